This design comes from an exercise in tuning for a short achievable clock period and few clock cycles on the open sky130 flow, not from production work.
At most, simulation tests tie the RTL to the original design; equivalence was not proved.
The runs stand in the order in which they began. Some may have run side by side, so a run need not build on the results above it, and the first need not be the original design.
The series may have gaps, and a smaller design here may also do less where the tests do not look.
Function not checked in runs 4 and 5: the RTL went through the layout flow alone.
Power and IR drop assume default switching activity.

===== flow/run.sh =====
#!/bin/bash
# synth_recipe.tcl (not shown) runs the flow's synth.tcl, then flattens the netlist and writes it again
# the make line also repeats each setting of config.mk as NAME=value (left out here)
make -C /OpenROAD-flow-scripts/flow DESIGN_CONFIG=/design/flow/config.mk WORK_HOME=/design/flow/orfs CLKGATE_MAP_FILE= SYNTH_SCRIPT=/design/flow/synth_recipe.tcl finish

===== flow/config.mk =====
export PLATFORM = sky130hd
export DESIGN_NAME = cache_top
export DESIGN_NICKNAME = cache_top
export VERILOG_FILES = /design/flow/design.v
export SDC_FILE = /design/flow/constraint.sdc
export NUM_CORES = 4
export LEC_CHECK = 0
export CAP_MARGIN = 20
export CORE_MARGIN = 2
export CORE_UTILIZATION = 40
export SLEW_MARGIN = 20

===== flow/constraint.sdc =====
create_clock -name core_clock -period 4.2 [get_ports {clk}]
set_input_delay 0.8400 -clock core_clock [delete_from_list [all_inputs] [get_ports {clk}]]
set_output_delay 0.8400 -clock core_clock [all_outputs]
set_load 0.01 [all_outputs]

===== flow/design.v =====
package cache_pkg;
    localparam int ADDR_WIDTH   = 16;
    localparam int DATA_WIDTH   = 32;
    localparam int BE_WIDTH     = DATA_WIDTH / 8;
    localparam int NUM_WAYS     = 2;
    localparam int NUM_SETS     = 8;
    localparam int INDEX_WIDTH  = 3;
    localparam int OFFSET_WIDTH = 2;
    localparam int TAG_WIDTH    = ADDR_WIDTH - INDEX_WIDTH - OFFSET_WIDTH;
    localparam int COUNT_WIDTH  = 32;
    typedef struct packed {
        logic [TAG_WIDTH-1:0]    tag;
        logic [INDEX_WIDTH-1:0]  index;
        logic [OFFSET_WIDTH-1:0] offset;
    } cache_addr_fields_t;
    typedef union packed {
        logic [ADDR_WIDTH-1:0] word;
        cache_addr_fields_t    fields;
    } cache_addr_t;
    typedef enum logic [2:0] {
        IDLE,
        LOOKUP,
        HIT_RESP,
        WB_REQ,
        WB_WAIT,
        FILL_REQ,
        FILL_WAIT,
        RESP
    } ctrl_state_t;
endpackage
`timescale 1ns/1ps
import cache_pkg::*;
module cache_store (
    input  logic                                clk,
    input  logic                                rst_n,
    input  logic                                lookup_i,
    input  cache_pkg::cache_addr_t              lookup_addr_i,
    input  logic                                write_i,
    input  logic                                write_way_i,
    input  logic [cache_pkg::BE_WIDTH-1:0]      write_be_i,
    input  logic [cache_pkg::DATA_WIDTH-1:0]    write_data_i,
    input  logic                                write_dirty_i,
    input  logic                                touch_i,
    input  logic                                touch_way_i,
    output logic                                hit_o,
    output logic                                hit_way_o,
    output logic [cache_pkg::DATA_WIDTH-1:0]    rdata_o,
    output logic                                victim_way_o,
    output logic                                victim_dirty_o,
    output logic [cache_pkg::TAG_WIDTH-1:0]     victim_tag_o,
    output logic [cache_pkg::DATA_WIDTH-1:0]    victim_data_o
);
    logic [TAG_WIDTH-1:0]   tag_mem  [NUM_WAYS][NUM_SETS];
    logic [DATA_WIDTH-1:0]  data_mem [NUM_WAYS][NUM_SETS];
    logic [NUM_WAYS-1:0]    valid_q  [NUM_SETS];
    logic [NUM_WAYS-1:0]    dirty_q  [NUM_SETS];
    logic [NUM_SETS-1:0]    mru_q;
    logic [INDEX_WIDTH-1:0] idx;
    logic [NUM_WAYS-1:0]    way_hit;
    logic                   vict_way;
    assign idx = lookup_addr_i.fields.index;
    always_comb
    begin
        for (int w = 0; w < NUM_WAYS; w++)
        begin
            way_hit[w] = valid_q[idx][w] && (tag_mem[w][idx] == lookup_addr_i.fields.tag);
        end
    end
    always_comb
    begin
        if (!valid_q[idx][0])
            vict_way = 1'b0;
        else if (!valid_q[idx][1])
            vict_way = 1'b1;
        else
            vict_way = ~mru_q[idx];
    end
    always_ff @(posedge clk)
    begin
        if (!rst_n)
        begin
            hit_o          <= 1'b0;
            hit_way_o      <= 1'b0;
            victim_way_o   <= 1'b0;
            victim_dirty_o <= 1'b0;
        end
        else if (lookup_i)
        begin
            hit_o          <= |way_hit;
            hit_way_o      <= way_hit[1];
            victim_way_o   <= vict_way;
            victim_dirty_o <= valid_q[idx][vict_way] && dirty_q[idx][vict_way];
        end
    end
    always_ff @(posedge clk)
    begin
        if (lookup_i)
        begin
            rdata_o       <= data_mem[way_hit[1]][idx];
            victim_tag_o  <= tag_mem[vict_way][idx];
            victim_data_o <= data_mem[vict_way][idx];
        end
    end
    always_ff @(posedge clk)
    begin
        if (!rst_n)
        begin
            for (int s = 0; s < NUM_SETS; s++)
            begin
                valid_q[s] <= '0;
                dirty_q[s] <= '0;
            end
            mru_q <= '0;
        end
        else
        begin
            if (write_i)
            begin
                valid_q[idx][write_way_i] <= 1'b1;
                dirty_q[idx][write_way_i] <= write_dirty_i;
            end
            if (touch_i)
                mru_q[idx] <= touch_way_i;
        end
    end
    always_ff @(posedge clk)
    begin
        if (write_i)
        begin
            tag_mem[write_way_i][idx] <= lookup_addr_i.fields.tag;
            for (int b = 0; b < BE_WIDTH; b++)
            begin
                if (write_be_i[b])
                    data_mem[write_way_i][idx][8*b +: 8] <= write_data_i[8*b +: 8];
            end
        end
    end
endmodule
`timescale 1ns/1ps
import cache_pkg::*;
module cache_counters (
    input  logic                                clk,
    input  logic                                rst_n,
    input  logic                                hit_i,
    input  logic                                miss_i,
    input  logic                                mem_txn_i,
    output logic [cache_pkg::COUNT_WIDTH-1:0]   hit_count_o,
    output logic [cache_pkg::COUNT_WIDTH-1:0]   miss_count_o,
    output logic [cache_pkg::COUNT_WIDTH-1:0]   mem_txn_count_o
);
    logic [2:0]             inc;
    logic [COUNT_WIDTH-1:0] count_q [3];
    assign inc = {mem_txn_i, miss_i, hit_i};
    always_ff @(posedge clk)
    begin
        if (!rst_n)
        begin
            for (int i = 0; i < 3; i++)
            begin
                count_q[i] <= '0;
            end
        end
        else
        begin
            for (int i = 0; i < 3; i++)
            begin
                if (inc[i] && count_q[i] != '1)
                    count_q[i] <= count_q[i] + 1'b1;
            end
        end
    end
    assign hit_count_o     = count_q[0];
    assign miss_count_o    = count_q[1];
    assign mem_txn_count_o = count_q[2];
endmodule
`timescale 1ns/1ps
import cache_pkg::*;
module cache_ctrl (
    input  logic                                clk,
    input  logic                                rst_n,
    input  logic                                proc_req_i,
    input  logic [cache_pkg::ADDR_WIDTH-1:0]    proc_addr_i,
    input  logic                                proc_we_i,
    input  logic [cache_pkg::BE_WIDTH-1:0]      proc_be_i,
    input  logic [cache_pkg::DATA_WIDTH-1:0]    proc_wdata_i,
    output logic                                proc_gnt_o,
    output logic                                proc_rvalid_o,
    output logic [cache_pkg::DATA_WIDTH-1:0]    proc_rdata_o,
    output logic                                mem_req_o,
    output logic [cache_pkg::ADDR_WIDTH-1:0]    mem_addr_o,
    output logic                                mem_we_o,
    output logic [cache_pkg::BE_WIDTH-1:0]      mem_be_o,
    output logic [cache_pkg::DATA_WIDTH-1:0]    mem_wdata_o,
    input  logic                                mem_gnt_i,
    input  logic                                mem_rvalid_i,
    input  logic [cache_pkg::DATA_WIDTH-1:0]    mem_rdata_i,
    output logic                                lookup_o,
    output cache_pkg::cache_addr_t              lookup_addr_o,
    output logic                                write_o,
    output logic                                write_way_o,
    output logic [cache_pkg::BE_WIDTH-1:0]      write_be_o,
    output logic [cache_pkg::DATA_WIDTH-1:0]    write_data_o,
    output logic                                write_dirty_o,
    output logic                                touch_o,
    output logic                                touch_way_o,
    input  logic                                hit_i,
    input  logic                                hit_way_i,
    input  logic [cache_pkg::DATA_WIDTH-1:0]    rdata_i,
    input  logic                                victim_way_i,
    input  logic                                victim_dirty_i,
    input  logic [cache_pkg::TAG_WIDTH-1:0]     victim_tag_i,
    input  logic [cache_pkg::DATA_WIDTH-1:0]    victim_data_i,
    output logic                                hit_o,
    output logic                                miss_o,
    output logic                                mem_txn_o
);
    cache_pkg::ctrl_state_t            state;
    cache_pkg::cache_addr_t            addr_q;
    logic                   we_q;
    logic [BE_WIDTH-1:0]    be_q;
    logic [DATA_WIDTH-1:0]  wdata_q;
    cache_pkg::cache_addr_t            fill_addr;
    cache_pkg::cache_addr_t            wb_addr;
    logic [DATA_WIDTH-1:0]  merged;
    assign lookup_o = (state == IDLE) && proc_req_i;
    always_comb
    begin
        if (state == IDLE)
            lookup_addr_o.word = proc_addr_i;
        else
            lookup_addr_o = addr_q;
    end
    always_comb
    begin
        fill_addr                = addr_q;
        fill_addr.fields.offset  = '0;
        wb_addr.fields.tag       = victim_tag_i;
        wb_addr.fields.index     = addr_q.fields.index;
        wb_addr.fields.offset    = '0;
    end
    always_comb
    begin
        for (int b = 0; b < BE_WIDTH; b++)
        begin
            if (we_q && be_q[b])
                merged[8*b +: 8] = wdata_q[8*b +: 8];
            else
                merged[8*b +: 8] = mem_rdata_i[8*b +: 8];
        end
    end
    always_comb
    begin
        write_o       = 1'b0;
        touch_o       = 1'b0;
        write_way_o   = victim_way_i;
        write_be_o    = '1;
        write_data_o  = merged;
        write_dirty_o = we_q;
        if (state == LOOKUP && hit_i)
        begin
            touch_o       = 1'b1;
            write_o       = we_q;
            write_way_o   = hit_way_i;
            write_be_o    = be_q;
            write_data_o  = wdata_q;
            write_dirty_o = 1'b1;
        end
        else if (state == FILL_WAIT && mem_rvalid_i)
        begin
            write_o = 1'b1;
            touch_o = 1'b1;
        end
    end
    assign touch_way_o = write_way_o;
    assign proc_gnt_o  = (state == HIT_RESP) || (state == RESP);
    assign mem_be_o    = '1;
    assign hit_o       = (state == LOOKUP) && hit_i;
    assign miss_o      = (state == LOOKUP) && !hit_i;
    assign mem_txn_o   = mem_req_o && mem_gnt_i;
    always_ff @(posedge clk)
    begin
        if (!rst_n)
        begin
            state         <= IDLE;
            mem_req_o     <= 1'b0;
            proc_rvalid_o <= 1'b0;
        end
        else
        begin
            proc_rvalid_o <= 1'b0;
            unique case (state)
                IDLE:
                begin
                    if (proc_req_i)
                        state <= LOOKUP;
                end
                LOOKUP:
                begin
                    if (hit_i)
                        state <= HIT_RESP;
                    else
                    begin
                        mem_req_o <= 1'b1;
                        state     <= victim_dirty_i ? WB_REQ : FILL_REQ;
                    end
                end
                HIT_RESP, RESP:
                begin
                    proc_rvalid_o <= 1'b1;
                    state         <= IDLE;
                end
                WB_REQ:
                begin
                    if (mem_gnt_i)
                    begin
                        mem_req_o <= 1'b0;
                        state     <= WB_WAIT;
                    end
                end
                WB_WAIT:
                begin
                    if (mem_rvalid_i)
                    begin
                        mem_req_o <= 1'b1;
                        state     <= FILL_REQ;
                    end
                end
                FILL_REQ:
                begin
                    if (mem_gnt_i)
                    begin
                        mem_req_o <= 1'b0;
                        state     <= FILL_WAIT;
                    end
                end
                FILL_WAIT:
                begin
                    if (mem_rvalid_i)
                        state <= RESP;
                end
            endcase
        end
    end
    always_ff @(posedge clk)
    begin
        if (state == IDLE && proc_req_i)
        begin
            addr_q.word <= proc_addr_i;
            we_q        <= proc_we_i;
            be_q        <= proc_be_i;
            wdata_q     <= proc_wdata_i;
        end
        if (state == LOOKUP && !hit_i)
        begin
            mem_addr_o  <= victim_dirty_i ? wb_addr.word : fill_addr.word;
            mem_we_o    <= victim_dirty_i;
            mem_wdata_o <= victim_data_i;
        end
        if (state == WB_WAIT && mem_rvalid_i)
        begin
            mem_addr_o <= fill_addr.word;
            mem_we_o   <= 1'b0;
        end
        if (state == FILL_WAIT && mem_rvalid_i)
            proc_rdata_o <= we_q ? '0 : mem_rdata_i;
        if (state == HIT_RESP)
            proc_rdata_o <= we_q ? '0 : rdata_i;
    end
endmodule
`timescale 1ns/1ps
import cache_pkg::*;
module cache_top (
    input  logic                                clk,
    input  logic                                rst_n,
    input  logic                                proc_req_i,
    input  logic [cache_pkg::ADDR_WIDTH-1:0]    proc_addr_i,
    input  logic                                proc_we_i,
    input  logic [cache_pkg::BE_WIDTH-1:0]      proc_be_i,
    input  logic [cache_pkg::DATA_WIDTH-1:0]    proc_wdata_i,
    output logic                                proc_gnt_o,
    output logic                                proc_rvalid_o,
    output logic [cache_pkg::DATA_WIDTH-1:0]    proc_rdata_o,
    output logic                                mem_req_o,
    output logic [cache_pkg::ADDR_WIDTH-1:0]    mem_addr_o,
    output logic                                mem_we_o,
    output logic [cache_pkg::BE_WIDTH-1:0]      mem_be_o,
    output logic [cache_pkg::DATA_WIDTH-1:0]    mem_wdata_o,
    input  logic                                mem_gnt_i,
    input  logic                                mem_rvalid_i,
    input  logic [cache_pkg::DATA_WIDTH-1:0]    mem_rdata_i,
    output logic [cache_pkg::COUNT_WIDTH-1:0]   hit_count_o,
    output logic [cache_pkg::COUNT_WIDTH-1:0]   miss_count_o,
    output logic [cache_pkg::COUNT_WIDTH-1:0]   mem_txn_count_o
);
    logic                   lookup;
    cache_pkg::cache_addr_t            lookup_addr;
    logic                   write;
    logic                   write_way;
    logic [BE_WIDTH-1:0]    write_be;
    logic [DATA_WIDTH-1:0]  write_data;
    logic                   write_dirty;
    logic                   touch;
    logic                   touch_way;
    logic                   hit;
    logic                   hit_way;
    logic [DATA_WIDTH-1:0]  rdata;
    logic                   victim_way;
    logic                   victim_dirty;
    logic [TAG_WIDTH-1:0]   victim_tag;
    logic [DATA_WIDTH-1:0]  victim_data;
    logic                   hit_evt;
    logic                   miss_evt;
    logic                   mem_txn_evt;
    cache_ctrl u_ctrl (
        .clk            (clk),
        .rst_n          (rst_n),
        .proc_req_i     (proc_req_i),
        .proc_addr_i    (proc_addr_i),
        .proc_we_i      (proc_we_i),
        .proc_be_i      (proc_be_i),
        .proc_wdata_i   (proc_wdata_i),
        .proc_gnt_o     (proc_gnt_o),
        .proc_rvalid_o  (proc_rvalid_o),
        .proc_rdata_o   (proc_rdata_o),
        .mem_req_o      (mem_req_o),
        .mem_addr_o     (mem_addr_o),
        .mem_we_o       (mem_we_o),
        .mem_be_o       (mem_be_o),
        .mem_wdata_o    (mem_wdata_o),
        .mem_gnt_i      (mem_gnt_i),
        .mem_rvalid_i   (mem_rvalid_i),
        .mem_rdata_i    (mem_rdata_i),
        .lookup_o       (lookup),
        .lookup_addr_o  (lookup_addr),
        .write_o        (write),
        .write_way_o    (write_way),
        .write_be_o     (write_be),
        .write_data_o   (write_data),
        .write_dirty_o  (write_dirty),
        .touch_o        (touch),
        .touch_way_o    (touch_way),
        .hit_i          (hit),
        .hit_way_i      (hit_way),
        .rdata_i        (rdata),
        .victim_way_i   (victim_way),
        .victim_dirty_i (victim_dirty),
        .victim_tag_i   (victim_tag),
        .victim_data_i  (victim_data),
        .hit_o          (hit_evt),
        .miss_o         (miss_evt),
        .mem_txn_o      (mem_txn_evt)
    );
    cache_store u_store (
        .clk            (clk),
        .rst_n          (rst_n),
        .lookup_i       (lookup),
        .lookup_addr_i  (lookup_addr),
        .write_i        (write),
        .write_way_i    (write_way),
        .write_be_i     (write_be),
        .write_data_i   (write_data),
        .write_dirty_i  (write_dirty),
        .touch_i        (touch),
        .touch_way_i    (touch_way),
        .hit_o          (hit),
        .hit_way_o      (hit_way),
        .rdata_o        (rdata),
        .victim_way_o   (victim_way),
        .victim_dirty_o (victim_dirty),
        .victim_tag_o   (victim_tag),
        .victim_data_o  (victim_data)
    );
    cache_counters u_counters (
        .clk             (clk),
        .rst_n           (rst_n),
        .hit_i           (hit_evt),
        .miss_i          (miss_evt),
        .mem_txn_i       (mem_txn_evt),
        .hit_count_o     (hit_count_o),
        .miss_count_o    (miss_count_o),
        .mem_txn_count_o (mem_txn_count_o)
    );
endmodule

==> impl_results.md, run 1 <==
- X dimension of the die: 324 um
- Routed Antenna Nets: 0
- Post-synth top cells: edfxtp_1, nand2_1, nor2_1
- Yosys warns: 4
- Finished Cell Area: 49900 um2
- F_max: 0.250 GHz
- Max clock buf depth: 3
- Row Count: 117
- Drt total wl: 111 mm
- Leakage: 16.8 nW
- Ys async rst share: 0
- Final GP Congestion: 0.836
- Largest net degree at the start of global routing: 129
- Combinational share of power: 0.169
- Clock power share: 0.358
- Vias in the first global route: 25.7k
- DR WL/cell: 23.9 um
- Post-CTS setup buffer count: 0
- Setup Viol. Count Final: 0
- Crit-path cells: clkdlybuf4s50_1, or4b_4, nand2_2, nand2_1, a32o_1, or3_1, a2111oi_2, nand4_1, nor4_4, buf_12, mux2_2
- FILL cells: 8611
- Least-Margin Pin Slew: 1.17 ns
- CTS tree: built
- Layout Nets: 3305
- Synth Instances: 2772
- Peak supply drop: 0.379 mV
- Share of cells above drive strength 1: 0.145
- CTS root buf: clkbuf_16
- Post-synth EDFFs: 924
- Post-detail-place hpwl: 69.9 mm
- Die ar.: 105000 um2
- Worst min-delay path class: reg -> reg
- Critical Path Start Type: input pin
- Netlist Area Pre-Place: 40900 um2
- Register bit total from synthesis: 1038
- Switching share of power: 0.265
- Residual DRC: 0
- Minimum clock period: 4.01 ns
- Global route overflow: 0
- Top FF cell, synth: edfxtp_1
- Fin util: 0.491
- Worst skew pair latency: 0.70 ns
- Synth area leader: edfxtp_1
- Post-DP Area: 46400 um2
- DRT Pass-1 Iters: 5
- Footprint of the multi-input gates: 10200 um2
- Max Slew Vio Count: 0
- H-tree depth: 3
- Synth cell types: 70
- Initial antenna violation count: 5
- Mean Syn Cell Area: 14.7 um2
- Final Hold Vio Count: 0
- Critical path's slowest cell: a2111oi_2
- Die Y: 324 um
- CTS buffer count: 107
- RSZ-0062 raised after global routing: no
- Area growth from synthesis to final layout: 22.0%
- Max FO, Critical Path: 14
- Hold Buf Count CTS: 0
- Via count: 25.8k
- Post-CTS sizing: 0
- Share of the synthesized area in the top cell type: 0.679
- Tot GR Track Use: 0.207
- Net switching power figure: 6.84 mW
- Synth top area cells: edfxtp_1, dfxtp_1, a22oi_1
- Final period util: 0.954
- First-pass GRT wire length: 162 mm
- Clock Skew: 0.0316 ns
- Status: no timing/DRC/antenna violations
- Detailed Route Iter0 Violations: 2471
- Crit end category: register
- Core Region: 102000 um2
- Drt via density: 5.53
- Total of max-cap violations: 0
- Critical path type: in -> reg
- Initial Utilization: 0.402
- Arr. time, crit path: 4.44 ns
- Slowest cell delay on critical path: 0.53 ns
- Relative slew slack: 0.221
- Clk sink count: 1038
- Register area share after synthesis: 0.735
- IO Port Bufs: 265
- Most frequent cell after synthesis: edfxtp_1
- Power Internal: 19.0 mW
- Reg area: 30000 um2
- PD cells: 517 nW/um2
- Clk slew on worst S/H paths: 0.06 ns
- IO Pins: 274
- CP required: 4.63 ns
- Sequential Power Share: 0.473
==> kinds of logic (layout without fill, tap and decap cells) <==
group                    Yosys count  after routing  share of synthesized area
AO/OA/AOI/OAI                    502            502                     0.0884
multiplexers                     169            169                     0.0444
flip-flops                      1038           1038                      0.735
XOR/XNOR                          96             96                     0.0206
AND/OR/NAND/NOR                  763            763                     0.0897
adder cells (fa/ha/maj)            8              8                    0.00245
other                              2              7                   0.000184
buffers and inverters            194            716                     0.0198
==> routing by layer <==
metal / track usage / up-vias / share of wire
met1: 0.280 / 13000 / 0.42
met4: 0.0735 / 4 / 0.029
met2: 0.336 / 1008 / 0.47
met3: 0.0381 / 198 / 0.074
met5: 0 / - / 0.00024
li1: - / 11600 / -
==> registers in the layout (all words and copies together), names as in the netlist, 8 cells and up <==
| register | count |
|---|---|
| u_ctrl.mem_wdata_o | 32 |
| u_ctrl.addr_q | 14 |
| u_ctrl.proc_rdata_o | 32 |
| u_store.valid_q | 16 |
| u_store.tag_mem | 176 |
| u_ctrl.wdata_q | 32 |
| u_store.mru_q | 8 |
| u_counters.count_q | 96 |
| u_store.data_mem | 512 |
| u_store.dirty_q | 16 |
| u_store.rdata_o | 32 |
| u_ctrl.mem_addr_o | 14 |
| u_store.victim_data_o | 32 |
| u_store.victim_tag_o | 11 |
==> power by group through the flow <==
stage	Clock, mW	Sequential, mW	Combinational [mW]
global placement	0	12.4	4.26
global route	9.79	12.2	4.66
finish	9.23	12.2	4.35
floorplan	0	12.4	2.43
CTS	9.41	12.2	4.36
detailed placement	0	12.4	4.34
==> cell usage in the layout, fill, tap and decap left out, types with 7 or more instances in the layout <==
cell type and count:
edfxtp_1 924, clkdlybuf4s50_1 265, nand2_1 233, buf_4 202
nor2_1 198, a22oi_1 171, dfxtp_1 114, clkbuf_16 108
mux2i_1 90, a21oi_1 70, mux2_2 69, and3_1 65
nand3_1 53, a22o_1 50, a221oi_1 50, o21ai_0 50
xor2_1 50, xnor2_1 46, nand4_1 44, o22ai_1 40
nor3_1 38, inv_1 36, clkbuf_1 24, or3_1 23
and2_1 23, clkinv_2 19, and4_1 17, clkinv_1 15
nand2b_1 14, nor3b_1 11, nand3b_1 10, buf_12 10
clkbuf_8 9, ha_1 8, o221ai_1 7, a31oi_1 7
==> layout make-up <==
type,count,area share
sequential,1038,0.602
multi-input combinational,1544,0.204
timing repair buffer,477,0.0876
clock buffer,141,0.0585
tap,1368,0.0343
clock inverter,59,0.0105
inverter,39,0.00301
antenna,1,0.0000502
==> path summary, 6_finish.rpt <==
kind | start | to | slack [ns] | cells past startpoint
max reg2reg | u_ctrl.state[2] | u_store.rdata_o[13] | 0.20 | 11
min reg2reg | u_store.victim_data_o[1] | u_ctrl.mem_wdata_o[1] | 0.41 | 0
max | proc_addr_i[2] | u_store.rdata_o[13] | 0.19 | 11
min | u_store.victim_data_o[1] | u_ctrl.mem_wdata_o[1] | 0.41 | 0
==> per-stage QoR <==
step	hold slack [ns]	setup TNS (ns)	power (mW)	setup WS, ns	instances
2_1_floorplan	0.400	0	14.9	0.0894	2776
3_3_place_gp	0.405	-20.88	16.7	-0.399	4466
3_5_place_dp	0.405	-25.98	16.8	-0.495	4466
4_1_cts	0.419	0	26.0	0.204	4666
5_1_grt	0.419	0	26.7	0.0220	4667
6_report	0.414	0	25.8	0.193	4667
==> critical path, delay by kind of cell <==
kind | cells | cell delay, ns
AO/OA/AOI/OAI | 2 | 0.78
AND/OR/NAND/NOR | 6 | 1.65
multiplexers | 1 | 0.36
buffers and inverters | 2 | 0.77
Testbench counts, summed over its fixed seeds: cycles 66,520.
==> inputs of run 2 (changes only) <==
==> flow/design.v (replaced) <==
package cache_pkg;
    localparam int ADDR_WIDTH   = 16;
    localparam int DATA_WIDTH   = 32;
    localparam int BE_WIDTH     = DATA_WIDTH / 8;
    localparam int NUM_WAYS     = 2;
    localparam int NUM_SETS     = 8;
    localparam int INDEX_WIDTH  = 3;
    localparam int OFFSET_WIDTH = 2;
    localparam int TAG_WIDTH    = ADDR_WIDTH - INDEX_WIDTH - OFFSET_WIDTH;
    localparam int COUNT_WIDTH  = 32;
    typedef struct packed {
        logic [TAG_WIDTH-1:0]    tag;
        logic [INDEX_WIDTH-1:0]  index;
        logic [OFFSET_WIDTH-1:0] offset;
    } cache_addr_fields_t;
    typedef union packed {
        logic [ADDR_WIDTH-1:0] word;
        cache_addr_fields_t    fields;
    } cache_addr_t;
    typedef enum logic [2:0] {
        IDLE,
        LOOKUP,
        HIT_RESP,
        WB_REQ,
        WB_WAIT,
        FILL_REQ,
        FILL_WAIT,
        RESP
    } ctrl_state_t;
endpackage
`timescale 1ns/1ps
import cache_pkg::*;
module cache_counters (
    input  logic                                clk,
    input  logic                                rst_n,
    input  logic                                hit_i,
    input  logic                                miss_i,
    input  logic                                mem_txn_i,
    output logic [cache_pkg::COUNT_WIDTH-1:0]   hit_count_o,
    output logic [cache_pkg::COUNT_WIDTH-1:0]   miss_count_o,
    output logic [cache_pkg::COUNT_WIDTH-1:0]   mem_txn_count_o
);
    logic [2:0]             inc_q;
    logic [COUNT_WIDTH-1:0] count_q [3];
    always_ff @(posedge clk)
    begin
        if (!rst_n)
        begin
            inc_q <= '0;
            for (int i = 0; i < 3; i++)
                count_q[i] <= '0;
        end
        else
        begin
            inc_q <= {mem_txn_i, miss_i, hit_i};
            for (int i = 0; i < 3; i++)
            begin
                if (inc_q[i] && count_q[i] != '1)
                    count_q[i] <= count_q[i] + 1'b1;
            end
        end
    end
    assign hit_count_o     = count_q[0];
    assign miss_count_o    = count_q[1];
    assign mem_txn_count_o = count_q[2];
endmodule
`timescale 1ns/1ps
import cache_pkg::*;
module cache_top (
    input  logic                                clk,
    input  logic                                rst_n,
    input  logic                                proc_req_i,
    input  logic [cache_pkg::ADDR_WIDTH-1:0]    proc_addr_i,
    input  logic                                proc_we_i,
    input  logic [cache_pkg::BE_WIDTH-1:0]      proc_be_i,
    input  logic [cache_pkg::DATA_WIDTH-1:0]    proc_wdata_i,
    output logic                                proc_gnt_o,
    output logic                                proc_rvalid_o,
    output logic [cache_pkg::DATA_WIDTH-1:0]    proc_rdata_o,
    output logic                                mem_req_o,
    output logic [cache_pkg::ADDR_WIDTH-1:0]    mem_addr_o,
    output logic                                mem_we_o,
    output logic [cache_pkg::BE_WIDTH-1:0]      mem_be_o,
    output logic [cache_pkg::DATA_WIDTH-1:0]    mem_wdata_o,
    input  logic                                mem_gnt_i,
    input  logic                                mem_rvalid_i,
    input  logic [cache_pkg::DATA_WIDTH-1:0]    mem_rdata_i,
    output logic [cache_pkg::COUNT_WIDTH-1:0]   hit_count_o,
    output logic [cache_pkg::COUNT_WIDTH-1:0]   miss_count_o,
    output logic [cache_pkg::COUNT_WIDTH-1:0]   mem_txn_count_o
);
    logic [TAG_WIDTH-1:0]   tag_q   [NUM_WAYS][NUM_SETS];
    logic [DATA_WIDTH-1:0]  data_q  [NUM_WAYS][NUM_SETS];
    logic [NUM_SETS-1:0]    valid_q [NUM_WAYS];
    logic [NUM_SETS-1:0]    dirty_q [NUM_WAYS];
    logic [NUM_SETS-1:0]    mru_q;
    typedef enum logic [2:0] {
        M_IDLE, M_WB_REQ, M_WB_WAIT, M_FILL_REQ, M_FILL_WAIT
    } mstate_t;
    mstate_t                mstate_q;
    logic                   mem_req_q;
    logic [INDEX_WIDTH-1:0] m_idx_q;
    logic [TAG_WIDTH-1:0]   m_tag_q;
    logic                   m_way_q;
    logic                   m_we_q;
    logic [BE_WIDTH-1:0]    m_be_q;
    logic [DATA_WIDTH-1:0]  m_wdata_q;
    logic                   s2_v_q;
    logic [INDEX_WIDTH-1:0] s2_idx_q;
    logic                   s2_way_q;
    logic                   s2_we_q;
    logic [BE_WIDTH-1:0]    s2_be_q;
    logic [DATA_WIDTH-1:0]  s2_wdata_q;
    logic [INDEX_WIDTH-1:0] in_idx;
    logic [TAG_WIDTH-1:0]   in_tag;
    logic                   fill_now;
    logic                   accept;
    logic                   gnt;
    logic [NUM_WAYS-1:0]    way_hit;
    logic                   hit_any;
    logic                   vict_way;
    logic                   vict_dirty;
    logic [TAG_WIDTH-1:0]   vict_tag;
    assign in_idx   = proc_addr_i[OFFSET_WIDTH +: INDEX_WIDTH];
    assign in_tag   = proc_addr_i[ADDR_WIDTH-1 -: TAG_WIDTH];
    assign fill_now = (mstate_q == M_FILL_WAIT) && mem_rvalid_i;
    assign accept   = (mstate_q == M_IDLE) || (fill_now && (in_idx != m_idx_q));
    assign gnt      = proc_req_i && accept;
    assign proc_gnt_o = gnt;
    always_comb
    begin
        for (int w = 0; w < NUM_WAYS; w++)
            way_hit[w] = valid_q[w][in_idx] && (tag_q[w][in_idx] == in_tag);
        hit_any = |way_hit;
        if (!valid_q[0][in_idx])
            vict_way = 1'b0;
        else if (!valid_q[1][in_idx])
            vict_way = 1'b1;
        else
            vict_way = ~mru_q[in_idx];
        vict_dirty = valid_q[vict_way][in_idx] && dirty_q[vict_way][in_idx];
        vict_tag   = tag_q[vict_way][in_idx];
    end
    logic [DATA_WIDTH-1:0]  fill_data;
    assign mem_req_o   = mem_req_q || ((mstate_q == M_WB_WAIT) && mem_rvalid_i);
    assign mem_be_o    = '1;
    assign mem_wdata_o = data_q[m_way_q][m_idx_q];
    always_comb
    begin
        for (int b = 0; b < BE_WIDTH; b++)
            fill_data[8*b +: 8] = (m_we_q && m_be_q[b]) ? m_wdata_q[8*b +: 8]
                                                        : mem_rdata_i[8*b +: 8];
    end
    always_ff @(posedge clk)
    begin
        if (!rst_n)
        begin
            mstate_q      <= M_IDLE;
            mem_req_q     <= 1'b0;
            s2_v_q        <= 1'b0;
            proc_rvalid_o <= 1'b0;
        end
        else
        begin
            s2_v_q        <= gnt && hit_any;
            proc_rvalid_o <= s2_v_q || fill_now;
            case (mstate_q)
                M_IDLE:
                    if (gnt && !hit_any)
                    begin
                        mem_req_q <= 1'b1;
                        mstate_q  <= vict_dirty ? M_WB_REQ : M_FILL_REQ;
                    end
                M_WB_REQ:
                    if (mem_gnt_i)
                    begin
                        mem_req_q <= 1'b0;
                        mstate_q  <= M_WB_WAIT;
                    end
                M_WB_WAIT:
                    if (mem_rvalid_i)
                    begin
                        mem_req_q <= 1'b1;
                        mstate_q  <= M_FILL_REQ;
                    end
                M_FILL_REQ:
                    if (mem_gnt_i)
                    begin
                        mem_req_q <= 1'b0;
                        mstate_q  <= M_FILL_WAIT;
                    end
                M_FILL_WAIT:
                    if (mem_rvalid_i)
                    begin
                        if (gnt && !hit_any)
                        begin
                            mem_req_q <= 1'b1;
                            mstate_q  <= vict_dirty ? M_WB_REQ : M_FILL_REQ;
                        end
                        else
                            mstate_q  <= M_IDLE;
                    end
                default:
                    mstate_q <= M_IDLE;
            endcase
        end
    end
    always_ff @(posedge clk)
    begin
        if (gnt)
        begin
            s2_idx_q   <= in_idx;
            s2_way_q   <= way_hit[1];
            s2_we_q    <= proc_we_i;
            s2_be_q    <= proc_be_i;
            s2_wdata_q <= proc_wdata_i;
        end
        if (gnt && !hit_any)
        begin
            m_idx_q    <= in_idx;
            m_tag_q    <= in_tag;
            m_way_q    <= vict_way;
            m_we_q     <= proc_we_i;
            m_be_q     <= proc_be_i;
            m_wdata_q  <= proc_wdata_i;
            mem_we_o   <= vict_dirty;
            mem_addr_o <= {(vict_dirty ? vict_tag : in_tag), in_idx, 2'b00};
        end
        else if (mstate_q == M_WB_REQ && mem_gnt_i)
        begin
            mem_we_o   <= 1'b0;
            mem_addr_o <= {m_tag_q, m_idx_q, 2'b00};
        end
        if (s2_v_q)
            proc_rdata_o <= s2_we_q ? '0 : data_q[s2_way_q][s2_idx_q];
        else if (fill_now)
            proc_rdata_o <= m_we_q ? '0 : mem_rdata_i;
    end
    always_ff @(posedge clk)
    begin
        if (!rst_n)
        begin
            for (int w = 0; w < NUM_WAYS; w++)
            begin
                valid_q[w] <= '0;
                dirty_q[w] <= '0;
            end
            mru_q <= '0;
        end
        else
        begin
            if (gnt && hit_any)
            begin
                mru_q[in_idx] <= way_hit[1];
                if (proc_we_i)
                    dirty_q[way_hit[1]][in_idx] <= 1'b1;
            end
            if (fill_now)
            begin
                valid_q[m_way_q][m_idx_q] <= 1'b1;
                dirty_q[m_way_q][m_idx_q] <= m_we_q;
                mru_q[m_idx_q]            <= m_way_q;
            end
        end
    end
    always_ff @(posedge clk)
    begin
        if (fill_now)
        begin
            tag_q[m_way_q][m_idx_q]  <= m_tag_q;
            data_q[m_way_q][m_idx_q] <= fill_data;
        end
        if (s2_v_q && s2_we_q)
        begin
            for (int b = 0; b < BE_WIDTH; b++)
                if (s2_be_q[b])
                    data_q[s2_way_q][s2_idx_q][8*b +: 8] <= s2_wdata_q[8*b +: 8];
        end
    end
    cache_counters u_counters (
        .clk             (clk),
        .rst_n           (rst_n),
        .hit_i           (gnt && hit_any),
        .miss_i          (gnt && !hit_any),
        .mem_txn_i       (mem_req_o && mem_gnt_i),
        .hit_count_o     (hit_count_o),
        .miss_count_o    (miss_count_o),
        .mem_txn_count_o (mem_txn_count_o)
    );
endmodule
==> run 2 against run 1 <==
Setup slack lost 0.093 ns. First-iteration DRC count increased by 55%. Still clean. Synthesized cell count grew 37%. Area after synthesis up 19%. Sequential share of layout area decreased by 11 points. Via count up 29%. Final area is 15% higher. Critical path depth down 6. Clock power up 2%. Sequential power shrank 8%. Core utilization shrank 1.6 points. Critical path type is now reg -> out.
==> impl_results.md, run 2 <==
- Met1 Use GR: 0.303
- Critical path's slowest cell: mux4_2
- Routed Antenna Nets: 0
- Worst min-delay path class: reg -> reg
- Final hold slack: 0.462 ns
- Initial antenna violation count: 4
- Most flops, register: data_q
- Top cell family by delay on the critical path: buffers and inverters
- Most frequent cell after synthesis: edfxtp_1
- Most Used Layer, Global Route: met2
- IO Pins: 274
- Register area share after synthesis: 0.577
- Commonest cells after routing, fill and taps aside: edfxtp_1, nor2_1, a21oi_1
- DRT Pass-1 Iters: 6
- Crit end category: output port
- Footprint of the multi-input gates: 19100 um2
- Post-detail-place hpwl: 96.0 mm
- Least-Margin Pin Slew: 0.997 ns
- Synth top area cells: edfxtp_1, mux4_2, a21oi_1
- FILL cells: 10.6k
- X dimension of the die: 353 um
- Row Count: 127
- Critical path type: reg -> out
- Area growth from synthesis to final layout: 17.4%
- Die ar.: 124000 um2
- Detailed Route Iter0 Violations: 3837
- CP bufs+invs: 3
- Top FF cell, synth: edfxtp_1
- Max reg flops: 512
- Slowest cell delay on critical path: 0.56 ns
- Initial Utilization: 0.405
- Share of cells above drive strength 1: 0.174
- Largest regs: data_q x512, tag_q x176, u_counters.count_q x96
- Reg area: 28100 um2
- Ys async rst share: 0
- Max FO, Critical Path: 17
- Synth cell types: 79
- Total of max-cap violations: 0
- CTS root buf: clkbuf_16
- Vias in the first global route: 32.0k
- Hold Buf Count CTS: 0
- Post-synth EDFFs: 860
- Minimum clock period: 4.10 ns
- Mean Syn Cell Area: 12.8 um2
- Core Region: 120000 um2
- CP required: 3.36 ns
- Clk slew on worst S/H paths: 0.06 ns
- CTS tree: built
- Most frequent CP cell: mux4_2
- M2 GR Usage: 0.380
- Drt via density: 5.82
- Flop2flop setup slack: 0.59 ns
- Status: no timing/DRC/antenna violations
- Clk sink count: 972
- Drt total wl: 148 mm
- H-tree depth: 3
- Share of the synthesized area in the top cell type: 0.531
- Synth area leader: edfxtp_1
- Register bit total from synthesis: 972
- First-pass GRT wire length: 214 mm
- Global route overflow: 0
- Final worst slack: 0.0993 ns
- Peak supply drop: 0.313 mV
- Clock Skew: 0.0338 ns
- Final GP Congestion: 0.868
- Arr. time, crit path: 3.26 ns
- IO Port Bufs: 265
- Final Hold Vio Count: 0
- Max clock buf depth: 3
- Crit-path cells: buf_12, buf_4, mux4_2, mux4_2, clkdlybuf4s50_1
- Final period util: 0.976
- Largest net degree at the start of global routing: 107
- F_max: 0.244 GHz
- CTS buffer count: 107
- Die Y: 353 um
- DP Worst Slack: 0.0927 ns
- Netlist Area Pre-Place: 48700 um2
- TNS Setup: 0 ns
- Layout Nets: 4145
- Critical Path Start Type: register
- Met3 GRT Util: 0.0566
- Setup Viol. Count Final: 0
- Yosys warns: 3
- PD cells: 415 nW/um2
- Residual DRC: 0
- Worst skew pair latency: 0.70 ns
- Tot GR Track Use: 0.231
- Via count: 33.4k
- Max Slew Vio Count: 0
- Relative slew slack: 0.329
- DR WL/cell: 25.8 um
- Most common cell after layout, fill and taps aside: edfxtp_1
- Post-synth top cells: edfxtp_1, nor2_1, a21oi_1
- Synth Instances: 3802
- Leakage: 19.9 nW
==> run 2: cells by family (layout without fill, tap and decap cells) <==
group | after synthesis | count (layout) | share of synthesized area
adder cells (fa/ha/maj) | 16 | 16 | 0.00411
flip-flops | 972 | 972 | 0.577
buffers and inverters | 383 | 701 | 0.0318
XOR/XNOR | 103 | 103 | 0.0185
other | 2 | 8 | 0.000154
AND/OR/NAND/NOR | 1184 | 1184 | 0.104
multiplexers | 484 | 484 | 0.193
AO/OA/AOI/OAI | 658 | 658 | 0.0716
==> run 2: worst register-to-register path: cells and delay by family (launching register included) <==
| family | cells | cell delay [ns] |
|---|---|---|
| buf+inv | 1 | 0.44 |
| flops | 1 | 0.52 |
| simple gates | 4 | 2.26 |
==> run 2: worst paths after layout <==
check,start,to,depth (start not counted)
setup / recovery,m_idx_q[0],mem_wdata_o[14],5
hold / removal,mem_req_q,mem_req_q,2
setup reg to reg,s2_idx_q[1],data_q[3][5],5
hold reg to reg,mem_req_q,mem_req_q,2
==> run 2: layout make-up <==
type,count,area share
flip-flops and latches,972,0.491
clock inverters,65,0.0109
clock buffers,129,0.0494
repair buffers,435,0.0742
well taps,1612,0.0353
multi-input cells,2451,0.334
inverters,72,0.00491
diodes,2,0.0000876
==> run 2: layer usage <==
layer	routed length, um	part of all wire	vias up
li1	-	-	14800
met1	58200	0.39	16700
met2	71500	0.48	1660
met3	14000	0.095	264
met4	4410	0.030	2
met5	11	0.000074	-
==> run 2: stage by stage <==
step            util  power (mW)  instance area (um2)  std cells
2_1_floorplan      -        13.2                48700       3806
3_3_place_gp   0.445        14.4                53500       5530
3_5_place_dp   0.445        14.4                53500       5530
4_1_cts        0.474        23.8                57000       5724
5_1_grt        0.475        24.4                57100       5738
6_report       0.475        23.7                57100       5738
==> run 2: repair_timing <==
item	CTS	global route
pin swaps	0	0
cloned	0	3
setup buffers	0	9
endpoints found under the setup margin	7	17
resized for setup	10	4
==> run 2: power breakdown <==
group          internal [mW]  leakage, nW  total, mW  switching [mW]
registers               10.9         8.73       11.2           0.300
clock network           5.43         1.68       9.40            3.96
logic                   1.45         9.54       3.13            1.69
Testbench counts for the RTL of run 2, summed over its fixed seeds: cycles 36,914.
==> inputs of run 3 (changes only) <==
==> flow/design.v (replaced) <==
package cache_pkg;
    localparam int ADDR_WIDTH   = 16;
    localparam int DATA_WIDTH   = 32;
    localparam int BE_WIDTH     = DATA_WIDTH / 8;
    localparam int NUM_WAYS     = 2;
    localparam int NUM_SETS     = 8;
    localparam int INDEX_WIDTH  = 3;
    localparam int OFFSET_WIDTH = 2;
    localparam int TAG_WIDTH    = ADDR_WIDTH - INDEX_WIDTH - OFFSET_WIDTH;
    localparam int COUNT_WIDTH  = 32;
    typedef struct packed {
        logic [TAG_WIDTH-1:0]    tag;
        logic [INDEX_WIDTH-1:0]  index;
        logic [OFFSET_WIDTH-1:0] offset;
    } cache_addr_fields_t;
    typedef union packed {
        logic [ADDR_WIDTH-1:0] word;
        cache_addr_fields_t    fields;
    } cache_addr_t;
    typedef enum logic [2:0] {
        IDLE,
        LOOKUP,
        HIT_RESP,
        WB_REQ,
        WB_WAIT,
        FILL_REQ,
        FILL_WAIT,
        RESP
    } ctrl_state_t;
endpackage
`timescale 1ns/1ps
import cache_pkg::*;
module cache_counters (
    input  logic                                clk,
    input  logic                                rst_n,
    input  logic                                hit_i,
    input  logic                                miss_i,
    input  logic                                mem_txn_i,
    output logic [cache_pkg::COUNT_WIDTH-1:0]   hit_count_o,
    output logic [cache_pkg::COUNT_WIDTH-1:0]   miss_count_o,
    output logic [cache_pkg::COUNT_WIDTH-1:0]   mem_txn_count_o
);
    logic [1:0]             inc_q;
    logic [2:0]             inc;
    logic [COUNT_WIDTH-1:0] count_q [3];
    always_ff @(posedge clk)
    begin
        if (!rst_n)
        begin
            inc_q <= '0;
            for (int i = 0; i < 3; i++)
                count_q[i] <= '0;
        end
        else
        begin
            inc_q <= {miss_i, hit_i};
            for (int i = 0; i < 3; i++)
            begin
                if (inc[i] && count_q[i] != '1)
                    count_q[i] <= count_q[i] + 1'b1;
            end
        end
    end
    assign inc = {mem_txn_i, inc_q};
    assign hit_count_o     = count_q[0];
    assign miss_count_o    = count_q[1];
    assign mem_txn_count_o = count_q[2];
endmodule
`timescale 1ns/1ps
import cache_pkg::*;
module cache_top (
    input  logic                                clk,
    input  logic                                rst_n,
    input  logic                                proc_req_i,
    input  logic [cache_pkg::ADDR_WIDTH-1:0]    proc_addr_i,
    input  logic                                proc_we_i,
    input  logic [cache_pkg::BE_WIDTH-1:0]      proc_be_i,
    input  logic [cache_pkg::DATA_WIDTH-1:0]    proc_wdata_i,
    output logic                                proc_gnt_o,
    output logic                                proc_rvalid_o,
    output logic [cache_pkg::DATA_WIDTH-1:0]    proc_rdata_o,
    output logic                                mem_req_o,
    output logic [cache_pkg::ADDR_WIDTH-1:0]    mem_addr_o,
    output logic                                mem_we_o,
    output logic [cache_pkg::BE_WIDTH-1:0]      mem_be_o,
    output logic [cache_pkg::DATA_WIDTH-1:0]    mem_wdata_o,
    input  logic                                mem_gnt_i,
    input  logic                                mem_rvalid_i,
    input  logic [cache_pkg::DATA_WIDTH-1:0]    mem_rdata_i,
    output logic [cache_pkg::COUNT_WIDTH-1:0]   hit_count_o,
    output logic [cache_pkg::COUNT_WIDTH-1:0]   miss_count_o,
    output logic [cache_pkg::COUNT_WIDTH-1:0]   mem_txn_count_o
);
    localparam int QDEPTH = 16;
    localparam int QW     = 4;     
    localparam int NP     = 4;
    localparam int PW     = 3;     
    localparam int WAW    = ADDR_WIDTH - OFFSET_WIDTH;
    logic [TAG_WIDTH-1:0]   tag_q   [NUM_WAYS][NUM_SETS];
    logic [DATA_WIDTH-1:0]  data_q  [NUM_WAYS][NUM_SETS];
    logic [NUM_SETS-1:0]    valid_q [NUM_WAYS];
    logic [NUM_SETS-1:0]    dirty_q [NUM_WAYS];
    logic [NUM_SETS-1:0]    mru_q;
    logic [NUM_SETS-1:0]    lpend_q [NUM_WAYS];
    logic [BE_WIDTH-1:0]    pmask_q [NUM_WAYS][NUM_SETS];
    logic                   r_v_q;
    logic [ADDR_WIDTH-1:0]  r_addr_q;
    logic                   r_we_q;
    logic [BE_WIDTH-1:0]    r_be_q;
    logic [DATA_WIDTH-1:0]  r_wdata_q;
    logic                   k_v_q;
    logic [ADDR_WIDTH-1:0]  k_addr_q;
    logic                   k_we_q;
    logic [BE_WIDTH-1:0]    k_be_q;
    logic [DATA_WIDTH-1:0]  k_wdata_q;
    logic                   st_wbreq_q;
    logic                   st_wbwait_q;
    logic                   st_fillreq_q;
    logic                   st_fillwait_q;
    logic                   mem_req_q;
    logic                   chain_q;
    logic [INDEX_WIDTH-1:0] a_idx_q;
    logic [TAG_WIDTH-1:0]   a_tag_q;
    logic                   a_way_q;
    logic [PW-1:0]          pq_cnt_q;
    logic [INDEX_WIDTH-1:0] p_idx_q   [NP];
    logic [TAG_WIDTH-1:0]   p_tag_q   [NP];
    logic                   p_way_q   [NP];
    logic                   p_vd_q    [NP];
    logic [WAW-1:0]         p_addr_q  [NP];
    logic [DATA_WIDTH-1:0]  p_vdata_q [NP];
    logic                   p_v;
    logic                   p_pop;
    logic                   p_push;
    logic [PW-1:0]          p_wr;
    logic [PW-1:0]          pq_cnt_d;
    logic                   s2_v_q;
    logic [INDEX_WIDTH-1:0] s2_idx_q;
    logic                   s2_way_q;
    logic                   s2_we_q;
    logic [BE_WIDTH-1:0]    s2_be_q;
    logic [DATA_WIDTH-1:0]  s2_wdata_q;
    logic [QW-1:0]          s2_ptr_q;
    logic [DATA_WIDTH-1:0]  rq_data_q [QDEPTH];
    logic [BE_WIDTH-1:0]    rq_mask_q [QDEPTH];
    logic [INDEX_WIDTH-1:0] rq_wset_q [QDEPTH];
    logic                   rq_wway_q [QDEPTH];
    logic [QDEPTH-1:0]      rq_wait_q;
    logic [QDEPTH-1:0]      rq_rdy_q;
    logic [QW-1:0]          rq_head_q;
    logic [QW-1:0]          rq_tail_q;
    logic [QW:0]            rq_cnt_q;
    logic                   pop;
    logic                   gnt;
    logic                   r_free;
    assign gnt        = proc_req_i && !k_v_q;
    assign proc_gnt_o = gnt;
    logic [INDEX_WIDTH-1:0] idx;
    logic [TAG_WIDTH-1:0]   tag;
    logic                   a_busy;
    logic                   fill_now;
    logic [NUM_WAYS-1:0]    way_hit;
    logic                   hit_any;
    logic                   lk_go;
    logic                   lk_hit;
    logic                   lk_miss;
    logic                   vict_way;
    logic                   vict_dirty;
    logic                   vict_pend;
    logic [TAG_WIDTH-1:0]   vict_tag;
    logic [DATA_WIDTH-1:0]  vict_data;
    logic [WAW-1:0]         first_addr;
    logic                   start_a;
    assign idx      = r_addr_q[OFFSET_WIDTH +: INDEX_WIDTH];
    assign tag      = r_addr_q[ADDR_WIDTH-1 -: TAG_WIDTH];
    assign a_busy   = st_wbreq_q || st_wbwait_q || st_fillreq_q || st_fillwait_q;
    assign fill_now = st_fillwait_q && mem_rvalid_i;
    always_comb
    begin
        for (int w = 0; w < NUM_WAYS; w++)
            way_hit[w] = valid_q[w][idx] && (tag_q[w][idx] == tag);
        hit_any = |way_hit;
        if (!valid_q[0][idx])
            vict_way = 1'b0;
        else if (!valid_q[1][idx])
            vict_way = 1'b1;
        else
            vict_way = ~mru_q[idx];
        vict_dirty = valid_q[vict_way][idx] && dirty_q[vict_way][idx];
        vict_pend  = lpend_q[vict_way][idx];
        vict_tag   = tag_q[vict_way][idx];
        vict_data  = data_q[vict_way][idx];
        if (s2_v_q && s2_we_q && (s2_idx_q == idx) && (s2_way_q == vict_way))
        begin
            for (int b = 0; b < BE_WIDTH; b++)
                if (s2_be_q[b])
                    vict_data[8*b +: 8] = s2_wdata_q[8*b +: 8];
        end
        first_addr = {(vict_dirty ? vict_tag : tag), idx};
    end
    assign p_v      = (pq_cnt_q != '0);
    assign lk_hit   = r_v_q && !rq_cnt_q[QW] && hit_any;
    assign lk_miss  = r_v_q && !rq_cnt_q[QW] && !hit_any && !vict_pend &&
                      (pq_cnt_q != PW'(NP));
    assign lk_go    = lk_hit || lk_miss;
    assign start_a  = lk_miss && (!a_busy || fill_now) && !p_v;
    assign p_pop    = fill_now && p_v;
    assign p_push   = lk_miss && !start_a;
    assign p_wr     = pq_cnt_q - PW'(p_pop);
    assign pq_cnt_d = pq_cnt_q + PW'(p_push) - PW'(p_pop);
    assign r_free   = !r_v_q || lk_go;
    always_ff @(posedge clk)
    begin
        if (!rst_n)
        begin
            r_v_q <= 1'b0;
            k_v_q <= 1'b0;
        end
        else
        begin
            if (r_free)
            begin
                r_v_q <= k_v_q || gnt;
                k_v_q <= 1'b0;
            end
            else if (gnt)
                k_v_q <= 1'b1;
        end
    end
    always_ff @(posedge clk)
    begin
        if (r_free)
        begin
            if (k_v_q)
            begin
                r_addr_q  <= k_addr_q;
                r_we_q    <= k_we_q;
                r_be_q    <= k_be_q;
                r_wdata_q <= k_wdata_q;
            end
            else
            begin
                r_addr_q  <= proc_addr_i;
                r_we_q    <= proc_we_i;
                r_be_q    <= proc_be_i;
                r_wdata_q <= proc_wdata_i;
            end
        end
        if (!k_v_q)
        begin
            k_addr_q  <= proc_addr_i;
            k_we_q    <= proc_we_i;
            k_be_q    <= proc_be_i;
            k_wdata_q <= proc_wdata_i;
        end
    end
    logic                   load_s1;
    logic                   load_p;
    logic                   load_afill;
    logic                   nx_wbreq;
    logic                   nx_wbwait;
    logic                   nx_fillreq;
    logic                   nx_fillwait;
    assign mem_req_o = mem_req_q || (mem_rvalid_i && chain_q);
    assign mem_be_o  = '1;
    assign load_s1    = start_a || (p_push && !p_v &&
                                    (st_fillwait_q || (st_fillreq_q && mem_gnt_i)));
    assign load_p     = st_fillreq_q && mem_gnt_i && p_v;
    assign load_afill = st_wbreq_q && mem_gnt_i;
    always_comb
    begin
        nx_wbreq    = st_wbreq_q && !mem_gnt_i;
        nx_wbwait   = (st_wbreq_q && mem_gnt_i) || (st_wbwait_q && !mem_rvalid_i);
        nx_fillreq  = (st_wbwait_q && mem_rvalid_i) || (st_fillreq_q && !mem_gnt_i);
        nx_fillwait = (st_fillreq_q && mem_gnt_i) || (st_fillwait_q && !mem_rvalid_i);
        if (p_pop)
        begin
            nx_wbreq   = p_vd_q[0];
            nx_fillreq = !p_vd_q[0];
        end
        else if (start_a)
        begin
            nx_wbreq   = vict_dirty;
            nx_fillreq = !vict_dirty;
        end
    end
    always_ff @(posedge clk)
    begin
        if (!rst_n)
        begin
            st_wbreq_q    <= 1'b0;
            st_wbwait_q   <= 1'b0;
            st_fillreq_q  <= 1'b0;
            st_fillwait_q <= 1'b0;
            mem_req_q     <= 1'b0;
            chain_q       <= 1'b0;
            pq_cnt_q      <= '0;
            s2_v_q        <= 1'b0;
        end
        else
        begin
            st_wbreq_q    <= nx_wbreq;
            st_wbwait_q   <= nx_wbwait;
            st_fillreq_q  <= nx_fillreq;
            st_fillwait_q <= nx_fillwait;
            mem_req_q     <= nx_wbreq || nx_fillreq;
            chain_q       <= nx_wbwait || (nx_fillwait && (pq_cnt_d != '0));
            pq_cnt_q      <= pq_cnt_d;
            s2_v_q        <= lk_go;
        end
    end
    always_ff @(posedge clk)
    begin
        if (lk_go)
        begin
            s2_idx_q   <= idx;
            s2_way_q   <= hit_any ? way_hit[1] : vict_way;
            s2_we_q    <= r_we_q;
            s2_be_q    <= r_be_q;
            s2_wdata_q <= r_wdata_q;
            s2_ptr_q   <= rq_tail_q;
        end
        if (start_a)
        begin
            a_idx_q    <= idx;
            a_tag_q    <= tag;
            a_way_q    <= vict_way;
        end
        else if (p_pop)
        begin
            a_idx_q    <= p_idx_q[0];
            a_tag_q    <= p_tag_q[0];
            a_way_q    <= p_way_q[0];
        end
        for (int i = 0; i < NP; i++)
        begin
            if (p_push && p_wr == PW'(i))
            begin
                p_idx_q[i]   <= idx;
                p_tag_q[i]   <= tag;
                p_way_q[i]   <= vict_way;
                p_vd_q[i]    <= vict_dirty;
                p_addr_q[i]  <= first_addr;
                p_vdata_q[i] <= vict_data;
            end
            else if (p_pop && i < NP - 1)
            begin
                p_idx_q[i]   <= p_idx_q[i+1];
                p_tag_q[i]   <= p_tag_q[i+1];
                p_way_q[i]   <= p_way_q[i+1];
                p_vd_q[i]    <= p_vd_q[i+1];
                p_addr_q[i]  <= p_addr_q[i+1];
                p_vdata_q[i] <= p_vdata_q[i+1];
            end
        end
        if (load_s1)
        begin
            mem_addr_o  <= {first_addr, 2'b00};
            mem_we_o    <= vict_dirty;
            mem_wdata_o <= vict_data;
        end
        else if (load_p)
        begin
            mem_addr_o  <= {p_addr_q[0], 2'b00};
            mem_we_o    <= p_vd_q[0];
            mem_wdata_o <= p_vdata_q[0];
        end
        else if (load_afill)
        begin
            mem_addr_o  <= {a_tag_q, a_idx_q, 2'b00};
            mem_we_o    <= 1'b0;
        end
    end
    logic [DATA_WIDTH-1:0]  s2_line;
    logic [BE_WIDTH-1:0]    s2_mask;
    logic                   s2_pend;
    logic                   s2_fill;
    logic [DATA_WIDTH-1:0]  s2_ans;
    always_comb
    begin
        s2_line = data_q[s2_way_q][s2_idx_q];
        s2_mask = pmask_q[s2_way_q][s2_idx_q];
        s2_pend = lpend_q[s2_way_q][s2_idx_q];
        s2_fill = fill_now && (a_idx_q == s2_idx_q) && (a_way_q == s2_way_q);
        s2_ans  = s2_line;
        if (s2_fill)
        begin
            for (int b = 0; b < BE_WIDTH; b++)
                if (!s2_mask[b])
                    s2_ans[8*b +: 8] = mem_rdata_i[8*b +: 8];
        end
        if (s2_we_q)
            s2_ans = '0;
    end
    assign pop = rq_rdy_q[rq_head_q];
    always_ff @(posedge clk)
    begin
        if (!rst_n)
        begin
            rq_rdy_q      <= '0;
            rq_wait_q     <= '0;
            rq_head_q     <= '0;
            rq_tail_q     <= '0;
            rq_cnt_q      <= '0;
            proc_rvalid_o <= 1'b0;
        end
        else
        begin
            proc_rvalid_o <= pop;
            if (lk_go)
                rq_tail_q <= rq_tail_q + 1'b1;
            if (pop)
            begin
                rq_head_q           <= rq_head_q + 1'b1;
                rq_rdy_q[rq_head_q] <= 1'b0;
            end
            rq_cnt_q <= rq_cnt_q + (QW+1)'(lk_go) - (QW+1)'(pop);
            if (fill_now)
            begin
                for (int i = 0; i < QDEPTH; i++)
                    if (rq_wait_q[i] && rq_wset_q[i] == a_idx_q && rq_wway_q[i] == a_way_q)
                    begin
                        rq_wait_q[i] <= 1'b0;
                        rq_rdy_q[i]  <= 1'b1;
                    end
            end
            if (s2_v_q)
            begin
                if (!s2_we_q && s2_pend && !s2_fill)
                    rq_wait_q[s2_ptr_q] <= 1'b1;
                else
                    rq_rdy_q[s2_ptr_q]  <= 1'b1;
            end
        end
    end
    always_ff @(posedge clk)
    begin
        if (pop)
            proc_rdata_o <= rq_data_q[rq_head_q];
        if (fill_now)
        begin
            for (int i = 0; i < QDEPTH; i++)
                if (rq_wait_q[i] && rq_wset_q[i] == a_idx_q && rq_wway_q[i] == a_way_q)
                    for (int b = 0; b < BE_WIDTH; b++)
                        if (!rq_mask_q[i][b])
                            rq_data_q[i][8*b +: 8] <= mem_rdata_i[8*b +: 8];
        end
        if (s2_v_q)
        begin
            rq_data_q[s2_ptr_q] <= s2_ans;
            rq_mask_q[s2_ptr_q] <= s2_mask;
            rq_wset_q[s2_ptr_q] <= s2_idx_q;
            rq_wway_q[s2_ptr_q] <= s2_way_q;
        end
    end
    always_ff @(posedge clk)
    begin
        if (!rst_n)
        begin
            for (int w = 0; w < NUM_WAYS; w++)
            begin
                valid_q[w] <= '0;
                dirty_q[w] <= '0;
                lpend_q[w] <= '0;
            end
            mru_q <= '0;
        end
        else
        begin
            if (fill_now)
                lpend_q[a_way_q][a_idx_q] <= 1'b0;
            if (lk_hit)
            begin
                mru_q[idx] <= way_hit[1];
                if (r_we_q)
                    dirty_q[way_hit[1]][idx] <= 1'b1;
            end
            if (lk_miss)
            begin
                valid_q[vict_way][idx] <= 1'b1;
                dirty_q[vict_way][idx] <= r_we_q;
                lpend_q[vict_way][idx] <= 1'b1;
                mru_q[idx]             <= vict_way;
            end
        end
    end
    always_ff @(posedge clk)
    begin
        if (lk_miss)
        begin
            tag_q[vict_way][idx]   <= tag;
            pmask_q[vict_way][idx] <= '0;
        end
        if (fill_now)
        begin
            for (int b = 0; b < BE_WIDTH; b++)
                if (!pmask_q[a_way_q][a_idx_q][b])
                    data_q[a_way_q][a_idx_q][8*b +: 8] <= mem_rdata_i[8*b +: 8];
        end
        if (s2_v_q && s2_we_q)
        begin
            for (int b = 0; b < BE_WIDTH; b++)
                if (s2_be_q[b])
                    data_q[s2_way_q][s2_idx_q][8*b +: 8] <= s2_wdata_q[8*b +: 8];
            if (s2_pend)
                pmask_q[s2_way_q][s2_idx_q] <= s2_mask | s2_be_q;
        end
    end
    cache_counters u_counters (
        .clk             (clk),
        .rst_n           (rst_n),
        .hit_i           (lk_hit),
        .miss_i          (lk_miss),
        .mem_txn_i       (mem_req_q && mem_gnt_i),
        .hit_count_o     (hit_count_o),
        .miss_count_o    (miss_count_o),
        .mem_txn_count_o (mem_txn_count_o)
    );
endmodule
==> run 3 against run 2 <==
The layout now fails its checks (setup timing). Combinational power grew to 2.7 times the previous value. Global-route usage is 0.83 points lower. Area after synthesis is 110% higher. Setup slack worse by 0.34 ns. Register-to-register slack worse by 0.83 ns. Critical endpoint is now chain_q.
==> impl_results.md, run 3 <==
- Final hold slack: 0.412 ns
- Row Count: 184
- Hold Crit Endpoint: s2_wdata_q[4]
- H-tree depth: 4
- Crit-path cells: buf_12, buf_12, buf_16, buf_6, mux4_2, mux2i_4, xor2_1, nand2_1, nor4_4, a21oi_2, and2_4, nand2_4, ha_4, inv_4, ha_4, inv_2, fa_2, xnor2_2, xnor2_1, or3b_4, a21o_1
- Leakage: 41.6 nW
- R2R Path End: chain_q
- Clock power share: 0.379
- Tot GR Track Use: 0.223
- Die ar.: 256000 um2
- Combinational share of power: 0.160
- Critical path's slowest cell: mux4_2
- Status: finished with violations
- CTS tree: built
- Vias in the first global route: 62.5k
- Yosys warns: 9
- DRT Pass-1 Iters: 7
- Routed Antenna Nets: 0
- Hold Crit Depth: 0
- Post-synth top cells: edfxtp_1, nand2_1, o21ai_0
- Detailed Route Iter0 Violations: 6576
- Area growth from synthesis to final layout: 17.6%
- Synth area leader: edfxtp_1
- DP Worst Slack: -0.518 ns
- Final period util: 1.06
- Worst Hold Launch: r_wdata_q[4]
- DR WL/cell: 26.3 um
- Largest net degree at the start of global routing: 135
- CTS buffer count: 222
- Switching share of power: 0.267
- Minimum clock period: 4.44 ns
- Ys async rst share: 0
- Most frequent cell after synthesis: edfxtp_1
- Drt total wl: 290 mm
- Via count: 62.6k
- Final worst slack: -0.239 ns
- Top cell family by delay on the critical path: simple AND/OR/NAND/NOR gates
- Core Region: 251000 um2
- Max FO, Critical Path: 7
- Die Y: 506 um
- TNS Setup: -0.278 ns
- Max clock buf depth: 3
- RSZ-0062 raised after global routing: yes
- Final GP Congestion: 0.893
- Commonest cells after routing, fill and taps aside: edfxtp_1, nand2_1, o21ai_0
- CTS root buf: clkbuf_16
- PD cells: 440 nW/um2
- Initial antenna violation count: 26
- Register area share after synthesis: 0.600
- Synth cell types: 90
- Critical R2R Launch: r_addr_q[2]
- CP bufs+invs: 6
- Max Slew Vio Count: 0
- Sequential Power Share: 0.461
- Share of the synthesized area in the top cell type: 0.556
- Initial Utilization: 0.401
- X dimension of the die: 506 um
- Arr. time, crit path: 5.20 ns
- Residual DRC: 0
- Final Hold Vio Count: 0
- Drt via density: 5.68
- Least-Margin Pin Slew: 1.11 ns
- F_max: 0.225 GHz
- Worst skew pair latency: 0.88 ns
- Net switching power figure: 13.9 mW
- Register bit total from synthesis: 2085
- Power Internal: 38.2 mW
- Worst min-delay path class: reg -> reg
- CP required: 4.96 ns
- Synth Instances: 6970
- IO Pins: 274
- Critical path type: reg -> reg
- Mean Syn Cell Area: 14.4 um2
- Post-synth EDFFs: 1866
- Relative slew slack: 0.261
- Layout Check Fails: setup timing
- Slowest cell delay on critical path: 0.46 ns
- Layout Nets: 7589
- Most common cell after layout, fill and taps aside: edfxtp_1
- Fin util: 0.472
- Global route overflow: 0
- Share of cells above drive strength 1: 0.300
- Clk slew on worst S/H paths: 0.06 ns
- Crit end category: register
- Post-detail-place hpwl: 200 mm
- Netlist Area Pre-Place: 101000 um2
- Flop2flop setup slack: -0.24 ns
- Clk sink count: 2085
- First-pass GRT wire length: 426 mm
- IO Port Bufs: 265
- Peak supply drop: 0.447 mV
- Critical Path Start Type: register
- Largest regs: data_q x512, rq_data_q x512, tag_q x176
- Top FF cell, synth: edfxtp_1
- Total of max-cap violations: 0
- Setup Viol. Count Final: 7
- Clock Skew: 0.0471 ns
- FF-to-FF path depth: 21
- Synth top area cells: edfxtp_1, mux4_2, mux2_2
run 3: timing repair:
| item | CTS | global route |
|---|---|---|
| cloned | 3 | 2 |
| endpoints found under the hold margin | 0 | 0 |
| gates resized for setup | 39 | 46 |
| endpoints found under the setup margin | 66 | 104 |
| hold buffers | 0 | 0 |
| pin swaps | 16 | 9 |
| setup buffers | 10 | 11 |
run 3: cell type report:
class	count	area (um2)
Multi-Input combinational cell	4067	37400
Timing Repair Buffer	868	8150
Tap cell	3348	4190
Clock buffer	303	6240
Clock inverter	115	1110
Fill cell	21800	133000
Sequential cell	2085	60400
Inverter	224	846
Antenna cell	10	25.0
run 3: layer usage:
metal / wire, um / track usage / vias up
met3: 21700 / 0.0369 / 467
li1: - / - / 27600
met2: 139000 / 0.361 / 2453
met1: 121000 / 0.310 / 32100
met5: 70 / 0 / -
met4: 8420 / 0.0653 / 10
run 3: power by group through the flow:
| stage | clock network [mW] | logic (mW) | registers, mW |
|---|---|---|---|
| global route | 20.9 | 8.84 | 24.1 |
| CTS | 20.1 | 8.09 | 24.0 |
| finish | 19.8 | 8.32 | 24.0 |
| detailed placement | 0 | 7.91 | 24.4 |
| floorplan | 0 | 4.70 | 24.1 |
| global placement | 0 | 7.79 | 24.4 |
run 3: worst max path at each step:
stage / slack (ns) / start / endpoint / depth (start not counted)
3_3_place_gp: -0.51 / r_addr_q[2] / chain_q / 19
5_1_grt: -0.40 / r_addr_q[2] / chain_q / 21
6_report: -0.24 / r_addr_q[2] / chain_q / 21
2_1_floorplan: -0.87 / r_addr_q[2] / p_addr_q[3][0] / 12
4_1_cts: -0.20 / r_addr_q[2] / chain_q / 21
3_5_place_dp: -0.52 / r_addr_q[2] / chain_q / 19
run 3: per-stage QoR:
step,instance area (um2),instances,power [mW]
2_1_floorplan,101000,6974,28.8
3_3_place_gp,110000,10600,32.2
3_5_place_dp,110000,10600,32.4
4_1_cts,118000,11000,52.3
5_1_grt,118000,11000,53.9
6_report,118000,11000,52.1
run 3: logic make-up (layout without fill, tap and decap cells):
| logic type | Yosys count | after routing | synth area share |
|---|---|---|---|
| AO/OA/AOI/OAI | 912 | 912 | 0.0500 |
| XOR/XNOR | 182 | 182 | 0.0158 |
| adder cells (fa/ha/maj) | 31 | 31 | 0.00400 |
| buffers and inverters | 822 | 1510 | 0.0330 |
| flip-flops | 2085 | 2085 | 0.600 |
| multiplexers | 1550 | 1550 | 0.236 |
| other | 2 | 16 | 0.0000746 |
| AND/OR/NAND/NOR | 1386 | 1386 | 0.0613 |
Testbench counts for the RTL of run 3, summed over its fixed seeds: cycles 24,836.
==> inputs of run 4 (changes only) <==
--- a/flow/design.v
+++ b/flow/design.v
@@ -96,3 +96,2 @@
     localparam int NP     = 4;
-    localparam int PW     = 3;     
     localparam int WAW    = ADDR_WIDTH - OFFSET_WIDTH;
@@ -115,2 +114,13 @@
     logic [DATA_WIDTH-1:0]  k_wdata_q;
+    logic                   l_v_q;
+    logic [INDEX_WIDTH-1:0] l_idx_q;
+    logic [TAG_WIDTH-1:0]   l_tag_q;
+    logic                   l_we_q;
+    logic [BE_WIDTH-1:0]    l_be_q;
+    logic [DATA_WIDTH-1:0]  l_wdata_q;
+    logic                   l_hit_q;
+    logic                   l_hway_q;
+    logic                   l_vway_q;
+    logic                   l_vdirty_q;
+    logic [WAW-1:0]         l_faddr_q;
     logic                   st_wbreq_q;
@@ -124,3 +134,3 @@
     logic                   a_way_q;
-    logic [PW-1:0]          pq_cnt_q;
+    logic [NP-1:0]          pv_q;
     logic [INDEX_WIDTH-1:0] p_idx_q   [NP];
@@ -134,4 +144,3 @@
     logic                   p_push;
-    logic [PW-1:0]          p_wr;
-    logic [PW-1:0]          pq_cnt_d;
+    logic                   p_nonempty_d;
     logic                   s2_v_q;
@@ -149,5 +158,5 @@
     logic [QDEPTH-1:0]      rq_rdy_q;
+    logic [QDEPTH-1:0]      rq_occ_q;
     logic [QW-1:0]          rq_head_q;
     logic [QW-1:0]          rq_tail_q;
-    logic [QW:0]            rq_cnt_q;
     logic                   pop;
@@ -157,22 +166,11 @@
     assign proc_gnt_o = gnt;
-    logic [INDEX_WIDTH-1:0] idx;
-    logic [TAG_WIDTH-1:0]   tag;
-    logic                   a_busy;
-    logic                   fill_now;
+    logic [INDEX_WIDTH-1:0] r_idx;
+    logic [TAG_WIDTH-1:0]   r_tag;
     logic [NUM_WAYS-1:0]    way_hit;
-    logic                   hit_any;
-    logic                   lk_go;
-    logic                   lk_hit;
-    logic                   lk_miss;
     logic                   vict_way;
     logic                   vict_dirty;
-    logic                   vict_pend;
     logic [TAG_WIDTH-1:0]   vict_tag;
-    logic [DATA_WIDTH-1:0]  vict_data;
-    logic [WAW-1:0]         first_addr;
-    logic                   start_a;
-    assign idx      = r_addr_q[OFFSET_WIDTH +: INDEX_WIDTH];
-    assign tag      = r_addr_q[ADDR_WIDTH-1 -: TAG_WIDTH];
-    assign a_busy   = st_wbreq_q || st_wbwait_q || st_fillreq_q || st_fillwait_q;
-    assign fill_now = st_fillwait_q && mem_rvalid_i;
+    logic                   r_adv;
+    assign r_idx = r_addr_q[OFFSET_WIDTH +: INDEX_WIDTH];
+    assign r_tag = r_addr_q[ADDR_WIDTH-1 -: TAG_WIDTH];
     always_comb
@@ -180,15 +178,29 @@
         for (int w = 0; w < NUM_WAYS; w++)
-            way_hit[w] = valid_q[w][idx] && (tag_q[w][idx] == tag);
-        hit_any = |way_hit;
-        if (!valid_q[0][idx])
+            way_hit[w] = valid_q[w][r_idx] && (tag_q[w][r_idx] == r_tag);
+        if (!valid_q[0][r_idx])
             vict_way = 1'b0;
-        else if (!valid_q[1][idx])
+        else if (!valid_q[1][r_idx])
             vict_way = 1'b1;
         else
-            vict_way = ~mru_q[idx];
-        vict_dirty = valid_q[vict_way][idx] && dirty_q[vict_way][idx];
-        vict_pend  = lpend_q[vict_way][idx];
-        vict_tag   = tag_q[vict_way][idx];
-        vict_data  = data_q[vict_way][idx];
-        if (s2_v_q && s2_we_q && (s2_idx_q == idx) && (s2_way_q == vict_way))
+            vict_way = ~mru_q[r_idx];
+        vict_dirty = valid_q[vict_way][r_idx] && dirty_q[vict_way][r_idx];
+        vict_tag   = tag_q[vict_way][r_idx];
+    end
+    logic                   a_busy;
+    logic                   fill_now;
+    logic                   rq_ok;
+    logic                   vict_pend;
+    logic [DATA_WIDTH-1:0]  vict_data;
+    logic                   lk_go;
+    logic                   lk_hit;
+    logic                   lk_miss;
+    logic                   start_a;
+    assign a_busy    = st_wbreq_q || st_wbwait_q || st_fillreq_q || st_fillwait_q;
+    assign fill_now  = st_fillwait_q && mem_rvalid_i;
+    assign rq_ok     = !rq_occ_q[rq_tail_q];
+    assign vict_pend = lpend_q[l_vway_q][l_idx_q];
+    always_comb
+    begin
+        vict_data = data_q[l_vway_q][l_idx_q];
+        if (s2_v_q && s2_we_q && (s2_idx_q == l_idx_q) && (s2_way_q == l_vway_q))
         begin
@@ -198,9 +210,9 @@
         end
-        first_addr = {(vict_dirty ? vict_tag : tag), idx};
     end
-    assign p_v      = (pq_cnt_q != '0);
-    assign lk_hit   = r_v_q && !rq_cnt_q[QW] && hit_any;
-    assign lk_miss  = r_v_q && !rq_cnt_q[QW] && !hit_any && !vict_pend &&
-                      (pq_cnt_q != PW'(NP));
+    assign lk_hit   = l_v_q && rq_ok && l_hit_q;
+    assign lk_miss  = l_v_q && rq_ok && !l_hit_q && !vict_pend && !pv_q[NP-1];
     assign lk_go    = lk_hit || lk_miss;
+    assign r_adv    = r_v_q && (!l_v_q || (lk_go && (l_idx_q != r_idx)));
+    assign r_free   = !r_v_q || r_adv;
+    assign p_v      = pv_q[0];
     assign start_a  = lk_miss && (!a_busy || fill_now) && !p_v;
@@ -208,5 +220,3 @@
     assign p_push   = lk_miss && !start_a;
-    assign p_wr     = pq_cnt_q - PW'(p_pop);
-    assign pq_cnt_d = pq_cnt_q + PW'(p_push) - PW'(p_pop);
-    assign r_free   = !r_v_q || lk_go;
+    assign p_nonempty_d = p_push || pv_q[1] || (pv_q[0] && !p_pop);
     always_ff @(posedge clk)
@@ -217,2 +227,3 @@
             k_v_q <= 1'b0;
+            l_v_q <= 1'b0;
         end
@@ -227,2 +238,6 @@
                 k_v_q <= 1'b1;
+            if (r_adv)
+                l_v_q <= 1'b1;
+            else if (lk_go)
+                l_v_q <= 1'b0;
         end
@@ -255,2 +270,15 @@
         end
+        if (r_adv)
+        begin
+            l_idx_q    <= r_idx;
+            l_tag_q    <= r_tag;
+            l_we_q     <= r_we_q;
+            l_be_q     <= r_be_q;
+            l_wdata_q  <= r_wdata_q;
+            l_hit_q    <= |way_hit;
+            l_hway_q   <= way_hit[1];
+            l_vway_q   <= vict_way;
+            l_vdirty_q <= vict_dirty;
+            l_faddr_q  <= {(vict_dirty ? vict_tag : r_tag), r_idx};
+        end
     end
@@ -282,4 +310,4 @@
         begin
-            nx_wbreq   = vict_dirty;
-            nx_fillreq = !vict_dirty;
+            nx_wbreq   = l_vdirty_q;
+            nx_fillreq = !l_vdirty_q;
         end
@@ -296,3 +324,3 @@
             chain_q       <= 1'b0;
-            pq_cnt_q      <= '0;
+            pv_q          <= '0;
             s2_v_q        <= 1'b0;
@@ -306,5 +334,11 @@
             mem_req_q     <= nx_wbreq || nx_fillreq;
-            chain_q       <= nx_wbwait || (nx_fillwait && (pq_cnt_d != '0));
-            pq_cnt_q      <= pq_cnt_d;
+            chain_q       <= nx_wbwait || (nx_fillwait && p_nonempty_d);
             s2_v_q        <= lk_go;
+            for (int i = 0; i < NP; i++)
+            begin
+                if (p_pop && !p_push)
+                    pv_q[i] <= (i < NP - 1) ? pv_q[(i + 1) % NP] : 1'b0;
+                else if (p_push && !p_pop)
+                    pv_q[i] <= pv_q[i] || (i == 0) || pv_q[(i + NP - 1) % NP];
+            end
         end
@@ -315,7 +349,7 @@
         begin
-            s2_idx_q   <= idx;
-            s2_way_q   <= hit_any ? way_hit[1] : vict_way;
-            s2_we_q    <= r_we_q;
-            s2_be_q    <= r_be_q;
-            s2_wdata_q <= r_wdata_q;
+            s2_idx_q   <= l_idx_q;
+            s2_way_q   <= l_hit_q ? l_hway_q : l_vway_q;
+            s2_we_q    <= l_we_q;
+            s2_be_q    <= l_be_q;
+            s2_wdata_q <= l_wdata_q;
             s2_ptr_q   <= rq_tail_q;
@@ -324,5 +358,5 @@
         begin
-            a_idx_q    <= idx;
-            a_tag_q    <= tag;
-            a_way_q    <= vict_way;
+            a_idx_q    <= l_idx_q;
+            a_tag_q    <= l_tag_q;
+            a_way_q    <= l_vway_q;
         end
@@ -336,9 +370,10 @@
         begin
-            if (p_push && p_wr == PW'(i))
+            if (p_push && (p_pop ? (pv_q[i] && (i == NP - 1 || !pv_q[(i + 1) % NP]))
+                                 : (!pv_q[i] && (i == 0 || pv_q[(i + NP - 1) % NP]))))
             begin
-                p_idx_q[i]   <= idx;
-                p_tag_q[i]   <= tag;
-                p_way_q[i]   <= vict_way;
-                p_vd_q[i]    <= vict_dirty;
-                p_addr_q[i]  <= first_addr;
+                p_idx_q[i]   <= l_idx_q;
+                p_tag_q[i]   <= l_tag_q;
+                p_way_q[i]   <= l_vway_q;
+                p_vd_q[i]    <= l_vdirty_q;
+                p_addr_q[i]  <= l_faddr_q;
                 p_vdata_q[i] <= vict_data;
@@ -347,8 +382,8 @@
             begin
-                p_idx_q[i]   <= p_idx_q[i+1];
-                p_tag_q[i]   <= p_tag_q[i+1];
-                p_way_q[i]   <= p_way_q[i+1];
-                p_vd_q[i]    <= p_vd_q[i+1];
-                p_addr_q[i]  <= p_addr_q[i+1];
-                p_vdata_q[i] <= p_vdata_q[i+1];
+                p_idx_q[i]   <= p_idx_q[(i + 1) % NP];
+                p_tag_q[i]   <= p_tag_q[(i + 1) % NP];
+                p_way_q[i]   <= p_way_q[(i + 1) % NP];
+                p_vd_q[i]    <= p_vd_q[(i + 1) % NP];
+                p_addr_q[i]  <= p_addr_q[(i + 1) % NP];
+                p_vdata_q[i] <= p_vdata_q[(i + 1) % NP];
             end
@@ -357,4 +392,4 @@
         begin
-            mem_addr_o  <= {first_addr, 2'b00};
-            mem_we_o    <= vict_dirty;
+            mem_addr_o  <= {l_faddr_q, 2'b00};
+            mem_we_o    <= l_vdirty_q;
             mem_wdata_o <= vict_data;
@@ -401,5 +436,5 @@
             rq_wait_q     <= '0;
+            rq_occ_q      <= '0;
             rq_head_q     <= '0;
             rq_tail_q     <= '0;
-            rq_cnt_q      <= '0;
             proc_rvalid_o <= 1'b0;
@@ -410,3 +445,6 @@
             if (lk_go)
-                rq_tail_q <= rq_tail_q + 1'b1;
+            begin
+                rq_tail_q           <= rq_tail_q + 1'b1;
+                rq_occ_q[rq_tail_q] <= 1'b1;
+            end
             if (pop)
@@ -415,4 +453,4 @@
                 rq_rdy_q[rq_head_q] <= 1'b0;
+                rq_occ_q[rq_head_q] <= 1'b0;
             end
-            rq_cnt_q <= rq_cnt_q + (QW+1)'(lk_go) - (QW+1)'(pop);
             if (fill_now)
@@ -473,5 +511,5 @@
             begin
-                mru_q[idx] <= way_hit[1];
-                if (r_we_q)
-                    dirty_q[way_hit[1]][idx] <= 1'b1;
+                mru_q[l_idx_q] <= l_hway_q;
+                if (l_we_q)
+                    dirty_q[l_hway_q][l_idx_q] <= 1'b1;
             end
@@ -479,6 +517,6 @@
             begin
-                valid_q[vict_way][idx] <= 1'b1;
-                dirty_q[vict_way][idx] <= r_we_q;
-                lpend_q[vict_way][idx] <= 1'b1;
-                mru_q[idx]             <= vict_way;
+                valid_q[l_vway_q][l_idx_q] <= 1'b1;
+                dirty_q[l_vway_q][l_idx_q] <= l_we_q;
+                lpend_q[l_vway_q][l_idx_q] <= 1'b1;
+                mru_q[l_idx_q]             <= l_vway_q;
             end
@@ -490,4 +528,4 @@
         begin
-            tag_q[vict_way][idx]   <= tag;
-            pmask_q[vict_way][idx] <= '0;
+            tag_q[l_vway_q][l_idx_q]   <= l_tag_q;
+            pmask_q[l_vway_q][l_idx_q] <= '0;
         end
--- a/flow/config.mk
+++ b/flow/config.mk
@@ -7,2 +7,3 @@
 export LEC_CHECK = 0
+export ABC_CLOCK_PERIOD_IN_PS = 2400
 export CAP_MARGIN = 20
@@ -10,2 +11,4 @@
 export CORE_UTILIZATION = 40
+export SETUP_SLACK_MARGIN = 1.8
 export SLEW_MARGIN = 20
+export TNS_END_PERCENT = 5
==> run 4 against run 3 <==
Now clean on timing, DRC and antenna. Non-clock buffer count down 89. Clock power up 5%. Synthesized cell count down 0.69%. Setup slack better by 1.2 ns. Critical path depth down 15. Sequential share of layout area up 0.64 points. Die area up 2.1%. Via count up 3.4%. Global-route usage up 1.2 points. First-iteration DRC count up 19%. Core utilization up 0.17 points. Critical endpoint is now rq_data_q[10][12]. Highest routed layer unchanged.
==> impl_results.md, run 4 <==
- Die ar.: 261000 um2
- Hold Crit Depth: 0
- Max Slew Vio Count: 0
- Most frequent cell after synthesis: edfxtp_1
- Critical path type: reg -> reg
- Synth top area cells: edfxtp_1, mux4_2, mux2_2
- Post-synth EDFFs: 1932
- Leakage: 41.0 nW
- Max clock buf depth: 3
- Max FO, Critical Path: 23
- Global route overflow: 0
- Post-synthesis adder-cell area fraction: 0.00328
- Arr. time, crit path: 3.82 ns
- Mux contribution to synthesized area: 0.234
- Row Count: 186
- F_max: 0.309 GHz
- Vias in the first global route: 63.2k
- Clock Skew: 0.0830 ns
- Total of max-cap violations: 0
- Worst skew pair latency: 0.90 ns
- Post-synth top cells: edfxtp_1, mux2_2, nand2_1
- Status: no timing/DRC/antenna violations
- IO Pins: 274
- Final GP Congestion: 0.896
- Metal3 WL: 27.0 mm
- Share of the synthesized area in the top cell type: 0.564
- PD cells: 396 nW/um2
- Mean Syn Cell Area: 14.9 um2
- Residual DRC: 0
- Finished Cell Area: 121000 um2
- Final non-filler cell total: 11.0k
- Hold Buf Count CTS: 0
- Top FF cell, synth: edfxtp_1
- Least-Margin Pin Slew: 1.15 ns
- Peak supply drop: 0.434 mV
- Flop2flop setup slack: 0.96 ns
- X dimension of the die: 511 um
- Final Hold Vio Count: 0
- Placed insts: 10.4k
- Commonest cells after routing, fill and taps aside: edfxtp_1, mux2_2, nand2_1
- Compound-cell area share of the yosys netlist: 0.0479
- First-pass GRT wire length: 450 mm
- Die Y: 511 um
- Met2 WL post-DR: 150 mm
- Initial antenna violation count: 17
- Netlist Area Pre-Place: 103000 um2
- DR WL/cell: 28.9 um
- Register bit total from synthesis: 2165
- Ys async rst share: 0
- Post-detail-place hpwl: 203 mm
- Yosys warns: 9
- Layout Nets: 7475
- Core Region: 256000 um2
- CTS buffer count: 232
- Synth cell types: 82
- Xor-xnor portion of the synthesized cell area: 0.0147
- Most common cell after layout, fill and taps aside: edfxtp_1
- CP required: 4.78 ns
- Critical Path Start Type: register
- H-tree depth: 4
- Clk slew on worst S/H paths: 0.06 ns
- CTS tree: built
- TNS Setup: 0 ns
- Clk sink count: 2165
- Minimum clock period: 3.24 ns
- RSZ-0062 raised after global routing: yes
- Post-DP Area: 111000 um2
- Via count: 64.7k
- Simple-Gate Fraction of Synth Area: 0.0624
- Final period util: 0.771
- Crit end category: register
- Top Metal Used: met5
- IO Port Bufs: 265
- Met1 wire length: 126 mm
- Setup Viol. Count Final: 0
- Critical R2R Launch: a_idx_q[2]
- Fin util: 0.473
- Worst min-delay path class: reg -> reg
- Initial Utilization: 0.401
- Drt via density: 5.91
- Largest regs: data_q x512, rq_data_q x512, tag_q x176
- Tot GR Track Use: 0.235
- Synth Instances: 6922
- CTS root buf: clkbuf_16
- Routed Antenna Nets: 0
- Register area share after synthesis: 0.609
- Relative slew slack: 0.236
- Area growth from synthesis to final layout: 17.9%
- Share of cells above drive strength 1: 0.332
- Detailed Route Iter0 Violations: 7824
- DRT Pass-1 Iters: 6
- Largest net degree at the start of global routing: 106
- Largest family of logic cells by synthesized area: multiplexers
- R2R Path End: rq_data_q[10][12]
- Worst Hold Launch: l_wdata_q[3]
- Drt total wl: 317 mm
- Synth area leader: edfxtp_1
- FF-to-FF path depth: 6
- Hold Crit Endpoint: s2_wdata_q[3]
## run 4: cell count changes after synthesis, moves of 66 or more
cell / previous run / this run
mux2i_1: 260 / 75
o21ai_0: 691 / 384
mux2_2: 641 / 812
edfxtp_1: 1866 / 1932
inv_1: 223 / 74
o21ai_1: 20 / 325
## run 4: cell families after synthesis
kind of cell	Yosys count
adder cells (fa/ha/maj)	27
buffers and inverters	668
XOR/XNOR	173
other	2
multiplexers	1534
flip-flops	2165
AND/OR/NAND/NOR	1440
AO/OA/AOI/OAI	913
## run 4: repair_timing
action | CTS | global route
setup buffers | 34 | 74
gates resized for setup | 115 | 253
gates cloned | 18 | 18
endpoints found under the setup margin | 3726 | 3779
pin swaps | 9 | 31
## run 4: where the power goes
group,switching [mW],leakage [nW],total [mW],internal [mW]
Clock,8.91,3.75,20.8,11.9
Sequential,0.260,19.3,23.9,23.7
Combinational,1.96,17.9,3.39,1.42
## run 4: worst max-delay path, stage by stage (launching register included)
cell      delay [ns]
edfxtp_1        0.72
buf_4           0.46
xor2_1          0.13
nor3_1          0.27
nand4_1         0.57
o21ai_0         0.46
buf_4           0.28
## run 4: cell type report
type	instances	area, um2
clock inverters	117	1340
flip-flops and latches	2165	62700
repair buffers	779	7860
well taps	3384	4230
diodes	8	20.0
multi-input cells	4102	38500
repair inverters	1	7.51
fillers	21800	135000
clock buffers	320	6370
inverters	77	328
## run 4: worst max path at each step
stage                  from           endpoint  slack [ns]  cells past startpoint
3_5_place_dp   mem_rvalid_i  rq_data_q[11][27]        0.40                      7
4_1_cts         s2_idx_q[0]  rq_data_q[13][26]        1.01                     10
2_1_floorplan  rq_tail_q[0]          l_be_q[0]        0.90                      7
6_report         a_idx_q[2]  rq_data_q[10][12]        0.96                      6
3_3_place_gp   mem_rvalid_i  rq_data_q[12][27]        0.40                      7
5_1_grt        rq_tail_q[0]   p_vdata_q[1][23]        0.89                      9
## run 4: layer usage
metal	GRT usage	up-vias
li1	-	27700
met1	0.315	33200
met2	0.378	3165
met3	0.0452	581
met4	0.0916	10
met5	0	-
## run 4: metrics by stage
step                total power, mW  setup WS, ns  hold slack (ns)
floorplan                      26.2         0.901            0.400
global placement               27.4         0.403            0.402
detailed placement             27.5         0.401            0.405
CTS                            48.2          1.01            0.390
global route                   49.4         0.894            0.424
finish                         48.1         0.960            0.417
==> inputs of run 5 (changes only) <==
--- a/flow/design.v
+++ b/flow/design.v
@@ -134,2 +134,6 @@
     logic                   a_way_q;
+    logic                   f_v_q;
+    logic [INDEX_WIDTH-1:0] f_idx_q;
+    logic                   f_way_q;
+    logic [DATA_WIDTH-1:0]  f_data_q;
     logic [NP-1:0]          pv_q;
@@ -326,2 +330,3 @@
             s2_v_q        <= 1'b0;
+            f_v_q         <= 1'b0;
         end
@@ -329,2 +334,3 @@
         begin
+            f_v_q         <= fill_now;
             st_wbreq_q    <= nx_wbreq;
@@ -356,2 +362,8 @@
         end
+        if (fill_now)
+        begin
+            f_idx_q    <= a_idx_q;
+            f_way_q    <= a_way_q;
+            f_data_q   <= mem_rdata_i;
+        end
         if (start_a)
@@ -418,3 +430,3 @@
         s2_pend = lpend_q[s2_way_q][s2_idx_q];
-        s2_fill = fill_now && (a_idx_q == s2_idx_q) && (a_way_q == s2_way_q);
+        s2_fill = f_v_q && (f_idx_q == s2_idx_q) && (f_way_q == s2_way_q);
         s2_ans  = s2_line;
@@ -424,3 +436,3 @@
                 if (!s2_mask[b])
-                    s2_ans[8*b +: 8] = mem_rdata_i[8*b +: 8];
+                    s2_ans[8*b +: 8] = f_data_q[8*b +: 8];
         end
@@ -455,6 +467,6 @@
             end
-            if (fill_now)
+            if (f_v_q)
             begin
                 for (int i = 0; i < QDEPTH; i++)
-                    if (rq_wait_q[i] && rq_wset_q[i] == a_idx_q && rq_wway_q[i] == a_way_q)
+                    if (rq_wait_q[i] && rq_wset_q[i] == f_idx_q && rq_wway_q[i] == f_way_q)
                     begin
@@ -477,9 +489,9 @@
             proc_rdata_o <= rq_data_q[rq_head_q];
-        if (fill_now)
+        if (f_v_q)
         begin
             for (int i = 0; i < QDEPTH; i++)
-                if (rq_wait_q[i] && rq_wset_q[i] == a_idx_q && rq_wway_q[i] == a_way_q)
+                if (rq_wait_q[i] && rq_wset_q[i] == f_idx_q && rq_wway_q[i] == f_way_q)
                     for (int b = 0; b < BE_WIDTH; b++)
                         if (!rq_mask_q[i][b])
-                            rq_data_q[i][8*b +: 8] <= mem_rdata_i[8*b +: 8];
+                            rq_data_q[i][8*b +: 8] <= f_data_q[8*b +: 8];
         end
@@ -507,4 +519,4 @@
         begin
-            if (fill_now)
-                lpend_q[a_way_q][a_idx_q] <= 1'b0;
+            if (f_v_q)
+                lpend_q[f_way_q][f_idx_q] <= 1'b0;
             if (lk_hit)
@@ -531,7 +543,7 @@
         end
-        if (fill_now)
+        if (f_v_q)
         begin
             for (int b = 0; b < BE_WIDTH; b++)
-                if (!pmask_q[a_way_q][a_idx_q][b])
-                    data_q[a_way_q][a_idx_q][8*b +: 8] <= mem_rdata_i[8*b +: 8];
+                if (!pmask_q[f_way_q][f_idx_q][b])
+                    data_q[f_way_q][f_idx_q][8*b +: 8] <= f_data_q[8*b +: 8];
         end
==> run 5 against run 4 <==
Still clean on timing, DRC and antenna. First-iteration DRC count increased by 11%. Sequential share of layout area rose by 0.79 points. Synthesized cell count is 1.8% higher. Area after synthesis increased by 1.0%. Setup slack got worse by 0.26 ns. Clock power hardly changed. Non-clock buffer count fell by 61. Final cell count is 0.69% higher. Global-route usage fell by 0.10 points. Critical path type unchanged. Largest cell class unchanged.
==> impl_results.md, run 5 <==
- Worst min-delay path class: reg -> reg
- Ys async rst share: 0
- Relative slew slack: 0.256
- Post-detail-place hpwl: 204 mm
- Worst skew pair latency: 0.93 ns
- Setup Viol. Count Final: 0
- Detailed Route Iter0 Violations: 8700
- Met1 Use GR: 0.318
- M2 GR Usage: 0.372
- H-tree depth: 4
- Arr. time, crit path: 4.07 ns
- Final Hold Vio Count: 0
- Worst Hold Launch: l_wdata_q[27]
- Largest regs: data_q x512, rq_data_q x512, tag_q x176
- Met3 GRT Util: 0.0496
- Mean Syn Cell Area: 14.7 um2
- Synth top area cells: edfxtp_1, mux4_2, mux2_2
- Yosys warns: 9
- RSZ-0062 raised after global routing: yes
- Global route overflow: 0
- Via count: 65.3k
- Core Region: 259000 um2
- Clock Skew: 0.0913 ns
- Initial antenna violation count: 29
- Layout Nets: 7537
- Max FO, Critical Path: 11
- Synth cell types: 82
- Drt via density: 5.92
- F_max: 0.286 GHz
- Most common cell after layout, fill and taps aside: edfxtp_1
- Most frequent cell after synthesis: edfxtp_1
- First-pass GRT wire length: 454 mm
- Final worst slack: 0.700 ns
- FF-to-FF path depth: 10
- Peak supply drop: 0.377 mV
- Initial Utilization: 0.401
- Total power: 47.9 mW
- Most Used Layer, Global Route: met2
- Row Count: 187
- Leakage: 40.6 nW
- Largest net degree at the start of global routing: 143
- CP required: 4.77 ns
- Clk sink count: 2202
- Post-synth top cells: edfxtp_1, mux2_2, nand2_1
- Tot GR Track Use: 0.234
- Top FF cell, synth: edfxtp_1
- Synth area leader: edfxtp_1
- Post-synth EDFFs: 1968
- Share of the synthesized area in the top cell type: 0.569
- Total of max-cap violations: 0
- CTS buffer count: 244
- Clk slew on worst S/H paths: 0.06 ns
- Commonest cells after routing, fill and taps aside: edfxtp_1, mux2_2, nand2_1
- Crit end category: register
- FILL cells: 22.1k
- DRT Pass-1 Iters: 9
- Final GP Congestion: 0.906
- IO Port Bufs: 265
- Finished Cell Area: 122000 um2
- Critical path type: reg -> reg
- Register area share after synthesis: 0.614
- Critical Path Start Type: register
- Register bit total from synthesis: 2202
- Post-DP Area: 112000 um2
- Least-Margin Pin Slew: 1.12 ns
- Hold Crit Depth: 0
- Minimum clock period: 3.50 ns
- Status: no timing/DRC/antenna violations
- Synth Instances: 7046
- Final period util: 0.833
- Routed Antenna Nets: 0
- Final non-filler cell total: 11.0k
- Drt total wl: 318 mm
- Die ar.: 264000 um2
- Residual DRC: 0
- IO Pins: 274
- CTS tree: built
- Max clock buf depth: 4
- Netlist Area Pre-Place: 104000 um2
- Max Slew Vio Count: 0
- PD cells: 394 nW/um2
- Area growth from synthesis to final layout: 17.0%
- Share of cells above drive strength 1: 0.317
- Hold Buf Count CTS: 0
- DR WL/cell: 28.9 um
- DP Worst Slack: 0.191 ns
- Vias in the first global route: 64.6k
- X dimension of the die: 514 um
- CTS root buf: clkbuf_16
- Placed insts: 10.5k
- Die Y: 514 um
==> run 5: worst paths after layout <==
path / endpoint / slack [ns]
setup / recovery: tag_q[10][6] / 0.70
hold / removal: s2_wdata_q[27] / 0.41
setup reg to reg: tag_q[10][6] / 0.70
hold reg to reg: s2_wdata_q[27] / 0.41
==> run 5: final cells by class <==
cell class | instances | area (um2) | share of cell area
multi-input combinational | 4160 | 38200 | 0.314
timing repair buffer | 718 | 7160 | 0.0589
clock inverter | 99 | 951 | 0.00782
sequential | 2202 | 63800 | 0.525
tap | 3402 | 4260 | 0.0350
clock buffer | 343 | 6750 | 0.0555
inverter | 94 | 403 | 0.00331
antenna | 11 | 27.5 | 0.000226
==> run 5: kinds of logic after synthesis <==
| kind of cell | count (synthesis) | synth area share |
|---|---|---|
| fa+ha+maj | 27 | 0.00325 |
| buf+inv | 693 | 0.0263 |
| flops | 2202 | 0.614 |
| xor+xnor | 143 | 0.0121 |
| other cells | 2 | 0.0000723 |
| mux | 1515 | 0.230 |
| compound gates | 968 | 0.0510 |
| simple gates | 1496 | 0.0637 |
==> run 5: routing by layer <==
metal / up-vias / routed length [um] / part of all wire
met4: 42 / 11600 / 0.037
met5: - / 291 / 0.00091
li1: 28000 / - / -
met2: 3161 / 149000 / 0.47
met1: 33500 / 128000 / 0.40
met3: 590 / 30100 / 0.094
==> run 5: power breakdown <==
part	switching [mW]	leakage [nW]	internal, mW
sequential	0.275	19.7	23.9
clock	8.89	3.76	12.1
combinational	1.64	17.1	1.11
total	10.8	40.6	37.1
==> run 5: what timing repair did <==
| item | 4_1_cts | 5_1_grt |
|---|---|---|
| pin swaps | 25 | 13 |
| endpoints found under the hold margin | 0 | 0 |
| endpoints found under the setup margin | 3692 | 3774 |
| resized for setup | 174 | 101 |
| setup buffers | 41 | 29 |
| cloned | 10 | 15 |
==> run 5: worst max-delay path, cell delays in order (launching register included) <==
cell        delay (ns)
dfxtp_4           0.38
mux4_2            0.49
mux4_2            0.58
or2_4             0.28
or4_4             0.59
nor2_4            0.16
buf_12            0.15
buf_6             0.11
nand2_4           0.10
clkinvlp_4        0.14
buf_12            0.14
==> run 5: stage by stage <==
step           utilization  TNS (ns)  hold slack [ns]
3_5_place_dp         0.431         0            0.405
4_1_cts              0.465         0            0.402
3_3_place_gp         0.431         0            0.401
2_1_floorplan            -    -31.04            0.400
5_1_grt              0.469         0            0.420
6_report             0.469         0            0.414
==> inputs of run 6 (changes only) <==
--- a/flow/design.v
+++ b/flow/design.v
@@ -123,2 +123,5 @@
     logic                   l_vway_q;
+    logic                   l_tway_q;
+    logic [2*NUM_SETS-1:0]  l_toh_q;
+    logic                   l_vpend_q;
     logic                   l_vdirty_q;
@@ -156,2 +159,3 @@
     logic [QW-1:0]          s2_ptr_q;
+    logic [DATA_WIDTH-1:0]  s2_line_q;
     logic [DATA_WIDTH-1:0]  rq_data_q [QDEPTH];
@@ -162,3 +166,4 @@
     logic [QDEPTH-1:0]      rq_rdy_q;
-    logic [QDEPTH-1:0]      rq_occ_q;
+    logic [QW:0]            rq_cnt_q;
+    logic                   rq_ok_q;
     logic [QW-1:0]          rq_head_q;
@@ -176,2 +181,4 @@
     logic [TAG_WIDTH-1:0]   vict_tag;
+    logic                   tgt_way;
+    logic                   vpend_now;
     logic                   r_adv;
@@ -191,2 +198,5 @@
         vict_tag   = tag_q[vict_way][r_idx];
+        tgt_way    = (|way_hit) ? way_hit[1] : vict_way;
+        vpend_now  = lpend_q[vict_way][r_idx] &&
+                     !(f_v_q && (f_idx_q == r_idx) && (f_way_q == vict_way));
     end
@@ -196,3 +206,5 @@
     logic                   vict_pend;
+    logic [DATA_WIDTH-1:0]  l_line;
     logic [DATA_WIDTH-1:0]  vict_data;
+    logic [BE_WIDTH-1:0]    f_mask;
     logic                   lk_go;
@@ -203,8 +215,18 @@
     assign fill_now  = st_fillwait_q && mem_rvalid_i;
-    assign rq_ok     = !rq_occ_q[rq_tail_q];
-    assign vict_pend = lpend_q[l_vway_q][l_idx_q];
+    assign rq_ok     = rq_ok_q;
+    assign vict_pend = l_vpend_q;
+    assign f_mask    = pmask_q[f_way_q][f_idx_q];
     always_comb
     begin
-        vict_data = data_q[l_vway_q][l_idx_q];
-        if (s2_v_q && s2_we_q && (s2_idx_q == l_idx_q) && (s2_way_q == l_vway_q))
+        l_line = '0;
+        for (int w = 0; w < NUM_WAYS; w++)
+            for (int i = 0; i < NUM_SETS; i++)
+                l_line = l_line | ({DATA_WIDTH{l_toh_q[w*NUM_SETS+i]}} & data_q[w][i]);
+        if (f_v_q && (f_idx_q == l_idx_q) && (f_way_q == l_tway_q))
+        begin
+            for (int b = 0; b < BE_WIDTH; b++)
+                if (!f_mask[b])
+                    l_line[8*b +: 8] = f_data_q[8*b +: 8];
+        end
+        if (s2_v_q && s2_we_q && (s2_idx_q == l_idx_q) && (s2_way_q == l_tway_q))
         begin
@@ -212,4 +234,5 @@
                 if (s2_be_q[b])
-                    vict_data[8*b +: 8] = s2_wdata_q[8*b +: 8];
+                    l_line[8*b +: 8] = s2_wdata_q[8*b +: 8];
         end
+        vict_data = l_line;
     end
@@ -286,3 +309,8 @@
             l_faddr_q  <= {(vict_dirty ? vict_tag : r_tag), r_idx};
+            l_tway_q   <= tgt_way;
+            l_toh_q    <= (2*NUM_SETS)'(1) << {tgt_way, r_idx};
+            l_vpend_q  <= vpend_now;
         end
+        else if (f_v_q && (f_idx_q == l_idx_q) && (f_way_q == l_vway_q))
+            l_vpend_q  <= 1'b0;
     end
@@ -356,3 +384,4 @@
             s2_idx_q   <= l_idx_q;
-            s2_way_q   <= l_hit_q ? l_hway_q : l_vway_q;
+            s2_way_q   <= l_tway_q;
+            s2_line_q  <= l_line;
             s2_we_q    <= l_we_q;
@@ -427,3 +456,3 @@
     begin
-        s2_line = data_q[s2_way_q][s2_idx_q];
+        s2_line = s2_line_q;
         s2_mask = pmask_q[s2_way_q][s2_idx_q];
@@ -448,3 +477,4 @@
             rq_wait_q     <= '0;
-            rq_occ_q      <= '0;
+            rq_cnt_q      <= '0;
+            rq_ok_q       <= 1'b1;
             rq_head_q     <= '0;
@@ -457,6 +487,3 @@
             if (lk_go)
-            begin
-                rq_tail_q           <= rq_tail_q + 1'b1;
-                rq_occ_q[rq_tail_q] <= 1'b1;
-            end
+                rq_tail_q <= rq_tail_q + 1'b1;
             if (pop)
@@ -465,4 +492,5 @@
                 rq_rdy_q[rq_head_q] <= 1'b0;
-                rq_occ_q[rq_head_q] <= 1'b0;
             end
+            rq_cnt_q <= rq_cnt_q + (QW+1)'(lk_go) - (QW+1)'(pop);
+            rq_ok_q  <= (rq_cnt_q - (QW+1)'(pop)) <= (QW+1)'(QDEPTH - 2);
             if (f_v_q)
==> run 6 against run 5 <==
First-iteration DRC count is 3.1% higher. Still clean. Count of clock-buffer cells in the layout is 27 lower. Final cell count is 4.4% higher. Combinational power is 4% lower. Largest cell class unchanged. Critical path type unchanged. Core utilization is 1.4 points higher. Global-route usage is 0.96 points higher.
==> impl_results.md, run 6 <==
- Drt via density: 5.93
- Finished Cell Area: 123000 um2
- Total power: 48.4 mW
- IO Pins: 274
- Mean Syn Cell Area: 13.9 um2
- Max clock buf depth: 3
- X dimension of the die: 509 um
- Netlist Area Pre-Place: 102000 um2
- Synth area leader: edfxtp_1
- Max Slew Vio Count: 0
- Clk slew on worst S/H paths: 0.07 ns
- Peak supply drop: 0.353 mV
- Layout Nets: 8046
- FF-to-FF path depth: 9
- Crit-path cells: buf_6, buf_12, mux4_2, mux4_2, nor2_8, mux2i_2, or2_4, buf_12, o21ai_1
- DRT Pass-1 Iters: 7
- Critical Path Start Type: register
- CTS buffer count: 233
- Via count: 68.2k
- Tot GR Track Use: 0.244
- Final non-filler cell total: 11.5k
- Drt total wl: 330 mm
- Area growth from synthesis to final layout: 20.4%
- Top FF cell, synth: edfxtp_1
- Setup Viol. Count Final: 0
- Die Y: 509 um
- CTS tree: built
- Vias in the first global route: 64.8k
- Clock power share: 0.435
- Share of the synthesized area in the top cell type: 0.594
- Reg area: 65100 um2
- R2R Path End: rq_data_q[3][25]
- Routed Antenna Nets: 0
- Most common cell after layout, fill and taps aside: edfxtp_1
- Worst skew pair latency: 0.91 ns
- Register bit total from synthesis: 2241
- RSZ-0062 raised after global routing: yes
- Synth Instances: 7349
- Initial Utilization: 0.402
- Relative slew slack: 0.180
- Largest regs: data_q x512, rq_data_q x512, tag_q x176
- Detailed Route Iter0 Violations: 8973
- Final period util: 0.753
- F_max: 0.316 GHz
- Net switching power figure: 11.0 mW
- Clock Skew: 0.0520 ns
- First-pass GRT wire length: 460 mm
- FILL cells: 21.7k
- Clk sink count: 2241
- Synth top area cells: edfxtp_1, mux2_2, mux4_2
- Arr. time, crit path: 3.79 ns
- Least-Margin Pin Slew: 1.23 ns
- Footprint of the multi-input gates: 35500 um2
- Final Hold Vio Count: 0
- Synth cell types: 79
- Power Internal: 37.4 mW
- Post-synth EDFFs: 2018
- Post-synth top cells: edfxtp_1, nand2_1, mux2_2
- Initial antenna violation count: 19
- H-tree depth: 4
- CP required: 4.83 ns
- Critical path type: reg -> reg
- Total of max-cap violations: 0
- Switching share of power: 0.227
- Worst min-delay path class: reg -> reg
- Commonest cells after routing, fill and taps aside: edfxtp_1, nand2_1, mux2_2
- PD cells: 394 nW/um2
- TNS Setup: 0 ns
- Worst Hold Launch: l_wdata_q[26]
- Max FO, Critical Path: 8
- Sequential Power Share: 0.511
- Register area share after synthesis: 0.638
- Row Count: 185
- Residual DRC: 0
- Final GP Congestion: 0.966
- Minimum clock period: 3.16 ns
- Flop2flop setup slack: 1.04 ns
- IO Port Bufs: 265
- Leakage: 42.1 nW
- Most frequent cell after synthesis: edfxtp_1
- Die ar.: 259000 um2
- Largest net degree at the start of global routing: 134
- Hold Crit Depth: 0
- Combinational share of power: 0.054
- DR WL/cell: 28.6 um
- CTS root buf: clkbuf_16
- Hold Buf Count CTS: 0
- Ys async rst share: 0
- Global route overflow: 0
- Share of cells above drive strength 1: 0.324
- Post-DP Area: 110000 um2
- Critical path's slowest cell: mux4_2
- Status: no timing/DRC/antenna violations
- Slowest cell delay on critical path: 0.57 ns
- Post-detail-place hpwl: 210 mm
- Critical R2R Launch: s2_idx_q[0]
- Yosys warns: 9
- Crit end category: register
- Hold Crit Endpoint: s2_wdata_q[26]
- Core Region: 254000 um2
- Placed insts: 10.8k
## run 6: cell count changes after synthesis, sizes merged, moves of 49 or more
cell / previous run / this run
a21oi: 95 / 155
a221oi: 2 / 71
a22o: 1 / 70
a22oi: 19 / 149
buf: 140 / 223
edfxtp: 1968 / 2018
mux2: 827 / 705
mux4: 614 / 274
nand2: 789 / 838
nor2: 306 / 398
## run 6: critical path, delay by kind of cell, from the launching register on
family	cells	cell delay, ns
muxes	3	1.41
DFF	1	0.39
and+or+nand+nor	2	0.55
buffers and inverters	3	0.46
AOI/OAI and AO/OA	1	0.09
## run 6: cell families after synthesis
family	count (synthesis)	synth area share
flops	2241	0.638
mux	1083	0.149
buf+inv	765	0.0358
simple gates	1710	0.0740
fa+ha+maj	32	0.00400
compound gates	1363	0.0858
other cells	2	0.0000736
xor+xnor	153	0.0131
## run 6: repair_timing
| item | CTS | global route |
|---|---|---|
| setup buffers | 123 | 102 |
| endpoints found under the setup margin | 3759 | 3692 |
| gates resized for setup | 322 | 480 |
| pin swaps | 72 | 152 |
| gates cloned | 8 | 29 |
## run 6: layout make-up
cell class	count	share of cell area
Clock inverter	127	0.0104
Inverter	123	0.00434
Timing Repair Buffer	970	0.0785
Antenna cell	13	0.000265
Timing Repair inverter	3	0.000173
Tap cell	3366	0.0343
Clock buffer	316	0.0530
Sequential cell	2241	0.530
Multi-Input combinational cell	4352	0.289
## run 6: power groups by stage
stage / Combinational (mW) / Clock (mW) / Sequential (mW)
detailed placement: 2.05 / 0 / 25.2
floorplan: 1.31 / 0 / 25.0
global route: 2.74 / 22.2 / 24.7
global placement: 2.02 / 0 / 25.2
finish: 2.62 / 21.1 / 24.7
CTS: 2.28 / 21.4 / 24.7
## run 6: how the worst max path moves through the flow
| stage | start | end | slack (ns) |
|---|---|---|---|
| floorplan | rq_head_q[0] | rq_cnt_q[4] | 0.57 |
| global placement | f_idx_q[0] | mem_wdata_o[10] | 0.35 |
| detailed placement | f_idx_q[0] | p_vdata_q[1][10] | 0.32 |
| CTS | rq_head_q[0] | rq_cnt_q[4] | 1.04 |
| global route | rq_head_q[0] | rq_cnt_q[4] | 0.94 |
| finish | s2_idx_q[0] | rq_data_q[3][25] | 1.04 |
## run 6: routing by layer
metal	vias to the layer above	global-route usage	routed length, um
met4	8	0.0872	14300
li1	29000	-	-
met5	-	0	42
met1	34600	0.330	128000
met3	724	0.0609	36100
met2	3832	0.379	151000
## run 6: per-stage QoR
| stage | utilization | hold slack, ns | setup WS (ns) |
|---|---|---|---|
| finish | 0.484 | 0.410 | 1.04 |
| global placement | 0.432 | 0.403 | 0.350 |
| floorplan | - | 0.400 | 0.570 |
| detailed placement | 0.432 | 0.405 | 0.315 |
| CTS | 0.472 | 0.404 | 1.04 |
| global route | 0.484 | 0.405 | 0.941 |
Testbench counts for the RTL of run 6, summed over its fixed seeds: cycles 25,129.
==> inputs of run 7 (changes only) <==
--- a/flow/config.mk
+++ b/flow/config.mk
@@ -10,3 +10,3 @@
 export CORE_MARGIN = 2
-export CORE_UTILIZATION = 40
+export CORE_UTILIZATION = 55
 export SETUP_SLACK_MARGIN = 1.8
==> run 7 against run 6 <==
Still clean. Setup slack gained 0.021 ns. Register-to-register slack improved by 0.02 ns. Flip-flop and latch count unchanged. Clock skew shrank 0.0060 ns. First-iteration DRC count decreased by 2.0%. Largest power group unchanged.
==> impl_results.md, run 7 <==
- PD cells: 399 nW/um2
- Synth Instances: 7349
- H-tree depth: 4
- Post-synth EDFFs: 2018
- Synth top area cells: edfxtp_1, mux2_2, mux4_2
- Total of max-cap violations: 0
- Minimum clock period: 3.14 ns
- DR WL/cell: 30.6 um
- Clk slew on worst S/H paths: 0.06 ns
- Area growth from synthesis to final layout: 17.0%
- Max FO, Critical Path: 8
- CTS root buf: clkbuf_16
- Die ar.: 189000 um2
- Peak supply drop: 0.398 mV
- Final GP Congestion: 0.911
- Initial antenna violation count: 8
- Detailed Route Iter0 Violations: 8790
- DP Worst Slack: 0.451 ns
- Power Internal: 37.1 mW
- Routed Antenna Nets: 0
- Die Y: 435 um
- Post-synth top cells: edfxtp_1, nand2_1, mux2_2
- Sequential Power Share: 0.520
- Total power: 47.7 mW
- Final Hold Vio Count: 0
- Residual DRC: 0
- Ys async rst share: 0
- Arr. time, crit path: 3.73 ns
- Commonest cells after routing, fill and taps aside: edfxtp_1, nand2_1, mux2_2
- Leakage: 41.0 nW
- Least-Margin Pin Slew: 1.20 ns
- TNS Setup: 0 ns
- Critical Path Start Type: register
- Critical path type: reg -> reg
- Worst min-delay path class: reg -> reg
- Final non-filler cell total: 10.5k
- IO Port Bufs: 265
- Synth cell types: 79
- Most common cell after layout, fill and taps aside: edfxtp_1
- Top cell family by delay on the critical path: multiplexers
- Relative slew slack: 0.203
- Largest regs: data_q x512, rq_data_q x512, tag_q x176
- CTS buffer count: 231
- Max Slew Vio Count: 0
- Drt via density: 6.39
- Switching share of power: 0.222
- Most frequent cell after synthesis: edfxtp_1
- Clock power share: 0.430
- Max clock buf depth: 3
- Mean Syn Cell Area: 13.9 um2
- Via count: 67.0k
- Register area share after synthesis: 0.638
- Worst skew pair latency: 0.90 ns
- Placed insts: 9878
- Share of cells above drive strength 1: 0.293
- FILL cells: 13.8k
- Synth area leader: edfxtp_1
- Drt total wl: 320 mm
- Crit end category: register
- Clk sink count: 2241
- Largest net degree at the start of global routing: 114
- Top FF cell, synth: edfxtp_1
- CP bufs+invs: 5
- Yosys warns: 9
- First-pass GRT wire length: 454 mm
- Setup Viol. Count Final: 0
- Initial Utilization: 0.552
- Vias in the first global route: 64.0k
- Row Count: 158
- Netlist Area Pre-Place: 102000 um2
- Final worst slack: 1.06 ns
- Critical path's slowest cell: mux4_2
- Share of the synthesized area in the top cell type: 0.594
- Clock Skew: 0.0460 ns
- IO Pins: 274
- F_max: 0.318 GHz
- Layout Nets: 7931
- Post-detail-place hpwl: 206 mm
- Net switching power figure: 10.6 mW
- Crit-path cells: buf_6, buf_12, buf_16, mux4_2, mux4_2, nor2_8, buf_6, mux2i_1, or2_4, buf_12, o21ai_1
- Tot GR Track Use: 0.334
- Final hold slack: 0.409 ns
- Core Region: 185000 um2
- CTS tree: built
- Final period util: 0.748
- DRT Pass-1 Iters: 9
- Global route overflow: 0
- Status: no timing/DRC/antenna violations
- CP required: 4.78 ns
- Combinational share of power: 0.050
- Register bit total from synthesis: 2241
- X dimension of the die: 435 um
- RSZ-0062 raised after global routing: yes
- Slowest cell delay on critical path: 0.58 ns
run 7: cell counts after synthesis:
No cell type changed its count.
run 7: timing repair:
item / in CTS / in global routing
gates resized for setup: 253 / 258
gates cloned: 13 / 18
setup buffers: 93 / 54
pin swaps: 25 / 83
hold buffers: 0 / 0
setup endpoints to repair: 3741 / 3638
run 7: path summary, 6_finish.rpt:
kind / from / slack, ns / cells after the start / to
hold reg to reg: r_wdata_q[25] / 0.41 / 0 / l_wdata_q[25]
setup / recovery: s2_idx_q[0] / 1.06 / 11 / rq_data_q[9][17]
setup reg to reg: s2_idx_q[0] / 1.06 / 11 / rq_data_q[9][17]
hold / removal: r_wdata_q[25] / 0.41 / 0 / l_wdata_q[25]
run 7: layer usage:
layer  wire length [um]  vias up  share of wire  track usage
met5                 34        -        0.00011            0
met4              14800        6          0.046        0.134
met3              28800      645          0.090       0.0580
met2             150000     3450           0.47        0.522
met1             127000    34100           0.40        0.467
li1                   -    28800              -            -
run 7: cell type report:
class | count | area, um2 | area share
Antenna cell | 3 | 7.51 | 0.0000629
Clock inverter | 134 | 1220 | 0.0102
Sequential cell | 2241 | 65100 | 0.545
Multi-Input combinational cell | 4353 | 34600 | 0.290
Inverter | 123 | 508 | 0.00426
Clock buffer | 293 | 6250 | 0.0524
Timing Repair Buffer | 858 | 8590 | 0.0720
Tap cell | 2480 | 3100 | 0.0260
Timing Repair inverter | 1 | 8.76 | 0.0000734
run 7: power by group through the flow:
| stage | clock network [mW] | logic (mW) | registers, mW |
|---|---|---|---|
| 2_1_floorplan | 0 | 1.31 | 25.0 |
| 3_3_place_gp | 0 | 1.94 | 25.3 |
| 3_5_place_dp | 0 | 1.96 | 25.3 |
| 4_1_cts | 20.7 | 2.23 | 24.8 |
| 5_1_grt | 21.6 | 2.52 | 24.8 |
| 6_report | 20.5 | 2.40 | 24.8 |
run 7: cell families after synthesis:
group           share of synthesized area
compound gates                     0.0858
flops                               0.638
xor+xnor                           0.0131
mux                                 0.149
fa+ha+maj                         0.00400
simple gates                       0.0740
other cells                     0.0000736
buf+inv                            0.0358
run 7: stage by stage:
step / cell area, um2 / util
global placement: 108000 / 0.586
CTS: 118000 / 0.637
floorplan: 102000 / -
detailed placement: 108000 / 0.586
finish: 119000 / 0.646
global route: 119000 / 0.646
run 7: worst reg2reg max path, delay by kind of cell (launching register included):
kind | cells | cell delay [ns]
muxes | 3 | 1.26
buffers and inverters | 5 | 0.68
and+or+nand+nor | 2 | 0.50
DFF | 1 | 0.34
AOI/OAI and AO/OA | 1 | 0.07
==> inputs of run 8 (changes only) <==
--- a/flow/design.v
+++ b/flow/design.v
@@ -109,2 +109,3 @@
     logic [DATA_WIDTH-1:0]  r_wdata_q;
+    logic [NUM_SETS-1:0]    r_oh_q;      
     logic                   k_v_q;
@@ -114,2 +115,4 @@
     logic [DATA_WIDTH-1:0]  k_wdata_q;
+    logic [NUM_SETS-1:0]    k_oh_q;
+    logic [NUM_SETS-1:0]    in_oh;
     logic                   l_v_q;
@@ -160,2 +163,4 @@
     logic [DATA_WIDTH-1:0]  s2_line_q;
+    logic                   s2_pend_q;
+    logic [BE_WIDTH-1:0]    s2_mask_q;
     logic [DATA_WIDTH-1:0]  rq_data_q [QDEPTH];
@@ -166,6 +171,5 @@
     logic [QDEPTH-1:0]      rq_rdy_q;
-    logic [QW:0]            rq_cnt_q;
     logic                   rq_ok_q;
-    logic [QW-1:0]          rq_head_q;
-    logic [QW-1:0]          rq_tail_q;
+    logic [QW:0]            rq_head_q;   
+    logic [QW:0]            rq_tail_q;
     logic                   pop;
@@ -174,2 +178,3 @@
     assign gnt        = proc_req_i && !k_v_q;
+    assign in_oh      = NUM_SETS'(1) << proc_addr_i[OFFSET_WIDTH +: INDEX_WIDTH];
     assign proc_gnt_o = gnt;
@@ -186,16 +191,38 @@
     assign r_tag = r_addr_q[ADDR_WIDTH-1 -: TAG_WIDTH];
+    logic [NUM_WAYS-1:0]    sel_valid;
+    logic [NUM_WAYS-1:0]    sel_dirty;
+    logic [NUM_WAYS-1:0]    sel_pend;
+    logic                   sel_mru;
+    logic [TAG_WIDTH-1:0]   sel_tag [NUM_WAYS];
     always_comb
     begin
+        way_hit   = '0;
+        sel_valid = '0;
+        sel_dirty = '0;
+        sel_pend  = '0;
+        sel_mru   = 1'b0;
         for (int w = 0; w < NUM_WAYS; w++)
-            way_hit[w] = valid_q[w][r_idx] && (tag_q[w][r_idx] == r_tag);
-        if (!valid_q[0][r_idx])
+        begin
+            sel_tag[w] = '0;
+            for (int i = 0; i < NUM_SETS; i++)
+            begin
+                way_hit[w]   = way_hit[w]   | (r_oh_q[i] & valid_q[w][i] & (tag_q[w][i] == r_tag));
+                sel_valid[w] = sel_valid[w] | (r_oh_q[i] & valid_q[w][i]);
+                sel_dirty[w] = sel_dirty[w] | (r_oh_q[i] & dirty_q[w][i]);
+                sel_pend[w]  = sel_pend[w]  | (r_oh_q[i] & lpend_q[w][i]);
+                sel_tag[w]   = sel_tag[w]   | ({TAG_WIDTH{r_oh_q[i]}} & tag_q[w][i]);
+            end
+        end
+        for (int i = 0; i < NUM_SETS; i++)
+            sel_mru = sel_mru | (r_oh_q[i] & mru_q[i]);
+        if (!sel_valid[0])
             vict_way = 1'b0;
-        else if (!valid_q[1][r_idx])
+        else if (!sel_valid[1])
             vict_way = 1'b1;
         else
-            vict_way = ~mru_q[r_idx];
-        vict_dirty = valid_q[vict_way][r_idx] && dirty_q[vict_way][r_idx];
-        vict_tag   = tag_q[vict_way][r_idx];
+            vict_way = ~sel_mru;
+        vict_dirty = sel_valid[vict_way] && sel_dirty[vict_way];
+        vict_tag   = sel_tag[vict_way];
         tgt_way    = (|way_hit) ? way_hit[1] : vict_way;
-        vpend_now  = lpend_q[vict_way][r_idx] &&
+        vpend_now  = sel_pend[vict_way] &&
                      !(f_v_q && (f_idx_q == r_idx) && (f_way_q == vict_way));
@@ -218,9 +245,21 @@
     assign f_mask    = pmask_q[f_way_q][f_idx_q];
+    logic                   l_fmatch;
+    logic                   l_pend_rd;
+    logic [BE_WIDTH-1:0]    l_mask_rd;
+    logic                   l_pend;
+    logic [BE_WIDTH-1:0]    l_mask;
     always_comb
     begin
-        l_line = '0;
+        l_line    = '0;
+        l_pend_rd = 1'b0;
+        l_mask_rd = '0;
         for (int w = 0; w < NUM_WAYS; w++)
             for (int i = 0; i < NUM_SETS; i++)
-                l_line = l_line | ({DATA_WIDTH{l_toh_q[w*NUM_SETS+i]}} & data_q[w][i]);
-        if (f_v_q && (f_idx_q == l_idx_q) && (f_way_q == l_tway_q))
+            begin
+                l_line    = l_line    | ({DATA_WIDTH{l_toh_q[w*NUM_SETS+i]}} & data_q[w][i]);
+                l_pend_rd = l_pend_rd | (l_toh_q[w*NUM_SETS+i] & lpend_q[w][i]);
+                l_mask_rd = l_mask_rd | ({BE_WIDTH{l_toh_q[w*NUM_SETS+i]}} & pmask_q[w][i]);
+            end
+        l_fmatch = f_v_q && (f_idx_q == l_idx_q) && (f_way_q == l_tway_q);
+        if (l_fmatch)
         begin
@@ -230,9 +269,5 @@
         end
-        if (s2_v_q && s2_we_q && (s2_idx_q == l_idx_q) && (s2_way_q == l_tway_q))
-        begin
-            for (int b = 0; b < BE_WIDTH; b++)
-                if (s2_be_q[b])
-                    l_line[8*b +: 8] = s2_wdata_q[8*b +: 8];
-        end
         vict_data = l_line;
+        l_pend = l_hit_q ? (l_pend_rd && !l_fmatch) : 1'b1;
+        l_mask = l_hit_q ? l_mask_rd : '0;
     end
@@ -281,2 +316,3 @@
                 r_wdata_q <= k_wdata_q;
+                r_oh_q    <= k_oh_q;
             end
@@ -288,2 +324,3 @@
                 r_wdata_q <= proc_wdata_i;
+                r_oh_q    <= in_oh;
             end
@@ -296,2 +333,3 @@
             k_wdata_q <= proc_wdata_i;
+            k_oh_q    <= in_oh;
         end
@@ -386,2 +424,4 @@
             s2_line_q  <= l_line;
+            s2_pend_q  <= l_pend;
+            s2_mask_q  <= l_mask;
             s2_we_q    <= l_we_q;
@@ -389,3 +429,3 @@
             s2_wdata_q <= l_wdata_q;
-            s2_ptr_q   <= rq_tail_q;
+            s2_ptr_q   <= rq_tail_q[QW-1:0];
         end
@@ -457,4 +497,4 @@
         s2_line = s2_line_q;
-        s2_mask = pmask_q[s2_way_q][s2_idx_q];
-        s2_pend = lpend_q[s2_way_q][s2_idx_q];
+        s2_mask = s2_mask_q;
+        s2_pend = s2_pend_q;
         s2_fill = f_v_q && (f_idx_q == s2_idx_q) && (f_way_q == s2_way_q);
@@ -470,3 +510,3 @@
     end
-    assign pop = rq_rdy_q[rq_head_q];
+    assign pop = rq_rdy_q[rq_head_q[QW-1:0]];
     always_ff @(posedge clk)
@@ -477,3 +517,2 @@
             rq_wait_q     <= '0;
-            rq_cnt_q      <= '0;
             rq_ok_q       <= 1'b1;
@@ -491,6 +530,5 @@
                 rq_head_q           <= rq_head_q + 1'b1;
-                rq_rdy_q[rq_head_q] <= 1'b0;
+                rq_rdy_q[rq_head_q[QW-1:0]] <= 1'b0;
             end
-            rq_cnt_q <= rq_cnt_q + (QW+1)'(lk_go) - (QW+1)'(pop);
-            rq_ok_q  <= (rq_cnt_q - (QW+1)'(pop)) <= (QW+1)'(QDEPTH - 2);
+            rq_ok_q  <= (rq_tail_q - rq_head_q) <= (QW+1)'(QDEPTH - 2);
             if (f_v_q)
@@ -516,3 +554,3 @@
         if (pop)
-            proc_rdata_o <= rq_data_q[rq_head_q];
+            proc_rdata_o <= rq_data_q[rq_head_q[QW-1:0]];
         if (f_v_q)
==> run 8 against run 7 <==
Still clean on timing, DRC and antenna. First-iteration DRC count up 10%. Count of clock-buffer cells in the layout up 28. Register-to-register slack improved by 0.26 ns. Synthesized cell count rose by 2.2%. Flip-flop and latch count is 14 higher. Largest cell class unchanged.
==> impl_results.md, run 8 <==
- Max Slew Vio Count: 0
- Final Hold Vio Count: 0
- Share of cells above drive strength 1: 0.253
- Residual DRC: 0
- PD cells: 395 nW/um2
- Largest regs: data_q x512, rq_data_q x512, tag_q x176
- Hold Crit Depth: 3
- Register area share after synthesis: 0.647
- Core Region: 183000 um2
- Clock Skew: 0.0273 ns
- CTS buffer count: 233
- Routed Antenna Nets: 0
- Crit end category: register
- Ys async rst share: 0
- Synth area leader: edfxtp_1
- DRT Pass-1 Iters: 8
- Worst skew pair latency: 0.90 ns
- Commonest cells after routing, fill and taps aside: edfxtp_1, nand2_1, o21ai_0
- CTS tree: built
- Combinational share of power: 0.043
- Top FF cell, synth: edfxtp_1
- Final worst slack: 1.32 ns
- Synth top area cells: edfxtp_1, mux2_2, dfxtp_1
- CP required: 4.83 ns
- Yosys warns: 10
- DP Worst Slack: 0.619 ns
- Least-Margin Pin Slew: 1.27 ns
- Finished Cell Area: 119000 um2
- Area growth from synthesis to final layout: 17.9%
- Tot GR Track Use: 0.353
- Max clock buf depth: 3
- Clk sink count: 2255
- Worst min-delay path class: in -> reg
- TNS Setup: 0 ns
- FF-to-FF path depth: 10
- Flop2flop setup slack: 1.32 ns
- RSZ-0062 raised after global routing: yes
- Via count: 69.9k
- Detailed Route Iter0 Violations: 9704
- Register bit total from synthesis: 2255
- Post-DP Area: 108000 um2
- F_max: 0.347 GHz
- Worst Hold Launch: rst_n
- Hold Buf Count CTS: 0
- Minimum clock period: 2.88 ns
- Drt total wl: 336 mm
- R2R Path End: s2_line_q[8]
- X dimension of the die: 433 um
- Critical path type: reg -> reg
- Mean Syn Cell Area: 13.5 um2
- Critical R2R Launch: f_idx_q[2]
- Final period util: 0.686
- Synth cell types: 82
- Switching share of power: 0.223
- Largest net degree at the start of global routing: 83
- Most frequent cell after synthesis: edfxtp_1
- DR WL/cell: 31.4 um
- Power Internal: 36.6 mW
- Die Y: 433 um
- Final GP Congestion: 0.927
- Most common cell after layout, fill and taps aside: edfxtp_1
- First-pass GRT wire length: 475 mm
- Share of the synthesized area in the top cell type: 0.603
- IO Pins: 274
- Die ar.: 187000 um2
- Post-synth top cells: edfxtp_1, nand2_1, o21ai_0
- Vias in the first global route: 67.1k
- Synth Instances: 7513
- Clk slew on worst S/H paths: 0.06 ns
- Peak supply drop: 0.355 mV
- Critical Path Start Type: register
- Post-detail-place hpwl: 215 mm
- CTS root buf: clkbuf_16
- Hold Crit Endpoint: u_counters.count_q[1][7]
- Initial antenna violation count: 16
- Clock power share: 0.431
- Initial Utilization: 0.553
- Max FO, Critical Path: 11
- Net switching power figure: 10.5 mW
- Drt via density: 6.52
- H-tree depth: 4
- Netlist Area Pre-Place: 101000 um2
- IO Port Bufs: 265
- Setup Viol. Count Final: 0
- Status: no timing/DRC/antenna violations
- Leakage: 41.4 nW
- Post-synth EDFFs: 2031
- Sequential Power Share: 0.526
- Global route overflow: 0
- Row Count: 157
- Total of max-cap violations: 0
- Arr. time, crit path: 3.51 ns
- Layout Nets: 8157
- Relative slew slack: 0.150
## run 8: logic make-up (layout without fill, tap and decap cells)
logic type      after synthesis  in the layout  share of synthesized area
flops                      2255           2255                      0.647
xor+xnor                    292            292                     0.0253
buf+inv                     725           1429                     0.0282
fa+ha+maj                    27             27                    0.00341
compound gates             1509           1512                     0.0942
mux                         930            930                      0.123
simple gates               1773           1793                     0.0785
other cells                   2             12                  0.0000742
## run 8: final cells by class
type | instances | area (um2)
repair buffers | 860 | 8160
flip-flops and latches | 2255 | 65500
clock inverters | 118 | 1020
inverters | 129 | 571
diodes | 6 | 15.0
fillers | 13600 | 63600
clock buffers | 321 | 6390
repair inverters | 1 | 7.51
multi-input cells | 4560 | 34500
well taps | 2464 | 3080
## run 8: per-layer routing
layer	routed length, um	up-vias	track usage
met5	64	-	0
met4	16900	10	0.159
met3	34400	791	0.0756
met2	153000	4148	0.540
met1	132000	35200	0.487
li1	-	29800	-
## run 8: how the worst max path moves through the flow
stage | end | slack [ns] | cells after the start | start
6_report | s2_line_q[8] | 1.32 | 10 | f_idx_q[2]
5_1_grt | s2_line_q[18] | 1.31 | 9 | f_idx_q[0]
4_1_cts | mem_txn_count_o[16] | 1.41 | 1 | u_counters.count_q[2][16]
3_5_place_dp | p_vdata_q[0][11] | 0.62 | 8 | mem_rvalid_i
3_3_place_gp | p_vdata_q[0][10] | 0.69 | 8 | mem_rvalid_i
2_1_floorplan | l_be_q[0] | 1.40 | 6 | l_faddr_q[0]
## run 8: worst max-delay path, stage by stage (launching register included)
cell        delay [ns]
edfxtp_1          0.35
buf_4             0.18
nor2b_1           0.39
buf_4             0.35
a22oi_2           0.16
nand3b_1          0.13
buf_6             0.21
mux2i_1           0.29
buf_4             0.25
clkinvlp_4        0.11
buf_4             0.17
## run 8: power by group through the flow
stage                     Clock [mW]  Sequential (mW)  Combinational [mW]
after floorplan                    0             25.1                1.01
after global placement             0             25.3                1.61
after detailed placement           0             25.3                1.62
after CTS                       20.5             24.7                1.90
after global routing            21.3             24.8                2.12
final                           20.3             24.7                2.04
## run 8: through the flow
stage               utilization  hold slack [ns]  instances  power, mW
floorplan                     -            0.400       7517       26.1
finish                    0.652            0.374      10700       47.1
global route              0.652            0.379      10700       48.2
global placement          0.591            0.403      10100       26.9
detailed placement        0.591            0.405      10100       27.0
CTS                       0.644            0.331      10600       47.1
## run 8: repair_timing
item / 4_1_cts / 5_1_grt
cloned: 17 / 13
setup buffers: 123 / 59
pin swaps: 19 / 41
setup endpoints to repair: 3527 / 2965
resized for setup: 238 / 206
Testbench counts for the RTL of run 8, summed over its fixed seeds: cycles 25,169.
==> inputs of run 9 (changes only) <==
--- a/flow/design.v
+++ b/flow/design.v
@@ -128,2 +128,5 @@
     logic [2*NUM_SETS-1:0]  l_toh_q;
+    logic [2*NUM_SETS-1:0]  l_hoh_q;     
+    logic [2*NUM_SETS-1:0]  l_voh_q;     
+    logic [NUM_SETS-1:0]    l_soh_q;     
     logic                   l_vpend_q;
@@ -143,2 +146,9 @@
     logic                   f_way_q;
+    logic [2*NUM_SETS-1:0]  f_oh_q;
+    logic [BE_WIDTH-1:0]    f_wen_q [2*NUM_SETS];
+    logic                   f2_v_q;
+    logic [INDEX_WIDTH-1:0] f2_idx_q;
+    logic                   f2_way_q;
+    logic [DATA_WIDTH-1:0]  f2_data_q;
+    logic [2*NUM_SETS-1:0]  a_oh_q;
     logic [DATA_WIDTH-1:0]  f_data_q;
@@ -151,2 +161,3 @@
     logic [DATA_WIDTH-1:0]  p_vdata_q [NP];
+    logic [2*NUM_SETS-1:0]  p_oh_q    [NP];
     logic                   p_v;
@@ -163,2 +174,3 @@
     logic [DATA_WIDTH-1:0]  s2_line_q;
+    logic [2*NUM_SETS-1:0]  s2_oh_q;
     logic                   s2_pend_q;
@@ -235,3 +247,2 @@
     logic [DATA_WIDTH-1:0]  vict_data;
-    logic [BE_WIDTH-1:0]    f_mask;
     logic                   lk_go;
@@ -244,4 +255,2 @@
     assign vict_pend = l_vpend_q;
-    assign f_mask    = pmask_q[f_way_q][f_idx_q];
-    logic                   l_fmatch;
     logic                   l_pend_rd;
@@ -262,11 +271,4 @@
             end
-        l_fmatch = f_v_q && (f_idx_q == l_idx_q) && (f_way_q == l_tway_q);
-        if (l_fmatch)
-        begin
-            for (int b = 0; b < BE_WIDTH; b++)
-                if (!f_mask[b])
-                    l_line[8*b +: 8] = f_data_q[8*b +: 8];
-        end
         vict_data = l_line;
-        l_pend = l_hit_q ? (l_pend_rd && !l_fmatch) : 1'b1;
+        l_pend = l_hit_q ? l_pend_rd : 1'b1;
         l_mask = l_hit_q ? l_mask_rd : '0;
@@ -349,2 +351,5 @@
             l_toh_q    <= (2*NUM_SETS)'(1) << {tgt_way, r_idx};
+            l_hoh_q    <= (2*NUM_SETS)'(1) << {way_hit[1], r_idx};
+            l_voh_q    <= (2*NUM_SETS)'(1) << {vict_way, r_idx};
+            l_soh_q    <= r_oh_q;
             l_vpend_q  <= vpend_now;
@@ -397,2 +402,3 @@
             f_v_q         <= 1'b0;
+            f2_v_q        <= 1'b0;
         end
@@ -401,2 +407,3 @@
             f_v_q         <= fill_now;
+            f2_v_q        <= f_v_q;
             st_wbreq_q    <= nx_wbreq;
@@ -424,2 +431,3 @@
             s2_line_q  <= l_line;
+            s2_oh_q    <= l_toh_q;
             s2_pend_q  <= l_pend;
@@ -436,3 +444,10 @@
             f_data_q   <= mem_rdata_i;
-        end
+            f_oh_q     <= a_oh_q;
+            for (int i = 0; i < 2*NUM_SETS; i++)
+                f_wen_q[i] <= ~(pmask_q[i / NUM_SETS][i % NUM_SETS] |
+                                ((s2_v_q && s2_we_q && s2_oh_q[i]) ? s2_be_q : '0));
+        end
+        f2_idx_q  <= f_idx_q;
+        f2_way_q  <= f_way_q;
+        f2_data_q <= f_data_q;
         if (start_a)
@@ -442,2 +457,3 @@
             a_way_q    <= l_vway_q;
+            a_oh_q     <= l_voh_q;
         end
@@ -448,2 +464,3 @@
             a_way_q    <= p_way_q[0];
+            a_oh_q     <= p_oh_q[0];
         end
@@ -460,2 +477,3 @@
                 p_vdata_q[i] <= vict_data;
+                p_oh_q[i]    <= l_voh_q;
             end
@@ -469,2 +487,3 @@
                 p_vdata_q[i] <= p_vdata_q[(i + 1) % NP];
+                p_oh_q[i]    <= p_oh_q[(i + 1) % NP];
             end
@@ -493,2 +512,4 @@
     logic                   s2_fill;
+    logic                   s2_fill_now;
+    logic                   s2_fill_prev;
     logic [DATA_WIDTH-1:0]  s2_ans;
@@ -499,10 +520,14 @@
         s2_pend = s2_pend_q;
-        s2_fill = f_v_q && (f_idx_q == s2_idx_q) && (f_way_q == s2_way_q);
+        s2_fill_now  = s2_pend && f_v_q && (f_idx_q == s2_idx_q) && (f_way_q == s2_way_q);
+        s2_fill_prev = s2_pend && f2_v_q && (f2_idx_q == s2_idx_q) && (f2_way_q == s2_way_q);
+        s2_fill      = s2_fill_now || s2_fill_prev;
         s2_ans  = s2_line;
-        if (s2_fill)
-        begin
-            for (int b = 0; b < BE_WIDTH; b++)
-                if (!s2_mask[b])
+        for (int b = 0; b < BE_WIDTH; b++)
+            if (!s2_mask[b])
+            begin
+                if (s2_fill_now)
                     s2_ans[8*b +: 8] = f_data_q[8*b +: 8];
-        end
+                else if (s2_fill_prev)
+                    s2_ans[8*b +: 8] = f2_data_q[8*b +: 8];
+            end
         if (s2_we_q)
@@ -585,16 +610,21 @@
         begin
-            if (f_v_q)
-                lpend_q[f_way_q][f_idx_q] <= 1'b0;
-            if (lk_hit)
+            for (int i = 0; i < 2*NUM_SETS; i++)
             begin
-                mru_q[l_idx_q] <= l_hway_q;
-                if (l_we_q)
-                    dirty_q[l_hway_q][l_idx_q] <= 1'b1;
-            end
-            if (lk_miss)
-            begin
-                valid_q[l_vway_q][l_idx_q] <= 1'b1;
-                dirty_q[l_vway_q][l_idx_q] <= l_we_q;
-                lpend_q[l_vway_q][l_idx_q] <= 1'b1;
-                mru_q[l_idx_q]             <= l_vway_q;
+                if (f_v_q && f_oh_q[i])
+                    lpend_q[i / NUM_SETS][i % NUM_SETS] <= 1'b0;
+                if (lk_hit && l_we_q && l_hoh_q[i])
+                    dirty_q[i / NUM_SETS][i % NUM_SETS] <= 1'b1;
+                if (lk_miss && l_voh_q[i])
+                begin
+                    valid_q[i / NUM_SETS][i % NUM_SETS] <= 1'b1;
+                    dirty_q[i / NUM_SETS][i % NUM_SETS] <= l_we_q;
+                    lpend_q[i / NUM_SETS][i % NUM_SETS] <= 1'b1;
+                end
+            end
+            for (int i = 0; i < NUM_SETS; i++)
+            begin
+                if (lk_hit && l_soh_q[i])
+                    mru_q[i] <= l_hway_q;
+                if (lk_miss && l_soh_q[i])
+                    mru_q[i] <= l_vway_q;
             end
@@ -604,20 +634,18 @@
     begin
-        if (lk_miss)
-        begin
-            tag_q[l_vway_q][l_idx_q]   <= l_tag_q;
-            pmask_q[l_vway_q][l_idx_q] <= '0;
-        end
-        if (f_v_q)
-        begin
-            for (int b = 0; b < BE_WIDTH; b++)
-                if (!pmask_q[f_way_q][f_idx_q][b])
-                    data_q[f_way_q][f_idx_q][8*b +: 8] <= f_data_q[8*b +: 8];
-        end
-        if (s2_v_q && s2_we_q)
+        for (int i = 0; i < 2*NUM_SETS; i++)
         begin
+            if (lk_miss && l_voh_q[i])
+            begin
+                tag_q[i / NUM_SETS][i % NUM_SETS]   <= l_tag_q;
+                pmask_q[i / NUM_SETS][i % NUM_SETS] <= '0;
+            end
             for (int b = 0; b < BE_WIDTH; b++)
-                if (s2_be_q[b])
-                    data_q[s2_way_q][s2_idx_q][8*b +: 8] <= s2_wdata_q[8*b +: 8];
-            if (s2_pend)
-                pmask_q[s2_way_q][s2_idx_q] <= s2_mask | s2_be_q;
+            begin
+                if (f_v_q && f_oh_q[i] && f_wen_q[i][b])
+                    data_q[i / NUM_SETS][i % NUM_SETS][8*b +: 8] <= f_data_q[8*b +: 8];
+                if (s2_v_q && s2_we_q && s2_oh_q[i] && s2_be_q[b])
+                    data_q[i / NUM_SETS][i % NUM_SETS][8*b +: 8] <= s2_wdata_q[8*b +: 8];
+            end
+            if (s2_v_q && s2_we_q && s2_pend && s2_oh_q[i])
+                pmask_q[i / NUM_SETS][i % NUM_SETS] <= s2_mask | s2_be_q;
         end
==> run 9 against run 8 <==
Via count up 13%. Core utilization is 0.30 points lower. Routed wire length is 13% higher. Fmax rose by 4.4%. Combinational power up 11%. Highest routed layer unchanged.
==> impl_results.md, run 9 <==
- Status: no timing/DRC/antenna violations
- Post-synth top cells: edfxtp_1, mux2_2, nor2_1
- First-pass GRT wire length: 535 mm
- Critical path type: reg -> reg
- X dimension of the die: 455 um
- Yosys warns: 18
- CTS tree: built
- Flop2flop setup slack: 1.44 ns
- Post-detail-place hpwl: 240 mm
- Commonest cells after routing, fill and taps aside: edfxtp_1, mux2_2, nor2_1
- Total power: 53.4 mW
- Most common cell after layout, fill and taps aside: edfxtp_1
- Global route overflow: 0
- Net switching power figure: 11.8 mW
- Power Internal: 41.6 mW
- Die Y: 455 um
- Worst Hold Launch: r_wdata_q[22]
- Leakage: 44.8 nW
- Register area share after synthesis: 0.644
- DRT Pass-1 Iters: 7
- Synth cell types: 77
- Ys async rst share: 0
- Critical Path Start Type: register
- DP Worst Slack: 0.628 ns
- Max Slew Vio Count: 0
- Max clock buf depth: 4
- Post-synth EDFFs: 2199
- Synth top area cells: edfxtp_1, mux2_2, dfxtp_1
- IO Pins: 274
- Worst min-delay path class: reg -> reg
- FF-to-FF path depth: 7
- CTS root buf: clkbuf_16
- F_max: 0.362 GHz
- Via count: 78.9k
- Synth area leader: edfxtp_1
- Area growth from synthesis to final layout: 17.1%
- Die ar.: 207000 um2
- Hold Crit Endpoint: l_wdata_q[22]
- Core Region: 202000 um2
- CTS buffer count: 284
- Least-Margin Pin Slew: 1.04 ns
- Initial antenna violation count: 25
- Row Count: 165
- Switching share of power: 0.220
- Relative slew slack: 0.300
- Arr. time, crit path: 3.37 ns
- Detailed Route Iter0 Violations: 12.2k
- Clk slew on worst S/H paths: 0.06 ns
- Hold Crit Depth: 0
- Total of max-cap violations: 0
- Vias in the first global route: 74.8k
- IO Port Bufs: 265
- Final worst slack: 1.44 ns
- Clock power share: 0.441
- Sequential Power Share: 0.517
- Layout Nets: 8873
- Clk sink count: 2508
- Mean Syn Cell Area: 13.3 um2
- Critical R2R Launch: f_idx_q[2]
- TNS Setup: 0 ns
- PD cells: 407 nW/um2
- DR WL/cell: 32.6 um
- Most frequent cell after synthesis: edfxtp_1
- H-tree depth: 5
- Worst skew pair latency: 0.94 ns
- Largest net degree at the start of global routing: 99
- CP required: 4.81 ns
- Drt via density: 6.78
- Tot GR Track Use: 0.354
- Register bit total from synthesis: 2508
- Peak supply drop: 0.494 mV
- Netlist Area Pre-Place: 112000 um2
- Setup Viol. Count Final: 0
- Fin util: 0.649
- RSZ-0062 raised after global routing: yes
- Routed Antenna Nets: 0
- Initial Utilization: 0.554
- Max FO, Critical Path: 23
- Minimum clock period: 2.76 ns
- Clock Skew: 0.0531 ns
- Share of cells above drive strength 1: 0.254
- Final period util: 0.657
- Crit end category: register
- Drt total wl: 379 mm
- Residual DRC: 0
- Combinational share of power: 0.043
- R2R Path End: rq_data_q[7][6]
- Final GP Congestion: 0.930
- Top FF cell, synth: edfxtp_1
- Synth Instances: 8419
- Hold Buf Count CTS: 0
- Final Hold Vio Count: 0
- Share of the synthesized area in the top cell type: 0.589
- Largest regs: data_q x512, rq_data_q x512, tag_q x176
## run 9: how the worst max path moves through the flow
stage | endpoint | slack [ns] | start
final | rq_data_q[7][6] | 1.44 | f_idx_q[2]
after global routing | rq_data_q[6][9] | 1.40 | s2_idx_q[1]
after CTS | miss_count_o[12] | 1.48 | u_counters.count_q[1][12]
after detailed placement | mem_wdata_o[9] | 0.63 | mem_gnt_i
after global placement | mem_wdata_o[9] | 0.69 | mem_gnt_i
after floorplan | l_be_q[0] | 0.92 | l_faddr_q[0]
## run 9: layout make-up
type	instances	area, um2
antenna	8	20.0
clock buffer	392	7900
clock inverter	93	688
fill	15100	71000
inverter	124	514
multi-input combinational	5080	38900
sequential	2508	72300
tap	2672	3340
timing repair buffer	759	7620
timing repair inverter	5	32.5
## run 9: power by group through the flow
stage / sequential [mW] / clock [mW] / combinational (mW)
global placement: 28.2 / 0 / 1.86
global route: 27.6 / 24.6 / 2.36
finish: 27.6 / 23.5 / 2.27
detailed placement: 28.2 / 0 / 1.88
CTS: 27.6 / 23.7 / 2.14
floorplan: 27.9 / 0 / 1.15
## run 9: critical path: stages, from the launching register on
cell and delay, ns:
edfxtp_1 0.42, buf_4 0.28, xor2_1 0.20, nor3_1 0.24
nand4_1 0.34, buf_4 0.29, o21ai_0 0.35, buf_4 0.31
## run 9: cell families (layout without fill, tap and decap cells)
family,after synthesis,in the layout,share of synthesized area
muxes,949,967,0.112
adders and majority gates,21,21,0.00241
AOI/OAI and AO/OA,1946,1947,0.114
xor gates and xnor gates,305,305,0.0238
buffers and inverters,859,1373,0.0304
DFF,2508,2508,0.644
other,2,14,0.0000670
and+or+nand+nor,1829,1834,0.0738
## run 9: per-stage QoR
stage	cells	instance area, um2	hold slack, ns
CTS	11600	130000	0.367
global route	11600	131000	0.407
floorplan	8423	112000	0.343
finish	11600	131000	0.402
detailed placement	11000	118000	0.405
global placement	11000	118000	0.402
## run 9: timing repair
| item | CTS | global route |
|---|---|---|
| endpoints found under the setup margin | 3328 | 2889 |
| setup buffers | 92 | 38 |
| pin swaps | 145 | 41 |
| gates cloned | 28 | 13 |
| gates resized for setup | 663 | 273 |
## run 9: metal layers
metal  GRT usage  wire [um]
met1       0.494     147000
met2       0.545     173000
met3      0.0698      41400
met4       0.145      17400
met5           0         80
Testbench counts for the RTL of run 9, summed over its fixed seeds: cycles 25,169.
==> inputs of run 10 (changes only) <==
--- a/flow/config.mk
+++ b/flow/config.mk
@@ -10,3 +10,3 @@
 export CORE_MARGIN = 2
-export CORE_UTILIZATION = 55
+export CORE_UTILIZATION = 65
 export SETUP_SLACK_MARGIN = 1.8
==> run 10 against run 9 <==
Highest routed layer unchanged. Clock skew increased by 0.0065 ns. Largest power group unchanged. Core utilization increased by 10 points. Clock power about the same. Critical endpoint is now s2_line_q[9]. Routed wire length decreased by 4.0%. Combinational power decreased by 6%. Final area decreased by 1.5%. Sequential share of layout area increased by 0.85 points. Fmax increased by 0.14%. Sequential power about the same.
==> impl_results.md, run 10 <==
- Slowest cell delay on critical path: 0.84 ns
- Most common cell after layout, fill and taps aside: edfxtp_1
- IO Port Bufs: 265
- FILL cells: 10.9k
- Vias in the first global route: 76.4k
- Critical path's slowest cell: edfxtp_1
- Post-detail-place hpwl: 229 mm
- PD cells: 412 nW/um2
- Largest regs: data_q x512, rq_data_q x512, tag_q x176
- Peak supply drop: 0.482 mV
- Synth Instances: 8419
- Worst min-delay path class: reg -> reg
- Global route overflow: 0
- Tot GR Track Use: 0.408
- Synth top area cells: edfxtp_1, mux2_2, dfxtp_1
- Final Hold Vio Count: 0
- Final GP Congestion: 0.956
- Drt via density: 7.17
- Post-synthesis adder-cell area fraction: 0.00241
- Max Slew Vio Count: 0
- Largest family of logic cells by synthesized area: compound AO/OA/AOI/OAI gates
- Compound-cell area share of the yosys netlist: 0.114
- First-pass GRT wire length: 519 mm
- Top FF cell, synth: edfxtp_1
- Crit end category: register
- Largest net degree at the start of global routing: 89
- Crit-path cells: buf_12, a22oi_1, nand3_1, nor2_1, inv_1
- Ys async rst share: 0
- Routed Antenna Nets: 0
- Synth cell types: 77
- Core Region: 172000 um2
- Xor-xnor portion of the synthesized cell area: 0.0238
- H-tree depth: 5
- Initial antenna violation count: 12
- Minimum clock period: 2.76 ns
- Max clock buf depth: 4
- Worst Hold Launch: a_oh_q[14]
- Mean Syn Cell Area: 13.3 um2
- Layout Nets: 8805
- Mux contribution to synthesized area: 0.112
- CTS tree: built
- Residual DRC: 0
- Crit. Startpoint: l_toh_q[8]
- Row Count: 152
- Die Y: 419 um
- Critical R2R Launch: l_toh_q[8]
- Leakage: 44.2 nW
- CP required: 4.79 ns
- Total of max-cap violations: 0
- Clk sink count: 2508
- Initial Utilization: 0.654
- Critical Path Start Type: register
- Die ar.: 176000 um2
- Share of cells above drive strength 1: 0.237
- Post-synth EDFFs: 2199
- Register bit total from synthesis: 2508
- Relative slew slack: 0.238
- DR WL/cell: 32.5 um
- Clock Skew: 0.0596 ns
- Yosys warns: 18
- Arr. time, crit path: 3.35 ns
- Register area share after synthesis: 0.644
- Netlist Area Pre-Place: 112000 um2
- Synth area leader: edfxtp_1
- Status: no timing/DRC/antenna violations
- Post-synth top cells: edfxtp_1, mux2_2, nor2_1
- CTS root buf: clkbuf_16
- Worst skew pair latency: 0.94 ns
- DRT Pass-1 Iters: 12
- Final period util: 0.656
- Fin util: 0.754
- Max FO, Critical Path: 22
- CTS buffer count: 275
- RSZ-0062 raised after global routing: yes
- Critical path type: reg -> reg
- Commonest cells after routing, fill and taps aside: edfxtp_1, mux2_2, nor2_1
- Share of the synthesized area in the top cell type: 0.589
- Simple-Gate Fraction of Synth Area: 0.0738
- Clk slew on worst S/H paths: 0.06 ns
- Most frequent cell after synthesis: edfxtp_1
- X dimension of the die: 419 um
- Drt total wl: 364 mm
- Detailed Route Iter0 Violations: 13.7k
- Area growth from synthesis to final layout: 15.3%
- Setup Viol. Count Final: 0
- Least-Margin Pin Slew: 1.14 ns
- F_max: 0.363 GHz
- TNS Setup: 0 ns
- Via count: 80.3k
- IO Pins: 274
==> run 10: cell counts after synthesis <==
Identical to the previous run, type by type.
==> run 10: cell families after synthesis <==
logic type               Yosys count
other                              2
AO/OA/AOI/OAI                   1946
AND/OR/NAND/NOR                 1829
flip-flops                      2508
multiplexers                     949
buffers and inverters            859
adder cells (fa/ha/maj)           21
XOR/XNOR                         305
==> run 10: metal layers <==
metal / up-vias / wire length (um) / global-route usage / share of wire
li1: 33100 / - / - / -
met1: 39700 / 130000 / 0.553 / 0.36
met2: 6343 / 161000 / 0.608 / 0.44
met3: 1199 / 51600 / 0.116 / 0.14
met4: 6 / 21100 / 0.206 / 0.058
met5: - / 37 / 0 / 0.00010
==> run 10: per-stage QoR <==
| stage | hold slack, ns | worst slack, ns | power (mW) | std cells | instance area [um2] |
|---|---|---|---|---|---|
| 2_1_floorplan | 0.343 | 0.921 | 29.1 | 8423 | 112000 |
| 3_3_place_gp | 0.402 | 0.506 | 30.0 | 10600 | 118000 |
| 3_5_place_dp | 0.405 | 0.433 | 30.0 | 10600 | 118000 |
| 4_1_cts | 0.416 | 1.59 | 53.1 | 11200 | 129000 |
| 5_1_grt | 0.418 | 1.45 | 54.3 | 11200 | 129000 |
| 6_report | 0.408 | 1.44 | 53.2 | 11200 | 129000 |
==> run 10: timing repair <==
| item | 4_1_cts | 5_1_grt |
|---|---|---|
| cloned | 28 | 7 |
| hold buffers | 0 | 0 |
| pin swaps | 49 | 38 |
| endpoints found under the setup margin | 3587 | 2835 |
| gates resized for setup | 620 | 172 |
| setup buffers | 79 | 16 |
| endpoints found under the hold margin | 0 | 0 |
==> run 10: final cells by class <==
cell class | instances | area [um2] | share of cell area
flip-flops and latches | 2508 | 72300 | 0.559
multi-input cells | 5077 | 38300 | 0.296
clock buffers | 379 | 7770 | 0.0601
repair buffers | 705 | 6750 | 0.0522
well taps | 2310 | 2890 | 0.0224
clock inverters | 97 | 803 | 0.00621
inverters | 124 | 502 | 0.00388
repair inverters | 3 | 20.0 | 0.000155
diodes | 2 | 5.00 | 0.0000387
==> run 10: power breakdown <==
group          total (mW)  internal, mW  switching [mW]
clock                23.5          13.7            9.78
combinational        2.14         0.684            1.46
sequential           27.6          27.2           0.374
==> run 10: worst max-delay path, delay by kind of cell (launching register included) <==
family	cells	cell delay (ns)
DFF	1	0.84
buffers and inverters	2	0.71
and+or+nand+nor	2	0.63
AOI/OAI and AO/OA	1	0.20
==> run 10: final timing paths <==
path	endpoint	slack (ns)	depth (start not counted)
max reg2reg	s2_line_q[9]	1.44	5
min reg2reg	f_oh_q[14]	0.41	0
min	f_oh_q[14]	0.41	0
max	s2_line_q[9]	1.44	5
==> inputs of run 11 (changes only) <==
--- a/flow/design.v
+++ b/flow/design.v
@@ -148,5 +148,2 @@
     logic [BE_WIDTH-1:0]    f_wen_q [2*NUM_SETS];
-    logic                   f2_v_q;
-    logic [INDEX_WIDTH-1:0] f2_idx_q;
-    logic                   f2_way_q;
     logic [DATA_WIDTH-1:0]  f2_data_q;
@@ -175,2 +172,4 @@
     logic [2*NUM_SETS-1:0]  s2_oh_q;
+    logic                   s2_fprev_q;
+    logic                   s2_fnow_q;
     logic                   s2_pend_q;
@@ -402,3 +401,2 @@
             f_v_q         <= 1'b0;
-            f2_v_q        <= 1'b0;
         end
@@ -407,3 +405,2 @@
             f_v_q         <= fill_now;
-            f2_v_q        <= f_v_q;
             st_wbreq_q    <= nx_wbreq;
@@ -432,2 +429,4 @@
             s2_oh_q    <= l_toh_q;
+            s2_fprev_q <= l_pend && f_v_q && (f_idx_q == l_idx_q) && (f_way_q == l_tway_q);
+            s2_fnow_q  <= l_pend && fill_now && (a_idx_q == l_idx_q) && (a_way_q == l_tway_q);
             s2_pend_q  <= l_pend;
@@ -449,4 +448,2 @@
         end
-        f2_idx_q  <= f_idx_q;
-        f2_way_q  <= f_way_q;
         f2_data_q <= f_data_q;
@@ -520,4 +517,4 @@
         s2_pend = s2_pend_q;
-        s2_fill_now  = s2_pend && f_v_q && (f_idx_q == s2_idx_q) && (f_way_q == s2_way_q);
-        s2_fill_prev = s2_pend && f2_v_q && (f2_idx_q == s2_idx_q) && (f2_way_q == s2_way_q);
+        s2_fill_now  = s2_fnow_q;
+        s2_fill_prev = s2_fprev_q;
         s2_fill      = s2_fill_now || s2_fill_prev;
--- a/flow/config.mk
+++ b/flow/config.mk
@@ -10,3 +10,3 @@
 export CORE_MARGIN = 2
-export CORE_UTILIZATION = 65
+export CORE_UTILIZATION = 55
 export SETUP_SLACK_MARGIN = 1.8
==> run 11 against run 10 <==
Final area down 3.2%. Via count is 12% lower. Hold slack improved by 0.0028 ns. Critical path type unchanged. Power up 0.82%. Register-to-register slack better by 0.04 ns. Count of clock-buffer cells in the layout increased by 38. Critical path depth increased by 3. Fmax rose by 1.4%.
==> impl_results.md, run 11 <==
- Least-Margin Pin Slew: 1.13 ns
- Yosys warns: 18
- CTS tree: built
- CTS buffer count: 287
- IO Port Bufs: 265
- Residual DRC: 0
- DRT Pass-1 Iters: 8
- Total of max-cap violations: 0
- Max clock buf depth: 4
- Clock Skew: 0.0365 ns
- CP bufs+invs: 4
- Ys async rst share: 0
- Finished Cell Area: 125000 um2
- Drt via density: 6.35
- Detailed Route Iter0 Violations: 8930
- Core Region: 195000 um2
- Minimum clock period: 2.72 ns
- Initial antenna violation count: 22
- Critical Path Start Type: register
- Peak supply drop: 0.454 mV
- CP required: 4.82 ns
- Register area share after synthesis: 0.668
- Synth area leader: edfxtp_1
- First-pass GRT wire length: 480 mm
- Fin util: 0.641
- Worst skew pair latency: 0.94 ns
- FILL cells: 14.8k
- Synth cell types: 70
- Mean Syn Cell Area: 13.6 um2
- Final GP Congestion: 0.918
- Netlist Area Pre-Place: 108000 um2
- Die ar.: 200000 um2
- Relative slew slack: 0.249
- Register bit total from synthesis: 2505
- Crit end category: register
- Tot GR Track Use: 0.333
- Via count: 71.1k
- Final period util: 0.647
- H-tree depth: 5
- Initial Utilization: 0.554
- Most common cell after layout, fill and taps aside: edfxtp_1
- Routed Antenna Nets: 0
- Commonest cells after routing, fill and taps aside: edfxtp_1, nand2_1, mux2_2
- Final non-filler cell total: 11.2k
- Global route overflow: 0
- Row Count: 162
- Largest net degree at the start of global routing: 117
- CTS root buf: clkbuf_16
- Leakage: 43.8 nW
- Placed insts: 10.6k
- X dimension of the die: 447 um
- Post-detail-place hpwl: 216 mm
- Largest regs: data_q x512, rq_data_q x512, tag_q x176
- Final hold slack: 0.411 ns
- Most frequent cell after synthesis: edfxtp_1
- Top FF cell, synth: edfxtp_1
- PD cells: 429 nW/um2
- Max FO, Critical Path: 8
- Flop2flop setup slack: 1.48 ns
- F_max: 0.368 GHz
- Drt total wl: 337 mm
- Max Slew Vio Count: 0
- Vias in the first global route: 67.9k
- Post-DP Area: 115000 um2
- Final Hold Vio Count: 0
- Crit-path cells: buf_4, buf_4, a22o_1, a221oi_1, nand3_1, nor2_1, buf_4, inv_1
- Arr. time, crit path: 3.34 ns
- Share of cells above drive strength 1: 0.223
- Critical path's slowest cell: a221oi_1
- Slowest cell delay on critical path: 0.44 ns
- Die Y: 447 um
- Most frequent CP cell: buf_4
- Worst min-delay path class: reg -> reg
- Setup Viol. Count Final: 0
- Post-synth top cells: edfxtp_1, nand2_1, o21ai_0
- IO Pins: 274
- Clk sink count: 2505
- Synth top area cells: edfxtp_1, mux2_2, dfxtp_1
- Top cell family by delay on the critical path: buffers and inverters
- Share of the synthesized area in the top cell type: 0.611
- Critical path type: reg -> reg
- RSZ-0062 raised after global routing: yes
- Post-synth EDFFs: 2201
- Synth Instances: 7955
- Area growth from synthesis to final layout: 15.8%
- DR WL/cell: 30.1 um
- Clk slew on worst S/H paths: 0.06 ns
- Layout Nets: 8458
- Status: no timing/DRC/antenna violations
==> run 11: cell count changes after synthesis, sizes merged, moves of 111 or more <==
cell,before,now
nand2,543,925
a21oi,397,263
o21ai,633,744
clkbuf,616,495
nor2,630,357
a221oi,396,79
==> run 11: routing by layer <==
metal / vias to the layer above / share of wire / GRT usage
met1: 35800 / 0.40 / 0.466
met4: 22 / 0.045 / 0.142
li1: 30700 / - / -
met3: 693 / 0.10 / 0.0710
met2: 3791 / 0.45 / 0.508
met5: - / 0.00044 / 0
==> run 11: worst paths after layout <==
check | depth (start not counted) | from | endpoint
setup / recovery | 8 | l_toh_q[13] | s2_line_q[18]
hold / removal | 0 | a_oh_q[7] | f_oh_q[7]
setup reg to reg | 8 | l_toh_q[13] | s2_line_q[18]
hold reg to reg | 0 | a_oh_q[7] | f_oh_q[7]
==> run 11: worst reg2reg max path, stage by stage (launching register included) <==
cell and delay (ns):
edfxtp_1 0.36, buf_4 0.19, buf_4 0.22, a22o_1 0.24, a221oi_1 0.44, nand3_1 0.15
nor2_1 0.34, buf_4 0.27, inv_1 0.19
==> run 11: final cells by class <==
type	instances	area (um2)	area share
sequential	2505	72200	0.577
multi-input combinational	4676	33500	0.267
clock buffer	417	8180	0.0654
timing repair buffer	712	6560	0.0524
tap	2624	3280	0.0262
inverter	164	724	0.00579
clock inverter	81	708	0.00566
antenna	6	15.0	0.000120
timing repair inverter	1	8.76	0.0000700
==> run 11: report_power, final <==
part / switching (mW) / internal, mW / total [mW]
registers: 0.363 / 27.2 / 27.6
logic: 1.30 / 0.713 / 2.02
clock network: 9.82 / 14.3 / 24.1
==> run 11: per-stage QoR <==
stage / setup slack, ns / setup TNS (ns) / power, mW
2_1_floorplan: -0.375 / -61.50 / 28.9
3_3_place_gp: 0.569 / 0 / 29.9
3_5_place_dp: 0.545 / 0 / 29.9
4_1_cts: 1.54 / 0 / 53.9
5_1_grt: 1.52 / 0 / 55.0
6_report: 1.48 / 0 / 53.7
==> run 11: logic make-up after synthesis <==
family          Yosys count  share of synthesized area
compound gates         1583                     0.0890
xor+xnor                299                     0.0242
fa+ha+maj                21                    0.00250
buf+inv                 781                     0.0282
flops                  2505                      0.668
mux                     921                      0.113
other cells               2                  0.0000695
simple gates           1843                     0.0753
==> run 11: what timing repair did <==
action,in CTS,in global routing
hold buffers,0,0
resized for setup,329,46
gates cloned,4,4
endpoints found under the hold margin,0,0
setup buffers,102,17
endpoints found under the setup margin,3423,2561
pin swaps,12,2
Testbench counts for the RTL of run 11, summed over its fixed seeds: cycles 25,169.
==> inputs of run 12 (changes only) <==
--- a/flow/design.v
+++ b/flow/design.v
@@ -148,2 +148,5 @@
     logic [BE_WIDTH-1:0]    f_wen_q [2*NUM_SETS];
+    logic                   f2_v_q;
+    logic [INDEX_WIDTH-1:0] f2_idx_q;
+    logic                   f2_way_q;
     logic [DATA_WIDTH-1:0]  f2_data_q;
@@ -172,4 +175,2 @@
     logic [2*NUM_SETS-1:0]  s2_oh_q;
-    logic                   s2_fprev_q;
-    logic                   s2_fnow_q;
     logic                   s2_pend_q;
@@ -401,2 +402,3 @@
             f_v_q         <= 1'b0;
+            f2_v_q        <= 1'b0;
         end
@@ -405,2 +407,3 @@
             f_v_q         <= fill_now;
+            f2_v_q        <= f_v_q;
             st_wbreq_q    <= nx_wbreq;
@@ -429,4 +432,2 @@
             s2_oh_q    <= l_toh_q;
-            s2_fprev_q <= l_pend && f_v_q && (f_idx_q == l_idx_q) && (f_way_q == l_tway_q);
-            s2_fnow_q  <= l_pend && fill_now && (a_idx_q == l_idx_q) && (a_way_q == l_tway_q);
             s2_pend_q  <= l_pend;
@@ -448,2 +449,4 @@
         end
+        f2_idx_q  <= f_idx_q;
+        f2_way_q  <= f_way_q;
         f2_data_q <= f_data_q;
@@ -517,4 +520,4 @@
         s2_pend = s2_pend_q;
-        s2_fill_now  = s2_fnow_q;
-        s2_fill_prev = s2_fprev_q;
+        s2_fill_now  = s2_pend && f_v_q && (f_idx_q == s2_idx_q) && (f_way_q == s2_way_q);
+        s2_fill_prev = s2_pend && f2_v_q && (f2_idx_q == s2_idx_q) && (f2_way_q == s2_way_q);
         s2_fill      = s2_fill_now || s2_fill_prev;
==> flow/flow/run.sh (new file) <==
#!/bin/bash
# Standard layout, except that after placement the port buffers are swapped
# for sky130_fd_sc_hd__buf_8 (the placer's sizing leaves slow delay cells
# there, and later repair may only swap within one footprint).
set -euo pipefail
RES=orfs/results/${FLOW_PLATFORM}/cache_top/base
bash standard.sh synth > synth.log 2>&1
bash standard.sh floorplan > floorplan.log 2>&1
bash standard.sh place > place.log 2>&1
RES="$RES" openroad -no_init -exit flow/fix_ports.tcl > fix_ports.log 2>&1
bash standard.sh finish > finish.log 2>&1
==> flow/flow/fix_ports.tcl (new file) <==
# Swap every port buffer (input*/output* instances) for buf_8 and re-legalize.
set res $::env(RES)
read_db $res/3_place.odb
set db [ord::get_db]
set block [ord::get_db_block]
set buf [$db findMaster sky130_fd_sc_hd__buf_8]
set n 0
foreach inst [$block getInsts] {
  set name [$inst getName]
  set m [[$inst getMaster] getName]
  if {[regexp {^(input|output)[0-9]+$} $name] && $m ne "sky130_fd_sc_hd__buf_8"} {
    puts "swap $name $m"
    $inst swapMaster $buf
    incr n
  }
}
puts "swapped $n port buffers"
detailed_placement
check_placement -verbose
write_db $res/3_place.odb
==> flow/standard.sh (new file) <==
#!/bin/bash
# synth_recipe.tcl (not shown) runs the flow's synth.tcl, then flattens the netlist and writes it again
# the make line also repeats each setting of config.mk as NAME=value (left out here)
make -C /OpenROAD-flow-scripts/flow DESIGN_CONFIG=/design/flow/config.mk WORK_HOME=/design/flow/orfs CLKGATE_MAP_FILE= SYNTH_SCRIPT=/design/flow/synth_recipe.tcl "${@:-finish}"
removed: flow/run.sh
==> run 12 against run 11 <==
Combinational power grew 14%. Fmax down 3.0%. Clock power decreased by 3%. Clock skew up 0.021 ns. Via count grew 11%. Synthesized cell count rose by 5.8%. Highest routed layer unchanged.
==> impl_results.md, run 12 <==
- H-tree depth: 5
- Commonest cells after routing, fill and taps aside: edfxtp_1, mux2_2, nor2_1
- Crit end category: register
- Critical path type: reg -> reg
- Top FF cell, synth: edfxtp_1
- Post-synth EDFFs: 2199
- Core Region: 202000 um2
- Share of the synthesized area in the top cell type: 0.589
- Crit-path cells: buf_4, xor2_1, nor3_1, nand4_1, buf_4, o21ai_0, buf_4
- Die Y: 455 um
- TNS Setup: 0 ns
- PD cells: 403 nW/um2
- Most common cell after layout, fill and taps aside: edfxtp_1
- Global route overflow: 0
- IO Port Bufs: 265
- Critical path's slowest cell: edfxtp_1
- Setup Viol. Count Final: 0
- Synth top area cells: edfxtp_1, mux2_2, dfxtp_1
- Layout Nets: 8858
- Synth area leader: edfxtp_1
- Peak supply drop: 0.451 mV
- DR WL/cell: 32.5 um
- Clk sink count: 2508
- X dimension of the die: 455 um
- Area growth from synthesis to final layout: 17.9%
- Register area share after synthesis: 0.644
- Residual DRC: 0
- CTS buffer count: 286
- Worst skew pair latency: 0.95 ns
- Yosys warns: 18
- Leakage: 45.2 nW
- Relative slew slack: 0.306
- Die ar.: 207000 um2
- Most frequent CP cell: buf_4
- Status: no timing/DRC/antenna violations
- DRT Pass-1 Iters: 9
- Final Hold Vio Count: 0
- Drt total wl: 378 mm
- RSZ-0062 raised after global routing: yes
- Total of max-cap violations: 0
- Least-Margin Pin Slew: 1.04 ns
- CTS root buf: clkbuf_16
- Synth Instances: 8419
- CP required: 4.82 ns
- Most frequent cell after synthesis: edfxtp_1
- Ys async rst share: 0
- Largest net degree at the start of global routing: 99
- Detailed Route Iter0 Violations: 11.8k
- Max FO, Critical Path: 23
- Netlist Area Pre-Place: 112000 um2
- Final period util: 0.667
- Final GP Congestion: 0.930
- F_max: 0.357 GHz
- Post-detail-place hpwl: 240 mm
- Max clock buf depth: 4
- Register bit total from synthesis: 2508
- Fin util: 0.653
- Initial antenna violation count: 18
- Via count: 79.0k
- First-pass GRT wire length: 535 mm
- Tot GR Track Use: 0.353
- Initial Utilization: 0.554
- Arr. time, crit path: 3.42 ns
- Synth cell types: 77
- Worst min-delay path class: in -> reg
- Clk slew on worst S/H paths: 0.06 ns
- IO Pins: 274
- Largest regs: data_q x512, rq_data_q x512, tag_q x176
- Total power: 53.3 mW
- Post-synth top cells: edfxtp_1, mux2_2, nor2_1
- Clock Skew: 0.0574 ns
- Share of cells above drive strength 1: 0.274
- CTS tree: built
- Critical Path Start Type: register
- Max Slew Vio Count: 0
- Drt via density: 6.80
- Mean Syn Cell Area: 13.3 um2
- Slowest cell delay on critical path: 0.43 ns
- Hold Buf Count CTS: 0
- Routed Antenna Nets: 0
- Vias in the first global route: 74.8k
- Placed insts: 11.0k
- Minimum clock period: 2.80 ns
- Final non-filler cell total: 11.6k
- Row Count: 165
## run 12: worst max-delay path: cells and delay by family (launching register included)
family	cells	cell delay [ns]
buf+inv	3	0.89
flops	1	0.43
simple gates	2	0.61
compound gates	1	0.34
xor+xnor	1	0.20
## run 12: path summary, 6_finish.rpt
kind,start,to,slack (ns),cells after the start
min,mem_rdata_i[26],f_data_q[26],0.07,1
min reg2reg,r_wdata_q[23],l_wdata_q[23],0.40,0
max reg2reg,f_idx_q[2],rq_data_q[7][6],1.40,7
max,f_idx_q[2],rq_data_q[7][6],1.40,7
## run 12: cells by family after synthesis
kind of cell / Yosys count / synth area share
flip-flops: 2508 / 0.644
AO/OA/AOI/OAI: 1946 / 0.114
AND/OR/NAND/NOR: 1829 / 0.0738
multiplexers: 949 / 0.112
buffers and inverters: 859 / 0.0304
XOR/XNOR: 305 / 0.0238
adder cells (fa/ha/maj): 21 / 0.00241
other: 2 / 0.0000670
## run 12: final cells by class
class	count	area, um2
tap	2672	3340
sequential	2508	72200
antenna	6	15.0
fill	15000	70200
multi-input combinational	5079	38700
clock inverter	89	606
clock buffer	393	7910
timing repair buffer	743	8810
inverter	124	509
timing repair inverter	5	30.0
## run 12: power breakdown
part / total (mW) / internal (mW) / switching [mW]
Combinational: 2.30 / 0.793 / 1.51
Clock: 23.4 / 13.5 / 9.85
Sequential: 27.6 / 27.3 / 0.371
## run 12: what timing repair did
| item | CTS | global route |
|---|---|---|
| cloned | 25 | 14 |
| setup buffers | 82 | 34 |
| gates resized for setup | 508 | 258 |
| pin swaps | 142 | 53 |
| hold endpoints to repair | 0 | 0 |
| setup endpoints to repair | 3143 | 3295 |
## run 12: through the flow
stage / hold slack [ns] / worst slack, ns / cell area [um2]
after floorplan: 0.343 / 0.921 / 112000
after global placement: 0.402 / 0.693 / 118000
after detailed placement: 0.405 / 0.628 / 118000
after CTS: 0.00936 / 1.44 / 131000
after global routing: 0.0271 / 1.38 / 132000
final: 0.0652 / 1.40 / 132000
## run 12: layer usage
layer | up-vias | share of wire | track usage
li1 | 33200 | - | -
met1 | 39800 | 0.39 | 0.494
met2 | 5154 | 0.46 | 0.544
met3 | 871 | 0.11 | 0.0726
met4 | 6 | 0.043 | 0.140
met5 | - | 0.00011 | 0
Testbench counts for the RTL of run 12, summed over its fixed seeds: cycles 25,169.
==> inputs of run 13 (changes only) <==
--- a/flow/design.v
+++ b/flow/design.v
@@ -148,5 +148,2 @@
     logic [BE_WIDTH-1:0]    f_wen_q [2*NUM_SETS];
-    logic                   f2_v_q;
-    logic [INDEX_WIDTH-1:0] f2_idx_q;
-    logic                   f2_way_q;
     logic [DATA_WIDTH-1:0]  f2_data_q;
@@ -172,5 +169,6 @@
     logic [DATA_WIDTH-1:0]  s2_wdata_q;
-    logic [QW-1:0]          s2_ptr_q;
     logic [DATA_WIDTH-1:0]  s2_line_q;
     logic [2*NUM_SETS-1:0]  s2_oh_q;
+    logic                   s2_fprev_q;
+    logic                   s2_fnow_q;
     logic                   s2_pend_q;
@@ -402,3 +400,2 @@
             f_v_q         <= 1'b0;
-            f2_v_q        <= 1'b0;
         end
@@ -407,3 +404,2 @@
             f_v_q         <= fill_now;
-            f2_v_q        <= f_v_q;
             st_wbreq_q    <= nx_wbreq;
@@ -432,2 +428,4 @@
             s2_oh_q    <= l_toh_q;
+            s2_fprev_q <= l_pend && f_v_q && (f_idx_q == l_idx_q) && (f_way_q == l_tway_q);
+            s2_fnow_q  <= l_pend && fill_now && (a_idx_q == l_idx_q) && (a_way_q == l_tway_q);
             s2_pend_q  <= l_pend;
@@ -437,3 +435,2 @@
             s2_wdata_q <= l_wdata_q;
-            s2_ptr_q   <= rq_tail_q[QW-1:0];
         end
@@ -449,4 +446,2 @@
         end
-        f2_idx_q  <= f_idx_q;
-        f2_way_q  <= f_way_q;
         f2_data_q <= f_data_q;
@@ -520,4 +515,4 @@
         s2_pend = s2_pend_q;
-        s2_fill_now  = s2_pend && f_v_q && (f_idx_q == s2_idx_q) && (f_way_q == s2_way_q);
-        s2_fill_prev = s2_pend && f2_v_q && (f2_idx_q == s2_idx_q) && (f2_way_q == s2_way_q);
+        s2_fill_now  = s2_fnow_q;
+        s2_fill_prev = s2_fprev_q;
         s2_fill      = s2_fill_now || s2_fill_prev;
@@ -535,3 +530,21 @@
     end
-    assign pop = rq_rdy_q[rq_head_q[QW-1:0]];
+    logic [QDEPTH-1:0]      rq_hoh_q;
+    logic [QDEPTH-1:0]      rq_toh_q;
+    logic [QDEPTH-1:0]      s2_poh_q;
+    logic [QDEPTH-1:0]      rq_fm_q;
+    logic [DATA_WIDTH-1:0]  rq_head_data;
+    logic                   s2_to_wait;
+    assign pop        = |(rq_rdy_q & rq_hoh_q);
+    assign s2_to_wait = s2_v_q && !s2_we_q && s2_pend && !s2_fill;
+    always_comb
+    begin
+        rq_head_data = '0;
+        for (int i = 0; i < QDEPTH; i++)
+            rq_head_data = rq_head_data | ({DATA_WIDTH{rq_hoh_q[i]}} & rq_data_q[i]);
+    end
+    always_ff @(posedge clk)
+    begin
+        if (lk_go)
+            s2_poh_q <= rq_toh_q;
+    end
     always_ff @(posedge clk)
@@ -542,2 +555,3 @@
             rq_wait_q     <= '0;
+            rq_fm_q       <= '0;
             rq_ok_q       <= 1'b1;
@@ -545,2 +559,4 @@
             rq_tail_q     <= '0;
+            rq_hoh_q      <= QDEPTH'(1);
+            rq_toh_q      <= QDEPTH'(1);
             proc_rvalid_o <= 1'b0;
@@ -551,24 +567,32 @@
             if (lk_go)
+            begin
                 rq_tail_q <= rq_tail_q + 1'b1;
+                rq_toh_q  <= {rq_toh_q[QDEPTH-2:0], rq_toh_q[QDEPTH-1]};
+            end
             if (pop)
             begin
-                rq_head_q           <= rq_head_q + 1'b1;
-                rq_rdy_q[rq_head_q[QW-1:0]] <= 1'b0;
+                rq_head_q <= rq_head_q + 1'b1;
+                rq_hoh_q  <= {rq_hoh_q[QDEPTH-2:0], rq_hoh_q[QDEPTH-1]};
             end
             rq_ok_q  <= (rq_tail_q - rq_head_q) <= (QW+1)'(QDEPTH - 2);
-            if (f_v_q)
+            for (int i = 0; i < QDEPTH; i++)
+                rq_fm_q[i] <= fill_now &&
+                              ((rq_wait_q[i] && rq_wset_q[i] == a_idx_q && rq_wway_q[i] == a_way_q) ||
+                               (s2_to_wait && s2_poh_q[i] && s2_idx_q == a_idx_q && s2_way_q == a_way_q));
+            for (int i = 0; i < QDEPTH; i++)
             begin
-                for (int i = 0; i < QDEPTH; i++)
-                    if (rq_wait_q[i] && rq_wset_q[i] == f_idx_q && rq_wway_q[i] == f_way_q)
-                    begin
-                        rq_wait_q[i] <= 1'b0;
+                if (pop && rq_hoh_q[i])
+                    rq_rdy_q[i] <= 1'b0;
+                if (f_v_q && rq_fm_q[i])
+                begin
+                    rq_wait_q[i] <= 1'b0;
+                    rq_rdy_q[i]  <= 1'b1;
+                end
+                if (s2_v_q && s2_poh_q[i])
+                begin
+                    if (s2_to_wait)
+                        rq_wait_q[i] <= 1'b1;
+                    else
                         rq_rdy_q[i]  <= 1'b1;
-                    end
-            end
-            if (s2_v_q)
-            begin
-                if (!s2_we_q && s2_pend && !s2_fill)
-                    rq_wait_q[s2_ptr_q] <= 1'b1;
-                else
-                    rq_rdy_q[s2_ptr_q]  <= 1'b1;
+                end
             end
@@ -579,17 +603,16 @@
         if (pop)
-            proc_rdata_o <= rq_data_q[rq_head_q[QW-1:0]];
-        if (f_v_q)
+            proc_rdata_o <= rq_head_data;
+        for (int i = 0; i < QDEPTH; i++)
         begin
-            for (int i = 0; i < QDEPTH; i++)
-                if (rq_wait_q[i] && rq_wset_q[i] == f_idx_q && rq_wway_q[i] == f_way_q)
-                    for (int b = 0; b < BE_WIDTH; b++)
-                        if (!rq_mask_q[i][b])
-                            rq_data_q[i][8*b +: 8] <= f_data_q[8*b +: 8];
-        end
-        if (s2_v_q)
-        begin
-            rq_data_q[s2_ptr_q] <= s2_ans;
-            rq_mask_q[s2_ptr_q] <= s2_mask;
-            rq_wset_q[s2_ptr_q] <= s2_idx_q;
-            rq_wway_q[s2_ptr_q] <= s2_way_q;
+            if (f_v_q && rq_fm_q[i])
+                for (int b = 0; b < BE_WIDTH; b++)
+                    if (!rq_mask_q[i][b])
+                        rq_data_q[i][8*b +: 8] <= f_data_q[8*b +: 8];
+            if (s2_v_q && s2_poh_q[i])
+            begin
+                rq_data_q[i] <= s2_ans;
+                rq_mask_q[i] <= s2_mask;
+                rq_wset_q[i] <= s2_idx_q;
+                rq_wway_q[i] <= s2_way_q;
+            end
         end
==> flow/run.sh (new file) <==
#!/bin/bash
# synth_recipe.tcl (not shown) runs the flow's synth.tcl, then flattens the netlist and writes it again
# the make line also repeats each setting of config.mk as NAME=value (left out here)
make -C /OpenROAD-flow-scripts/flow DESIGN_CONFIG=/design/flow/config.mk WORK_HOME=/design/flow/orfs CLKGATE_MAP_FILE= SYNTH_SCRIPT=/design/flow/synth_recipe.tcl finish
removed: flow/flow/run.sh
removed: flow/flow/fix_ports.tcl
removed: flow/standard.sh
==> run 13 against run 12 <==
Core utilization down 1.3 points. Final cell count down 0.99%. Via count down 6.9%. Flip-flop and latch count up 57. Fmax up 6.6%. Critical path depth down 1. Power up 3.4%. Non-clock buffer count down 52. Hold slack better by 0.35 ns.
==> impl_results.md, run 13 <==
- Status: no timing/DRC/antenna violations
- Final Hold Vio Count: 0
- Most Used Layer, Global Route: met2
- F_max: 0.380 GHz
- Routed Antenna Nets: 0
- Combinational share of power: 0.045
- Yosys warns: 22
- Clock power share: 0.441
- IO Port Bufs: 265
- Global route overflow: 0
- Clk sink count: 2565
- Die ar.: 202000 um2
- Netlist Area Pre-Place: 109000 um2
- X dimension of the die: 449 um
- Register area share after synthesis: 0.675
- Critical path type: reg -> reg
- Detailed Route Iter0 Violations: 9841
- Total power: 55.1 mW
- Residual DRC: 0
- PD cells: 437 nW/um2
- Arr. time, crit path: 3.17 ns
- Max FO, Critical Path: 105
- Commonest cells after routing, fill and taps aside: edfxtp_1, nand2_1, mux2_2
- DRT Pass-1 Iters: 6
- Register bit total from synthesis: 2565
- RSZ-0062 raised after global routing: yes
- Hold Buf Count CTS: 0
- Critical R2R Launch: l_faddr_q[2]
- Final non-filler cell total: 11.5k
- Max Slew Vio Count: 0
- CP required: 4.74 ns
- Top FF cell, synth: edfxtp_1
- Final period util: 0.626
- Top cell family by delay on the critical path: flip-flops
- Layout Nets: 8751
- Row Count: 163
- Synth area leader: edfxtp_1
- Flop2flop setup slack: 1.57 ns
- Leakage: 44.4 nW
- FF-to-FF path depth: 6
- Synth Instances: 8313
- DR WL/cell: 30.5 um
- R2R Path End: l_wdata_q[14]
- Worst min-delay path class: reg -> reg
- Final GP Congestion: 0.932
- Met1 Use GR: 0.465
- IO Pins: 274
- Clk slew on worst S/H paths: 0.06 ns
- Critical path's slowest cell: edfxtp_1
- Crit end category: register
- Drt total wl: 351 mm
- CP bufs+invs: 2
- CTS tree: built
- Initial Utilization: 0.553
- Vias in the first global route: 71.1k
- Initial antenna violation count: 19
- Ys async rst share: 0
- Worst skew pair latency: 0.95 ns
- Critical Path Start Type: register
- Hold Crit Endpoint: l_wdata_q[10]
- Mean Syn Cell Area: 13.1 um2
- Most common cell after layout, fill and taps aside: edfxtp_1
- Area growth from synthesis to final layout: 15.7%
- Share of cells above drive strength 1: 0.199
- Post-synth top cells: edfxtp_1, nand2_1, o21ai_0
- Largest net degree at the start of global routing: 106
- Synth top area cells: edfxtp_1, mux2_2, dfxtp_1
- Net switching power figure: 12.1 mW
- Tot GR Track Use: 0.341
- CTS buffer count: 289
- M2 GR Usage: 0.528
- Placed insts: 10.9k
- Post-detail-place hpwl: 228 mm
- First-pass GRT wire length: 500 mm
- Die Y: 449 um
- Crit-path cells: xor2_1, nor3_1, o21ai_1, nand2_1, clkinvlp_4, buf_12
- Met3 GRT Util: 0.0824
- Total of max-cap violations: 0
- Synth cell types: 67
- Power Internal: 43.1 mW
- Share of the synthesized area in the top cell type: 0.610
- Via count: 73.5k
- Most frequent cell after synthesis: edfxtp_1
- Peak supply drop: 0.473 mV
- Core Region: 197000 um2
- Relative slew slack: 0.233
- Hold Crit Depth: 0
- Switching share of power: 0.219
- Largest regs: data_q x512, rq_data_q x512, tag_q x176
- Minimum clock period: 2.63 ns
- Clock Skew: 0.0369 ns
- Drt via density: 6.39
- CTS root buf: clkbuf_16
- H-tree depth: 5
- Max clock buf depth: 4
- Least-Margin Pin Slew: 1.15 ns
- Sequential Power Share: 0.514
- Slowest cell delay on critical path: 0.83 ns
- Worst Hold Launch: r_wdata_q[10]
- TNS Setup: 0 ns
- Post-synth EDFFs: 2213
- Setup Viol. Count Final: 0
run 13: cell count changes in the layout (fill, tap and decap cells not counted), sizes merged, moves of 133 or more:
cell / before / now
a22o: 73 / 206
nand2: 545 / 1001
a221oi: 396 / 206
mux4: 164 / 0
dlygate4sd2: 0 / 167
nor2: 630 / 387
buf: 741 / 426
run 13: area by class of cell:
class | instances | area, um2
Clock inverter | 107 | 788
Inverter | 136 | 566
Tap cell | 2640 | 3300
Timing Repair Buffer | 691 | 6560
Sequential cell | 2565 | 73600
Multi-Input combinational cell | 4966 | 33100
Antenna cell | 7 | 17.5
Clock buffer | 392 | 8180
Fill cell | 15000 | 71000
run 13: worst reg2reg max path: cells and delay by family, from the launching register on:
family | cells | cell delay [ns]
and+or+nand+nor | 2 | 0.24
DFF | 1 | 0.83
xor gates and xnor gates | 1 | 0.20
buffers and inverters | 2 | 0.60
AOI/OAI and AO/OA | 1 | 0.16
run 13: cells by family (layout without fill, tap and decap cells):
group,after synthesis,count (layout),share of synthesized area
and+or+nand+nor,2003,2005,0.0812
AOI/OAI and AO/OA,1843,1843,0.109
xor gates and xnor gates,339,339,0.0273
other,2,13,0.0000689
buffers and inverters,788,1326,0.0282
DFF,2565,2565,0.675
adders and majority gates,12,12,0.00145
muxes,761,761,0.0784
run 13: power by group through the flow:
stage / sequential [mW] / combinational [mW] / clock, mW
2_1_floorplan: 28.7 / 1.26 / 0
3_3_place_gp: 29.0 / 2.10 / 0
3_5_place_dp: 29.0 / 2.13 / 0
4_1_cts: 28.3 / 2.39 / 24.6
5_1_grt: 28.3 / 2.57 / 25.6
6_report: 28.3 / 2.46 / 24.3
run 13: what timing repair did:
item                                    in CTS  in global routing
pin swaps                                    8                  4
gates cloned                                 5                  5
hold endpoints to repair                     0                  0
setup buffers                               72                 12
gates resized for setup                    371                 41
endpoints found under the setup margin    3039               2917
run 13: worst max path at each step:
stage | startpoint | to | slack (ns) | cells past startpoint
after floorplan | r_addr_q[4] | l_be_q[0] | 0.88 | 6
after global placement | mem_rvalid_i | p_oh_q[0][12] | 0.67 | 10
after detailed placement | mem_rvalid_i | p_oh_q[2][1] | 0.66 | 9
after CTS | s2_we_q | data_q[2][21] | 1.61 | 3
after global routing | l_faddr_q[2] | l_wdata_q[14] | 1.50 | 6
final | l_faddr_q[2] | l_wdata_q[14] | 1.57 | 6
run 13: stage by stage:
stage | cell area (um2) | setup slack [ns] | hold slack [ns] | utilization
floorplan | 109000 | 0.884 | 0.400 | -
global placement | 115000 | 0.671 | 0.401 | 0.586
detailed placement | 115000 | 0.660 | 0.405 | 0.586
CTS | 126000 | 1.61 | 0.415 | 0.637
global route | 126000 | 1.50 | 0.423 | 0.640
finish | 126000 | 1.57 | 0.416 | 0.640
run 13: per-layer routing:
| layer | wire length, um | vias to the layer above |
|---|---|---|
| met5 | 104 | - |
| met4 | 15700 | 14 |
| met3 | 38500 | 791 |
| met2 | 160000 | 3999 |
| met1 | 136000 | 36800 |
| li1 | - | 31900 |
Testbench counts for the RTL of run 13, summed over its fixed seeds: cycles 25,169.
==> inputs of run 14 (changes only) <==
--- a/flow/design.v
+++ b/flow/design.v
@@ -95,3 +95,3 @@
     localparam int QW     = 4;     
-    localparam int NP     = 4;
+    localparam int NP     = 2;
     localparam int WAW    = ADDR_WIDTH - OFFSET_WIDTH;
@@ -132,2 +132,3 @@
     logic                   l_vpend_q;
+    logic [DATA_WIDTH-1:0]  l_d_q [NUM_WAYS];
     logic                   l_vdirty_q;
@@ -147,2 +148,3 @@
     logic [2*NUM_SETS-1:0]  f_oh_q;
+    logic [BE_WIDTH-1:0]    f_wm_q;      
     logic [BE_WIDTH-1:0]    f_wen_q [2*NUM_SETS];
@@ -150,2 +152,3 @@
     logic [2*NUM_SETS-1:0]  a_oh_q;
+    logic [BE_WIDTH-1:0]    a_mask;
     logic [DATA_WIDTH-1:0]  f_data_q;
@@ -199,2 +202,3 @@
     logic                   r_adv;
+    logic [DATA_WIDTH-1:0]  r_d [NUM_WAYS];
     assign r_idx = r_addr_q[OFFSET_WIDTH +: INDEX_WIDTH];
@@ -239,2 +243,18 @@
     end
+    always_comb
+    begin
+        for (int w = 0; w < NUM_WAYS; w++)
+        begin
+            r_d[w] = '0;
+            for (int i = 0; i < NUM_SETS; i++)
+                r_d[w] = r_d[w] | ({DATA_WIDTH{r_oh_q[i]}} & data_q[w][i]);
+            for (int b = 0; b < BE_WIDTH; b++)
+            begin
+                if (f_v_q && f_wm_q[b] && (f_idx_q == r_idx) && (f_way_q == w[0]))
+                    r_d[w][8*b +: 8] = f_data_q[8*b +: 8];
+                if (s2_v_q && s2_we_q && s2_be_q[b] && (s2_idx_q == r_idx) && (s2_way_q == w[0]))
+                    r_d[w][8*b +: 8] = s2_wdata_q[8*b +: 8];
+            end
+        end
+    end
     logic                   a_busy;
@@ -259,3 +279,3 @@
     begin
-        l_line    = '0;
+        l_line    = l_d_q[l_tway_q];
         l_pend_rd = 1'b0;
@@ -265,3 +285,2 @@
             begin
-                l_line    = l_line    | ({DATA_WIDTH{l_toh_q[w*NUM_SETS+i]}} & data_q[w][i]);
                 l_pend_rd = l_pend_rd | (l_toh_q[w*NUM_SETS+i] & lpend_q[w][i]);
@@ -353,5 +372,20 @@
             l_vpend_q  <= vpend_now;
+            for (int w = 0; w < NUM_WAYS; w++)
+                l_d_q[w] <= r_d[w];
+        end
+        else
+        begin
+            if (f_v_q && (f_idx_q == l_idx_q) && (f_way_q == l_vway_q))
+                l_vpend_q  <= 1'b0;
+            for (int w = 0; w < NUM_WAYS; w++)
+                for (int b = 0; b < BE_WIDTH; b++)
+                    if (f_v_q && f_wm_q[b] && (f_idx_q == l_idx_q) && (f_way_q == w[0]))
+                        l_d_q[w][8*b +: 8] <= f_data_q[8*b +: 8];
         end
-        else if (f_v_q && (f_idx_q == l_idx_q) && (f_way_q == l_vway_q))
-            l_vpend_q  <= 1'b0;
+    end
+    always_comb
+    begin
+        a_mask = '0;
+        for (int i = 0; i < 2*NUM_SETS; i++)
+            a_mask = a_mask | ({BE_WIDTH{a_oh_q[i]}} & pmask_q[i / NUM_SETS][i % NUM_SETS]);
     end
@@ -442,2 +476,3 @@
             f_oh_q     <= a_oh_q;
+            f_wm_q     <= ~(a_mask | ((s2_v_q && s2_we_q && (s2_oh_q == a_oh_q)) ? s2_be_q : '0));
             for (int i = 0; i < 2*NUM_SETS; i++)
==> run 14 against run 13 <==
Count of clock-buffer cells in the layout rose by 6. Final cell count shrank 2.1%. Critical path type unchanged. Highest routed layer unchanged. Setup slack lost 0.088 ns. Register-to-register slack worse by 0.09 ns. Routed wire length fell by 2.1%. Critical endpoint is now tag_q[9][10]. Combinational power rose by 19%.
==> impl_results.md, run 14 <==
- Clock power share: 0.432
- Routed Antenna Nets: 0
- Most frequent cell after synthesis: edfxtp_1
- Power Internal: 41.6 mW
- Share of the synthesized area in the top cell type: 0.596
- Clock Skew: 0.0350 ns
- Critical path type: reg -> reg
- Combinational share of power: 0.054
- Clk sink count: 2481
- Peak supply drop: 0.428 mV
- Minimum clock period: 2.72 ns
- PD cells: 438 nW/um2
- IO Pins: 274
- Final GP Congestion: 0.968
- Core Region: 195000 um2
- Post-synth top cells: edfxtp_1, nand2_1, o21ai_0
- Top FF cell, synth: edfxtp_1
- DR WL/cell: 30.5 um
- Least-Margin Pin Slew: 1.19 ns
- Max FO, Critical Path: 16
- Relative slew slack: 0.210
- Leakage: 43.2 nW
- Clk slew on worst S/H paths: 0.06 ns
- Total of max-cap violations: 0
- Setup Viol. Count Final: 0
- Hold Buf Count CTS: 0
- Arr. time, crit path: 3.24 ns
- Register area share after synthesis: 0.661
- Synth cell types: 74
- Total power: 53.8 mW
- Finished Cell Area: 123000 um2
- Die ar.: 199000 um2
- H-tree depth: 5
- Worst min-delay path class: reg -> reg
- Drt total wl: 344 mm
- Synth Instances: 8324
- RSZ-0062 raised after global routing: yes
- CTS tree: built
- Crit-path cells: nor4_4, buf_4, nand2_1, inv_1
- Commonest cells after routing, fill and taps aside: edfxtp_1, nand2_1, o21ai_0
- Global route overflow: 0
- Post-DP Area: 113000 um2
- Layout Nets: 8612
- CTS root buf: clkbuf_16
- Switching share of power: 0.226
- X dimension of the die: 446 um
- Residual DRC: 0
- Ys async rst share: 0
- Final hold slack: 0.411 ns
- Max clock buf depth: 4
- Initial antenna violation count: 8
- Tot GR Track Use: 0.340
- IO Port Bufs: 265
- Sequential Power Share: 0.514
- Vias in the first global route: 69.7k
- TNS Setup: 0 ns
- First-pass GRT wire length: 491 mm
- Share of cells above drive strength 1: 0.182
- Net switching power figure: 12.1 mW
- Drt via density: 6.49
- Final Hold Vio Count: 0
- DP Worst Slack: 0.537 ns
- Final period util: 0.647
- Initial Utilization: 0.552
- Row Count: 162
- Largest net degree at the start of global routing: 123
- Most common cell after layout, fill and taps aside: edfxtp_1
- Status: no timing/DRC/antenna violations
- CTS buffer count: 280
- Register bit total from synthesis: 2481
- Slowest cell delay on critical path: 0.59 ns
- Largest regs: data_q x512, rq_data_q x512, tag_q x176
- Detailed Route Iter0 Violations: 9069
- CP required: 4.73 ns
- Crit end category: register
- Post-synth EDFFs: 2131
- Yosys warns: 24
- Mean Syn Cell Area: 12.9 um2
- Netlist Area Pre-Place: 107000 um2
- Synth top area cells: edfxtp_1, mux2_2, dfxtp_1
- Post-detail-place hpwl: 222 mm
- Max Slew Vio Count: 0
- F_max: 0.368 GHz
- Die Y: 446 um
- Area growth from synthesis to final layout: 14.3%
- Final worst slack: 1.48 ns
- Critical path's slowest cell: edfxtp_1
- Synth area leader: edfxtp_1
- Critical Path Start Type: register
- Worst skew pair latency: 0.92 ns
- DRT Pass-1 Iters: 8
- Via count: 73.1k
-- run 14: cell count changes after synthesis, moves of 33 or more --
cell | before | now
o22ai_1 | 1 | 65
nor2_1 | 387 | 316
a2bb2oi_1 | 0 | 64
edfxtp_1 | 2213 | 2131
mux2_2 | 741 | 657
buf_1 | 52 | 124
o21ai_0 | 750 | 717
-- run 14: worst paths after layout --
path                      start            end  slack (ns)  depth (start not counted)
hold reg to reg   r_wdata_q[21]  l_wdata_q[21]        0.41                          0
setup / recovery        l_hit_q   tag_q[9][10]        1.48                          4
setup reg to reg        l_hit_q   tag_q[9][10]        1.48                          4
hold / removal    r_wdata_q[21]  l_wdata_q[21]        0.41                          0
-- run 14: final cells by class --
cell class | instances | area (um2)
clock inverters | 88 | 579
multi-input cells | 4980 | 33500
diodes | 4 | 10.0
flip-flops and latches | 2481 | 71000
inverters | 135 | 541
clock buffers | 398 | 7950
repair inverters | 2 | 17.5
repair buffers | 630 | 5950
fillers | 14900 | 71800
well taps | 2542 | 3180
-- run 14: kinds of logic (layout without fill, tap and decap cells) --
logic type,count (synthesis),in the layout,share of synthesized area
AO/OA/AOI/OAI,1943,1943,0.119
flip-flops,2481,2481,0.661
adder cells (fa/ha/maj),12,12,0.00147
XOR/XNOR,367,367,0.0301
buffers and inverters,868,1253,0.0332
multiplexers,704,704,0.0732
other,2,10,0.0000699
AND/OR/NAND/NOR,1947,1948,0.0821
-- run 14: stage by stage --
stage          instances  utilization
2_1_floorplan       8328            -
3_3_place_gp       10700        0.580
3_5_place_dp       10700        0.580
4_1_cts            11200        0.628
5_1_grt            11300        0.631
6_report           11300        0.631
-- run 14: what timing repair did --
item	CTS	global route
gates resized for setup	174	77
cloned	2	3
endpoints found under the setup margin	2823	1907
setup buffers	61	17
pin swaps	12	10
-- run 14: critical path: cells and delay by family, from the launching register on --
family,cells,cell delay [ns]
buffers and inverters,2,0.89
AND/OR/NAND/NOR,2,0.83
flip-flops,1,0.59
-- run 14: layer usage --
layer / global-route usage / wire length, um / up-vias / share of wire
met4: 0.128 / 13900 / 4 / 0.040
met2: 0.534 / 160000 / 3801 / 0.46
met3: 0.0568 / 32200 / 721 / 0.094
met5: 0 / 126 / - / 0.00037
li1: - / - / 31800 / -
met1: 0.477 / 138000 / 36800 / 0.40
-- run 14: power by group through the flow --
stage	combinational, mW	clock (mW)	sequential, mW
2_1_floorplan	1.65	0	27.8
3_3_place_gp	2.58	0	28.2
3_5_place_dp	2.61	0	28.2
4_1_cts	2.82	23.4	27.6
5_1_grt	3.10	24.4	27.6
6_report	2.93	23.2	27.6
Testbench counts for the RTL of run 14, summed over its fixed seeds: cycles 25,214.
==> inputs of run 15 (changes only) <==
--- a/flow/design.v
+++ b/flow/design.v
@@ -132,3 +132,2 @@
     logic                   l_vpend_q;
-    logic [DATA_WIDTH-1:0]  l_d_q [NUM_WAYS];
     logic                   l_vdirty_q;
@@ -148,3 +147,2 @@
     logic [2*NUM_SETS-1:0]  f_oh_q;
-    logic [BE_WIDTH-1:0]    f_wm_q;      
     logic [BE_WIDTH-1:0]    f_wen_q [2*NUM_SETS];
@@ -152,3 +150,2 @@
     logic [2*NUM_SETS-1:0]  a_oh_q;
-    logic [BE_WIDTH-1:0]    a_mask;
     logic [DATA_WIDTH-1:0]  f_data_q;
@@ -202,3 +199,2 @@
     logic                   r_adv;
-    logic [DATA_WIDTH-1:0]  r_d [NUM_WAYS];
     assign r_idx = r_addr_q[OFFSET_WIDTH +: INDEX_WIDTH];
@@ -243,18 +239,2 @@
     end
-    always_comb
-    begin
-        for (int w = 0; w < NUM_WAYS; w++)
-        begin
-            r_d[w] = '0;
-            for (int i = 0; i < NUM_SETS; i++)
-                r_d[w] = r_d[w] | ({DATA_WIDTH{r_oh_q[i]}} & data_q[w][i]);
-            for (int b = 0; b < BE_WIDTH; b++)
-            begin
-                if (f_v_q && f_wm_q[b] && (f_idx_q == r_idx) && (f_way_q == w[0]))
-                    r_d[w][8*b +: 8] = f_data_q[8*b +: 8];
-                if (s2_v_q && s2_we_q && s2_be_q[b] && (s2_idx_q == r_idx) && (s2_way_q == w[0]))
-                    r_d[w][8*b +: 8] = s2_wdata_q[8*b +: 8];
-            end
-        end
-    end
     logic                   a_busy;
@@ -279,3 +259,3 @@
     begin
-        l_line    = l_d_q[l_tway_q];
+        l_line    = '0;
         l_pend_rd = 1'b0;
@@ -285,2 +265,3 @@
             begin
+                l_line    = l_line    | ({DATA_WIDTH{l_toh_q[w*NUM_SETS+i]}} & data_q[w][i]);
                 l_pend_rd = l_pend_rd | (l_toh_q[w*NUM_SETS+i] & lpend_q[w][i]);
@@ -372,20 +353,5 @@
             l_vpend_q  <= vpend_now;
-            for (int w = 0; w < NUM_WAYS; w++)
-                l_d_q[w] <= r_d[w];
-        end
-        else
-        begin
-            if (f_v_q && (f_idx_q == l_idx_q) && (f_way_q == l_vway_q))
-                l_vpend_q  <= 1'b0;
-            for (int w = 0; w < NUM_WAYS; w++)
-                for (int b = 0; b < BE_WIDTH; b++)
-                    if (f_v_q && f_wm_q[b] && (f_idx_q == l_idx_q) && (f_way_q == w[0]))
-                        l_d_q[w][8*b +: 8] <= f_data_q[8*b +: 8];
         end
-    end
-    always_comb
-    begin
-        a_mask = '0;
-        for (int i = 0; i < 2*NUM_SETS; i++)
-            a_mask = a_mask | ({BE_WIDTH{a_oh_q[i]}} & pmask_q[i / NUM_SETS][i % NUM_SETS]);
+        else if (f_v_q && (f_idx_q == l_idx_q) && (f_way_q == l_vway_q))
+            l_vpend_q  <= 1'b0;
     end
@@ -476,3 +442,2 @@
             f_oh_q     <= a_oh_q;
-            f_wm_q     <= ~(a_mask | ((s2_v_q && s2_we_q && (s2_oh_q == a_oh_q)) ? s2_be_q : '0));
             for (int i = 0; i < 2*NUM_SETS; i++)
==> run 15 against run 14 <==
Sequential power fell by 3%. Flip-flop and latch count fell by 68. Global-route usage rose by 0.49 points. Hold slack got worse by 0.054 ns. First-iteration DRC count fell by 4.8%. Non-clock buffer count fell by 1. Combinational power fell by 16%. Sequential share of layout area rose by 0.50 points. Area after synthesis fell by 4.3%.
==> impl_results.md, run 15 <==
- Status: no timing/DRC/antenna violations
- Flop2flop setup slack: 1.42 ns
- Compound-cell area share of the yosys netlist: 0.110
- Register bit total from synthesis: 2413
- Layout Nets: 8281
- Critical Path Start Type: register
- Initial antenna violation count: 17
- Tot GR Track Use: 0.345
- Largest regs: data_q x512, rq_data_q x512, tag_q x176
- Mean Syn Cell Area: 13.0 um2
- IO Pins: 274
- Largest net degree at the start of global routing: 118
- Drt total wl: 336 mm
- Largest family of logic cells by synthesized area: compound AO/OA/AOI/OAI gates
- Leakage: 41.6 nW
- Hold Buf Count CTS: 0
- Via count: 70.2k
- Detailed Route Iter0 Violations: 8635
- Row Count: 158
- RSZ-0062 raised after global routing: yes
- Finished Cell Area: 118000 um2
- Post-synth top cells: edfxtp_1, nand2_1, o21ai_0
- Peak supply drop: 0.360 mV
- Final non-filler cell total: 10.9k
- Commonest cells after routing, fill and taps aside: edfxtp_1, nand2_1, o21ai_0
- R2R Path End: s2_line_q[5]
- Core Region: 186000 um2
- Post-detail-place hpwl: 216 mm
- F_max: 0.360 GHz
- Initial Utilization: 0.554
- FF-to-FF path depth: 5
- Post-DP Area: 108000 um2
- Register area share after synthesis: 0.671
- H-tree depth: 5
- Routed Antenna Nets: 0
- Placed insts: 10.3k
- Die ar.: 190000 um2
- Clk sink count: 2413
- Hold Crit Endpoint: k_v_q
- Arr. time, crit path: 3.40 ns
- DRT Pass-1 Iters: 9
- Residual DRC: 0
- Clk slew on worst S/H paths: 0.07 ns
- Max FO, Critical Path: 10
- Worst Hold Launch: proc_req_i
- Worst skew pair latency: 0.93 ns
- Share of cells above drive strength 1: 0.186
- Drt via density: 6.47
- Hold Crit Depth: 3
- Critical path type: reg -> reg
- Netlist Area Pre-Place: 103000 um2
- Area growth from synthesis to final layout: 15.0%
- Max Slew Vio Count: 0
- Yosys warns: 22
- Vias in the first global route: 67.7k
- CTS tree: built
- DR WL/cell: 30.9 um
- CTS root buf: clkbuf_16
- Crit end category: register
- Minimum clock period: 2.78 ns
- First-pass GRT wire length: 477 mm
- Post-synthesis adder-cell area fraction: 0.00153
- Critical R2R Launch: l_toh_q[0]
- Global route overflow: 0
- Die Y: 436 um
- Mux contribution to synthesized area: 0.0734
- Worst min-delay path class: in -> reg
- CTS buffer count: 276
- Xor-xnor portion of the synthesized cell area: 0.0297
- Synth top area cells: edfxtp_1, mux2_2, dfxtp_1
- Most common cell after layout, fill and taps aside: edfxtp_1
- Total of max-cap violations: 0
- CP required: 4.82 ns
- Post-synth EDFFs: 2063
- PD cells: 443 nW/um2
- Share of the synthesized area in the top cell type: 0.602
- Least-Margin Pin Slew: 1.15 ns
- Final Hold Vio Count: 0
- Synth area leader: edfxtp_1
- Top FF cell, synth: edfxtp_1
- Final GP Congestion: 0.904
- Relative slew slack: 0.232
- Max clock buf depth: 4
- Synth cell types: 74
- Setup Viol. Count Final: 0
- Final period util: 0.662
- Clock Skew: 0.0396 ns
- Synth Instances: 7899
- Most frequent cell after synthesis: edfxtp_1
- X dimension of the die: 436 um
- Ys async rst share: 0
- IO Port Bufs: 265
- Simple-Gate Fraction of Synth Area: 0.0846
[run 15: how the worst max path moves through the flow]
stage / start / endpoint / cells past startpoint
floorplan: mem_rvalid_i / p_addr_q[0][0] / 8
global placement: mem_rvalid_i / p_tag_q[0][4] / 8
finish: l_toh_q[0] / s2_line_q[5] / 5
detailed placement: mem_rvalid_i / p_oh_q[0][14] / 8
global route: l_toh_q[10] / p_vdata_q[0][5] / 6
CTS: s2_v_q / rq_data_q[7][7] / 5
[run 15: cell type report]
class	count	area, um2
antenna	1	2.50
clock buffer	359	7550
clock inverter	111	970
fill	14100	67400
inverter	127	518
multi-input combinational	4730	31300
sequential	2413	69000
tap	2480	3100
timing repair buffer	629	5770
timing repair inverter	2	13.8
[run 15: worst max-delay path, stage by stage, from the launching register on]
cell and delay [ns]:
edfxtp_1 0.69, buf_4 0.33, a22oi_1 0.45, nand3_1 0.31, nor2_1 0.52, inv_1 0.15
[run 15: repair_timing]
item | 4_1_cts | 5_1_grt
endpoints found under the setup margin | 2869 | 2782
pin swaps | 9 | 2
resized for setup | 261 | 34
gates cloned | 4 | 4
setup buffers | 63 | 6
[run 15: power by group]
group / internal [mW] / leakage (nW) / switching, mW
combinational: 0.801 / 15.9 / 1.66
clock: 13.7 / 4.19 / 9.47
sequential: 26.3 / 21.5 / 0.443
total: 40.8 / 41.6 / 11.6
[run 15: per-stage QoR]
| step | utilization | TNS, ns | total power [mW] | hold slack, ns | setup slack (ns) |
|---|---|---|---|---|---|
| floorplan | - | -3.60 | 28.4 | 0.400 | -0.0481 |
| global placement | 0.584 | 0 | 29.5 | 0.401 | 0.466 |
| detailed placement | 0.584 | 0 | 29.5 | 0.405 | 0.429 |
| CTS | 0.635 | 0 | 52.5 | 0.314 | 1.45 |
| global route | 0.637 | 0 | 53.6 | 0.381 | 1.42 |
| finish | 0.637 | 0 | 52.4 | 0.357 | 1.42 |
[run 15: cells by family (layout without fill, tap and decap cells)]
kind of cell | after synthesis | in the layout
other cells | 2 | 7
fa+ha+maj | 12 | 12
flops | 2413 | 2413
simple gates | 1935 | 1935
compound gates | 1756 | 1756
xor+xnor | 349 | 349
buf+inv | 760 | 1228
mux | 672 | 672
[run 15: per-layer routing]
| metal | GRT usage | wire (um) | up-vias |
|---|---|---|---|
| met4 | 0.139 | 14600 | 6 |
| li1 | - | - | 30200 |
| met2 | 0.532 | 153000 | 3872 |
| met3 | 0.0651 | 33300 | 732 |
| met5 | 0 | 42 | - |
| met1 | 0.484 | 135000 | 35400 |
Testbench counts for the RTL of run 15, summed over its fixed seeds: cycles 25,214.
==> inputs of run 16 (changes only) <==
==> flow/design.v: back to that of run 14 <==
--- a/flow/config.mk
+++ b/flow/config.mk
@@ -13,2 +13,2 @@
 export SLEW_MARGIN = 20
-export TNS_END_PERCENT = 5
+export TNS_END_PERCENT = 10
==> run 16 against run 15 <==
Non-clock buffer count is 6 lower. Die area is 4.4% higher. Fmax is 3.9% higher. Largest power group unchanged. Highest routed layer is now met4.
==> impl_results.md, run 16 <==
- Synth cell types: 74
- Sequential Power Share: 0.514
- Clock Skew: 0.0337 ns
- Vias in the first global route: 69.7k
- Crit-path cells: clkdlybuf4s50_1
- Max FO, Critical Path: 1
- RSZ-0062 raised after global routing: yes
- Setup Viol. Count Final: 0
- Post-synth top cells: edfxtp_1, nand2_1, o21ai_0
- Crit end category: output port
- Worst min-delay path class: reg -> reg
- Drt via density: 6.49
- H-tree depth: 5
- Register area share after synthesis: 0.661
- CP Capture Point: mem_wdata_o[12]
- R2R Path End: l_faddr_q[5]
- CTS root buf: clkbuf_16
- Most frequent cell after synthesis: edfxtp_1
- Combinational share of power: 0.054
- Routed Antenna Nets: 0
- Final Hold Vio Count: 0
- IO Port Bufs: 265
- DP Worst Slack: 0.537 ns
- Post-DP Area: 113000 um2
- FILL cells: 14.9k
- Synth Instances: 8324
- Share of the synthesized area in the top cell type: 0.596
- Clk sink count: 2481
- Drt total wl: 343 mm
- Detailed Route Iter0 Violations: 9251
- Post-synth EDFFs: 2131
- Die ar.: 199000 um2
- Placed insts: 10.7k
- Slowest cell delay on critical path: 0.55 ns
- Minimum clock period: 2.68 ns
- Critical path's slowest cell: clkdlybuf4s50_1
- Total power: 53.7 mW
- Core Region: 195000 um2
- Initial Utilization: 0.552
- Footprint of the multi-input gates: 33400 um2
- Power Internal: 41.6 mW
- Clock power share: 0.432
- DRT Pass-1 Iters: 8
- Arr. time, crit path: 1.84 ns
- Top FF cell, synth: edfxtp_1
- Yosys warns: 24
- CP bufs+invs: 1
- Final period util: 0.637
- CP required: 3.36 ns
- Area growth from synthesis to final layout: 14.2%
- Total of max-cap violations: 0
- Status: no timing/DRC/antenna violations
- Final non-filler cell total: 11.3k
- Largest net degree at the start of global routing: 123
- Layout Nets: 8604
- Die Y: 446 um
- Final hold slack: 0.411 ns
- Global route overflow: 0
- Hold Crit Depth: 0
- Critical R2R Launch: r_oh_q[1]
- TNS Setup: 0 ns
- First-pass GRT wire length: 492 mm
- Critical Path Start Type: register
- Final worst slack: 1.52 ns
- Commonest cells after routing, fill and taps aside: edfxtp_1, nand2_1, o21ai_0
- Least-Margin Pin Slew: 1.18 ns
- DR WL/cell: 30.5 um
- Initial antenna violation count: 7
- Largest regs: data_q x512, rq_data_q x512, tag_q x176
- Flop2flop setup slack: 1.55 ns
- FF-to-FF path depth: 8
- F_max: 0.374 GHz
- Via count: 73.0k
- Netlist Area Pre-Place: 107000 um2
- Net switching power figure: 12.1 mW
- Fin util: 0.631
- Critical path type: reg -> out
- Cell depth of the worst setup path: 1
- Clk slew on worst S/H paths: 0.06 ns
- X dimension of the die: 446 um
- Synth top area cells: edfxtp_1, mux2_2, dfxtp_1
- Row Count: 162
- CTS tree: built
- IO Pins: 274
- Tot GR Track Use: 0.341
- PD cells: 438 nW/um2
- Max clock buf depth: 4
- Reg area: 71000 um2
- Worst skew pair latency: 0.92 ns
- Most common cell after layout, fill and taps aside: edfxtp_1
- Finished Cell Area: 123000 um2
- Switching share of power: 0.226
- Peak supply drop: 0.427 mV
- Final GP Congestion: 0.968
- Crit. Startpoint: mem_wdata_o[12]
- Top cell family by delay on the critical path: buffers and inverters
- Register bit total from synthesis: 2481
- Max Slew Vio Count: 0
- Synth area leader: edfxtp_1
- CTS buffer count: 280
- Post-detail-place hpwl: 222 mm
- Residual DRC: 0
- Mean Syn Cell Area: 12.9 um2
- Relative slew slack: 0.214
- Share of cells above drive strength 1: 0.184
- Ys async rst share: 0
- Leakage: 43.7 nW
==> run 16: changes by cell type after synthesis, sizes merged, moves of 11 or more <==
cell	delta
a221oi	+18
a22o	+19
a2bb2oi	+64
a31oi	+11
buf	+84
clkbuf	+16
edfxtp	+68
mux2i	+31
nand2	+18
nand4	+11
nor2	-25
o22ai	+65
xnor2	+19
==> run 16: cell families (layout without fill, tap and decap cells) <==
kind of cell,after synthesis,in the layout,synth area share
other,2,17,0.0000699
adders and majority gates,12,12,0.00147
buffers and inverters,868,1245,0.0332
and+or+nand+nor,1947,1948,0.0821
xor gates and xnor gates,367,367,0.0301
DFF,2481,2481,0.661
AOI/OAI and AO/OA,1943,1943,0.119
muxes,704,704,0.0732
==> run 16: how the worst min path moves through the flow <==
stage	end	start	slack (ns)
floorplan	f2_data_q[0]	f_data_q[0]	0.35
global placement	l_wdata_q[23]	r_wdata_q[23]	0.40
detailed placement	l_wdata_q[21]	r_wdata_q[21]	0.40
CTS	k_v_q	proc_req_i	0.36
global route	s2_wdata_q[10]	l_wdata_q[10]	0.42
finish	l_wdata_q[21]	r_wdata_q[21]	0.41
==> run 16: layout make-up <==
type,instances,share of cell area
multi-input combinational,4980,0.272
clock buffer,398,0.0648
sequential,2481,0.579
timing repair buffer,623,0.0484
timing repair inverter,1,0.0000714
clock inverter,88,0.00472
inverter,135,0.00453
tap,2542,0.0259
antenna,11,0.000224
==> run 16: routing by layer <==
| layer | vias up | part of all wire | track usage |
|---|---|---|---|
| met2 | 3837 | 0.47 | 0.536 |
| met5 | - | 0 | 0 |
| met4 | 0 | 0.040 | 0.126 |
| li1 | 31800 | - | - |
| met1 | 36700 | 0.40 | 0.479 |
| met3 | 729 | 0.092 | 0.0565 |
==> run 16: power by group through the flow <==
stage          sequential (mW)  combinational, mW  clock [mW]
4_1_cts                   27.6               2.85        23.4
3_5_place_dp              28.2               2.61           0
6_report                  27.6               2.91        23.2
3_3_place_gp              28.2               2.58           0
5_1_grt                   27.6               3.09        24.4
2_1_floorplan             27.8               1.65           0
==> run 16: repair_timing <==
action                     4_1_cts  5_1_grt
hold endpoints to repair         0        0
gates cloned                     4        0
hold buffers                     0        0
gates resized for setup        201      103
setup buffers                   63        8
setup endpoints to repair     2823     1848
pin swaps                       12        3
Testbench counts for the RTL of run 16, summed over its fixed seeds: cycles 25,214.

[port drivers added, routing unchanged]
How much do the figures lean on ideal ports? The routed layouts below were timed once more, with nothing changed but the port constraints.
Step 1, drivers: a clkbuf_16 drives clk and a buf_2 each remaining input, both assumed.
Step 2 adds t to the input delays and takes it off the output delays; t is the mean of the earliest and latest rising clock arrival at the registers after step 1. Input paths then give back, and output paths get back, about the clock's delay inside the block.
a / b / c = ideal / step 1 / step 2; a / b = the first two.
run | t (ns) | slack for setup (ns) | hold WS [ns]
run 1 | 0.758 | 0.193 / 0.200 / -0.517 | 0.414 / 0.414 / 0.414
run 2 | 0.761 | 0.099 / 0.026 / 0.023 | 0.462 / 0.462 / 0.462
run 3 | 0.962 | -0.239 / -0.239 / -0.239 | 0.412 / 0.340 / 0.412
run 4 | 0.963 | 0.960 / 0.951 / 0.359 | 0.417 / 0.391 / 0.417
run 5 | 0.974 | 0.700 / 0.700 / 0.655 | 0.414 / 0.398 / 0.414
run 6 | 0.981 | 1.036 / 1.036 / 0.697 | 0.410 / 0.410 / 0.410
run 7 | 0.962 | 1.056 / 1.056 / 0.616 | 0.409 / 0.409 / 0.409
run 8 | 0.967 | 1.318 / 1.318 / 0.806 | 0.374 / 0.309 / 0.413
run 9 | 1.001 | 1.440 / 1.426 / 0.696 | 0.402 / 0.357 / 0.402
run 10 | 1.006 | 1.443 / 1.443 / 0.709 | 0.408 / 0.398 / 0.408
run 11 | 1.002 | 1.481 / 1.481 / 0.877 | 0.411 / 0.405 / 0.411
run 12 | 1.012 | 1.398 / 1.398 / 1.098 | 0.065 / 0.024 / 0.403
run 13 | 1.014 | 1.571 / 1.571 / 1.084 | 0.416 / 0.396 / 0.416
run 14 | 1.003 | 1.483 / 1.393 / 0.873 | 0.411 / 0.342 / 0.411
run 15 | 1.008 | 1.421 / 1.387 / 0.983 | 0.357 / 0.287 / 0.416
run 16 | 1.002 | 1.524 / 1.422 / 0.893 | 0.411 / 0.336 / 0.411
Met with ideal ports but missed after step 2: setup timing in run 1. The setup slack of run 9, which loses most, moves by -0.014 ns with the drivers and by -0.744 ns with both steps.
